Source: an optimization exercise on an open RTL-to-GDS flow (aim: small area, a short achievable clock period and few clock cycles). Production flows keep margins and buffers that such runs may drop.
RTL that was checked went through simulation tests only; none was proved equivalent to the original.
The runs stand in the order in which they began. Some may have run side by side, so a run need not build on the results above it, and the first need not be the original design.
Some runs may be left out. An edit can pass the tests and still lose a function that they never use.
Only the layout flow was run in run 8; the RTL was not checked for function there.
Power and IR drop assume default switching activity.

File: design/flow/config.mk
export PLATFORM = sky130hd
export DESIGN_NAME = multichannel_oversample_averager
export DESIGN_NICKNAME = multichannel_oversample_averager
export VERILOG_FILES = /design/flow/design.v
export SDC_FILE = /design/flow/constraint.sdc
export NUM_CORES = 4
export LEC_CHECK = 0
export CAP_MARGIN = 20
export CORE_MARGIN = 2
export CORE_UTILIZATION = 40
export SLEW_MARGIN = 20
File: design/flow/constraint.sdc
create_clock -name core_clock -period 9.0 [get_ports {clock}]
set_input_delay 1.8000 -clock core_clock [delete_from_list [all_inputs] [get_ports {clock}]]
set_output_delay 1.8000 -clock core_clock [all_outputs]
set_load 0.01 [all_outputs]
File: design/flow/design.v
package moa_pkg;
   localparam int CHANNELS   = 16;
   localparam int OVERSAMPLE = 16;
   localparam int FULL_SCALE = 4095;
   localparam int UV_PER_MV  = 1000;
   localparam int FUNC_W     = 3;
   localparam int CH_W       = 4;
   localparam int ADC_W      = 12;
   localparam int MV_W       = 16;
   localparam int UV_W       = 26;
   localparam int AGE_W      = 17;
   localparam int ACC_W      = 20;
   localparam int SCAN_W     = 8;
   localparam int CSR_IDX_W  = 2;
   localparam int CSR_DATA_W = 16;
   localparam int PROD_W     = 28;    
   localparam int DIV_W      = 38;    
   localparam int CH_AW      = (CHANNELS > 1) ? $clog2(CHANNELS) : 1;
   localparam logic [FUNC_W-1:0] FUNC_SAMPLE  = 3'd0;
   localparam logic [FUNC_W-1:0] FUNC_ERROR   = 3'd1;
   localparam logic [FUNC_W-1:0] FUNC_TICK    = 3'd2;
   localparam logic [FUNC_W-1:0] FUNC_READ    = 3'd3;
   localparam logic [FUNC_W-1:0] FUNC_CONVERT = 3'd4;
   localparam logic [CSR_IDX_W-1:0] CSR_VREFINT_CAL  = 2'd0;
   localparam logic [CSR_IDX_W-1:0] CSR_NOMINAL_MV   = 2'd1;
   localparam logic [CSR_IDX_W-1:0] CSR_VREF_CHANNEL = 2'd2;
   localparam logic [MV_W-1:0]  NOMINAL_MV_RESET = 16'd3300;
   localparam logic [MV_W-1:0]  MV_MAX           = 16'hFFFF;
   localparam logic [UV_W-1:0]  UV_MAX           = 26'h3FF_FFFF;
   localparam logic [ADC_W-1:0] ADC_MAX          = 12'hFFF;
   localparam logic [AGE_W-1:0] AGE_MAX          = 17'h1_FFFF;
   typedef struct packed {
      logic [FUNC_W-1:0] func;
      logic [CH_W-1:0]   channel;
      logic [ADC_W-1:0]  value;
      logic              last_of_scan;
      logic [MV_W-1:0]   max_age_ms;
   } req_type;
   typedef struct packed {
      logic [ADC_W-1:0] avg_raw;
      logic [MV_W-1:0]  vdda_mv;
      logic [UV_W-1:0]  microvolts;
      logic             ready_res;
      logic             fresh;
   } rsp_type;
   typedef struct packed {
      logic [ADC_W-1:0] vrefint_cal;
      logic [MV_W-1:0]  nominal_vdda_mv;
      logic [CH_W-1:0]  vref_channel;
   } cfg_type;
endpackage
import moa_pkg::*;
module moa_div (
   input  logic                       clock,
   input  logic                       reset,
   input  logic                       start,
   input  logic [moa_pkg::DIV_W-1:0]  dividend,
   input  logic [moa_pkg::ADC_W-1:0]  divisor,
   output logic                       busy,
   output logic                       done,
   output logic [moa_pkg::DIV_W-1:0]  quotient
);
   localparam int STEPS  = DIV_W / 2;
   localparam int STEP_W = $clog2(STEPS + 1);
   logic [DIV_W-1:0]  dq_ff;
   logic [DIV_W-1:0]  dq_in;
   logic [ADC_W-1:0]  rem_ff;
   logic [ADC_W-1:0]  rem_in;
   logic [ADC_W-1:0]  dvs_ff;
   logic [STEP_W-1:0] cnt_ff;
   logic              done_ff;
   logic [ADC_W:0]    trial;
   always_comb begin
      rem_in = rem_ff;
      dq_in  = dq_ff;
      trial  = '0;
      for (int k = 0; k < 2; k++) begin
         trial = {rem_in, dq_in[DIV_W-1]};
         dq_in = {dq_in[DIV_W-2:0], 1'b0};
         if (trial >= {1'b0, dvs_ff}) begin
            rem_in   = ADC_W'(trial - {1'b0, dvs_ff});
            dq_in[0] = 1'b1;
         end else begin
            rem_in = trial[ADC_W-1:0];
         end
      end
   end
   always_ff @(posedge clock) begin
      if (reset) begin
         cnt_ff  <= '0;
         done_ff <= 1'b0;
      end else begin
         done_ff <= 1'b0;
         if (start) begin
            cnt_ff <= STEP_W'(STEPS);
         end else if (cnt_ff != '0) begin
            cnt_ff <= cnt_ff - 1'b1;
            if (cnt_ff == STEP_W'(1)) begin
               done_ff <= 1'b1;
            end
         end
      end
   end
   always_ff @(posedge clock) begin
      if (start) begin
         dq_ff  <= dividend;
         rem_ff <= '0;
         dvs_ff <= divisor;
      end else if (cnt_ff != '0) begin
         dq_ff  <= dq_in;
         rem_ff <= rem_in;
      end
   end
   assign busy     = (cnt_ff != '0);
   assign done     = done_ff;
   assign quotient = dq_ff;
endmodule
import moa_pkg::*;
module moa_core (
   input  logic              clock,
   input  logic              reset,
   input  moa_pkg::cfg_type  cfg,
   input  logic              req_valid,
   output logic              req_ready,
   input  moa_pkg::req_type  req_data,
   input  logic              out_free,
   output logic              res_push,
   output moa_pkg::rsp_type  res_data
);
   localparam logic [3:0] S_IDLE   = 4'd0;
   localparam logic [3:0] S_ACC_WR = 4'd1;
   localparam logic [3:0] S_SWEEP  = 4'd2;
   localparam logic [3:0] S_VREF   = 4'd3;
   localparam logic [3:0] S_MV_MUL = 4'd4;
   localparam logic [3:0] S_MV_DIV = 4'd5;
   localparam logic [3:0] S_RAW    = 4'd6;
   localparam logic [3:0] S_UV_MUL = 4'd7;
   localparam logic [3:0] S_UV_DIV = 4'd8;
   localparam logic [3:0] S_OUT    = 4'd9;
   localparam int SWP_W = $clog2(CHANNELS + 1);
   localparam logic [SWP_W-1:0]  SWP_LIMIT  = SWP_W'(CHANNELS);
   localparam logic [CH_W:0]     CH_LIMIT   = (CH_W + 1)'(CHANNELS);
   localparam logic [SCAN_W:0]   SCAN_LIMIT = (SCAN_W + 1)'(OVERSAMPLE);
   logic [3:0]        state_ff, state_in;
   logic [SCAN_W-1:0] scan_ff, scan_in;
   logic              ready_ff, ready_in;
   logic [AGE_W-1:0]  age_ff, age_in;
   logic [SWP_W-1:0]  sweep_cnt_ff, sweep_cnt_in;
   logic              sweep_pend_ff, sweep_pend_in;
   moa_pkg::req_type           req_ff;
   logic [CH_AW-1:0]  sweep_idx_ff, sweep_idx_in;
   logic [ADC_W-1:0]  now_ff, now_in;
   logic [PROD_W-1:0] prod_ff, prod_in;
   logic [MV_W-1:0]   mv_ff, mv_in;
   logic [ADC_W-1:0]  avg_out_ff, avg_out_in;
   logic [PROD_W-1:0] num_ff, num_in;
   logic [UV_W-1:0]   uv_ff, uv_in;
   logic [ACC_W-1:0]    acc_mem [CHANNELS];
   logic [CHANNELS-1:0] acc_vld_ff;
   logic [ACC_W-1:0]    acc_rdata_ff;
   logic                acc_rvld_ff;
   logic                acc_rd_en, acc_wr_en, acc_clr_en;
   logic [CH_AW-1:0]    acc_rd_addr, acc_wr_addr, acc_clr_addr;
   logic [ACC_W-1:0]    acc_wr_data;
   logic [ADC_W-1:0]    avg_mem [CHANNELS];
   logic [CHANNELS-1:0] avg_vld_ff;
   logic [ADC_W-1:0]    avg_rdata_ff;
   logic                avg_rvld_ff;
   logic                avg_rd_en, avg_wr_en;
   logic [CH_AW-1:0]    avg_rd_addr, avg_wr_addr;
   logic [ADC_W-1:0]    avg_wr_data;
   logic              div_start, div_busy, div_done;
   logic [DIV_W-1:0]  div_dividend, div_quot;
   logic [ADC_W-1:0]  div_divisor;
   logic              accept;
   logic              ch_ok_new, ch_ok, vref_ok;
   logic [ACC_W-1:0]  acc_eff, acc_quo;
   logic [ADC_W-1:0]  avg_clamp, now_eff, avg_sel, raw;
   logic [SCAN_W:0]   scan_next;
   assign accept    = req_valid && req_ready;
   assign req_ready = (state_ff == S_IDLE);
   assign ch_ok_new = ({1'b0, req_data.channel} < CH_LIMIT);
   assign ch_ok     = ({1'b0, req_ff.channel} < CH_LIMIT);
   assign vref_ok   = ({1'b0, cfg.vref_channel} < CH_LIMIT);
   assign acc_eff   = acc_rvld_ff ? acc_rdata_ff : '0;
   assign acc_quo   = acc_eff / ACC_W'(OVERSAMPLE);
   assign avg_clamp = (acc_quo > ACC_W'(ADC_MAX)) ? ADC_MAX : acc_quo[ADC_W-1:0];
   assign now_eff   = (vref_ok && avg_rvld_ff) ? avg_rdata_ff : '0;
   assign avg_sel   = (req_ff.func == FUNC_READ && ch_ok && avg_rvld_ff) ? avg_rdata_ff : '0;
   assign raw       = (req_ff.func == FUNC_READ) ? avg_sel : req_ff.value;
   assign scan_next = {1'b0, scan_ff} + 1'b1;
   always_comb begin
      state_in      = state_ff;
      scan_in       = scan_ff;
      ready_in      = ready_ff;
      age_in        = age_ff;
      sweep_cnt_in  = sweep_cnt_ff;
      sweep_pend_in = 1'b0;
      sweep_idx_in  = sweep_idx_ff;
      now_in        = now_ff;
      prod_in       = prod_ff;
      mv_in         = mv_ff;
      avg_out_in    = avg_out_ff;
      num_in        = num_ff;
      uv_in         = uv_ff;
      acc_rd_en    = 1'b0;
      acc_rd_addr  = req_ff.channel[CH_AW-1:0];
      acc_wr_en    = 1'b0;
      acc_wr_addr  = req_ff.channel[CH_AW-1:0];
      acc_wr_data  = acc_eff + ACC_W'(req_ff.value);
      acc_clr_en   = 1'b0;
      acc_clr_addr = sweep_idx_ff;
      avg_rd_en    = 1'b0;
      avg_rd_addr  = req_ff.channel[CH_AW-1:0];
      avg_wr_en    = 1'b0;
      avg_wr_addr  = sweep_idx_ff;
      avg_wr_data  = avg_clamp;
      div_start    = 1'b0;
      div_dividend = DIV_W'(prod_ff) + DIV_W'(now_ff >> 1);
      div_divisor  = now_ff;
      case (state_ff)
         S_IDLE: begin
            if (accept) begin
               case (req_data.func)
                  FUNC_SAMPLE: begin
                     acc_rd_en   = ch_ok_new;
                     acc_rd_addr = req_data.channel[CH_AW-1:0];
                     state_in    = S_ACC_WR;
                  end
                  FUNC_ERROR: begin
                     ready_in = 1'b0;
                  end
                  FUNC_TICK: begin
                     if (age_ff != AGE_MAX) begin
                        age_in = age_ff + 1'b1;
                     end
                  end
                  FUNC_READ, FUNC_CONVERT: begin
                     avg_rd_en   = 1'b1;
                     avg_rd_addr = cfg.vref_channel[CH_AW-1:0];
                     state_in    = S_VREF;
                  end
                  default: begin
                  end
               endcase
            end
         end
         S_ACC_WR: begin
            acc_wr_en = ch_ok;
            state_in  = S_IDLE;
            if (req_ff.last_of_scan) begin
               if (scan_next >= SCAN_LIMIT) begin
                  sweep_cnt_in = '0;
                  state_in     = S_SWEEP;
               end else begin
                  scan_in = scan_next[SCAN_W-1:0];
               end
            end
         end
         S_SWEEP: begin
            if (sweep_cnt_ff != SWP_LIMIT) begin
               acc_rd_en     = 1'b1;
               acc_rd_addr   = sweep_cnt_ff[CH_AW-1:0];
               sweep_pend_in = 1'b1;
               sweep_idx_in  = sweep_cnt_ff[CH_AW-1:0];
               sweep_cnt_in  = sweep_cnt_ff + 1'b1;
            end else begin
               scan_in  = '0;
               age_in   = '0;
               ready_in = 1'b1;
               state_in = S_IDLE;
            end
            if (sweep_pend_ff) begin
               avg_wr_en  = 1'b1;
               acc_clr_en = 1'b1;
            end
         end
         S_VREF: begin
            if (now_eff == '0 || cfg.vrefint_cal == '0) begin
               mv_in     = cfg.nominal_vdda_mv;
               avg_rd_en = 1'b1;
               state_in  = S_RAW;
            end else begin
               now_in   = now_eff;
               prod_in  = PROD_W'(cfg.nominal_vdda_mv) * PROD_W'(cfg.vrefint_cal);
               state_in = S_MV_MUL;
            end
         end
         S_MV_MUL: begin
            div_start = 1'b1;
            state_in  = S_MV_DIV;
         end
         S_MV_DIV: begin
            if (div_done) begin
               mv_in     = (div_quot > DIV_W'(MV_MAX)) ? MV_MAX : div_quot[MV_W-1:0];
               avg_rd_en = 1'b1;
               state_in  = S_RAW;
            end
         end
         S_RAW: begin
            avg_out_in = avg_sel;
            num_in     = PROD_W'(raw) * PROD_W'(mv_ff);
            state_in   = S_UV_MUL;
         end
         S_UV_MUL: begin
            div_start    = 1'b1;
            div_dividend = DIV_W'(num_ff) * DIV_W'(UV_PER_MV) + DIV_W'(FULL_SCALE / 2);
            div_divisor  = ADC_W'(FULL_SCALE);
            state_in     = S_UV_DIV;
         end
         S_UV_DIV: begin
            if (div_done) begin
               uv_in    = (div_quot > DIV_W'(UV_MAX)) ? UV_MAX : div_quot[UV_W-1:0];
               state_in = S_OUT;
            end
         end
         S_OUT: begin
            if (out_free) begin
               state_in = S_IDLE;
            end
         end
         default: begin
            state_in = S_IDLE;
         end
      endcase
   end
   always_ff @(posedge clock) begin
      if (reset) begin
         state_ff      <= S_IDLE;
         scan_ff       <= '0;
         ready_ff      <= 1'b0;
         age_ff        <= '0;
         sweep_cnt_ff  <= '0;
         sweep_pend_ff <= 1'b0;
      end else begin
         state_ff      <= state_in;
         scan_ff       <= scan_in;
         ready_ff      <= ready_in;
         age_ff        <= age_in;
         sweep_cnt_ff  <= sweep_cnt_in;
         sweep_pend_ff <= sweep_pend_in;
      end
   end
   always_ff @(posedge clock) begin
      if (accept) begin
         req_ff <= req_data;
      end
      sweep_idx_ff <= sweep_idx_in;
      now_ff       <= now_in;
      prod_ff      <= prod_in;
      mv_ff        <= mv_in;
      avg_out_ff   <= avg_out_in;
      num_ff       <= num_in;
      uv_ff        <= uv_in;
   end
   always_ff @(posedge clock) begin
      if (acc_wr_en) begin
         acc_mem[acc_wr_addr] <= acc_wr_data;
      end
      if (acc_rd_en) begin
         acc_rdata_ff <= acc_mem[acc_rd_addr];
         acc_rvld_ff  <= acc_vld_ff[acc_rd_addr];
      end
   end
   always_ff @(posedge clock) begin
      if (reset) begin
         acc_vld_ff <= '0;
      end else begin
         if (acc_wr_en) begin
            acc_vld_ff[acc_wr_addr] <= 1'b1;
         end
         if (acc_clr_en) begin
            acc_vld_ff[acc_clr_addr] <= 1'b0;
         end
      end
   end
   always_ff @(posedge clock) begin
      if (avg_wr_en) begin
         avg_mem[avg_wr_addr] <= avg_wr_data;
      end
      if (avg_rd_en) begin
         avg_rdata_ff <= avg_mem[avg_rd_addr];
         avg_rvld_ff  <= avg_vld_ff[avg_rd_addr];
      end
   end
   always_ff @(posedge clock) begin
      if (reset) begin
         avg_vld_ff <= '0;
      end else if (avg_wr_en) begin
         avg_vld_ff[avg_wr_addr] <= 1'b1;
      end
   end
   moa_div u_div (
      .clock    (clock),
      .reset    (reset),
      .start    (div_start),
      .dividend (div_dividend),
      .divisor  (div_divisor),
      .busy     (div_busy),
      .done     (div_done),
      .quotient (div_quot)
   );
   assign res_push            = (state_ff == S_OUT) && out_free;
   assign res_data.avg_raw    = avg_out_ff;
   assign res_data.vdda_mv    = mv_ff;
   assign res_data.microvolts = uv_ff;
   assign res_data.ready_res  = ready_ff;
   assign res_data.fresh      = ready_ff && (age_ff <= AGE_W'(req_ff.max_age_ms));
endmodule
import moa_pkg::*;
module multichannel_oversample_averager (
   input  logic                             clock,
   input  logic                             reset,
   input  logic                             req_valid,
   output logic                             req_ready,
   input  logic [35:0]                      req_data,
   output logic                             rsp_valid,
   input  logic                             rsp_ready,
   output logic [55:0]                      rsp_data,
   input  logic                             csr_valid,
   output logic                             csr_ready,
   input  logic [moa_pkg::CSR_IDX_W-1:0]    csr_index,
   input  logic [moa_pkg::CSR_DATA_W-1:0]   csr_data
);
   moa_pkg::cfg_type cfg_ff, cfg_in;
   logic    rsp_valid_ff, rsp_valid_in;
   moa_pkg::rsp_type rsp_data_ff;
   logic    out_free;
   logic    res_push;
   moa_pkg::rsp_type res_data;
   moa_pkg::req_type req_in;
   assign req_in = req_data;
   assign csr_ready = 1'b1;
   always_comb begin
      cfg_in = cfg_ff;
      if (csr_valid && csr_ready) begin
         case (csr_index)
            CSR_VREFINT_CAL:  cfg_in.vrefint_cal     = csr_data[ADC_W-1:0];
            CSR_NOMINAL_MV:   cfg_in.nominal_vdda_mv = csr_data[MV_W-1:0];
            CSR_VREF_CHANNEL: cfg_in.vref_channel    = csr_data[CH_W-1:0];
            default: begin
            end
         endcase
      end
   end
   always_ff @(posedge clock) begin
      if (reset) begin
         cfg_ff.vrefint_cal     <= '0;
         cfg_ff.nominal_vdda_mv <= NOMINAL_MV_RESET;
         cfg_ff.vref_channel    <= '0;
      end else begin
         cfg_ff <= cfg_in;
      end
   end
   assign out_free = !rsp_valid_ff || rsp_ready;
   always_comb begin
      rsp_valid_in = rsp_valid_ff;
      if (res_push) begin
         rsp_valid_in = 1'b1;
      end else if (rsp_ready) begin
         rsp_valid_in = 1'b0;
      end
   end
   always_ff @(posedge clock) begin
      if (reset) begin
         rsp_valid_ff <= 1'b0;
      end else begin
         rsp_valid_ff <= rsp_valid_in;
      end
   end
   always_ff @(posedge clock) begin
      if (res_push) begin
         rsp_data_ff <= res_data;
      end
   end
   assign rsp_valid = rsp_valid_ff;
   assign rsp_data  = rsp_data_ff;
   moa_core u_core (
      .clock     (clock),
      .reset     (reset),
      .cfg       (cfg_ff),
      .req_valid (req_valid),
      .req_ready (req_ready),
      .req_data  (req_in),
      .out_free  (out_free),
      .res_push  (res_push),
      .res_data  (res_data)
   );
endmodule
File: design/flow/run.sh
#!/bin/bash
# synth_recipe.tcl (not shown) runs the flow's synth.tcl, then flattens the netlist and writes it again
# the make line also repeats each setting of config.mk as NAME=value (left out here)
make -C /OpenROAD-flow-scripts/flow DESIGN_CONFIG=/design/flow/config.mk WORK_HOME=/design/flow/orfs CLKGATE_MAP_FILE= SYNTH_SCRIPT=/design/flow/synth_recipe.tcl finish
==> results of run 1 <==
==> flip-flops by register name (all words and copies together) (netlist names), 17 cells and up <==
register / flops
u_core.num_ff: 28
u_core.req_ff: 36
u_core.acc_rdata_ff: 20
u_core.age_ff: 17
cfg_ff: 32
rsp_data_ff: 56
u_core.acc_mem: 320
u_core.prod_ff: 28
u_core.uv_ff: 26
u_core.avg_mem: 192
u_core.u_div.dq_ff: 38
==> worst max path at each step <==
stage | end | slack [ns] | from
after CTS | u_core.num_ff[27] | 1.14 | u_core.req_ff[35]
after global placement | u_core.num_ff[27] | 1.20 | u_core.req_ff[35]
final | u_core.num_ff[27] | 1.09 | u_core.req_ff[35]
after detailed placement | u_core.num_ff[27] | 1.18 | u_core.req_ff[35]
after floorplan | u_core.num_ff[27] | 2.34 | u_core.req_ff[35]
after global routing | u_core.num_ff[27] | 0.49 | u_core.req_ff[35]
==> layer usage <==
layer  track usage [%]  vias up
met5                 0        -
met3             2.998      222
met2             32.48     1067
li1                  -    17230
met1             27.42    18850
met4             6.126        0
==> area by class of cell <==
class	instances	area (um^2)	area share (%)
Timing Repair Buffer	192	1779	2.792
Tap cell	1890	2365	3.710
Clock inverter	51	701.9	1.101
Inverter	557	2091	3.280
Sequential cell	933	26830	42.09
Clock buffer	138	2810	4.409
Multi-Input combinational cell	3196	27160	42.61
Antenna cell	1	2.502	0.003926
==> report_power, final <==
part	total, mW	internal (mW)	switching (mW)
logic	11.0	4.47	6.57
clock network	4.33	2.51	1.83
registers	6.27	5.93	0.333
==> cell usage in the layout (no fill, tap or decap), types with 73 or more instances in the layout <==
cell,n
clkbuf_16,103
nand2_1,622
and2_1,192
dfxtp_1,119
a31oi_1,73
nor2_1,222
fa_1,386
a211oi_1,137
edfxtp_1,814
o21ai_0,89
xnor2_1,88
ha_1,292
clkdlybuf4s50_1,115
and3_1,105
a21oi_1,178
inv_1,553
==> cell families (layout without fill, tap and decap cells) <==
logic type,after synthesis,in the layout
buf+inv,788,938
compound gates,775,775
other cells,1,2
simple gates,1484,1484
mux,90,90
fa+ha+maj,678,678
xor+xnor,168,168
flops,933,933
==> through the flow <==
step                      util, %  instance area, um^2  worst slack [ns]  hold slack (ns)
after floorplan                 -                56730             2.338           0.4003
after global placement      42.54                60080             1.197           0.4057
after detailed placement    42.55                60100             1.179           0.4045
after CTS                   45.04                63610             1.141           0.4146
after global routing        45.12                63730            0.4853           0.4233
final                       45.13                63730             1.094           0.4147
==> Yosys cell counts, drive strengths merged (7+ instances only) <==
cell,number
a211o,10
a211oi,138
a21boi,15
a21o,58
a21oi,179
a22oi,9
a311oi,48
a31o,12
a31oi,73
and2,198
and3,105
buf,39
clkbuf,192
dfxtp,119
edfxtp,814
fa,386
ha,292
inv,556
mux2,8
mux2i,30
mux4,52
nand2,625
nand2b,41
nand3,41
nand3b,14
nand4,29
nor2,236
nor2b,31
nor3,77
nor4,19
o211ai,18
o21a,15
o21ai,95
o21bai,12
o22a,19
o22ai,9
o31ai,10
o41ai,7
or2,38
or3,10
xnor2,96
xor2,72
==> results.sh, run 1 <==
export IMPL_status="complete, no violations"
export IMPL_rsz0062_at_grt="no"
export IMPL_clkTransAtPathRegs_ns=0.06
export IMPL_yosysTopAreaCellShare_pct=43.09
export IMPL_cts_setup_buffers=0
export IMPL_fin_nets=5718
export IMPL_path_buf_inv=4
export IMPL_syn_avg_cell_area_um2=11.54
export IMPL_portBuffers=116
export IMPL_place_congestion=0.8859
export IMPL_insertion_delay_ns=0.76
export IMPL_drtIter0Drc=2919
export IMPL_cts_max_path_buffers=3
export IMPL_dp_cells=6764
export IMPL_ios=118
export IMPL_drive_gt1_share_pct=8.269
export IMPL_max_cap_viol_count=0
export IMPL_powerDensity_mw_per_mm2=339.5
export IMPL_total_leakage_power_nw=25.24
export IMPL_critical_path_cell_chain="nand3b_1 -> nor2_1 -> and2_1 -> a21o_1 -> nand2_1 -> fa_1 -> inv_1 -> ha_1 -> fa_1 -> inv_1 -> fa_1 -> fa_1 -> inv_1 -> ha_1 -> inv_1 -> o21ai_0 -> a2111oi_0 -> o41ai_1 -> a2111oi_1 -> o31ai_1 -> nor3_1 -> o21ai_0 -> a21oi_1 -> xnor2_1"
export IMPL_skew_ns=0.06748
export IMPL_cts_num_sinks=933
export IMPL_final_cells=6958
export IMPL_synth_edf_count=814
export IMPL_synth_seq_area_share_pct=47.29
export IMPL_synth_compound_area_share_pct=9.361
export IMPL_synth_cell_type_count=99
export IMPL_relSlewSlack_pct=24.95
export IMPL_via_count=37360
export IMPL_num_fill_cells=13030
export IMPL_crit_family="adder cells"
export IMPL_htree_levels=3
export IMPL_grt_pass1_vias=37730
export IMPL_critical_path_max_fanout=16
export IMPL_hp_class="register to register"
export IMPL_routed_wl_um=145100
export IMPL_max_freq_mhz=126.5
export IMPL_peakVddDrop_uv=527.4
export IMPL_worst_setup_path_end_kind="register"
export IMPL_rows=138
export IMPL_reg2reg_to="u_core.num_ff[27]"
export IMPL_period_needed_ns=7.906
export IMPL_die_height_um=380.6
export IMPL_grt_max_degree=169
export IMPL_drc=0
export IMPL_viasPerCell=5.370
export IMPL_cp_num_cells=24
export IMPL_synth_xor_area_share_pct=2.594
export IMPL_grt_util_all_layers_pct=19.91
export IMPL_cts_buffers=101
export IMPL_hold_path_depth=0
export IMPL_rrSetupSlack_ns=1.09
export IMPL_synth_simple_gate_area_share_pct=12.62
export IMPL_holdBufCountCts=0
export IMPL_drt_met1_wl_um=64100
export IMPL_worstPathArrival_ns=8.37
export IMPL_syn_inst=4917
export IMPL_yosysTopAreaCell="edfxtp_1"
export IMPL_worst_pin_slew_ns=1.114
export IMPL_yosys_area_share_adder_pct=20.06
export IMPL_dr_wl_met2_um=68210
export IMPL_post_cts_resized=0
export IMPL_synth_area_mm2=0.05673
export IMPL_syn2layout_area_growth_pct=12.35
export IMPL_yosysWarnings=3
export IMPL_fin_tns_setup_ns=0
export IMPL_hold_path_end="rsp_data_ff[9]"
export IMPL_hpwl_um=99610
export IMPL_synth_fp_nets=5654
export IMPL_core_area_mm2=0.1412
export IMPL_slew_viol_final=0
export IMPL_dr_pass1_iters=6
export IMPL_synth_comb_area_leader="adder cells"
export IMPL_worstSetupPathType="register to register"
export IMPL_required_ns=9.46
export IMPL_start_kind="register"
export IMPL_cpMaxStageDelayCell="a2111oi_0"
export IMPL_die_area_mm2=0.1448
export IMPL_antenna_found_initial=2
export IMPL_yosys_top_cells_area="edfxtp_1 43%, fa_1 14%, ha_1 6.4%"
export IMPL_period_share_pct=87.85
export IMPL_grt_pass1_wl_um=224100
export IMPL_worst_r2r_path_depth=24
export IMPL_setup_viol=0
export IMPL_routed_top_layer="met4"
export IMPL_synthArstFlopShare_pct=0
export IMPL_overflow=0
export IMPL_final_hold_viol_count=0
export IMPL_ys_ff_latch=933
export IMPL_timing_rr_start="u_core.req_ff[35]"
export IMPL_synth_mux_area_share_pct=2.759
export IMPL_crit_path_max_incr_delay_ns=0.62
export IMPL_wl_met3_um=8639
export IMPL_hp_start="u_core.uv_ff[7]"
export IMPL_ant_nets=0
export IMPL_die_x_um=380.6
export IMPL_power_mw=21.64
export IMPL_initial_core_util_pct=40.16
export IMPL_cts_tree="built"
export IMPL_synth_top_flop_cell="edfxtp_1"
export IMPL_root_buffer="clkbuf_16"
export IMPL_avgRoutedWirePerCell_um=20.86
Testbench counts, summed over its fixed seeds: cycles 57,478.
==> run 2: changes to the inputs <==
==> design/flow/design.v (replaced) <==
package moa_pkg;
   localparam int CHANNELS   = 16;
   localparam int OVERSAMPLE = 16;
   localparam int FULL_SCALE = 4095;
   localparam int UV_PER_MV  = 1000;
   localparam int FUNC_W     = 3;
   localparam int CH_W       = 4;
   localparam int ADC_W      = 12;
   localparam int MV_W       = 16;
   localparam int UV_W       = 26;
   localparam int AGE_W      = 17;
   localparam int ACC_W      = 20;
   localparam int SCAN_W     = 8;
   localparam int CSR_IDX_W  = 2;
   localparam int CSR_DATA_W = 16;
   localparam int PROD_W     = 28;    
   localparam int DIV_W      = 38;    
   localparam int CH_AW      = (CHANNELS > 1) ? $clog2(CHANNELS) : 1;
   localparam logic [FUNC_W-1:0] FUNC_SAMPLE  = 3'd0;
   localparam logic [FUNC_W-1:0] FUNC_ERROR   = 3'd1;
   localparam logic [FUNC_W-1:0] FUNC_TICK    = 3'd2;
   localparam logic [FUNC_W-1:0] FUNC_READ    = 3'd3;
   localparam logic [FUNC_W-1:0] FUNC_CONVERT = 3'd4;
   localparam logic [CSR_IDX_W-1:0] CSR_VREFINT_CAL  = 2'd0;
   localparam logic [CSR_IDX_W-1:0] CSR_NOMINAL_MV   = 2'd1;
   localparam logic [CSR_IDX_W-1:0] CSR_VREF_CHANNEL = 2'd2;
   localparam logic [MV_W-1:0]  NOMINAL_MV_RESET = 16'd3300;
   localparam logic [MV_W-1:0]  MV_MAX           = 16'hFFFF;
   localparam logic [UV_W-1:0]  UV_MAX           = 26'h3FF_FFFF;
   localparam logic [ADC_W-1:0] ADC_MAX          = 12'hFFF;
   localparam logic [AGE_W-1:0] AGE_MAX          = 17'h1_FFFF;
   typedef struct packed {
      logic [FUNC_W-1:0] func;
      logic [CH_W-1:0]   channel;
      logic [ADC_W-1:0]  value;
      logic              last_of_scan;
      logic [MV_W-1:0]   max_age_ms;
   } req_type;
   typedef struct packed {
      logic [ADC_W-1:0] avg_raw;
      logic [MV_W-1:0]  vdda_mv;
      logic [UV_W-1:0]  microvolts;
      logic             ready_res;
      logic             fresh;
   } rsp_type;
   typedef struct packed {
      logic [ADC_W-1:0] vrefint_cal;
      logic [MV_W-1:0]  nominal_vdda_mv;
      logic [CH_W-1:0]  vref_channel;
   } cfg_type;
endpackage
module multichannel_oversample_averager (
   input  logic        clock,
   input  logic        reset,
   input  logic        req_valid,
   output logic        req_ready,
   input  logic [35:0] req_data,
   output logic        rsp_valid,
   input  logic        rsp_ready,
   output logic [55:0] rsp_data,
   input  logic        csr_valid,
   output logic        csr_ready,
   input  logic [1:0]  csr_index,
   input  logic [15:0] csr_data
);
   localparam logic [2:0] V_IDLE = 3'd0;
   localparam logic [2:0] V_WAIT = 3'd1;
   localparam logic [2:0] V_MUL  = 3'd2;
   localparam logic [2:0] V_LOAD = 3'd3;
   localparam logic [2:0] V_DIV  = 3'd4;
   logic [11:0] cal_ff;
   logic [15:0] nom_ff;
   logic [3:0]  vref_ff;
   assign csr_ready = 1'b1;
   wire csr_wr = csr_valid && (csr_index != 2'd3);
   always_ff @(posedge clock) begin
      if (reset) begin
         cal_ff  <= 12'd0;
         nom_ff  <= 16'd3300;
         vref_ff <= 4'd0;
      end else if (csr_valid) begin
         case (csr_index)
            2'd0: cal_ff  <= csr_data[11:0];
            2'd1: nom_ff  <= csr_data;
            2'd2: vref_ff <= csr_data[3:0];
            default: begin
            end
         endcase
      end
   end
   logic        rdy_ff;
   logic        s1_v;
   logic [2:0]  s1_func;
   logic [3:0]  s1_ch;
   logic [11:0] s1_val;
   logic        s1_last;
   logic [15:0] s1_age;
   logic [19:0] sum_q [16];
   logic [15:0] sum_vld;
   logic [11:0] avg_q [16];
   logic [15:0] avg_ovf;
   logic [15:0] avg_vld;
   logic        sweep_pend;
   logic [3:0]  scan_ff;
   logic [16:0] age_ff;
   logic        rflag_ff;
   logic        vdda_ok, vdda_ok_in;
   logic [2:0]  vstate;
   logic [2:0]  vcnt;
   logic [11:0] now_ff;
   logic [11:0] rem_ff;
   logic [15:0] dq_ff;
   logic        r1_v, r1_isrd, r1_rdy, r1_fresh;
   logic [11:0] r1_raw;
   logic        r2_v, r2_rdy, r2_fresh;
   logic [28:0] r2_p;
   logic [11:0] r2_avg;
   logic        r3_v, r3_rdy, r3_fresh;
   logic [25:0] r3_a;
   logic [12:0] r3_t;
   logic [11:0] r3_avg;
   logic        o_v, o_rdy, o_fresh;
   logic [25:0] o_uv;
   logic [11:0] o_avg;
   wire s1_isrd = (s1_func == 3'd3) || (s1_func == 3'd4);
   wire s1_read = (s1_func == 3'd3);
   wire adv_o = !o_v || rsp_ready;
   wire en_3  = !r3_v || adv_o;
   wire en_2  = !r2_v || en_3;
   wire en_1  = !r1_v || en_2;
   wire rd_go = s1_v && s1_isrd && vdda_ok && en_1;
   wire s1_go = s1_v && (!s1_isrd || (vdda_ok && en_1));
   assign req_ready = rdy_ff;
   always_ff @(posedge clock) begin
      if (reset) begin
         s1_v <= 1'b0;
      end else if (rdy_ff) begin
         s1_v <= req_valid;
      end else begin
         s1_v <= s1_v && !s1_go;
      end
   end
   always_ff @(posedge clock) begin
      if (rdy_ff) begin
         s1_func <= req_data[35:33];
         s1_ch   <= req_data[32:29];
         s1_val  <= req_data[28:17];
         s1_last <= req_data[16];
         s1_age  <= req_data[15:0];
      end
   end
   wire do_sample = s1_v && (s1_func == 3'd0);
   wire do_error  = s1_v && (s1_func == 3'd1);
   wire do_tick   = s1_v && (s1_func == 3'd2);
   wire [19:0] sum_rd  = (sum_vld[s1_ch] && !sweep_pend) ? sum_q[s1_ch] : 20'd0;
   wire [19:0] sum_new = sum_rd + {8'd0, s1_val};
   always_ff @(posedge clock) begin
      for (int i = 0; i < 16; i++) begin
         if (do_sample && (s1_ch == 4'(i))) begin
            sum_q[i] <= sum_new;
         end
      end
   end
   always_ff @(posedge clock) begin
      for (int i = 0; i < 16; i++) begin
         if (reset) begin
            sum_vld[i] <= 1'b0;
         end else if (do_sample && (s1_ch == 4'(i))) begin
            sum_vld[i] <= 1'b1;
         end else if (sweep_pend) begin
            sum_vld[i] <= 1'b0;
         end
      end
   end
   wire [3:0] scan_eff = sweep_pend ? 4'd0 : scan_ff;
   wire       trig     = do_sample && s1_last && (scan_eff == 4'd15);
   always_ff @(posedge clock) begin
      if (reset) begin
         scan_ff    <= 4'd0;
         sweep_pend <= 1'b0;
      end else begin
         scan_ff    <= scan_eff + 4'(do_sample && s1_last);
         sweep_pend <= trig;
      end
   end
   always_ff @(posedge clock) begin
      if (sweep_pend) begin
         for (int i = 0; i < 16; i++) begin
            avg_q[i]   <= sum_q[i][15:4];
            avg_ovf[i] <= |sum_q[i][19:16];
         end
      end
   end
   always_ff @(posedge clock) begin
      if (reset) begin
         avg_vld <= 16'd0;
      end else if (sweep_pend) begin
         avg_vld <= sum_vld;
      end
   end
   wire [3:0]  avg_addr = vdda_ok ? s1_ch : vref_ff;
   wire [11:0] avg_rd   = avg_vld[avg_addr] ? (avg_ovf[avg_addr] ? 12'hFFF : avg_q[avg_addr])
                                            : 12'd0;
   wire [16:0] age_eff = sweep_pend ? 17'd0 : age_ff;
   always_ff @(posedge clock) begin
      if (reset) begin
         age_ff   <= 17'd0;
         rflag_ff <= 1'b0;
      end else begin
         age_ff <= (do_tick && (age_eff != 17'h1FFFF)) ? age_eff + 17'd1 : age_eff;
         if (do_error) begin
            rflag_ff <= 1'b0;
         end else if (sweep_pend) begin
            rflag_ff <= 1'b1;
         end
      end
   end
   wire fresh = rflag_ff && (age_ff <= {1'b0, s1_age});
   wire inval      = trig || csr_wr;
   wire pipe_empty = !r1_v && !r2_v && !r3_v && !o_v;
   wire vmul       = (vstate == V_MUL);
   logic [11:0] rem_a, rem_b;
   logic [15:0] dq_a, dq_b;
   always_comb begin
      logic [12:0] t;
      t = {rem_ff, dq_ff[15]};
      if (t >= {1'b0, now_ff}) begin
         rem_a = 12'(t - {1'b0, now_ff});
         dq_a  = {dq_ff[14:0], 1'b1};
      end else begin
         rem_a = t[11:0];
         dq_a  = {dq_ff[14:0], 1'b0};
      end
      t = {rem_a, dq_a[15]};
      if (t >= {1'b0, now_ff}) begin
         rem_b = 12'(t - {1'b0, now_ff});
         dq_b  = {dq_a[14:0], 1'b1};
      end else begin
         rem_b = t[11:0];
         dq_b  = {dq_a[14:0], 1'b0};
      end
   end
   always_comb begin
      vdda_ok_in = vdda_ok;
      if (reset || inval) begin
         vdda_ok_in = 1'b0;
      end else if (vstate == V_LOAD) begin
         if (now_ff == 12'd0 || cal_ff == 12'd0 || r2_p[28:16] >= {1'b0, now_ff}) begin
            vdda_ok_in = 1'b1;
         end
      end else if (vstate == V_DIV && vcnt == 3'd7) begin
         vdda_ok_in = 1'b1;
      end
   end
   always_ff @(posedge clock) begin
      vdda_ok <= vdda_ok_in;
      if (reset || inval) begin
         vstate <= V_WAIT;
      end else begin
         case (vstate)
            V_WAIT: begin
               if (!sweep_pend && pipe_empty) begin
                  now_ff <= avg_rd;
                  vstate <= V_MUL;
               end
            end
            V_MUL: begin
               vstate <= V_LOAD;
            end
            V_LOAD: begin
               if (now_ff == 12'd0 || cal_ff == 12'd0) begin
                  dq_ff  <= nom_ff;
                  vstate <= V_IDLE;
               end else if (r2_p[28:16] >= {1'b0, now_ff}) begin
                  dq_ff  <= 16'hFFFF;
                  vstate <= V_IDLE;
               end else begin
                  rem_ff <= r2_p[27:16];
                  dq_ff  <= r2_p[15:0];
                  vcnt   <= 3'd0;
                  vstate <= V_DIV;
               end
            end
            V_DIV: begin
               rem_ff <= rem_b;
               dq_ff  <= dq_b;
               vcnt   <= vcnt + 3'd1;
               if (vcnt == 3'd7) begin
                  vstate <= V_IDLE;
               end
            end
            default: begin
            end
         endcase
      end
   end
   wire [15:0] vdda_ff = dq_ff;
   always_ff @(posedge clock) begin
      if (reset) begin
         r1_v <= 1'b0;
      end else if (en_1) begin
         r1_v <= rd_go;
      end
      if (en_1) begin
         r1_raw   <= s1_read ? avg_rd : s1_val;
         r1_isrd  <= s1_read;
         r1_rdy   <= rflag_ff;
         r1_fresh <= fresh;
      end
   end
   wire [11:0] mul_a   = vmul ? cal_ff : r1_raw;
   wire [15:0] mul_b   = vmul ? nom_ff : vdda_ff;
   wire [10:0] mul_c   = vmul ? now_ff[11:1] : 11'd0;
   wire [28:0] mul_out = 29'(mul_a * mul_b) + 29'(mul_c);
   always_ff @(posedge clock) begin
      if (reset) begin
         r2_v <= 1'b0;
      end else if (en_2) begin
         r2_v <= r1_v;
      end
      if (en_2) begin
         r2_p     <= mul_out;
         r2_avg   <= r1_isrd ? r1_raw : 12'd0;
         r2_rdy   <= r1_rdy;
         r2_fresh <= r1_fresh;
      end
   end
   wire [37:0] p38   = {10'd0, r2_p[27:0]};
   wire [37:0] q     = (p38 << 10) - (p38 << 5) + (p38 << 3) + 38'd2047;
   wire [12:0] t1    = {1'b0, q[23:12]} + {1'b0, q[11:0]};
   always_ff @(posedge clock) begin
      if (reset) begin
         r3_v <= 1'b0;
      end else if (en_3) begin
         r3_v <= r2_v;
      end
      if (en_3) begin
         r3_a     <= q[37:12];
         r3_t     <= t1;
         r3_avg   <= r2_avg;
         r3_rdy   <= r2_rdy;
         r3_fresh <= r2_fresh;
      end
   end
   wire [14:0] c_q  = {1'b0, r3_a[25:12]} + 15'(r3_t[12]);
   wire [14:0] t2   = c_q + {3'd0, r3_t[11:0]};
   wire [12:0] ef   = {1'b0, t2[11:0]} + {10'd0, t2[14:12]};
   wire        g    = (ef >= 13'd4095);
   wire [25:0] uv   = r3_a + 26'(c_q) + 26'(t2[14:12]) + 26'(g);
   always_ff @(posedge clock) begin
      if (reset) begin
         o_v <= 1'b0;
      end else if (adv_o) begin
         o_v <= r3_v;
      end
      if (adv_o) begin
         o_uv    <= uv;
         o_avg   <= r3_avg;
         o_rdy   <= r3_rdy;
         o_fresh <= r3_fresh;
      end
   end
   assign rsp_valid = o_v;
   assign rsp_data  = {o_avg, vdda_ff, o_uv, o_rdy, o_fresh};
   wire r1_v_n = en_1 ? rd_go : r1_v;
   wire r2_v_n = en_2 ? r1_v : r2_v;
   wire r3_v_n = en_3 ? r2_v : r3_v;
   wire o_v_n  = adv_o ? r3_v : o_v;
   wire full_n = r1_v_n && r2_v_n && r3_v_n && o_v_n;
   wire in_rd  = (req_data[35:33] == 3'd3) || (req_data[35:33] == 3'd4);
   wire s1_rd_n = rdy_ff ? (req_valid && in_rd) : (s1_v && s1_isrd && !s1_go);
   always_ff @(posedge clock) begin
      if (reset) begin
         rdy_ff <= 1'b1;
      end else begin
         rdy_ff <= !(s1_rd_n && !(vdda_ok_in && !full_n));
      end
   end
endmodule
==> results.sh, run 2 <==
export IMPL_fin_tns_setup_ns=0
export IMPL_skew_ns=0.04097
export IMPL_cpMaxStageDelayCell="o21ai_0"
export IMPL_drtIter0Drc=3260
export IMPL_clkTransAtPathRegs_ns=0.06
export IMPL_hpwl_um=97330
export IMPL_top_register="sum_q"
export IMPL_insertion_delay_ns=0.67
export IMPL_overflow=0
export IMPL_ys_ff_latch=855
export IMPL_viasPerCell=5.699
export IMPL_syn_avg_cell_area_um2=12.33
export IMPL_period_needed_ns=8.067
export IMPL_final_hold_viol_count=0
export IMPL_whs_ns=0.4133
export IMPL_setup_viol=0
export IMPL_synth_edf_count=758
export IMPL_rsz0062_at_grt="no"
export IMPL_num_fill_cells=10310
export IMPL_seq_area_mm2=0.02471
export IMPL_crit_path_max_incr_delay_ns=0.45
export IMPL_grt_max_degree=87
export IMPL_routed_wl_um=137000
export IMPL_worst_pin_slew_ns=1.209
export IMPL_synth_fp_nets=4280
export IMPL_cts_max_path_buffers=3
export IMPL_peakVddDrop_uv=707.3
export IMPL_fin_ws_ns=0.9335
export IMPL_hp_class="register to register"
export IMPL_dr_pass1_iters=8
export IMPL_yosysMostFrequentCell="edfxtp_1"
export IMPL_critical_path_max_fanout=5
export IMPL_final_cell_mix="758 x edfxtp_1, 343 x inv_1, 328 x nand2_1, 280 x ha_1, 228 x nor2_1"
export IMPL_grt_util_all_layers_pct=23.02
export IMPL_synth_cell_type_count=101
export IMPL_antenna_found_initial=5
export IMPL_drc=0
export IMPL_reg_largest_list="sum_q x320, avg_q x192, r2_p x29"
export IMPL_htree_levels=3
export IMPL_powerDensity_mw_per_mm2=408.8
export IMPL_drive_gt1_share_pct=9.352
export IMPL_avgRoutedWirePerCell_um=24.85
export IMPL_period_share_pct=89.63
export IMPL_critPathMostFrequentCell="ha_1"
export IMPL_ant_nets=0
export IMPL_root_buffer="clkbuf_16"
export IMPL_synth_seq_area_share_pct=53.32
export IMPL_cts_tree="built"
export IMPL_die_x_um=344.3
export IMPL_cts_buffers=88
export IMPL_via_count=31410
export IMPL_power_mw=21.55
export IMPL_status="complete, no violations"
export IMPL_ios=118
export IMPL_cts_num_sinks=855
export IMPL_rows=124
export IMPL_place_congestion=0.9208
export IMPL_grt_pass1_vias=30640
export IMPL_synth_top_flop_cell="edfxtp_1"
export IMPL_cts_setup_buffers=0
export IMPL_largest_reg_flops=320
export IMPL_relSlewSlack_pct=19.09
export IMPL_yosys_top_cells_area="edfxtp_1 49%, fa_1 7.9%, ha_1 7.6%"
export IMPL_core_area_mm2=0.1147
export IMPL_max_freq_mhz=124.0
export IMPL_synthArstFlopShare_pct=0
export IMPL_layout_commonest_cell="edfxtp_1"
export IMPL_yosysTopAreaCellShare_pct=49.13
export IMPL_start_kind="register"
export IMPL_worstPathArrival_ns=8.44
export IMPL_pre_cts_ws_ns=0.9789
export IMPL_post_cts_resized=0
export IMPL_synthTopCellsByCount="758 x edfxtp_1, 344 x inv_1, 329 x nand2_1, 280 x ha_1, 232 x nor2_1"
export IMPL_syn_inst=3759
export IMPL_required_ns=9.37
export IMPL_fin_nets=4446
export IMPL_max_cap_viol_count=0
export IMPL_worstSetupPathType="register to register"
export IMPL_syn2layout_area_growth_pct=13.79
export IMPL_diodes=0
export IMPL_slew_viol_final=0
export IMPL_multiInputGateArea_mm2=0.02002
export IMPL_yosysWarnings=3
export IMPL_synth_area_mm2=0.04633
export IMPL_die_height_um=344.3
export IMPL_worst_setup_path_end_kind="register"
export IMPL_holdBufCountCts=0
export IMPL_utilization_pct=45.98
export IMPL_die_area_mm2=0.1186
export IMPL_yosysTopAreaCell="edfxtp_1"
export IMPL_grt_pass1_wl_um=201900
export IMPL_portBuffers=116
export IMPL_total_leakage_power_nw=20.24
export IMPL_initial_core_util_pct=40.41
==> run 2: changes by cell type after synthesis, moves of 86 or more <==
cell and delta:
clkbuf_1 -113, nand2_1 -295, and3_1 -86, a211oi_1 -122
fa_1 -204, inv_1 -210, and2_1 -147
==> run 2: metal layers <==
layer	vias up	global-route usage (%)	wire [um]
li1	14120	-	-
met3	254	3.219	11000
met5	-	0	25
met1	15670	31.88	57690
met4	4	7.292	4320
met2	1360	37.46	63930
==> run 2: area by class of cell <==
class,instances,area share (%)
sequential,855,46.87
multi-input combinational,2432,37.97
clock buffer,111,4.483
tap,1512,3.588
timing repair buffer,200,3.413
inverter,348,2.478
clock inverter,53,1.201
==> run 2: through the flow <==
stage / instances / instance area, um^2
2_1_floorplan: 3759 / 46330
3_3_place_gp: 5346 / 49630
3_5_place_dp: 5346 / 49640
4_1_cts: 5510 / 52640
5_1_grt: 5511 / 52720
6_report: 5511 / 52720
==> run 2: final timing paths <==
path	to	cells after the start	from	slack, ns
max	o_uv[20]	35	r3_a[12]	0.93
min	r3_avg[9]	0	r2_avg[9]	0.41
max reg2reg	o_uv[20]	35	r3_a[12]	0.93
min reg2reg	r3_avg[9]	0	r2_avg[9]	0.41
==> run 2: where the power goes <==
group | switching [mW] | internal, mW
Sequential | 0.329 | 5.31
Combinational | 7.20 | 4.95
Clock | 1.62 | 2.15
==> run 2: critical path, delay by kind of cell, from the launching register on <==
kind	cells	cell delay, ns
AOI/OAI and AO/OA	15	3.17
muxes	1	0.19
buffers and inverters	3	0.19
adders and majority gates	8	2.28
DFF	1	0.38
xor gates and xnor gates	3	0.65
and+or+nand+nor	5	0.92
==> run 2: logic make-up (layout without fill, tap and decap cells) <==
kind of cell    after synthesis  in the layout  share of synthesized area (%)
compound gates              737            737                          11.17
xor+xnor                    148            148                          2.830
fa+ha+maj                   463            463                          15.45
buf+inv                     472            712                          3.970
flops                       855            855                          53.32
mux                         142            142                          3.648
other cells                   1              1                       0.008093
simple gates                941            941                          9.608
Testbench counts for the RTL of run 2, summed over its fixed seeds: cycles 7,965.
==> run 3: changes to the inputs <==
--- a/design/flow/config.mk
+++ b/design/flow/config.mk
@@ -9,3 +9,4 @@
 export CORE_MARGIN = 2
 export CORE_UTILIZATION = 40
+export SETUP_SLACK_MARGIN = 3
 export SLEW_MARGIN = 20
==> results.sh, run 3 <==
export IMPL_synth_top_flop_cell="edfxtp_1"
export IMPL_crit_family="compound AO/OA/AOI/OAI gates"
export IMPL_die_x_um=344.3
export IMPL_syn_avg_cell_area_um2=12.33
export IMPL_dr_pass1_iters=8
export IMPL_syn2layout_area_growth_pct=19.67
export IMPL_synthArstFlopShare_pct=0
export IMPL_syn_inst=3759
export IMPL_start_kind="register"
export IMPL_final_hold_viol_count=0
export IMPL_overflow=0
export IMPL_synth_cell_type_count=101
export IMPL_max_freq_mhz=145.8
export IMPL_cts_num_sinks=855
export IMPL_period_needed_ns=6.859
export IMPL_setup_viol=0
export IMPL_swShare_pct=41.24
export IMPL_worst_pin_slew_ns=1.053
export IMPL_portBuffers=116
export IMPL_slew_viol_final=0
export IMPL_yosysTopAreaCellShare_pct=49.13
export IMPL_root_buffer="clkbuf_16"
export IMPL_die_area_mm2=0.1186
export IMPL_yosys_top_cells_area="edfxtp_1 49%, fa_1 7.9%, ha_1 7.6%"
export IMPL_layout_commonest_cell="edfxtp_1"
export IMPL_initial_core_util_pct=40.41
export IMPL_ant_nets=0
export IMPL_core_area_mm2=0.1147
export IMPL_insertion_delay_ns=0.69
export IMPL_rrSetupSlack_ns=2.14
export IMPL_worstPathArrival_ns=7.25
export IMPL_synth_fp_nets=4280
export IMPL_viasPerCell=5.698
export IMPL_worst_setup_path_end_kind="register"
export IMPL_reg_largest_list="sum_q x320, avg_q x192, r2_p x29"
export IMPL_grt_max_degree=87
export IMPL_yosysWarnings=3
export IMPL_p_seq_share_pct=24.3
export IMPL_die_height_um=344.3
export IMPL_rsz0062_at_grt="yes"
export IMPL_critical_path_max_fanout=5
export IMPL_htree_levels=3
export IMPL_place_congestion=0.9208
export IMPL_cts_max_path_buffers=3
export IMPL_yosysTopAreaCell="edfxtp_1"
export IMPL_rows=124
export IMPL_skew_ns=0.04223
export IMPL_grt_pass1_wl_um=205400
export IMPL_total_leakage_power_nw=21.40
export IMPL_cts_tree="built"
export IMPL_grt_pass1_vias=31670
export IMPL_relSlewSlack_pct=27.98
export IMPL_power_internal_mw=13.61
export IMPL_peakVddDrop_uv=565.9
export IMPL_max_cap_viol_count=0
export IMPL_cts_buffers=91
export IMPL_power_switching_mw=9.552
export IMPL_fin_nets=4603
export IMPL_path_buf_inv=3
export IMPL_crit_path_max_incr_delay_ns=0.43
export IMPL_grt_util_all_layers_pct=23.35
export IMPL_top_register="sum_q"
export IMPL_hp_class="register to register"
export IMPL_clkTransAtPathRegs_ns=0.06
export IMPL_worstSetupPathType="register to register"
export IMPL_clkPwrFrac_pct=16.7
export IMPL_drtIter0Drc=3565
export IMPL_hpwl_um=95280
export IMPL_power_frac_comb_pct=59.0
export IMPL_via_count=32330
export IMPL_power_mw=23.16
export IMPL_synthTopCellsByCount="758 x edfxtp_1, 344 x inv_1, 329 x nand2_1, 280 x ha_1, 232 x nor2_1"
export IMPL_synth_seq_area_share_pct=53.32
export IMPL_avgRoutedWirePerCell_um=24.54
export IMPL_routed_wl_um=139200
export IMPL_final_cell_mix="758 x edfxtp_1, 329 x inv_1, 304 x nand2_1, 261 x ha_1, 220 x nor2_1"
export IMPL_synth_area_mm2=0.04633
export IMPL_cpMaxStageDelayCell="edfxtp_1"
export IMPL_yosysMostFrequentCell="edfxtp_1"
export IMPL_status="complete, no violations"
export IMPL_antenna_found_initial=3
export IMPL_whs_ns=0.4153
export IMPL_drive_gt1_share_pct=16.63
export IMPL_largest_reg_flops=320
export IMPL_ios=118
export IMPL_required_ns=9.39
export IMPL_period_share_pct=76.21
export IMPL_ys_ff_latch=855
export IMPL_drc=0
export IMPL_fin_tns_setup_ns=0
export IMPL_synth_edf_count=758
export IMPL_powerDensity_mw_per_mm2=417.7
## run 3: stage by stage
step	cells	worst slack, ns	utilization [%]	area, um^2
final	5673	2.141	48.36	55450
after global routing	5672	1.865	48.36	55450
after CTS	5628	2.226	47.67	54650
after detailed placement	5345	1.915	43.59	49980
after global placement	5345	1.959	43.58	49960
after floorplan	3759	2.572	-	46800
## run 3: power groups by stage
| stage | registers, mW | clock network, mW | logic (mW) |
|---|---|---|---|
| global placement | 5.73 | 0 | 12.0 |
| CTS | 5.63 | 3.90 | 13.1 |
| finish | 5.64 | 3.86 | 13.7 |
| global route | 5.65 | 4.06 | 15.2 |
| detailed placement | 5.73 | 0 | 12.0 |
| floorplan | 5.56 | 0 | 9.12 |
## run 3: worst reg2reg max path, delay by kind of cell, from the launching register on
family / cells / cell delay [ns]
simple gates: 2 / 0.27
mux: 1 / 0.16
buf+inv: 3 / 0.26
xor+xnor: 3 / 0.50
flops: 1 / 0.43
fa+ha+maj: 8 / 2.13
compound gates: 16 / 2.86
## run 3: final timing paths
kind | start | to | cells past startpoint
max | r3_t[12] | o_uv[20] | 33
min | r3_avg[0] | o_avg[0] | 0
max reg2reg | r3_t[12] | o_uv[20] | 33
min reg2reg | r3_avg[0] | o_avg[0] | 0
## run 3: layer usage
layer  global-route usage (%)  vias up  share of wire (%)
met4                    8.505        4                4.1
met1                    31.77    16030                 41
met2                    37.76     1512                 46
met3                    3.759      332                8.3
li1                         -    14450                  -
met5                        0        -              0.019
## run 3: cell type report
cell class | count | area (um^2)
Fill cell | 10040 | 59200
Sequential cell | 855 | 24720
Multi-Input combinational cell | 2436 | 21130
Timing Repair Buffer | 350 | 3316
Clock buffer | 107 | 2379
Tap cell | 1512 | 1892
Inverter | 348 | 1319
Clock inverter | 64 | 693.2
Antenna cell | 1 | 2.502
## run 3: repair_timing
item / CTS / global route
setup endpoints to repair: 115 / 149
hold buffers: 0 / 0
cloned: 11 / 0
resized for setup: 119 / 87
setup buffers: 101 / 40
pin swaps: 80 / 92
## run 3: cells by family after synthesis
group	Yosys count	synth area share, %
other cells	1	0.008093
compound gates	737	11.17
simple gates	941	9.608
flops	855	53.32
fa+ha+maj	463	15.45
buf+inv	472	3.970
mux	142	3.648
xor+xnor	148	2.830
==> run 4: changes to the inputs <==
--- a/design/flow/config.mk
+++ b/design/flow/config.mk
@@ -9,4 +9,4 @@
 export CORE_MARGIN = 2
 export CORE_UTILIZATION = 40
-export SETUP_SLACK_MARGIN = 3
+export SETUP_SLACK_MARGIN = 5
 export SLEW_MARGIN = 20
==> results.sh, run 4 <==
export IMPL_hp_class="register to register"
export IMPL_grt_util_all_layers_pct=24.27
export IMPL_worst_setup_path_end_kind="register"
export IMPL_yosysWarnings=3
export IMPL_required_ns=9.38
export IMPL_fin_nets=4764
export IMPL_synthArstFlopShare_pct=0
export IMPL_num_fill_cells=9727
export IMPL_max_freq_mhz=150.0
export IMPL_viasPerCell=5.698
export IMPL_power_frac_comb_pct=65.0
export IMPL_p_seq_share_pct=20.9
export IMPL_yosysTopAreaCell="edfxtp_1"
export IMPL_relSlewSlack_pct=24.90
export IMPL_antenna_found_initial=3
export IMPL_rsz0062_at_grt="yes"
export IMPL_die_area_mm2=0.1186
export IMPL_rows=124
export IMPL_synth_area_mm2=0.04633
export IMPL_via_count=33240
export IMPL_worst_r2r_path_depth=34
export IMPL_worstPathArrival_ns=7.05
export IMPL_diodes=0
export IMPL_worstSetupPathType="register to register"
export IMPL_synth_edf_count=758
export IMPL_die_x_um=344.3
export IMPL_layout_commonest_cell="edfxtp_1"
export IMPL_period_needed_ns=6.668
export IMPL_grt_pass1_wl_um=212500
export IMPL_critical_path_max_fanout=5
export IMPL_final_cell_mix="758 x edfxtp_1, 312 x inv_1, 300 x nand2_1, 280 x buf_4, 221 x ha_1"
export IMPL_hp_start="r2_rdy"
export IMPL_place_congestion=0.9352
export IMPL_drive_gt1_share_pct=24.04
export IMPL_period_share_pct=74.09
export IMPL_cts_buffers=92
export IMPL_synth_cell_type_count=101
export IMPL_syn_avg_cell_area_um2=12.33
export IMPL_top_register="sum_q"
export IMPL_yosysMostFrequentCell="edfxtp_1"
export IMPL_drc=0
export IMPL_power_switching_mw=10.96
export IMPL_synth_top_flop_cell="edfxtp_1"
export IMPL_hold_path_depth=0
export IMPL_fin_tns_setup_ns=0
export IMPL_reg_largest_list="sum_q x320, avg_q x192, r2_p x29"
export IMPL_syn2layout_area_growth_pct=26.70
export IMPL_cts_tree="built"
export IMPL_max_cap_viol_count=0
export IMPL_grt_pass1_vias=32790
export IMPL_hpwl_um=96240
export IMPL_power_internal_mw=15.72
export IMPL_die_height_um=344.3
export IMPL_peakVddDrop_uv=874.7
export IMPL_skew_ns=0.03650
export IMPL_powerDensity_mw_per_mm2=454.4
export IMPL_cts_num_sinks=855
export IMPL_start_kind="register"
export IMPL_timing_rr_start="r3_a[12]"
export IMPL_setup_viol=0
export IMPL_hold_path_end="r3_rdy"
export IMPL_dr_pass1_iters=6
export IMPL_ant_nets=0
export IMPL_worst_pin_slew_ns=1.124
export IMPL_initial_core_util_pct=40.41
export IMPL_largest_reg_flops=320
export IMPL_final_hold_viol_count=0
export IMPL_htree_levels=3
export IMPL_cts_max_path_buffers=3
export IMPL_yosys_top_cells_area="edfxtp_1 49%, fa_1 7.9%, ha_1 7.6%"
export IMPL_synthTopCellsByCount="758 x edfxtp_1, 344 x inv_1, 329 x nand2_1, 280 x ha_1, 232 x nor2_1"
export IMPL_yosysTopAreaCellShare_pct=49.13
export IMPL_swShare_pct=41.08
export IMPL_drtIter0Drc=3740
export IMPL_ys_ff_latch=855
export IMPL_synth_seq_area_share_pct=53.32
export IMPL_clkPwrFrac_pct=14.1
export IMPL_crit_path_max_incr_delay_ns=0.50
export IMPL_synth_fp_nets=4280
export IMPL_slew_viol_final=0
export IMPL_insertion_delay_ns=0.69
export IMPL_status="complete, no violations"
export IMPL_syn_inst=3759
export IMPL_crit_family="compound AO/OA/AOI/OAI gates"
export IMPL_root_buffer="clkbuf_16"
export IMPL_overflow=0
export IMPL_path_buf_inv=4
export IMPL_routed_wl_um=145500
export IMPL_rrSetupSlack_ns=2.33
export IMPL_ios=118
export IMPL_reg2reg_to="o_uv[22]"
export IMPL_avgRoutedWirePerCell_um=24.94
export IMPL_core_area_mm2=0.1147
export IMPL_grt_max_degree=86
export IMPL_total_leakage_power_nw=22.64
export IMPL_portBuffers=116
export IMPL_cpMaxStageDelayCell="fa_1"
export IMPL_power_mw=26.68
export IMPL_clkTransAtPathRegs_ns=0.06
run 4: metal layers:
| metal | track usage [%] | wire length (um) |
|---|---|---|
| met3 | 3.875 | 13030 |
| met2 | 39.08 | 67790 |
| met5 | 0 | 15 |
| met4 | 9.764 | 6296 |
| met1 | 32.83 | 58340 |
run 4: cell type report:
class / count / area [um^2] / area share, %
Clock buffer: 115 / 2419 / 4.120
Clock inverter: 58 / 571.8 / 0.9740
Inverter: 348 / 1328 / 2.261
Multi-Input combinational cell: 2436 / 22710 / 38.68
Sequential cell: 855 / 24720 / 42.11
Tap cell: 1512 / 1892 / 3.223
Timing Repair Buffer: 510 / 5069 / 8.634
run 4: worst max-delay path by stage:
stage	start	endpoint	slack, ns	depth (start not counted)
3_5_place_dp	vstate[2]	r2_p[27]	1.73	21
2_1_floorplan	r3_a[12]	o_uv[20]	2.60	35
5_1_grt	r3_a[12]	o_uv[22]	1.97	35
3_3_place_gp	vstate[2]	r2_p[27]	1.89	21
4_1_cts	r3_t[12]	o_uv[20]	2.37	35
6_report	r3_a[12]	o_uv[22]	2.33	34
run 4: cells by family after synthesis:
logic type,after synthesis,synth area share (%)
fa+ha+maj,463,15.45
mux,142,3.648
compound gates,737,11.17
other cells,1,0.008093
simple gates,941,9.608
buf+inv,472,3.970
xor+xnor,148,2.830
flops,855,53.32
run 4: metrics by stage:
stage	utilization, %	hold WS (ns)	cells	cell area [um^2]	setup slack, ns
2_1_floorplan	-	0.4003	3759	47450	2.601
3_3_place_gp	44.04	0.4019	5338	50500	1.894
3_5_place_dp	44.08	0.4054	5339	50540	1.731
4_1_cts	50.03	0.4195	5772	57370	2.375
5_1_grt	51.20	0.4257	5834	58710	1.971
6_report	51.20	0.4172	5834	58710	2.332
run 4: power groups by stage:
stage	Combinational [mW]	Sequential (mW)	Clock, mW
after floorplan	9.55	5.56	0
after global placement	12.4	5.73	0
after detailed placement	12.5	5.73	0
after CTS	15.4	5.59	3.80
after global routing	18.8	5.60	3.96
final	17.3	5.59	3.76
run 4: timing repair:
action,in CTS,in global routing
pin swaps,148,73
resized for setup,295,153
gates cloned,13,3
endpoints found under the setup margin,384,326
hold buffers,0,0
setup buffers,247,59
==> run 5: changes to the inputs <==
--- a/design/flow/design.v
+++ b/design/flow/design.v
@@ -95,5 +95,11 @@
    logic [11:0] s1_val;
    logic        s1_last;
-   logic [15:0] s1_age;
+   logic        s1_rdy;
+   logic        s1_fresh;
+   logic [19:0] s1_rd;
+   logic        s2_v;
+   logic [3:0]  s2_ch;
+   logic [11:0] s2_val;
+   logic [19:0] s2_rd;
    logic [19:0] sum_q [16];
    logic [15:0] sum_vld;
@@ -101,8 +107,8 @@
    logic [15:0] avg_ovf;
    logic [15:0] avg_vld;
-   logic        sweep_pend;
+   logic        swp1, swp2;
    logic [3:0]  scan_ff;
-   logic [16:0] age_ff;
-   logic        rflag_ff;
+   logic [16:0] age_ff, age_in;
+   logic        rflag_ff, rflag_in;
    logic        vdda_ok, vdda_ok_in;
    logic [2:0]  vstate;
@@ -117,6 +123,5 @@
    logic [11:0] r2_avg;
    logic        r3_v, r3_rdy, r3_fresh;
-   logic [25:0] r3_a;
-   logic [12:0] r3_t;
+   logic [37:0] r3_q;
    logic [11:0] r3_avg;
    logic        o_v, o_rdy, o_fresh;
@@ -141,11 +146,14 @@
       end
    end
+   wire [15:0] in_age   = req_data[15:0];
+   wire        in_fresh = rflag_in && (age_in <= {1'b0, in_age});
    always_ff @(posedge clock) begin
       if (rdy_ff) begin
-         s1_func <= req_data[35:33];
-         s1_ch   <= req_data[32:29];
-         s1_val  <= req_data[28:17];
-         s1_last <= req_data[16];
-         s1_age  <= req_data[15:0];
+         s1_func  <= req_data[35:33];
+         s1_ch    <= req_data[32:29];
+         s1_val   <= req_data[28:17];
+         s1_last  <= req_data[16];
+         s1_rdy   <= rflag_in;
+         s1_fresh <= in_fresh;
       end
    end
@@ -153,10 +161,22 @@
    wire do_error  = s1_v && (s1_func == 3'd1);
    wire do_tick   = s1_v && (s1_func == 3'd2);
-   wire [19:0] sum_rd  = (sum_vld[s1_ch] && !sweep_pend) ? sum_q[s1_ch] : 20'd0;
-   wire [19:0] sum_new = sum_rd + {8'd0, s1_val};
+   wire [19:0] s2_sum = (swp2 ? 20'd0 : s2_rd) + {8'd0, s2_val};
+   wire        fwd    = s2_v && (s2_ch == s1_ch);
+   wire [19:0] mem_rd = (sum_vld[s1_ch] && !swp2) ? sum_q[s1_ch] : 20'd0;
+   assign      s1_rd  = fwd ? s2_sum : mem_rd;
+   always_ff @(posedge clock) begin
+      if (reset) begin
+         s2_v <= 1'b0;
+      end else begin
+         s2_v <= do_sample;
+      end
+      s2_ch  <= s1_ch;
+      s2_val <= s1_val;
+      s2_rd  <= s1_rd;
+   end
    always_ff @(posedge clock) begin
       for (int i = 0; i < 16; i++) begin
-         if (do_sample && (s1_ch == 4'(i))) begin
-            sum_q[i] <= sum_new;
+         if (s2_v && (s2_ch == 4'(i))) begin
+            sum_q[i] <= s2_sum;
          end
       end
@@ -166,24 +186,25 @@
          if (reset) begin
             sum_vld[i] <= 1'b0;
-         end else if (do_sample && (s1_ch == 4'(i))) begin
+         end else if (s2_v && (s2_ch == 4'(i))) begin
             sum_vld[i] <= 1'b1;
-         end else if (sweep_pend) begin
+         end else if (swp2) begin
             sum_vld[i] <= 1'b0;
          end
       end
    end
-   wire [3:0] scan_eff = sweep_pend ? 4'd0 : scan_ff;
-   wire       trig     = do_sample && s1_last && (scan_eff == 4'd15);
+   wire trig = do_sample && s1_last && (scan_ff == 4'd15);
    always_ff @(posedge clock) begin
       if (reset) begin
-         scan_ff    <= 4'd0;
-         sweep_pend <= 1'b0;
+         scan_ff <= 4'd0;
+         swp1    <= 1'b0;
+         swp2    <= 1'b0;
       end else begin
-         scan_ff    <= scan_eff + 4'(do_sample && s1_last);
-         sweep_pend <= trig;
+         scan_ff <= scan_ff + 4'(do_sample && s1_last);
+         swp1    <= trig;
+         swp2    <= swp1;
       end
    end
    always_ff @(posedge clock) begin
-      if (sweep_pend) begin
+      if (swp2) begin
          for (int i = 0; i < 16; i++) begin
             avg_q[i]   <= sum_q[i][15:4];
@@ -195,5 +216,5 @@
       if (reset) begin
          avg_vld <= 16'd0;
-      end else if (sweep_pend) begin
+      end else if (swp2) begin
          avg_vld <= sum_vld;
       end
@@ -202,5 +223,18 @@
    wire [11:0] avg_rd   = avg_vld[avg_addr] ? (avg_ovf[avg_addr] ? 12'hFFF : avg_q[avg_addr])
                                             : 12'd0;
-   wire [16:0] age_eff = sweep_pend ? 17'd0 : age_ff;
+   always_comb begin
+      age_in   = age_ff;
+      rflag_in = rflag_ff;
+      if (trig) begin
+         age_in   = 17'd0;
+         rflag_in = 1'b1;
+      end
+      if (do_tick && (age_ff != 17'h1FFFF)) begin
+         age_in = age_ff + 17'd1;
+      end
+      if (do_error) begin
+         rflag_in = 1'b0;
+      end
+   end
    always_ff @(posedge clock) begin
       if (reset) begin
@@ -208,13 +242,8 @@
          rflag_ff <= 1'b0;
       end else begin
-         age_ff <= (do_tick && (age_eff != 17'h1FFFF)) ? age_eff + 17'd1 : age_eff;
-         if (do_error) begin
-            rflag_ff <= 1'b0;
-         end else if (sweep_pend) begin
-            rflag_ff <= 1'b1;
-         end
+         age_ff   <= age_in;
+         rflag_ff <= rflag_in;
       end
    end
-   wire fresh = rflag_ff && (age_ff <= {1'b0, s1_age});
    wire inval      = trig || csr_wr;
    wire pipe_empty = !r1_v && !r2_v && !r3_v && !o_v;
@@ -241,4 +270,6 @@
       end
    end
+   wire v_direct = (now_ff == 12'd0) || (cal_ff == 12'd0);
+   wire v_sat    = (r2_p[28:16] >= {1'b0, now_ff});
    always_comb begin
       vdda_ok_in = vdda_ok;
@@ -246,5 +277,5 @@
          vdda_ok_in = 1'b0;
       end else if (vstate == V_LOAD) begin
-         if (now_ff == 12'd0 || cal_ff == 12'd0 || r2_p[28:16] >= {1'b0, now_ff}) begin
+         if (v_direct || v_sat) begin
             vdda_ok_in = 1'b1;
          end
@@ -260,5 +291,5 @@
          case (vstate)
             V_WAIT: begin
-               if (!sweep_pend && pipe_empty) begin
+               if (!swp1 && !swp2 && pipe_empty) begin
                   now_ff <= avg_rd;
                   vstate <= V_MUL;
@@ -269,8 +300,8 @@
             end
             V_LOAD: begin
-               if (now_ff == 12'd0 || cal_ff == 12'd0) begin
+               if (v_direct) begin
                   dq_ff  <= nom_ff;
                   vstate <= V_IDLE;
-               end else if (r2_p[28:16] >= {1'b0, now_ff}) begin
+               end else if (v_sat) begin
                   dq_ff  <= 16'hFFFF;
                   vstate <= V_IDLE;
@@ -295,5 +326,4 @@
       end
    end
-   wire [15:0] vdda_ff = dq_ff;
    always_ff @(posedge clock) begin
       if (reset) begin
@@ -305,10 +335,10 @@
          r1_raw   <= s1_read ? avg_rd : s1_val;
          r1_isrd  <= s1_read;
-         r1_rdy   <= rflag_ff;
-         r1_fresh <= fresh;
+         r1_rdy   <= s1_rdy;
+         r1_fresh <= s1_fresh;
       end
    end
    wire [11:0] mul_a   = vmul ? cal_ff : r1_raw;
-   wire [15:0] mul_b   = vmul ? nom_ff : vdda_ff;
+   wire [15:0] mul_b   = vmul ? nom_ff : dq_ff;
    wire [10:0] mul_c   = vmul ? now_ff[11:1] : 11'd0;
    wire [28:0] mul_out = 29'(mul_a * mul_b) + 29'(mul_c);
@@ -326,7 +356,6 @@
       end
    end
-   wire [37:0] p38   = {10'd0, r2_p[27:0]};
-   wire [37:0] q     = (p38 << 10) - (p38 << 5) + (p38 << 3) + 38'd2047;
-   wire [12:0] t1    = {1'b0, q[23:12]} + {1'b0, q[11:0]};
+   wire [37:0] p38 = {10'd0, r2_p[27:0]};
+   wire [37:0] q   = (p38 << 10) - (p38 << 5) + (p38 << 3) + 38'd2047;
    always_ff @(posedge clock) begin
       if (reset) begin
@@ -336,6 +365,5 @@
       end
       if (en_3) begin
-         r3_a     <= q[37:12];
-         r3_t     <= t1;
+         r3_q     <= q;
          r3_avg   <= r2_avg;
          r3_rdy   <= r2_rdy;
@@ -343,9 +371,5 @@
       end
    end
-   wire [14:0] c_q  = {1'b0, r3_a[25:12]} + 15'(r3_t[12]);
-   wire [14:0] t2   = c_q + {3'd0, r3_t[11:0]};
-   wire [12:0] ef   = {1'b0, t2[11:0]} + {10'd0, t2[14:12]};
-   wire        g    = (ef >= 13'd4095);
-   wire [25:0] uv   = r3_a + 26'(c_q) + 26'(t2[14:12]) + 26'(g);
+   wire [37:0] s  = r3_q + {12'd0, r3_q[37:12]} + {24'd0, r3_q[37:24]} + 38'd3;
    always_ff @(posedge clock) begin
       if (reset) begin
@@ -355,5 +379,5 @@
       end
       if (adv_o) begin
-         o_uv    <= uv;
+         o_uv    <= s[37:12];
          o_avg   <= r3_avg;
          o_rdy   <= r3_rdy;
@@ -362,11 +386,11 @@
    end
    assign rsp_valid = o_v;
-   assign rsp_data  = {o_avg, vdda_ff, o_uv, o_rdy, o_fresh};
-   wire r1_v_n = en_1 ? rd_go : r1_v;
-   wire r2_v_n = en_2 ? r1_v : r2_v;
-   wire r3_v_n = en_3 ? r2_v : r3_v;
-   wire o_v_n  = adv_o ? r3_v : o_v;
-   wire full_n = r1_v_n && r2_v_n && r3_v_n && o_v_n;
-   wire in_rd  = (req_data[35:33] == 3'd3) || (req_data[35:33] == 3'd4);
+   assign rsp_data  = {o_avg, dq_ff, o_uv, o_rdy, o_fresh};
+   wire r1_v_n  = en_1 ? rd_go : r1_v;
+   wire r2_v_n  = en_2 ? r1_v : r2_v;
+   wire r3_v_n  = en_3 ? r2_v : r3_v;
+   wire o_v_n   = adv_o ? r3_v : o_v;
+   wire full_n  = r1_v_n && r2_v_n && r3_v_n && o_v_n;
+   wire in_rd   = (req_data[35:33] == 3'd3) || (req_data[35:33] == 3'd4);
    wire s1_rd_n = rdy_ff ? (req_valid && in_rd) : (s1_v && s1_isrd && !s1_go);
    always_ff @(posedge clock) begin
==> results.sh, run 5 <==
export IMPL_avgRoutedWirePerCell_um=25.52
export IMPL_num_fill_cells=9805
export IMPL_hold_path_end="s2_val[1]"
export IMPL_cts_num_sinks=875
export IMPL_yosysMostFrequentCell="edfxtp_1"
export IMPL_worst_pin_slew_ns=1.164
export IMPL_clkTransAtPathRegs_ns=0.07
export IMPL_timing_rr_start="vstate[1]"
export IMPL_power_mw=18.79
export IMPL_viasPerCell=5.717
export IMPL_core_area_mm2=0.1127
export IMPL_cts_tree="built"
export IMPL_synth_fp_nets=4125
export IMPL_worst_setup_path_end_kind="register"
export IMPL_worst_r2r_path_depth=22
export IMPL_yosysTopAreaCell="edfxtp_1"
export IMPL_slew_viol_final=0
export IMPL_grt_util_all_layers_pct=23.53
export IMPL_reg2reg_to="r2_p[25]"
export IMPL_synthTopCellsByCount="740 x edfxtp_1, 321 x inv_1, 288 x ha_1, 272 x nand2_1, 229 x nor2_1"
export IMPL_drtIter0Drc=3570
export IMPL_period_needed_ns=6.120
export IMPL_die_x_um=341.2
export IMPL_cpMaxStageDelayCell="fa_1"
export IMPL_worstPathArrival_ns=6.55
export IMPL_hpwl_um=93990
export IMPL_fin_nets=4409
export IMPL_required_ns=9.43
export IMPL_powerDensity_mw_per_mm2=344.4
export IMPL_via_count=31190
export IMPL_overflow=0
export IMPL_worstSetupPathType="register to register"
export IMPL_cts_max_path_buffers=3
export IMPL_htree_levels=3
export IMPL_die_height_um=341.2
export IMPL_synth_top_flop_cell="edfxtp_1"
export IMPL_cts_buffers=90
export IMPL_final_cell_mix="740 x edfxtp_1, 300 x inv_1, 259 x nand2_1, 259 x ha_1, 184 x nor2_1"
export IMPL_multiInputGateArea_mm2=0.02039
export IMPL_grt_max_degree=83
export IMPL_grt_pass1_wl_um=201900
export IMPL_ant_nets=0
export IMPL_syn_avg_cell_area_um2=12.67
export IMPL_relSlewSlack_pct=21.96
export IMPL_place_congestion=0.9390
export IMPL_yosys_top_cells_area="edfxtp_1 49%, fa_1 8.2%, ha_1 7.9%"
export IMPL_critical_path_max_fanout=7
export IMPL_dr_pass1_iters=7
export IMPL_root_buffer="clkbuf_16"
export IMPL_yosysWarnings=3
export IMPL_status="complete, no violations"
export IMPL_final_hold_viol_count=0
export IMPL_rsz0062_at_grt="yes"
export IMPL_synth_edf_count=740
export IMPL_largest_reg_flops=320
export IMPL_critical_path_cell_chain="inv_8 -> nor3_4 -> buf_8 -> buf_12 -> buf_12 -> mux2_4 -> buf_4 -> nand2_2 -> fa_1 -> fa_1 -> fa_1 -> fa_1 -> fa_1 -> inv_1 -> ha_1 -> and4_1 -> nand4_1 -> a21oi_2 -> o211ai_1 -> buf_4 -> a311oi_2 -> xor2_1"
export IMPL_syn2layout_area_growth_pct=19.97
export IMPL_syn_inst=3591
export IMPL_max_freq_mhz=163.4
export IMPL_fin_tns_setup_ns=0
export IMPL_insertion_delay_ns=0.69
export IMPL_hold_path_depth=0
export IMPL_hp_class="register to register"
export IMPL_total_leakage_power_nw=20.78
export IMPL_drc=0
export IMPL_rows=123
export IMPL_layout_commonest_cell="edfxtp_1"
export IMPL_setup_viol=0
export IMPL_synthArstFlopShare_pct=0
export IMPL_start_kind="register"
export IMPL_die_area_mm2=0.1164
export IMPL_synth_cell_type_count=84
export IMPL_peakVddDrop_uv=320.3
export IMPL_max_cap_viol_count=0
export IMPL_portBuffers=116
export IMPL_period_share_pct=68.00
export IMPL_reg_largest_list="sum_q x320, avg_q x192, r3_q x35"
export IMPL_drive_gt1_share_pct=16.34
export IMPL_yosysTopAreaCellShare_pct=48.85
export IMPL_ys_ff_latch=875
export IMPL_grt_pass1_vias=30720
export IMPL_initial_core_util_pct=40.38
export IMPL_seq_area_mm2=0.02495
export IMPL_ios=118
export IMPL_routed_wl_um=139200
export IMPL_critPathMostFrequentCell="fa_1"
export IMPL_skew_ns=0.03187
export IMPL_synth_seq_area_share_pct=54.79
export IMPL_crit_path_max_incr_delay_ns=0.51
export IMPL_rrSetupSlack_ns=2.88
export IMPL_synth_area_mm2=0.04549
export IMPL_top_register="sum_q"
export IMPL_hp_start="s1_val[1]"
export IMPL_antenna_found_initial=12
## run 5: worst max-delay path by stage
stage,from,endpoint,slack (ns),cells after the start
after floorplan,vstate[1],r2_p[27],3.28,22
final,vstate[1],r2_p[25],2.88,22
after CTS,vstate[1],r2_p[27],3.02,27
after detailed placement,vstate[1],r2_p[27],1.92,21
after global placement,vstate[1],r2_p[28],2.02,25
after global routing,vstate[1],r2_p[27],2.77,27
## run 5: per-stage QoR
stage | std cells | cell area, um^2 | setup slack (ns) | hold WS [ns] | util, %
finish | 5455 | 54570 | 2.880 | 0.3842 | 48.44
global placement | 5148 | 49240 | 2.016 | 0.3768 | 43.71
CTS | 5410 | 53900 | 3.021 | 0.3900 | 47.85
floorplan | 3591 | 46170 | 3.275 | 0.3441 | -
detailed placement | 5149 | 49260 | 1.919 | 0.3736 | 43.73
global route | 5454 | 54570 | 2.768 | 0.4065 | 48.44
## run 5: area by class of cell
type	instances	share of cell area, %
antenna	2	0.009171
clock buffer	123	4.636
clock inverter	47	1.032
inverter	321	2.242
multi-input combinational	2271	37.36
sequential	875	45.71
tap	1500	3.439
timing repair buffer	315	5.567
timing repair inverter	1	0.009171
## run 5: layer usage
layer / up-vias / global-route usage [%] / share of wire (%)
met1: 15600 / 31.10 / 40
met3: 319 / 4.317 / 8.7
met2: 1419 / 38.37 / 47
li1: 13840 / - / -
met5: - / 0 / 0.053
met4: 12 / 9.444 / 4.3
## run 5: worst max-delay path: cells and delay by family (launching register included)
family / cells / cell delay (ns)
adders and majority gates: 6 / 2.79
muxes: 1 / 0.34
and+or+nand+nor: 4 / 0.63
xor gates and xnor gates: 1 / 0.09
DFF: 1 / 0.38
buffers and inverters: 7 / 0.90
AOI/OAI and AO/OA: 3 / 0.71
## run 5: where the power goes
| part | leakage, nW | switching [mW] | total, mW | internal [mW] |
|---|---|---|---|---|
| logic | 11.3 | 5.17 | 9.43 | 4.26 |
| clock network | 1.52 | 1.66 | 3.89 | 2.23 |
| registers | 7.99 | 0.352 | 5.48 | 5.12 |
## run 5: what timing repair did
item | 4_1_cts | 5_1_grt
setup endpoints to repair | 196 | 140
gates resized for setup | 136 | 79
hold buffers | 0 | 0
setup buffers | 84 | 43
pin swaps | 43 | 44
gates cloned | 7 | 0
## run 5: cell families (layout without fill, tap and decap cells)
logic type | Yosys count | count (layout) | synth area share (%)
adders and majority gates | 476 | 476 | 16.17
other | 1 | 3 | 0.008244
muxes | 128 | 128 | 3.364
DFF | 875 | 875 | 54.79
and+or+nand+nor | 834 | 835 | 8.650
xor gates and xnor gates | 115 | 115 | 2.214
buffers and inverters | 446 | 807 | 3.801
AOI/OAI and AO/OA | 716 | 716 | 11.00
Testbench counts for the RTL of run 5, summed over its fixed seeds: cycles 7,989.
==> run 6: changes to the inputs <==
--- a/design/flow/design.v
+++ b/design/flow/design.v
@@ -67,6 +67,7 @@
    localparam logic [2:0] V_WAIT = 3'd1;
    localparam logic [2:0] V_MUL  = 3'd2;
-   localparam logic [2:0] V_LOAD = 3'd3;
-   localparam logic [2:0] V_DIV  = 3'd4;
+   localparam logic [2:0] V_ADD  = 3'd3;
+   localparam logic [2:0] V_LOAD = 3'd4;
+   localparam logic [2:0] V_DIV  = 3'd5;
    logic [11:0] cal_ff;
    logic [15:0] nom_ff;
@@ -120,9 +121,12 @@
    logic [11:0] r1_raw;
    logic        r2_v, r2_rdy, r2_fresh;
-   logic [28:0] r2_p;
+   logic [19:0] r2_pp0, r2_pp1, r2_pp2;
    logic [11:0] r2_avg;
    logic        r3_v, r3_rdy, r3_fresh;
-   logic [37:0] r3_q;
+   logic [28:0] r3_p;
    logic [11:0] r3_avg;
+   logic        r4_v, r4_rdy, r4_fresh;
+   logic [37:0] r4_q;
+   logic [11:0] r4_avg;
    logic        o_v, o_rdy, o_fresh;
    logic [25:0] o_uv;
@@ -131,7 +135,8 @@
    wire s1_read = (s1_func == 3'd3);
    wire adv_o = !o_v || rsp_ready;
-   wire en_3  = !r3_v || adv_o;
-   wire en_2  = !r2_v || en_3;
-   wire en_1  = !r1_v || en_2;
+   wire en_4  = !r4_v || !o_v || rsp_ready;
+   wire en_3  = !r3_v || !r4_v || !o_v || rsp_ready;
+   wire en_2  = !r2_v || !r3_v || !r4_v || !o_v || rsp_ready;
+   wire en_1  = !r1_v || !r2_v || !r3_v || !r4_v || !o_v || rsp_ready;
    wire rd_go = s1_v && s1_isrd && vdda_ok && en_1;
    wire s1_go = s1_v && (!s1_isrd || (vdda_ok && en_1));
@@ -247,5 +252,5 @@
    end
    wire inval      = trig || csr_wr;
-   wire pipe_empty = !r1_v && !r2_v && !r3_v && !o_v;
+   wire pipe_empty = !r1_v && !r2_v && !r3_v && !r4_v && !o_v;
    wire vmul       = (vstate == V_MUL);
    logic [11:0] rem_a, rem_b;
@@ -271,5 +276,5 @@
    end
    wire v_direct = (now_ff == 12'd0) || (cal_ff == 12'd0);
-   wire v_sat    = (r2_p[28:16] >= {1'b0, now_ff});
+   wire v_sat    = (r3_p[28:16] >= {1'b0, now_ff});
    always_comb begin
       vdda_ok_in = vdda_ok;
@@ -297,4 +302,7 @@
             end
             V_MUL: begin
+               vstate <= V_ADD;
+            end
+            V_ADD: begin
                vstate <= V_LOAD;
             end
@@ -307,6 +315,6 @@
                   vstate <= V_IDLE;
                end else begin
-                  rem_ff <= r2_p[27:16];
-                  dq_ff  <= r2_p[15:0];
+                  rem_ff <= r3_p[27:16];
+                  dq_ff  <= r3_p[15:0];
                   vcnt   <= 3'd0;
                   vstate <= V_DIV;
@@ -339,8 +347,6 @@
       end
    end
-   wire [11:0] mul_a   = vmul ? cal_ff : r1_raw;
-   wire [15:0] mul_b   = vmul ? nom_ff : dq_ff;
-   wire [10:0] mul_c   = vmul ? now_ff[11:1] : 11'd0;
-   wire [28:0] mul_out = 29'(mul_a * mul_b) + 29'(mul_c);
+   wire [11:0] mul_a = vmul ? cal_ff : r1_raw;
+   wire [15:0] mul_b = vmul ? nom_ff : dq_ff;
    always_ff @(posedge clock) begin
       if (reset) begin
@@ -350,5 +356,7 @@
       end
       if (en_2) begin
-         r2_p     <= mul_out;
+         r2_pp0   <= 20'(mul_a[3:0] * mul_b);
+         r2_pp1   <= 20'(mul_a[7:4] * mul_b);
+         r2_pp2   <= 20'(mul_a[11:8] * mul_b);
          r2_avg   <= r1_isrd ? r1_raw : 12'd0;
          r2_rdy   <= r1_rdy;
@@ -356,6 +364,7 @@
       end
    end
-   wire [37:0] p38 = {10'd0, r2_p[27:0]};
-   wire [37:0] q   = (p38 << 10) - (p38 << 5) + (p38 << 3) + 38'd2047;
+   wire        vadd    = (vstate == V_ADD);
+   wire [10:0] add_c   = vadd ? now_ff[11:1] : 11'd0;
+   wire [28:0] p_sum   = 29'(r2_pp0) + {5'd0, r2_pp1, 4'd0} + {1'd0, r2_pp2, 8'd0} + 29'(add_c);
    always_ff @(posedge clock) begin
       if (reset) begin
@@ -365,5 +374,5 @@
       end
       if (en_3) begin
-         r3_q     <= q;
+         r3_p     <= p_sum;
          r3_avg   <= r2_avg;
          r3_rdy   <= r2_rdy;
@@ -371,16 +380,31 @@
       end
    end
-   wire [37:0] s  = r3_q + {12'd0, r3_q[37:12]} + {24'd0, r3_q[37:24]} + 38'd3;
+   wire [37:0] p38 = {10'd0, r3_p[27:0]};
+   wire [37:0] q   = (p38 << 10) - (p38 << 5) + (p38 << 3) + 38'd2047;
+   always_ff @(posedge clock) begin
+      if (reset) begin
+         r4_v <= 1'b0;
+      end else if (en_4) begin
+         r4_v <= r3_v;
+      end
+      if (en_4) begin
+         r4_q     <= q;
+         r4_avg   <= r3_avg;
+         r4_rdy   <= r3_rdy;
+         r4_fresh <= r3_fresh;
+      end
+   end
+   wire [37:0] s  = r4_q + {12'd0, r4_q[37:12]} + {24'd0, r4_q[37:24]} + 38'd3;
    always_ff @(posedge clock) begin
       if (reset) begin
          o_v <= 1'b0;
       end else if (adv_o) begin
-         o_v <= r3_v;
+         o_v <= r4_v;
       end
       if (adv_o) begin
          o_uv    <= s[37:12];
-         o_avg   <= r3_avg;
-         o_rdy   <= r3_rdy;
-         o_fresh <= r3_fresh;
+         o_avg   <= r4_avg;
+         o_rdy   <= r4_rdy;
+         o_fresh <= r4_fresh;
       end
    end
@@ -390,6 +414,7 @@
    wire r2_v_n  = en_2 ? r1_v : r2_v;
    wire r3_v_n  = en_3 ? r2_v : r3_v;
-   wire o_v_n   = adv_o ? r3_v : o_v;
-   wire full_n  = r1_v_n && r2_v_n && r3_v_n && o_v_n;
+   wire r4_v_n  = en_4 ? r3_v : r4_v;
+   wire o_v_n   = adv_o ? r4_v : o_v;
+   wire full_n  = r1_v_n && r2_v_n && r3_v_n && r4_v_n && o_v_n;
    wire in_rd   = (req_data[35:33] == 3'd3) || (req_data[35:33] == 3'd4);
    wire s1_rd_n = rdy_ff ? (req_valid && in_rd) : (s1_v && s1_isrd && !s1_go);
==> results.sh, run 6 <==
export IMPL_place_congestion=0.9152
export IMPL_worstPathArrival_ns=5.17
export IMPL_start_kind="register"
export IMPL_synth_cell_type_count=91
export IMPL_skew_ns=0.06956
export IMPL_worstSetupPathType="register to register"
export IMPL_worst_setup_path_end_kind="register"
export IMPL_synthArstFlopShare_pct=0
export IMPL_largest_reg_flops=320
export IMPL_drtIter0Drc=3668
export IMPL_avgRoutedWirePerCell_um=25.55
export IMPL_synth_seq_area_share_pct=55.31
export IMPL_clkTransAtPathRegs_ns=0.07
export IMPL_power_internal_mw=12.36
export IMPL_setup_viol=0
export IMPL_synth_top_flop_cell="edfxtp_1"
export IMPL_hp_class="register to register"
export IMPL_htree_levels=3
export IMPL_root_buffer="clkbuf_16"
export IMPL_drive_gt1_share_pct=19.00
export IMPL_synth_edf_count=814
export IMPL_fin_nets=4887
export IMPL_ys_ff_latch=950
export IMPL_routed_wl_um=155000
export IMPL_synth_area_mm2=0.04912
export IMPL_final_cells=6065
export IMPL_top_register="sum_q"
export IMPL_dpl_cell_area_mm2=0.05299
export IMPL_power_frac_comb_pct=48.6
export IMPL_syn2layout_area_growth_pct=21.71
export IMPL_dp_cells=5660
export IMPL_die_area_mm2=0.1256
export IMPL_grt_pass1_wl_um=222200
export IMPL_hpwl_um=103800
export IMPL_slew_viol_final=0
export IMPL_syn_avg_cell_area_um2=12.31
export IMPL_peakVddDrop_uv=289.3
export IMPL_critical_path_cell_chain="nor3_4 -> buf_6 -> buf_12 -> buf_16 -> mux2i_4 -> or2_4 -> fa_1 -> fa_1 -> inv_1 -> ha_1 -> a21o_1 -> a211oi_2 -> nor2_2 -> o41a_1 -> a41oi_2 -> a2111oi_4 -> nor3b_2 -> a21oi_2 -> xor2_1"
export IMPL_critical_path_max_fanout=5
export IMPL_cts_max_path_buffers=3
export IMPL_drc=0
export IMPL_yosysWarnings=3
export IMPL_cpMaxStageDelayCell="fa_1"
export IMPL_rows=128
export IMPL_syn_inst=3991
export IMPL_overflow=0
export IMPL_viasPerCell=5.675
export IMPL_relSlewSlack_pct=23.63
export IMPL_ios=118
export IMPL_core_area_mm2=0.1219
export IMPL_cts_tree="built"
export IMPL_yosys_top_cells_area="edfxtp_1 50%, ha_1 8.5%, fa_1 5.7%"
export IMPL_portBuffers=116
export IMPL_final_cell_mix="814 x edfxtp_1, 312 x nor2_1, 306 x inv_1, 294 x ha_1, 229 x buf_4"
export IMPL_period_needed_ns=4.767
export IMPL_grt_max_degree=87
export IMPL_yosysMostFrequentCell="edfxtp_1"
export IMPL_critPathMostFrequentCell="fa_1"
export IMPL_status="complete, no violations"
export IMPL_period_share_pct=52.96
export IMPL_die_height_um=354.4
export IMPL_power_switching_mw=7.595
export IMPL_ant_nets=0
export IMPL_cts_buffers=100
export IMPL_powerDensity_mw_per_mm2=333.7
export IMPL_insertion_delay_ns=0.72
export IMPL_clkPwrFrac_pct=20.6
export IMPL_antenna_found_initial=1
export IMPL_worst_pin_slew_ns=1.141
export IMPL_layout_commonest_cell="edfxtp_1"
export IMPL_p_seq_share_pct=30.8
export IMPL_cts_num_sinks=950
export IMPL_via_count=34420
export IMPL_synthTopCellsByCount="814 x edfxtp_1, 351 x nor2_1, 342 x inv_1, 333 x ha_1, 228 x nand2_1"
export IMPL_synth_fp_nets=4523
export IMPL_dr_pass1_iters=6
export IMPL_total_leakage_power_nw=22.92
export IMPL_grt_util_all_layers_pct=24.01
export IMPL_yosysTopAreaCell="edfxtp_1"
export IMPL_swShare_pct=38.07
export IMPL_holdBufCountCts=0
export IMPL_initial_core_util_pct=40.30
export IMPL_die_x_um=354.4
export IMPL_fin_tns_setup_ns=0
export IMPL_grt_pass1_vias=33430
export IMPL_crit_path_max_incr_delay_ns=0.53
export IMPL_power_mw=19.95
export IMPL_stdcell_area_mm2=0.05978
export IMPL_rsz0062_at_grt="yes"
export IMPL_final_hold_viol_count=0
export IMPL_required_ns=9.40
export IMPL_yosysTopAreaCellShare_pct=49.76
export IMPL_max_freq_mhz=209.8
export IMPL_max_cap_viol_count=0
export IMPL_reg_largest_list="sum_q x320, avg_q x192, r4_q x35"
-- run 6: logic make-up after synthesis --
kind of cell | Yosys count | synth area share (%)
simple gates | 981 | 9.402
mux | 120 | 2.871
flops | 950 | 55.31
other cells | 1 | 0.007634
fa+ha+maj | 474 | 14.21
compound gates | 828 | 11.69
buf+inv | 480 | 3.719
xor+xnor | 157 | 2.799
-- run 6: power by group through the flow --
stage	combinational (mW)	clock, mW	sequential (mW)
floorplan	6.41	0	6.01
global placement	8.38	0	6.24
detailed placement	8.46	0	6.25
CTS	9.34	4.17	6.14
global route	10.8	4.33	6.17
finish	9.70	4.12	6.14
-- run 6: final timing paths --
check | start | end | slack, ns | cells after the start
max | vstate[0] | r2_pp1[19] | 4.23 | 19
min | r1_fresh | r2_fresh | 0.41 | 0
max reg2reg | vstate[0] | r2_pp1[19] | 4.23 | 19
min reg2reg | r1_fresh | r2_fresh | 0.41 | 0
-- run 6: final cells by class --
class / instances / area [um^2]
timing repair buffer: 398 / 3680
sequential: 950 / 27180
multi-input combinational: 2563 / 22320
antenna: 2 / 5.005
clock buffer: 136 / 2739
clock inverter: 49 / 524.3
inverter: 342 / 1301
fill: 10550 / 62090
tap: 1625 / 2033
-- run 6: stage by stage --
step           util (%)  worst slack (ns)  hold WS [ns]
2_1_floorplan         -             4.352        0.3427
3_3_place_gp      43.47             2.894        0.4030
3_5_place_dp      43.47             2.818        0.4045
4_1_cts           48.31             4.286        0.4137
5_1_grt           49.05             4.059        0.4173
6_report          49.05             4.233        0.4127
-- run 6: repair_timing --
action / in CTS / in global routing
setup buffers: 160 / 52
resized for setup: 244 / 105
gates cloned: 6 / 0
pin swaps: 91 / 58
setup endpoints to repair: 214 / 156
-- run 6: layer usage --
layer	part of all wire [%]	GRT usage [%]	vias to the layer above
li1	-	-	15490
met1	41	31.70	17090
met2	47	39.54	1489
met3	7.7	3.943	344
met4	4.3	9.500	0
met5	0	0	-
-- run 6: critical path: cells and delay by family, from the launching register on --
kind	cells	cell delay [ns]
AND/OR/NAND/NOR	4	0.73
buffers and inverters	4	0.41
adder cells (fa/ha/maj)	3	1.22
multiplexers	1	0.35
AO/OA/AOI/OAI	6	1.28
XOR/XNOR	1	0.14
flip-flops	1	0.36
Testbench counts for the RTL of run 6, summed over its fixed seeds: cycles 8,021.
==> run 7: changes to the inputs <==
--- a/design/flow/design.v
+++ b/design/flow/design.v
@@ -50,4 +50,52 @@
    } cfg_type;
 endpackage
+module moa_add #(
+   parameter int W = 8
+) (
+   input  logic [W-1:0] a,
+   input  logic [W-1:0] b,
+   input  logic         ci,
+   output logic [W-1:0] s
+);
+   localparam int L = (W > 1) ? $clog2(W) : 1;
+   logic [W*(L+1)-1:0] g, p;
+   genvar l, i;
+   generate
+      assign g[0] = (a[0] & b[0]) | ((a[0] ^ b[0]) & ci);
+      assign p[0] = a[0] ^ b[0];
+      for (i = 1; i < W; i++) begin : g_pg
+         assign g[i] = a[i] & b[i];
+         assign p[i] = a[i] ^ b[i];
+      end
+      for (l = 0; l < L; l++) begin : g_lvl
+         for (i = 0; i < W; i++) begin : g_bit
+            if (((i >> l) & 1) == 1) begin : g_op
+               localparam int J = ((i >> (l + 1)) << (l + 1)) + (1 << l) - 1;
+               assign g[(l+1)*W + i] = g[l*W + i] | (p[l*W + i] & g[l*W + J]);
+               assign p[(l+1)*W + i] = p[l*W + i] & p[l*W + J];
+            end else begin : g_pass
+               assign g[(l+1)*W + i] = g[l*W + i];
+               assign p[(l+1)*W + i] = p[l*W + i];
+            end
+         end
+      end
+      assign s[0] = p[0] ^ ci;
+      for (i = 1; i < W; i++) begin : g_sum
+         assign s[i] = p[i] ^ g[L*W + i - 1];
+      end
+   endgenerate
+endmodule
+module moa_csa #(
+   parameter int W = 8
+) (
+   input  logic [W-1:0] a,
+   input  logic [W-1:0] b,
+   input  logic [W-1:0] c,
+   output logic [W-1:0] s,
+   output logic [W-1:0] cy
+);
+   assign s  = a ^ b ^ c;
+   assign cy = (a & b) | (a & c) | (b & c);
+endmodule
 module multichannel_oversample_averager (
    input  logic        clock,
@@ -70,22 +118,30 @@
    localparam logic [2:0] V_LOAD = 3'd4;
    localparam logic [2:0] V_DIV  = 3'd5;
+   localparam logic [2:0] V_FIN  = 3'd6;
    logic [11:0] cal_ff;
    logic [15:0] nom_ff;
-   logic [3:0]  vref_ff;
+   logic [3:0]  vref_ff, vref_in;
    assign csr_ready = 1'b1;
    wire csr_wr = csr_valid && (csr_index != 2'd3);
+   always_comb begin
+      vref_in = vref_ff;
+      if (reset) begin
+         vref_in = 4'd0;
+      end else if (csr_valid && csr_index == 2'd2) begin
+         vref_in = csr_data[3:0];
+      end
+   end
    always_ff @(posedge clock) begin
+      vref_ff <= vref_in;
       if (reset) begin
-         cal_ff  <= 12'd0;
-         nom_ff  <= 16'd3300;
-         vref_ff <= 4'd0;
+         cal_ff <= 12'd0;
+         nom_ff <= 16'd3300;
       end else if (csr_valid) begin
-         case (csr_index)
-            2'd0: cal_ff  <= csr_data[11:0];
-            2'd1: nom_ff  <= csr_data;
-            2'd2: vref_ff <= csr_data[3:0];
-            default: begin
-            end
-         endcase
+         if (csr_index == 2'd0) begin
+            cal_ff <= csr_data[11:0];
+         end
+         if (csr_index == 2'd1) begin
+            nom_ff <= csr_data;
+         end
       end
    end
@@ -94,4 +150,5 @@
    logic [2:0]  s1_func;
    logic [3:0]  s1_ch;
+   logic [3:0]  s1_addr;
    logic [11:0] s1_val;
    logic        s1_last;
@@ -108,5 +165,5 @@
    logic [15:0] avg_ovf;
    logic [15:0] avg_vld;
-   logic        swp1, swp2;
+   logic        swp1, swp2, swp3;
    logic [3:0]  scan_ff;
    logic [16:0] age_ff, age_in;
@@ -116,4 +173,5 @@
    logic [2:0]  vcnt;
    logic [11:0] now_ff;
+   logic [13:0] now3_ff;
    logic [11:0] rem_ff;
    logic [15:0] dq_ff;
@@ -124,5 +182,5 @@
    logic [11:0] r2_avg;
    logic        r3_v, r3_rdy, r3_fresh;
-   logic [28:0] r3_p;
+   logic [27:0] r3_x;
    logic [11:0] r3_avg;
    logic        r4_v, r4_rdy, r4_fresh;
@@ -163,10 +221,20 @@
       end
    end
+   always_ff @(posedge clock) begin
+      if (!vdda_ok_in) begin
+         s1_addr <= vref_in;
+      end else if (rdy_ff) begin
+         s1_addr <= req_data[32:29];
+      end else begin
+         s1_addr <= s1_ch;
+      end
+   end
    wire do_sample = s1_v && (s1_func == 3'd0);
    wire do_error  = s1_v && (s1_func == 3'd1);
    wire do_tick   = s1_v && (s1_func == 3'd2);
-   wire [19:0] s2_sum = (swp2 ? 20'd0 : s2_rd) + {8'd0, s2_val};
+   logic [19:0] s2_sum;
+   moa_add #(.W(20)) u_sum_add (.a(s2_rd), .b({8'd0, s2_val}), .ci(1'b0), .s(s2_sum));
    wire        fwd    = s2_v && (s2_ch == s1_ch);
-   wire [19:0] mem_rd = (sum_vld[s1_ch] && !swp2) ? sum_q[s1_ch] : 20'd0;
+   wire [19:0] mem_rd = sum_vld[s1_ch] ? sum_q[s1_ch] : 20'd0;
    assign      s1_rd  = fwd ? s2_sum : mem_rd;
    always_ff @(posedge clock) begin
@@ -178,5 +246,5 @@
       s2_ch  <= s1_ch;
       s2_val <= s1_val;
-      s2_rd  <= s1_rd;
+      s2_rd  <= swp1 ? 20'd0 : s1_rd;
    end
    always_ff @(posedge clock) begin
@@ -189,10 +257,8 @@
    always_ff @(posedge clock) begin
       for (int i = 0; i < 16; i++) begin
-         if (reset) begin
+         if (reset || swp1) begin
             sum_vld[i] <= 1'b0;
          end else if (s2_v && (s2_ch == 4'(i))) begin
             sum_vld[i] <= 1'b1;
-         end else if (swp2) begin
-            sum_vld[i] <= 1'b0;
          end
       end
@@ -204,8 +270,10 @@
          swp1    <= 1'b0;
          swp2    <= 1'b0;
+         swp3    <= 1'b0;
       end else begin
          scan_ff <= scan_ff + 4'(do_sample && s1_last);
          swp1    <= trig;
          swp2    <= swp1;
+         swp3    <= swp2;
       end
    end
@@ -219,13 +287,14 @@
    end
    always_ff @(posedge clock) begin
-      if (reset) begin
-         avg_vld <= 16'd0;
-      end else if (swp2) begin
-         avg_vld <= sum_vld;
+      for (int i = 0; i < 16; i++) begin
+         if (reset) begin
+            avg_vld[i] <= 1'b0;
+         end else if (swp1) begin
+            avg_vld[i] <= sum_vld[i] || (s2_v && (s2_ch == 4'(i)));
+         end
       end
    end
-   wire [3:0]  avg_addr = vdda_ok ? s1_ch : vref_ff;
-   wire [11:0] avg_rd   = avg_vld[avg_addr] ? (avg_ovf[avg_addr] ? 12'hFFF : avg_q[avg_addr])
-                                            : 12'd0;
+   wire [11:0] avg_rd = avg_vld[s1_addr] ? (avg_ovf[s1_addr] ? 12'hFFF : avg_q[s1_addr])
+                                         : 12'd0;
    always_comb begin
       age_in   = age_ff;
@@ -253,37 +322,39 @@
    wire inval      = trig || csr_wr;
    wire pipe_empty = !r1_v && !r2_v && !r3_v && !r4_v && !o_v;
-   wire vmul       = (vstate == V_MUL);
-   logic [11:0] rem_a, rem_b;
-   logic [15:0] dq_a, dq_b;
+   logic [13:0] dv_t;
+   logic [14:0] dv_d1, dv_d2, dv_d3;
+   logic [11:0] rem_n;
+   logic [1:0]  qd;
+   assign dv_t = {rem_ff, dq_ff[15:14]};
+   moa_add #(.W(15)) u_dv1 (.a({1'b0, dv_t}), .b(~{3'd0, now_ff}), .ci(1'b1), .s(dv_d1));
+   moa_add #(.W(15)) u_dv2 (.a({1'b0, dv_t}), .b(~{2'd0, now_ff, 1'b0}), .ci(1'b1), .s(dv_d2));
+   moa_add #(.W(15)) u_dv3 (.a({1'b0, dv_t}), .b(~{1'd0, now3_ff}), .ci(1'b1), .s(dv_d3));
    always_comb begin
-      logic [12:0] t;
-      t = {rem_ff, dq_ff[15]};
-      if (t >= {1'b0, now_ff}) begin
-         rem_a = 12'(t - {1'b0, now_ff});
-         dq_a  = {dq_ff[14:0], 1'b1};
+      if (!dv_d3[14]) begin
+         qd    = 2'd3;
+         rem_n = dv_d3[11:0];
+      end else if (!dv_d2[14]) begin
+         qd    = 2'd2;
+         rem_n = dv_d2[11:0];
+      end else if (!dv_d1[14]) begin
+         qd    = 2'd1;
+         rem_n = dv_d1[11:0];
       end else begin
-         rem_a = t[11:0];
-         dq_a  = {dq_ff[14:0], 1'b0};
-      end
-      t = {rem_a, dq_a[15]};
-      if (t >= {1'b0, now_ff}) begin
-         rem_b = 12'(t - {1'b0, now_ff});
-         dq_b  = {dq_a[14:0], 1'b1};
-      end else begin
-         rem_b = t[11:0];
-         dq_b  = {dq_a[14:0], 1'b0};
+         qd    = 2'd0;
+         rem_n = dv_t[11:0];
       end
    end
    wire v_direct = (now_ff == 12'd0) || (cal_ff == 12'd0);
-   wire v_sat    = (r3_p[28:16] >= {1'b0, now_ff});
+   wire v_sat    = (r3_x[27:16] >= now_ff);
+   wire v_up     = ({1'b0, rem_ff} + {2'd0, now_ff[11:1]}) >= {1'b0, now_ff};
    always_comb begin
       vdda_ok_in = vdda_ok;
       if (reset || inval) begin
          vdda_ok_in = 1'b0;
-      end else if (vstate == V_LOAD) begin
+      end else if (vstate == V_LOAD && !swp1 && !swp2 && !swp3) begin
          if (v_direct || v_sat) begin
             vdda_ok_in = 1'b1;
          end
-      end else if (vstate == V_DIV && vcnt == 3'd7) begin
+      end else if (vstate == V_FIN) begin
          vdda_ok_in = 1'b1;
       end
@@ -291,4 +362,7 @@
    always_ff @(posedge clock) begin
       vdda_ok <= vdda_ok_in;
+      if (!vdda_ok) begin
+         now_ff <= avg_rd;
+      end
       if (reset || inval) begin
          vstate <= V_WAIT;
@@ -296,6 +370,6 @@
          case (vstate)
             V_WAIT: begin
-               if (!swp1 && !swp2 && pipe_empty) begin
-                  now_ff <= avg_rd;
+               if (pipe_empty) begin
+                  dq_ff  <= nom_ff;
                   vstate <= V_MUL;
                end
@@ -308,24 +382,32 @@
             end
             V_LOAD: begin
-               if (v_direct) begin
-                  dq_ff  <= nom_ff;
-                  vstate <= V_IDLE;
-               end else if (v_sat) begin
-                  dq_ff  <= 16'hFFFF;
-                  vstate <= V_IDLE;
-               end else begin
-                  rem_ff <= r3_p[27:16];
-                  dq_ff  <= r3_p[15:0];
-                  vcnt   <= 3'd0;
-                  vstate <= V_DIV;
+               if (!swp1 && !swp2 && !swp3) begin
+                  now3_ff <= {2'd0, now_ff} + {1'd0, now_ff, 1'b0};
+                  if (v_direct) begin
+                     vstate <= V_IDLE;
+                  end else if (v_sat) begin
+                     dq_ff  <= 16'hFFFF;
+                     vstate <= V_IDLE;
+                  end else begin
+                     rem_ff <= r3_x[27:16];
+                     dq_ff  <= r3_x[15:0];
+                     vcnt   <= 3'd0;
+                     vstate <= V_DIV;
+                  end
                end
             end
             V_DIV: begin
-               rem_ff <= rem_b;
-               dq_ff  <= dq_b;
+               rem_ff <= rem_n;
+               dq_ff  <= {dq_ff[13:0], qd};
                vcnt   <= vcnt + 3'd1;
                if (vcnt == 3'd7) begin
-                  vstate <= V_IDLE;
+                  vstate <= V_FIN;
+               end
+            end
+            V_FIN: begin
+               if (v_up && dq_ff != 16'hFFFF) begin
+                  dq_ff <= dq_ff + 16'd1;
                end
+               vstate <= V_IDLE;
             end
             default: begin
@@ -341,5 +423,5 @@
       end
       if (en_1) begin
-         r1_raw   <= s1_read ? avg_rd : s1_val;
+         r1_raw   <= !vdda_ok ? cal_ff : (s1_read ? avg_rd : s1_val);
          r1_isrd  <= s1_read;
          r1_rdy   <= s1_rdy;
@@ -347,6 +429,18 @@
       end
    end
-   wire [11:0] mul_a = vmul ? cal_ff : r1_raw;
-   wire [15:0] mul_b = vmul ? nom_ff : dq_ff;
+   logic [19:0] pp [3];
+   genvar k;
+   generate
+      for (k = 0; k < 3; k++) begin : g_slice
+         wire [19:0] row0 = r1_raw[4*k]     ? {4'd0, dq_ff}       : 20'd0;
+         wire [19:0] row1 = r1_raw[4*k + 1] ? {3'd0, dq_ff, 1'b0} : 20'd0;
+         wire [19:0] row2 = r1_raw[4*k + 2] ? {2'd0, dq_ff, 2'b0} : 20'd0;
+         wire [19:0] row3 = r1_raw[4*k + 3] ? {1'd0, dq_ff, 3'b0} : 20'd0;
+         wire [19:0] s_a, c_a, s_b, c_b;
+         moa_csa #(.W(20)) u_c0 (.a(row0), .b(row1), .c(row2), .s(s_a), .cy(c_a));
+         moa_csa #(.W(20)) u_c1 (.a(s_a), .b({c_a[18:0], 1'b0}), .c(row3), .s(s_b), .cy(c_b));
+         moa_add #(.W(20)) u_a (.a(s_b), .b({c_b[18:0], 1'b0}), .ci(1'b0), .s(pp[k]));
+      end
+   endgenerate
    always_ff @(posedge clock) begin
       if (reset) begin
@@ -356,7 +450,7 @@
       end
       if (en_2) begin
-         r2_pp0   <= 20'(mul_a[3:0] * mul_b);
-         r2_pp1   <= 20'(mul_a[7:4] * mul_b);
-         r2_pp2   <= 20'(mul_a[11:8] * mul_b);
+         r2_pp0   <= pp[0];
+         r2_pp1   <= pp[1];
+         r2_pp2   <= pp[2];
          r2_avg   <= r1_isrd ? r1_raw : 12'd0;
          r2_rdy   <= r1_rdy;
@@ -364,7 +458,10 @@
       end
    end
-   wire        vadd    = (vstate == V_ADD);
-   wire [10:0] add_c   = vadd ? now_ff[11:1] : 11'd0;
-   wire [28:0] p_sum   = 29'(r2_pp0) + {5'd0, r2_pp1, 4'd0} + {1'd0, r2_pp2, 8'd0} + 29'(add_c);
+   wire [27:0]  x_s, x_c, x_w;
+   moa_csa #(.W(28)) u_x (.a({8'd0, r2_pp0}),
+                          .b({4'd0, r2_pp1, 2'd0, r2_v, 1'b0}),
+                          .c({r2_pp2, 8'd0}),
+                          .s(x_s), .cy(x_c));
+   moa_add #(.W(28)) u_xa (.a(x_s), .b({x_c[26:0], 1'b0}), .ci(1'b0), .s(x_w));
    always_ff @(posedge clock) begin
       if (reset) begin
@@ -374,5 +471,5 @@
       end
       if (en_3) begin
-         r3_p     <= p_sum;
+         r3_x     <= x_w;
          r3_avg   <= r2_avg;
          r3_rdy   <= r2_rdy;
@@ -380,6 +477,9 @@
       end
    end
-   wire [37:0] p38 = {10'd0, r3_p[27:0]};
-   wire [37:0] q   = (p38 << 10) - (p38 << 5) + (p38 << 3) + 38'd2047;
+   wire [37:0] x38 = {10'd0, r3_x};
+   wire [37:0] q_s, q_c, q_w;
+   moa_csa #(.W(38)) u_q (.a({r3_x, 10'd51}), .b(~(x38 << 5)), .c(x38 << 3),
+                          .s(q_s), .cy(q_c));
+   moa_add #(.W(38)) u_qa (.a(q_s), .b({q_c[36:0], 1'b0}), .ci(1'b0), .s(q_w));
    always_ff @(posedge clock) begin
       if (reset) begin
@@ -389,5 +489,5 @@
       end
       if (en_4) begin
-         r4_q     <= q;
+         r4_q     <= q_w;
          r4_avg   <= r3_avg;
          r4_rdy   <= r3_rdy;
@@ -395,5 +495,8 @@
       end
    end
-   wire [37:0] s  = r4_q + {12'd0, r4_q[37:12]} + {24'd0, r4_q[37:24]} + 38'd3;
+   wire [37:0] u_s, u_c, u_w;
+   moa_csa #(.W(38)) u_u (.a(r4_q), .b({12'd0, r4_q[37:12]}), .c({24'd0, r4_q[37:24]}),
+                          .s(u_s), .cy(u_c));
+   moa_add #(.W(38)) u_ua (.a(u_s), .b({u_c[36:0], 1'b0}), .ci(1'b0), .s(u_w));
    always_ff @(posedge clock) begin
       if (reset) begin
@@ -403,5 +506,5 @@
       end
       if (adv_o) begin
-         o_uv    <= s[37:12];
+         o_uv    <= u_w[37:12];
          o_avg   <= r4_avg;
          o_rdy   <= r4_rdy;
==> results.sh, run 7 <==
export IMPL_synth_cell_type_count=96
export IMPL_avgRoutedWirePerCell_um=24.12
export IMPL_synthTopCellsByCount="823 x edfxtp_1, 294 x ha_1, 289 x nor2_1, 209 x inv_1, 194 x and2_1"
export IMPL_start_kind="register"
export IMPL_final_hold_viol_count=0
export IMPL_hold_path_end="s2_val[8]"
export IMPL_synth_seq_area_share_pct=56.81
export IMPL_stdcell_area_mm2=0.05707
export IMPL_top_usage_layer="met2"
export IMPL_core_area_mm2=0.1203
export IMPL_synth_top_flop_cell="edfxtp_1"
export IMPL_cpMaxStageDelayCell="fa_1"
export IMPL_fin_nets=4556
export IMPL_synth_edf_count=823
export IMPL_grt_pass1_vias=31530
export IMPL_reg2reg_to="r2_pp0[17]"
export IMPL_die_height_um=352.6
export IMPL_portBuffers=116
export IMPL_antenna_found_initial=6
export IMPL_place_congestion=0.8649
export IMPL_cts_num_sinks=968
export IMPL_worst_r2r_path_depth=15
export IMPL_grt_max_degree=85
export IMPL_gr_usage_met2_pct=36.54
export IMPL_initial_core_util_pct=40.42
export IMPL_critical_path_cell_chain="buf_12 -> buf_8 -> and2_4 -> fa_1 -> fa_1 -> ha_4 -> a21oi_4 -> o21bai_4 -> a21oi_2 -> a21oi_2 -> a31o_2 -> a21o_1 -> a21o_1 -> fa_2 -> xor2_1"
export IMPL_rsz0062_at_grt="yes"
export IMPL_yosysTopAreaCellShare_pct=50.84
export IMPL_total_leakage_power_nw=22.10
export IMPL_slew_viol_final=0
export IMPL_max_freq_mhz=238.3
export IMPL_yosysMostFrequentCell="edfxtp_1"
export IMPL_period_share_pct=46.63
export IMPL_cts_max_path_buffers=3
export IMPL_diodes=0
export IMPL_syn_avg_cell_area_um2=12.87
export IMPL_top_register="sum_q"
export IMPL_peakVddDrop_uv=210.1
export IMPL_ios=118
export IMPL_critical_path_max_fanout=5
export IMPL_synth_area_mm2=0.04862
export IMPL_yosys_top_cells_area="edfxtp_1 51%, ha_1 7.6%, fa_1 6.7%"
export IMPL_skew_ns=0.07034
export IMPL_reg_largest_list="sum_q x320, avg_q x192, r4_q x35"
export IMPL_timing_rr_start="r1_raw[2]"
export IMPL_viasPerCell=5.566
export IMPL_rrSetupSlack_ns=4.80
export IMPL_grt_pass1_wl_um=203800
export IMPL_worstPathArrival_ns=4.66
export IMPL_worst_pin_slew_ns=1.102
export IMPL_largest_reg_flops=320
export IMPL_root_buffer="clkbuf_16"
export IMPL_dpl_cell_area_mm2=0.05202
export IMPL_rows=127
export IMPL_dr_pass1_iters=6
export IMPL_overflow=0
export IMPL_cts_buffers=103
export IMPL_fin_tns_setup_ns=0
export IMPL_synth_fp_nets=4293
export IMPL_die_area_mm2=0.1243
export IMPL_drc=0
export IMPL_syn_inst=3777
export IMPL_htree_levels=3
export IMPL_clkTransAtPathRegs_ns=0.07
export IMPL_worstSetupPathType="register to register"
export IMPL_grt_util_all_layers_pct=21.94
export IMPL_synthArstFlopShare_pct=0
export IMPL_setup_viol=0
export IMPL_hpwl_um=91700
export IMPL_grtUsageMet3_pct=3.312
export IMPL_ys_ff_latch=968
export IMPL_yosysTopAreaCell="edfxtp_1"
export IMPL_status="complete, no violations"
export IMPL_hold_path_depth=0
export IMPL_crit_path_max_incr_delay_ns=0.62
export IMPL_use_met1_pct=28.99
export IMPL_period_needed_ns=4.197
export IMPL_crit_family="adder cells"
export IMPL_num_fill_cells=10640
export IMPL_max_cap_viol_count=0
export IMPL_powerDensity_mw_per_mm2=229.6
export IMPL_via_count=31950
export IMPL_die_x_um=352.6
export IMPL_insertion_delay_ns=0.72
export IMPL_cts_tree="built"
export IMPL_hp_start="s1_val[8]"
export IMPL_drive_gt1_share_pct=13.28
export IMPL_drtIter0Drc=3320
export IMPL_relSlewSlack_pct=26.10
export IMPL_path_buf_inv=2
export IMPL_syn2layout_area_growth_pct=17.39
export IMPL_ant_nets=0
export IMPL_required_ns=9.47
export IMPL_layout_commonest_cell="edfxtp_1"
export IMPL_worst_setup_path_end_kind="register"
export IMPL_hp_class="register to register"
export IMPL_yosysWarnings=6
export IMPL_routed_wl_um=138500
export IMPL_final_cell_mix="823 x edfxtp_1, 280 x ha_1, 258 x nor2_1, 199 x inv_1, 188 x and2_1"
==> run 7: cell count changes after synthesis, sizes merged, moves of 29 or more <==
| cell | previous run | this run |
|---|---|---|
| ha | 333 | 294 |
| xor2 | 47 | 76 |
| a21oi | 198 | 157 |
| and2 | 20 | 194 |
| nand2 | 228 | 160 |
| inv | 342 | 210 |
| nor2 | 351 | 289 |
| mux2i | 73 | 42 |
==> run 7: metrics by stage <==
stage / worst slack, ns / hold WS (ns) / utilization [%] / cells / power, mW
4_1_cts: 4.781 / 0.3836 / 46.86 / 5702 / 13.05
6_report: 4.803 / 0.3758 / 47.44 / 5740 / 13.10
2_1_floorplan: 4.802 / 0.3473 / - / 3777 / 7.807
5_1_grt: 4.711 / 0.3881 / 47.44 / 5740 / 13.78
3_3_place_gp: 4.293 / 0.3741 / 43.23 / 5421 / 8.671
3_5_place_dp: 4.307 / 0.3606 / 43.25 / 5421 / 8.717
==> run 7: where the power goes <==
part,internal (mW),switching (mW)
combinational,1.50,1.82
clock,2.44,1.84
sequential,5.28,0.233
==> run 7: cells by family (layout without fill, tap and decap cells) <==
family / count (synthesis) / in the layout / share of synthesized area [%]
other: 1 / 1 / 0.007714
buffers and inverters: 368 / 719 / 2.978
muxes: 68 / 68 / 1.791
AOI/OAI and AO/OA: 762 / 762 / 10.99
and+or+nand+nor: 991 / 991 / 10.23
xor gates and xnor gates: 162 / 162 / 2.919
DFF: 968 / 968 / 56.81
adders and majority gates: 457 / 457 / 14.28
==> run 7: layer usage <==
| metal | up-vias | wire length [um] |
|---|---|---|
| met5 | - | 0 |
| met4 | 0 | 5148 |
| met3 | 274 | 10470 |
| met2 | 1379 | 66600 |
| met1 | 15800 | 56250 |
| li1 | 14500 | - |
==> run 7: layout make-up <==
cell class,count,area (um^2),area share (%)
timing repair buffer,315,2875,5.038
inverter,211,800.8,1.403
sequential,968,27630,48.40
clock inverter,65,673.1,1.179
tap,1612,2017,3.534
clock buffer,128,2754,4.825
multi-input combinational,2441,20330,35.61
==> run 7: what timing repair did <==
action,4_1_cts,5_1_grt
gates cloned,1,1
setup buffers,87,36
hold buffers,0,0
gates resized for setup,30,61
pin swaps,33,27
endpoints found under the setup margin,51,58
==> run 7: worst max path at each step <==
stage,startpoint,end,slack (ns),depth (start not counted)
final,r1_raw[2],r2_pp0[17],4.80,15
after global routing,r1_raw[2],r2_pp0[17],4.71,15
after CTS,r1_raw[6],r2_pp1[17],4.78,14
after detailed placement,rsp_ready,rdy_ff,4.31,9
after global placement,rsp_ready,rdy_ff,4.29,9
after floorplan,dq_ff[4],r2_pp0[17],4.80,16
==> run 7: worst reg2reg max path, stage by stage, from the launching register on <==
cell      delay [ns]
edfxtp_1        0.43
buf_12          0.17
buf_8           0.13
and2_4          0.13
fa_1            0.48
fa_1            0.62
ha_4            0.24
a21oi_4         0.19
o21bai_4        0.08
a21oi_2         0.18
a21oi_2         0.11
a31o_2          0.25
a21o_1          0.21
a21o_1          0.22
fa_2            0.35
xor2_1          0.14
Testbench counts for the RTL of run 7, summed over its fixed seeds: cycles 7,997.
==> run 8: changes to the inputs <==
--- a/design/flow/design.v
+++ b/design/flow/design.v
@@ -190,4 +190,8 @@
    logic [25:0] o_uv;
    logic [11:0] o_avg;
+   wire do_sample = s1_v && (s1_func == 3'd0);
+   wire do_error  = s1_v && (s1_func == 3'd1);
+   wire do_tick   = s1_v && (s1_func == 3'd2);
+   wire trig = do_sample && s1_last && (scan_ff == 4'd15);
    wire s1_isrd = (s1_func == 3'd3) || (s1_func == 3'd4);
    wire s1_read = (s1_func == 3'd3);
@@ -209,6 +213,9 @@
       end
    end
-   wire [15:0] in_age   = req_data[15:0];
-   wire        in_fresh = rflag_in && (age_in <= {1'b0, in_age});
+   wire [16:0] in_age   = {1'b0, req_data[15:0]};
+   wire        age_lt   = (age_ff < in_age);
+   wire        age_eq   = (age_ff == in_age);
+   wire        age_inc  = do_tick && (age_ff != 17'h1FFFF);
+   wire        in_fresh = rflag_in && (trig || age_lt || (age_eq && !age_inc));
    always_ff @(posedge clock) begin
       if (rdy_ff) begin
@@ -230,7 +237,4 @@
       end
    end
-   wire do_sample = s1_v && (s1_func == 3'd0);
-   wire do_error  = s1_v && (s1_func == 3'd1);
-   wire do_tick   = s1_v && (s1_func == 3'd2);
    logic [19:0] s2_sum;
    moa_add #(.W(20)) u_sum_add (.a(s2_rd), .b({8'd0, s2_val}), .ci(1'b0), .s(s2_sum));
@@ -264,5 +268,4 @@
       end
    end
-   wire trig = do_sample && s1_last && (scan_ff == 4'd15);
    always_ff @(posedge clock) begin
       if (reset) begin
==> design/flow/flow/run.sh (new file) <==
#!/bin/bash
# Layout flow: the standard ORFS flow, except that the input and output
# ports are buffered with sky130_fd_sc_hd__buf_4 cells instead of the delay
# buffers that buffer_ports picks by default. Every tool's output goes to
# standard.log in the work folder.
set -euo pipefail
cp standard.sh standard_sh.txt
export BUFFER_PORTS_ARGS="-buffer_cell sky130_fd_sc_hd__buf_4"
bash standard.sh > standard.log 2>&1
==> design/flow/standard.sh (new file) <==
#!/bin/bash
# synth_recipe.tcl (not shown) runs the flow's synth.tcl, then flattens the netlist and writes it again
# the make line also repeats each setting of config.mk as NAME=value (left out here)
make -C /OpenROAD-flow-scripts/flow DESIGN_CONFIG=/design/flow/config.mk WORK_HOME=/design/flow/orfs CLKGATE_MAP_FILE= SYNTH_SCRIPT=/design/flow/synth_recipe.tcl "${@:-finish}"
removed: design/flow/run.sh
==> results.sh, run 8 <==
export IMPL_critical_path_max_fanout=5
export IMPL_via_count=32040
export IMPL_period_share_pct=47.86
export IMPL_ant_nets=0
export IMPL_yosys_top_cells_area="edfxtp_1 51%, ha_1 7.6%, fa_1 6.7%"
export IMPL_ys_ff_latch=968
export IMPL_initial_core_util_pct=40.35
export IMPL_grt_max_degree=81
export IMPL_timing_rr_start="r1_raw[1]"
export IMPL_yosysTopAreaCell="edfxtp_1"
export IMPL_largest_reg_flops=320
export IMPL_slew_viol_final=0
export IMPL_top_register="sum_q"
export IMPL_place_congestion=0.8703
export IMPL_grt_pass1_wl_um=207200
export IMPL_max_cap_viol_count=0
export IMPL_use_met1_pct=30.55
export IMPL_max_freq_mhz=232.2
export IMPL_worst_setup_path_end_kind="register"
export IMPL_synth_top_flop_cell="edfxtp_1"
export IMPL_synthArstFlopShare_pct=0
export IMPL_final_hold_viol_count=0
export IMPL_peakVddDrop_uv=213.2
export IMPL_reg_largest_list="sum_q x320, avg_q x192, r4_q x35"
export IMPL_cts_tree="built"
export IMPL_reg2reg_to="r2_pp0[17]"
export IMPL_synth_seq_area_share_pct=56.97
export IMPL_syn_inst=3782
export IMPL_synth_area_mm2=0.04847
export IMPL_required_ns=9.39
export IMPL_yosysMostFrequentCell="edfxtp_1"
export IMPL_critPathCapture="r2_pp0[17]"
export IMPL_dr_pass1_iters=6
export IMPL_hp_class="register to register"
export IMPL_yosysTopAreaCellShare_pct=50.98
export IMPL_routed_wl_um=139800
export IMPL_relSlewSlack_pct=13.90
export IMPL_die_x_um=352.1
export IMPL_worstPathArrival_ns=4.69
export IMPL_antenna_found_initial=8
export IMPL_viasPerCell=5.580
export IMPL_ios=118
export IMPL_multiInputGateArea_mm2=0.02016
export IMPL_grtUsageMet3_pct=3.922
export IMPL_total_leakage_power_nw=21.98
export IMPL_grt_pass1_vias=31880
export IMPL_drive_gt1_share_pct=15.84
export IMPL_die_area_mm2=0.1240
export IMPL_grt_util_all_layers_pct=22.28
export IMPL_synth_edf_count=823
export IMPL_drc=0
export IMPL_setup_viol=0
export IMPL_rows=127
export IMPL_synth_cell_type_count=83
export IMPL_insertion_delay_ns=0.73
export IMPL_rsz0062_at_grt="yes"
export IMPL_num_fill_cells=10670
export IMPL_synthTopCellsByCount="823 x edfxtp_1, 313 x nor2_1, 294 x ha_1, 211 x inv_1, 189 x and2_1"
export IMPL_layout_commonest_cell="edfxtp_1"
export IMPL_powerDensity_mw_per_mm2=234.5
export IMPL_worst_r2r_path_depth=16
export IMPL_seq_area_mm2=0.02762
export IMPL_hpwl_um=92900
export IMPL_holdBufCountCts=0
export IMPL_die_height_um=352.1
export IMPL_top_usage_layer="met2"
export IMPL_yosysWarnings=6
export IMPL_gr_usage_met2_pct=36.02
export IMPL_core_area_mm2=0.1201
export IMPL_final_cell_mix="823 x edfxtp_1, 282 x buf_4, 281 x ha_1, 280 x nor2_1, 203 x inv_1"
export IMPL_dpl_cell_area_mm2=0.05157
export IMPL_syn_avg_cell_area_um2=12.82
export IMPL_cts_num_sinks=968
export IMPL_htree_levels=3
export IMPL_rrSetupSlack_ns=4.69
export IMPL_worst_pin_slew_ns=1.290
export IMPL_stdcell_area_mm2=0.05652
export IMPL_start_kind="register"
export IMPL_skew_ns=0.09738
export IMPL_portBuffers=116
export IMPL_root_buffer="clkbuf_16"
export IMPL_cts_buffers=103
export IMPL_syn2layout_area_growth_pct=16.61
export IMPL_avgRoutedWirePerCell_um=24.35
export IMPL_drtIter0Drc=3095
export IMPL_power_mw=13.26
export IMPL_fin_tns_setup_ns=0
export IMPL_fin_nets=4554
export IMPL_status="complete, no violations"
export IMPL_hold_path_depth=0
export IMPL_clkTransAtPathRegs_ns=0.06
export IMPL_period_needed_ns=4.307
export IMPL_cts_max_path_buffers=3
export IMPL_crit_start="r1_raw[1]"
export IMPL_synth_fp_nets=4298
export IMPL_overflow=0
export IMPL_worstSetupPathType="register to register"
==> run 8: per-layer routing <==
layer,vias to the layer above,wire length (um)
met1,16000,58780
met3,248,11450
li1,14470,-
met5,-,35
met4,6,4373
met2,1315,65180
==> run 8: critical path: stages, from the launching register on <==
cell and delay (ns):
edfxtp_1 0.42, buf_6 0.17, and2_4 0.16, fa_1 0.54
fa_1 0.44, ha_1 0.29, a21o_1 0.17, a21o_1 0.21
a21oi_4 0.19, o21ai_2 0.10, o211ai_1 0.16, buf_4 0.16
a21boi_4 0.05, o21a_1 0.21, or2_4 0.24, fa_2 0.35
xor2_1 0.14
==> run 8: worst min-delay path by stage <==
stage          slack (ns)   endpoint      start
3_5_place_dp         0.36  s2_val[3]  s1_val[3]
3_3_place_gp         0.35  s2_val[6]  s1_val[6]
4_1_cts              0.33  s2_val[6]  s1_val[6]
2_1_floorplan        0.35  s2_val[0]  s1_val[0]
6_report             0.34  s2_val[6]  s1_val[6]
5_1_grt              0.35  s2_val[6]  s1_val[6]
==> run 8: kinds of logic (layout without fill, tap and decap cells) <==
group / after synthesis / after routing / share of synthesized area [%]
AO/OA/AOI/OAI: 735 / 735 / 10.52
flip-flops: 968 / 968 / 56.97
buffers and inverters: 366 / 712 / 2.914
adder cells (fa/ha/maj): 457 / 457 / 14.32
XOR/XNOR: 163 / 163 / 2.945
AND/OR/NAND/NOR: 1030 / 1030 / 10.66
other: 1 / 3 / 0.007736
multiplexers: 62 / 62 / 1.665
==> run 8: layout make-up <==
cell class	instances	area share, %
flip-flops and latches	968	48.87
multi-input cells	2448	35.67
clock buffers	129	4.839
repair buffers	306	4.288
well taps	1612	3.568
inverters	211	1.408
clock inverters	66	1.348
diodes	2	0.008854
==> run 8: power by group <==
part / switching, mW / internal, mW
clock: 1.88 / 2.47
combinational: 1.89 / 1.50
sequential: 0.232 / 5.28
==> run 8: metrics by stage <==
stage               worst slack [ns]  cells  util [%]  hold slack (ns)
finish                         4.693   5742     47.05           0.3402
global route                   4.558   5740     47.05           0.3470
CTS                            4.683   5696     46.53           0.3309
detailed placement             4.364   5421     42.93           0.3615
global placement               4.407   5421     42.92           0.3540
floorplan                      4.745   3782         -           0.3473
==> run 8: repair_timing <==
action                     CTS  global route
setup endpoints to repair   35           116
gates resized for setup     35            55
setup buffers               80            42
pin swaps                   31            41
==> run 9: changes to the inputs <==
--- a/design/flow/design.v
+++ b/design/flow/design.v
@@ -119,4 +119,5 @@
    localparam logic [2:0] V_DIV  = 3'd5;
    localparam logic [2:0] V_FIN  = 3'd6;
+   localparam logic [2:0] V_3X   = 3'd7;
    logic [11:0] cal_ff;
    logic [15:0] nom_ff;
@@ -149,6 +150,6 @@
    logic        s1_v;
    logic [2:0]  s1_func;
-   logic [3:0]  s1_ch;
-   logic [3:0]  s1_addr;
+   logic [15:0] s1_oh;
+   logic [15:0] s1_aoh;
    logic [11:0] s1_val;
    logic        s1_last;
@@ -157,5 +158,5 @@
    logic [19:0] s1_rd;
    logic        s2_v;
-   logic [3:0]  s2_ch;
+   logic [15:0] s2_oh;
    logic [11:0] s2_val;
    logic [19:0] s2_rd;
@@ -176,8 +177,9 @@
    logic [11:0] rem_ff;
    logic [15:0] dq_ff;
+   logic [17:0] v3_ff;
    logic        r1_v, r1_isrd, r1_rdy, r1_fresh;
    logic [11:0] r1_raw;
    logic        r2_v, r2_rdy, r2_fresh;
-   logic [19:0] r2_pp0, r2_pp1, r2_pp2;
+   logic [21:0] r2_sa, r2_sb;
    logic [11:0] r2_avg;
    logic        r3_v, r3_rdy, r3_fresh;
@@ -193,5 +195,5 @@
    wire do_error  = s1_v && (s1_func == 3'd1);
    wire do_tick   = s1_v && (s1_func == 3'd2);
-   wire trig = do_sample && s1_last && (scan_ff == 4'd15);
+   wire trig      = do_sample && s1_last && (scan_ff == 4'd15);
    wire s1_isrd = (s1_func == 3'd3) || (s1_func == 3'd4);
    wire s1_read = (s1_func == 3'd3);
@@ -218,8 +220,10 @@
    wire        age_inc  = do_tick && (age_ff != 17'h1FFFF);
    wire        in_fresh = rflag_in && (trig || age_lt || (age_eq && !age_inc));
+   wire [15:0] in_oh   = 16'(1) << req_data[32:29];
+   wire [15:0] vref_oh = 16'(1) << vref_in;
    always_ff @(posedge clock) begin
       if (rdy_ff) begin
          s1_func  <= req_data[35:33];
-         s1_ch    <= req_data[32:29];
+         s1_oh    <= in_oh;
          s1_val   <= req_data[28:17];
          s1_last  <= req_data[16];
@@ -230,16 +234,22 @@
    always_ff @(posedge clock) begin
       if (!vdda_ok_in) begin
-         s1_addr <= vref_in;
+         s1_aoh <= vref_oh;
       end else if (rdy_ff) begin
-         s1_addr <= req_data[32:29];
+         s1_aoh <= in_oh;
       end else begin
-         s1_addr <= s1_ch;
+         s1_aoh <= s1_oh;
       end
    end
    logic [19:0] s2_sum;
    moa_add #(.W(20)) u_sum_add (.a(s2_rd), .b({8'd0, s2_val}), .ci(1'b0), .s(s2_sum));
-   wire        fwd    = s2_v && (s2_ch == s1_ch);
-   wire [19:0] mem_rd = sum_vld[s1_ch] ? sum_q[s1_ch] : 20'd0;
-   assign      s1_rd  = fwd ? s2_sum : mem_rd;
+   logic [19:0] mem_rd;
+   always_comb begin
+      mem_rd = 20'd0;
+      for (int i = 0; i < 16; i++) begin
+         mem_rd = mem_rd | ({20{s1_oh[i] && sum_vld[i]}} & sum_q[i]);
+      end
+   end
+   wire   fwd   = s2_v && ((s2_oh & s1_oh) != 16'd0);
+   assign s1_rd = fwd ? s2_sum : mem_rd;
    always_ff @(posedge clock) begin
       if (reset) begin
@@ -248,5 +258,5 @@
          s2_v <= do_sample;
       end
-      s2_ch  <= s1_ch;
+      s2_oh  <= s1_oh;
       s2_val <= s1_val;
       s2_rd  <= swp1 ? 20'd0 : s1_rd;
@@ -254,5 +264,5 @@
    always_ff @(posedge clock) begin
       for (int i = 0; i < 16; i++) begin
-         if (s2_v && (s2_ch == 4'(i))) begin
+         if (s2_v && s2_oh[i]) begin
             sum_q[i] <= s2_sum;
          end
@@ -263,5 +273,5 @@
          if (reset || swp1) begin
             sum_vld[i] <= 1'b0;
-         end else if (s2_v && (s2_ch == 4'(i))) begin
+         end else if (s2_v && s2_oh[i]) begin
             sum_vld[i] <= 1'b1;
          end
@@ -294,10 +304,21 @@
             avg_vld[i] <= 1'b0;
          end else if (swp1) begin
-            avg_vld[i] <= sum_vld[i] || (s2_v && (s2_ch == 4'(i)));
+            avg_vld[i] <= sum_vld[i] || (s2_v && s2_oh[i]);
          end
       end
    end
-   wire [11:0] avg_rd = avg_vld[s1_addr] ? (avg_ovf[s1_addr] ? 12'hFFF : avg_q[s1_addr])
-                                         : 12'd0;
+   logic [11:0] avg_sel;
+   logic        avg_vsel, avg_osel;
+   always_comb begin
+      avg_sel  = 12'd0;
+      avg_vsel = 1'b0;
+      avg_osel = 1'b0;
+      for (int i = 0; i < 16; i++) begin
+         avg_sel  = avg_sel | ({12{s1_aoh[i]}} & avg_q[i]);
+         avg_vsel = avg_vsel | (s1_aoh[i] && avg_vld[i]);
+         avg_osel = avg_osel | (s1_aoh[i] && avg_ovf[i]);
+      end
+   end
+   wire [11:0] avg_rd = avg_vsel ? (avg_osel ? 12'hFFF : avg_sel) : 12'd0;
    always_comb begin
       age_in   = age_ff;
@@ -307,5 +328,5 @@
          rflag_in = 1'b1;
       end
-      if (do_tick && (age_ff != 17'h1FFFF)) begin
+      if (age_inc) begin
          age_in = age_ff + 17'd1;
       end
@@ -348,4 +369,7 @@
       end
    end
+   wire [15:0] x3_in = (vstate == V_WAIT) ? nom_ff : dq_ff;
+   logic [17:0] x3;
+   moa_add #(.W(18)) u_x3 (.a({2'd0, x3_in}), .b({1'd0, x3_in, 1'b0}), .ci(1'b0), .s(x3));
    wire v_direct = (now_ff == 12'd0) || (cal_ff == 12'd0);
    wire v_sat    = (r3_x[27:16] >= now_ff);
@@ -355,9 +379,5 @@
       if (reset || inval) begin
          vdda_ok_in = 1'b0;
-      end else if (vstate == V_LOAD && !swp1 && !swp2 && !swp3) begin
-         if (v_direct || v_sat) begin
-            vdda_ok_in = 1'b1;
-         end
-      end else if (vstate == V_FIN) begin
+      end else if (vstate == V_3X) begin
          vdda_ok_in = 1'b1;
       end
@@ -375,4 +395,5 @@
                if (pipe_empty) begin
                   dq_ff  <= nom_ff;
+                  v3_ff  <= x3;
                   vstate <= V_MUL;
                end
@@ -388,8 +409,8 @@
                   now3_ff <= {2'd0, now_ff} + {1'd0, now_ff, 1'b0};
                   if (v_direct) begin
-                     vstate <= V_IDLE;
+                     vstate <= V_3X;
                   end else if (v_sat) begin
                      dq_ff  <= 16'hFFFF;
-                     vstate <= V_IDLE;
+                     vstate <= V_3X;
                   end else begin
                      rem_ff <= r3_x[27:16];
@@ -412,4 +433,8 @@
                   dq_ff <= dq_ff + 16'd1;
                end
+               vstate <= V_3X;
+            end
+            V_3X: begin
+               v3_ff  <= x3;
                vstate <= V_IDLE;
             end
@@ -432,16 +457,23 @@
       end
    end
-   logic [19:0] pp [3];
+   function automatic logic [17:0] mul_row(input logic [1:0] d, input logic [15:0] v,
+                                           input logic [17:0] v3);
+      case (d)
+         2'd1:    mul_row = {2'd0, v};
+         2'd2:    mul_row = {1'd0, v, 1'b0};
+         2'd3:    mul_row = v3;
+         default: mul_row = 18'd0;
+      endcase
+   endfunction
+   logic [21:0] sl [2];
    genvar k;
    generate
-      for (k = 0; k < 3; k++) begin : g_slice
-         wire [19:0] row0 = r1_raw[4*k]     ? {4'd0, dq_ff}       : 20'd0;
-         wire [19:0] row1 = r1_raw[4*k + 1] ? {3'd0, dq_ff, 1'b0} : 20'd0;
-         wire [19:0] row2 = r1_raw[4*k + 2] ? {2'd0, dq_ff, 2'b0} : 20'd0;
-         wire [19:0] row3 = r1_raw[4*k + 3] ? {1'd0, dq_ff, 3'b0} : 20'd0;
-         wire [19:0] s_a, c_a, s_b, c_b;
-         moa_csa #(.W(20)) u_c0 (.a(row0), .b(row1), .c(row2), .s(s_a), .cy(c_a));
-         moa_csa #(.W(20)) u_c1 (.a(s_a), .b({c_a[18:0], 1'b0}), .c(row3), .s(s_b), .cy(c_b));
-         moa_add #(.W(20)) u_a (.a(s_b), .b({c_b[18:0], 1'b0}), .ci(1'b0), .s(pp[k]));
+      for (k = 0; k < 2; k++) begin : g_slice
+         wire [21:0] row0 = {4'd0, mul_row(r1_raw[6*k+1 -: 2], dq_ff, v3_ff)};
+         wire [21:0] row1 = {2'd0, mul_row(r1_raw[6*k+3 -: 2], dq_ff, v3_ff), 2'd0};
+         wire [21:0] row2 = {mul_row(r1_raw[6*k+5 -: 2], dq_ff, v3_ff), 4'd0};
+         wire [21:0] s_a, c_a;
+         moa_csa #(.W(22)) u_c0 (.a(row0), .b(row1), .c(row2), .s(s_a), .cy(c_a));
+         moa_add #(.W(22)) u_a (.a(s_a), .b({c_a[20:0], 1'b0}), .ci(1'b0), .s(sl[k]));
       end
    endgenerate
@@ -453,7 +485,6 @@
       end
       if (en_2) begin
-         r2_pp0   <= pp[0];
-         r2_pp1   <= pp[1];
-         r2_pp2   <= pp[2];
+         r2_sa    <= sl[0];
+         r2_sb    <= sl[1];
          r2_avg   <= r1_isrd ? r1_raw : 12'd0;
          r2_rdy   <= r1_rdy;
@@ -461,10 +492,6 @@
       end
    end
-   wire [27:0]  x_s, x_c, x_w;
-   moa_csa #(.W(28)) u_x (.a({8'd0, r2_pp0}),
-                          .b({4'd0, r2_pp1, 2'd0, r2_v, 1'b0}),
-                          .c({r2_pp2, 8'd0}),
-                          .s(x_s), .cy(x_c));
-   moa_add #(.W(28)) u_xa (.a(x_s), .b({x_c[26:0], 1'b0}), .ci(1'b0), .s(x_w));
+   logic [27:0] x_w;
+   moa_add #(.W(28)) u_xa (.a({6'd0, r2_sa}), .b({r2_sb, 4'd0, r2_v, 1'b0}), .ci(1'b0), .s(x_w));
    always_ff @(posedge clock) begin
       if (reset) begin
==> results.sh, run 9 <==
export IMPL_fin_tns_setup_ns=0
export IMPL_antenna_found_initial=12
export IMPL_hp_class="register to register"
export IMPL_final_hold_viol_count=0
export IMPL_cts_tree="built"
export IMPL_largest_reg_flops=320
export IMPL_avgRoutedWirePerCell_um=25.02
export IMPL_dr_pass1_iters=5
export IMPL_synth_top_flop_cell="edfxtp_1"
export IMPL_top_register="sum_q"
export IMPL_yosys_top_cells_area="edfxtp_1 50%, dfxtp_1 7.4%, ha_1 7.2%"
export IMPL_die_area_mm2=0.1259
export IMPL_die_height_um=354.9
export IMPL_synth_edf_count=825
export IMPL_via_count=33240
export IMPL_final_cells=5787
export IMPL_holdBufCountCts=0
export IMPL_critPathMostFrequentCell="o21ai_2"
export IMPL_worstSetupPathType="register to register"
export IMPL_max_freq_mhz=255.7
export IMPL_num_fill_cells=10960
export IMPL_timing_rr_start="v3_ff[2]"
export IMPL_yosysMostFrequentCell="edfxtp_1"
export IMPL_total_leakage_power_nw=21.91
export IMPL_peakVddDrop_uv=252.1
export IMPL_overflow=0
export IMPL_worstPathArrival_ns=4.39
export IMPL_worst_r2r_path_depth=14
export IMPL_reg_largest_list="sum_q x320, avg_q x192, r4_q x35"
export IMPL_reg2reg_to="r2_sb[21]"
export IMPL_yosysTopAreaCell="edfxtp_1"
export IMPL_setup_viol=0
export IMPL_portBuffers=116
export IMPL_ios=118
export IMPL_synth_fp_nets=4331
export IMPL_syn_inst=3896
export IMPL_layout_commonest_cell="edfxtp_1"
export IMPL_max_cap_viol_count=0
export IMPL_skew_ns=0.09239
export IMPL_diodes=0
export IMPL_ant_nets=0
export IMPL_dp_cells=5532
export IMPL_worst_setup_path_end_kind="register"
export IMPL_powerDensity_mw_per_mm2=234.0
export IMPL_root_buffer="clkbuf_16"
export IMPL_grt_pass1_vias=32100
export IMPL_hpwl_um=94480
export IMPL_required_ns=9.48
export IMPL_drc=0
export IMPL_viasPerCell=5.744
export IMPL_rows=128
export IMPL_drive_gt1_share_pct=14.58
export IMPL_htree_levels=3
export IMPL_period_needed_ns=3.911
export IMPL_initial_core_util_pct=40.35
export IMPL_core_area_mm2=0.1220
export IMPL_clkTransAtPathRegs_ns=0.06
export IMPL_synth_cell_type_count=81
export IMPL_worst_pin_slew_ns=1.035
export IMPL_slew_viol_final=0
export IMPL_stdcell_area_mm2=0.05657
export IMPL_hp_start="s1_oh[2]"
export IMPL_dpl_cell_area_mm2=0.05207
export IMPL_cts_num_sinks=1006
export IMPL_routed_wl_um=144800
export IMPL_cts_buffers=105
export IMPL_start_kind="register"
export IMPL_crit_path_max_incr_delay_ns=0.59
export IMPL_status="complete, no violations"
export IMPL_synthTopCellsByCount="825 x edfxtp_1, 284 x ha_1, 245 x nor2_1, 235 x inv_1, 215 x a22oi_1"
export IMPL_synth_seq_area_share_pct=57.66
export IMPL_period_share_pct=43.46
export IMPL_drtIter0Drc=3574
export IMPL_cts_max_path_buffers=3
export IMPL_die_x_um=354.9
export IMPL_hold_path_depth=0
export IMPL_grt_pass1_wl_um=210100
export IMPL_insertion_delay_ns=0.76
export IMPL_critical_path_max_fanout=6
export IMPL_yosysTopAreaCellShare_pct=50.31
export IMPL_synthArstFlopShare_pct=0
export IMPL_syn2layout_area_growth_pct=14.86
export IMPL_rrSetupSlack_ns=5.09
export IMPL_yosysWarnings=6
export IMPL_grt_max_degree=84
export IMPL_ys_ff_latch=1006
export IMPL_final_cell_mix="825 x edfxtp_1, 283 x ha_1, 243 x nor2_1, 232 x inv_1, 232 x buf_4"
export IMPL_rsz0062_at_grt="yes"
export IMPL_relSlewSlack_pct=31.00
export IMPL_fin_nets=4504
export IMPL_place_congestion=0.8807
export IMPL_cpMaxStageDelayCell="edfxtp_1"
export IMPL_hold_path_end="s2_oh[2]"
export IMPL_grt_util_all_layers_pct=22.55
export IMPL_syn_avg_cell_area_um2=12.64
export IMPL_critical_path_cell_chain="mux2_2 -> a22oi_2 -> fa_1 -> inv_1 -> ha_1 -> a211oi_1 -> o21bai_1 -> a21o_1 -> o21ai_2 -> o2111ai_1 -> o211ai_1 -> o21ai_2 -> a31o_2 -> xnor2_1"
export IMPL_synth_area_mm2=0.04925
[run 9: cell types whose count changed after synthesis, moves of 30 or more]
cell and change:
fa_1 -71, a22o_1 +54, mux2_2 +90, a21o_1 +31, a22oi_1 +48, and2_1 -132
nand3_1 +30, dfxtp_1 +36, nor2_1 -68
[run 9: area by class of cell]
class	instances	area, um^2	area share (%)
timing repair buffer	245	1953	3.453
clock inverter	60	797.0	1.409
inverter	238	898.4	1.588
multi-input combinational	2473	19540	34.55
tap	1625	2033	3.594
sequential	1006	28410	50.22
clock buffer	140	2934	5.187
[run 9: power by group]
group / total, mW / internal [mW] / switching, mW
combinational: 2.90 / 1.31 / 1.58
sequential: 5.72 / 5.45 / 0.270
clock: 4.62 / 2.69 / 1.93
[run 9: metal layers]
metal	routed length [um]	part of all wire, %	track usage [%]
met1	59640	41	29.99
met2	67070	46	36.60
met3	12790	8.8	4.892
met4	5208	3.6	7.602
met5	57	0.039	0
[run 9: critical path, delay by kind of cell, from the launching register on]
family / cells / cell delay, ns
XOR/XNOR: 1 / 0.12
buffers and inverters: 1 / 0.10
adder cells (fa/ha/maj): 2 / 0.68
AO/OA/AOI/OAI: 9 / 1.80
flip-flops: 1 / 0.59
multiplexers: 1 / 0.36
[run 9: cells by family (layout without fill, tap and decap cells)]
logic type                 after synthesis  count (layout)  share of synthesized area, %
other                                    1               1                      0.007615
muxes                                  143             143                         3.171
adders and majority gates              376             376                         10.96
xor gates and xnor gates               178             178                         3.166
AOI/OAI and AO/OA                      894             894                         12.88
buffers and inverters                  417             683                         3.265
DFF                                   1006            1006                         57.66
and+or+nand+nor                        881             881                         8.895
[run 9: worst max-delay path by stage]
stage | slack [ns] | startpoint | endpoint | cells after the start
3_3_place_gp | 4.03 | r1_raw[6] | r2_sb[21] | 14
5_1_grt | 4.89 | r1_raw[9] | r2_sb[21] | 15
6_report | 5.09 | v3_ff[2] | r2_sb[21] | 14
4_1_cts | 4.91 | dq_ff[2] | r2_sb[21] | 15
2_1_floorplan | 5.03 | r1_raw[11] | r2_sb[21] | 18
3_5_place_dp | 3.89 | r1_raw[6] | r2_sb[21] | 14
[run 9: repair_timing]
item                                   CTS  global route
endpoints found under the hold margin    0             0
setup endpoints to repair              155           100
gates resized for setup                 32            41
pin swaps                                6            11
setup buffers                           29            25
cloned                                   0             0
[run 9: metrics by stage]
stage                     hold WS (ns)  utilization, %  worst slack (ns)  power, mW
after CTS                       0.3619           45.99             4.912      13.27
after global routing            0.3841           46.35             4.886      13.86
after detailed placement        0.3556           42.67             3.891      8.649
after floorplan                 0.3473               -             5.034      7.811
final                           0.3653           46.35             5.089      13.23
after global placement          0.3614           42.65             4.031      8.610
Testbench counts for the RTL of run 9, summed over its fixed seeds: cycles 8,021.
==> run 10: changes to the inputs <==
--- a/design/flow/design.v
+++ b/design/flow/design.v
@@ -369,10 +369,11 @@
       end
    end
-   wire [15:0] x3_in = (vstate == V_WAIT) ? nom_ff : dq_ff;
+   logic       x3_nom;
+   wire [15:0] x3_in = x3_nom ? nom_ff : dq_ff;
    logic [17:0] x3;
    moa_add #(.W(18)) u_x3 (.a({2'd0, x3_in}), .b({1'd0, x3_in, 1'b0}), .ci(1'b0), .s(x3));
    wire v_direct = (now_ff == 12'd0) || (cal_ff == 12'd0);
    wire v_sat    = (r3_x[27:16] >= now_ff);
-   wire v_up     = ({1'b0, rem_ff} + {2'd0, now_ff[11:1]}) >= {1'b0, now_ff};
+   wire v_up     = ({rem_ff, 1'b0} >= {1'b0, now_ff});
    always_comb begin
       vdda_ok_in = vdda_ok;
@@ -385,4 +386,5 @@
    always_ff @(posedge clock) begin
       vdda_ok <= vdda_ok_in;
+      x3_nom  <= reset || inval || (vstate == V_WAIT && !pipe_empty);
       if (!vdda_ok) begin
          now_ff <= avg_rd;
@@ -430,7 +432,5 @@
             end
             V_FIN: begin
-               if (v_up && dq_ff != 16'hFFFF) begin
-                  dq_ff <= dq_ff + 16'd1;
-               end
+               dq_ff  <= (v_up && dq_ff != 16'hFFFF) ? dq_ff + 16'd1 : dq_ff;
                vstate <= V_3X;
             end
==> results.sh, run 10 <==
export IMPL_drtIter0Drc=4175
export IMPL_layout_commonest_cell="edfxtp_1"
export IMPL_cts_tree="built"
export IMPL_via_count=32710
export IMPL_hp_class="register to register"
export IMPL_avgRoutedWirePerCell_um=25.32
export IMPL_max_cap_viol_count=0
export IMPL_worst_setup_path_end_kind="register"
export IMPL_cts_buffers=103
export IMPL_synth_edf_count=825
export IMPL_status="complete, no violations"
export IMPL_yosysMostFrequentCell="edfxtp_1"
export IMPL_relSlewSlack_pct=23.38
export IMPL_ant_nets=0
export IMPL_grt_util_all_layers_pct=22.66
export IMPL_reg_largest_list="sum_q x320, avg_q x192, r4_q x35"
export IMPL_yosysTopAreaCell="edfxtp_1"
export IMPL_worst_pin_slew_ns=1.139
export IMPL_synth_cell_type_count=95
export IMPL_yosys_top_cells_area="edfxtp_1 51%, dfxtp_1 7.5%, ha_1 6.7%"
export IMPL_synth_compound_area_share_pct=12.92
export IMPL_final_cell_mix="825 x edfxtp_1, 258 x ha_1, 258 x buf_4, 245 x inv_1, 233 x nor2_1"
export IMPL_critical_path_max_fanout=3
export IMPL_setup_viol=0
export IMPL_yosysTopAreaCellShare_pct=50.91
export IMPL_pre_cts_ws_ns=3.935
export IMPL_synthArstFlopShare_pct=0
export IMPL_syn2layout_area_growth_pct=15.57
export IMPL_cts_max_path_buffers=3
export IMPL_synth_seq_area_share_pct=58.40
export IMPL_largest_reg_flops=320
export IMPL_dpl_cell_area_mm2=0.05145
export IMPL_max_freq_mhz=253.7
export IMPL_skew_ns=0.05431
export IMPL_ios=118
export IMPL_viasPerCell=5.703
export IMPL_cts_num_sinks=1007
export IMPL_total_leakage_power_nw=21.54
export IMPL_yosysWarnings=6
export IMPL_ys_ff_latch=1007
export IMPL_routed_wl_um=145200
export IMPL_synth_xor_area_share_pct=2.898
export IMPL_syn_inst=3824
export IMPL_final_hold_viol_count=0
export IMPL_grt_pass1_wl_um=209400
export IMPL_synth_fp_nets=4235
export IMPL_synth_top_flop_cell="edfxtp_1"
export IMPL_period_share_pct=43.79
export IMPL_powerDensity_mw_per_mm2=231.6
export IMPL_rows=127
export IMPL_worstSetupPathType="register to register"
export IMPL_grt_max_degree=82
export IMPL_die_height_um=352.8
export IMPL_overflow=0
export IMPL_required_ns=9.42
export IMPL_holdBufCountCts=0
export IMPL_insertion_delay_ns=0.73
export IMPL_period_needed_ns=3.941
export IMPL_initial_core_util_pct=40.45
export IMPL_htree_levels=3
export IMPL_worstPathArrival_ns=4.36
export IMPL_stdcell_area_mm2=0.05624
export IMPL_fin_nets=4443
export IMPL_dr_pass1_iters=6
export IMPL_drive_gt1_share_pct=15.84
export IMPL_syn_avg_cell_area_um2=12.73
export IMPL_synth_simple_gate_area_share_pct=9.074
export IMPL_die_area_mm2=0.1245
export IMPL_portBuffers=116
export IMPL_fin_tns_setup_ns=0
export IMPL_hpwl_um=94020
export IMPL_clkTransAtPathRegs_ns=0.06
export IMPL_core_area_mm2=0.1203
export IMPL_rsz0062_at_grt="yes"
export IMPL_fin_ws_ns=5.059
export IMPL_synthTopCellsByCount="825 x edfxtp_1, 261 x ha_1, 251 x inv_1, 235 x nor2_1, 217 x a22oi_1"
export IMPL_die_x_um=352.8
export IMPL_top_register="sum_q"
export IMPL_num_fill_cells=10680
export IMPL_synth_comb_area_leader="compound AO/OA/AOI/OAI gates"
export IMPL_drc=0
export IMPL_yosys_area_share_adder_pct=10.45
export IMPL_root_buffer="clkbuf_16"
export IMPL_synth_mux_area_share_pct=2.885
export IMPL_peakVddDrop_uv=224.6
export IMPL_slew_viol_final=0
export IMPL_grt_pass1_vias=31120
export IMPL_place_congestion=0.8897
export IMPL_start_kind="register"
export IMPL_antenna_found_initial=6
export IMPL_synth_area_mm2=0.04866
[run 10: cell count changes after synthesis, sizes merged, moves of 14 or more]
| cell | previous run | this run |
|---|---|---|
| a21oi | 156 | 141 |
| mux2 | 101 | 82 |
| o21a | 35 | 50 |
| a21o | 63 | 49 |
| inv | 236 | 252 |
| ha | 284 | 261 |
[run 10: logic make-up (layout without fill, tap and decap cells)]
kind of cell / Yosys count / after routing
and+or+nand+nor: 880 / 880
AOI/OAI and AO/OA: 864 / 864
buffers and inverters: 429 / 727
other: 1 / 3
adders and majority gates: 352 / 352
muxes: 130 / 130
DFF: 1007 / 1007
xor gates and xnor gates: 161 / 161
[run 10: area by class of cell]
class / instances / area, um^2 / area share [%]
inverter: 254 / 962.2 / 1.711
tap: 1612 / 2017 / 3.586
sequential: 1007 / 28420 / 50.54
clock buffer: 148 / 2964 / 5.271
timing repair buffer: 278 / 2278 / 4.051
antenna: 2 / 5.005 / 0.008899
clock inverter: 47 / 593.1 / 1.055
multi-input combinational: 2388 / 18990 / 33.77
[run 10: through the flow]
| stage | hold slack (ns) | utilization, % | power, mW | cells |
|---|---|---|---|---|
| 6_report | 0.3752 | 46.75 | 13.02 | 5736 |
| 3_3_place_gp | 0.3536 | 42.77 | 8.574 | 5443 |
| 4_1_cts | 0.3735 | 46.19 | 13.08 | 5691 |
| 2_1_floorplan | 0.3473 | - | 7.787 | 3824 |
| 5_1_grt | 0.3990 | 46.75 | 13.65 | 5734 |
| 3_5_place_dp | 0.3605 | 42.77 | 8.628 | 5443 |
[run 10: critical path, cell delays in order (launching register included)]
cell and delay, ns:
edfxtp_1 0.46, buf_4 0.15, mux2_2 0.32, a22oi_1 0.18, fa_1 0.47, inv_1 0.07, ha_1 0.22, a21o_1 0.21
a21oi_4 0.17, o21a_1 0.20, o311ai_2 0.16, and3_1 0.19, or2_2 0.29, fa_1 0.43, xor2_1 0.17
[run 10: routing by layer]
| metal | vias up | wire (um) | global-route usage [%] |
|---|---|---|---|
| met3 | 270 | 11910 | 3.979 |
| met5 | - | 30 | 0 |
| li1 | 14780 | - | - |
| met1 | 16230 | 59290 | 30.37 |
| met4 | 6 | 4722 | 7.137 |
| met2 | 1430 | 69260 | 37.43 |
[run 10: final timing paths]
path	start	to	slack [ns]	depth (start not counted)
setup / recovery	r1_raw[7]	r2_sb[17]	5.06	14
setup reg to reg	r1_raw[7]	r2_sb[17]	5.06	14
hold reg to reg	s1_val[1]	s2_val[1]	0.38	0
hold / removal	s1_val[1]	s2_val[1]	0.38	0
[run 10: power breakdown]
group / internal [mW] / total, mW / leakage (nW) / switching (mW)
sequential: 5.44 / 5.69 / 9.57 / 0.256
clock: 2.57 / 4.43 / 1.75 / 1.86
combinational: 1.30 / 2.90 / 10.2 / 1.60
[run 10: timing repair]
action / in CTS / in global routing
gates cloned: 0 / 3
gates resized for setup: 18 / 48
pin swaps: 0 / 18
setup buffers: 53 / 39
setup endpoints to repair: 27 / 26
Testbench counts for the RTL of run 10, summed over its fixed seeds: cycles 8,021.
==> run 11: changes to the inputs <==
--- a/design/flow/config.mk
+++ b/design/flow/config.mk
@@ -9,4 +9,6 @@
 export CORE_MARGIN = 2
 export CORE_UTILIZATION = 40
+export CTS_CLUSTER_DIAMETER = 100
+export CTS_CLUSTER_SIZE = 30
 export SETUP_SLACK_MARGIN = 5
 export SLEW_MARGIN = 20
==> results.sh, run 11 <==
export IMPL_status="complete, no violations"
export IMPL_routed_top_layer="met5"
export IMPL_core_area_mm2=0.1203
export IMPL_top_register="sum_q"
export IMPL_place_congestion=0.8897
export IMPL_hp_start="s1_val[1]"
export IMPL_period_share_pct=44.15
export IMPL_syn_avg_cell_area_um2=12.73
export IMPL_cts_buffers=42
export IMPL_largest_reg_flops=320
export IMPL_dr_wl_met2_um=68770
export IMPL_via_count=32060
export IMPL_critical_path_max_fanout=11
export IMPL_routed_wl_um=143000
export IMPL_start_kind="register"
export IMPL_insertion_delay_ns=0.70
export IMPL_timing_rr_start="r1_raw[7]"
export IMPL_portBuffers=116
export IMPL_overflow=0
export IMPL_layout_commonest_cell="edfxtp_1"
export IMPL_synth_seq_area_share_pct=58.40
export IMPL_diodes=0
export IMPL_period_needed_ns=3.973
export IMPL_rows=127
export IMPL_die_height_um=352.8
export IMPL_rrSetupSlack_ns=5.03
export IMPL_wl_met3_um=11280
export IMPL_drt_met1_wl_um=58870
export IMPL_hpwl_um=94020
export IMPL_die_x_um=352.8
export IMPL_multiInputGateArea_mm2=0.01895
export IMPL_htree_levels=2
export IMPL_yosys_top_cells_area="edfxtp_1 51%, dfxtp_1 7.5%, ha_1 6.7%"
export IMPL_slew_viol_final=0
export IMPL_cts_max_path_buffers=3
export IMPL_synth_top_flop_cell="edfxtp_1"
export IMPL_reg2reg_to="r2_sb[17]"
export IMPL_worst_setup_path_end_kind="register"
export IMPL_avgRoutedWirePerCell_um=25.54
export IMPL_worstPathArrival_ns=4.40
export IMPL_grt_util_all_layers_pct=22.35
export IMPL_syn2layout_area_growth_pct=10.60
export IMPL_pre_cts_ws_ns=3.935
export IMPL_ant_nets=0
export IMPL_synth_cell_type_count=95
export IMPL_viasPerCell=5.727
export IMPL_yosysWarnings=6
export IMPL_drc=0
export IMPL_synth_area_mm2=0.04866
export IMPL_relSlewSlack_pct=24.16
export IMPL_skew_ns=0.05676
export IMPL_ios=118
export IMPL_grt_pass1_vias=30490
export IMPL_worst_r2r_path_depth=15
export IMPL_ys_ff_latch=1007
export IMPL_hp_class="register to register"
export IMPL_worst_pin_slew_ns=1.127
export IMPL_yosysTopAreaCellShare_pct=50.91
export IMPL_rsz0062_at_grt="yes"
export IMPL_final_cell_mix="825 x edfxtp_1, 259 x ha_1, 247 x inv_1, 241 x buf_4, 233 x nor2_1"
export IMPL_synth_edf_count=825
export IMPL_drtIter0Drc=3863
export IMPL_final_hold_viol_count=0
export IMPL_yosysTopAreaCell="edfxtp_1"
export IMPL_fin_nets=4363
export IMPL_max_freq_mhz=251.7
export IMPL_seq_area_mm2=0.02842
export IMPL_initial_core_util_pct=40.45
export IMPL_antenna_found_initial=6
export IMPL_peakVddDrop_uv=225.0
export IMPL_fin_ws_ns=5.027
export IMPL_cts_num_sinks=1007
export IMPL_worstSetupPathType="register to register"
export IMPL_drive_gt1_share_pct=13.07
export IMPL_required_ns=9.42
export IMPL_whs_ns=0.3881
export IMPL_grt_pass1_wl_um=206600
export IMPL_max_cap_viol_count=0
export IMPL_synthTopCellsByCount="825 x edfxtp_1, 261 x ha_1, 251 x inv_1, 235 x nor2_1, 217 x a22oi_1"
export IMPL_powerDensity_mw_per_mm2=205.4
export IMPL_power_mw=11.06
export IMPL_syn_inst=3824
export IMPL_reg_largest_list="sum_q x320, avg_q x192, r4_q x35"
export IMPL_setup_viol=0
export IMPL_num_fill_cells=10910
export IMPL_grt_max_degree=82
export IMPL_synth_fp_nets=4235
export IMPL_cts_tree="built"
export IMPL_synthArstFlopShare_pct=0
export IMPL_dr_pass1_iters=6
export IMPL_total_leakage_power_nw=20.32
export IMPL_stdcell_area_mm2=0.05382
export IMPL_root_buffer="clkbuf_16"
export IMPL_clkTransAtPathRegs_ns=0.11
export IMPL_die_area_mm2=0.1245
export IMPL_hold_path_end="s2_val[1]"
export IMPL_fin_tns_setup_ns=0
export IMPL_yosysMostFrequentCell="edfxtp_1"
export IMPL_dpl_cell_area_mm2=0.05145
export IMPL_hold_path_depth=0
==> run 11: critical path: stages, from the launching register on <==
cell and delay [ns]:
edfxtp_1 0.50, buf_4 0.19, nor2b_4 0.13, buf_12 0.16, a22oi_1 0.24, fa_1 0.46
inv_1 0.07, ha_1 0.26, a21o_1 0.20, a21oi_2 0.15, nand2b_4 0.14, o311ai_2 0.13
and3_1 0.19, or2_2 0.29, fa_1 0.43, xor2_1 0.16
==> run 11: logic make-up after synthesis <==
logic type               count (synthesis)  synth area share, %
flip-flops                            1007                58.40
buffers and inverters                  429                3.368
multiplexers                           130                2.885
AO/OA/AOI/OAI                          864                12.92
other                                    1             0.007706
XOR/XNOR                               161                2.898
adder cells (fa/ha/maj)                352                10.45
AND/OR/NAND/NOR                        880                9.074
==> run 11: layer usage <==
metal | vias up | global-route usage [%]
met5 | - | 0
met1 | 15960 | 30.16
met2 | 1332 | 37.36
li1 | 14540 | -
met4 | 6 | 6.248
met3 | 220 | 3.499
==> run 11: timing repair <==
item                                    CTS  global route
pin swaps                                 0            19
hold buffers                              0             0
resized for setup                        17            41
gates cloned                              0             1
endpoints found under the setup margin   27            28
setup buffers                            57            18
==> run 11: final cells by class <==
type                            count  share of cell area (%)
Sequential cell                  1007                   52.81
Multi-Input combinational cell   2388                   35.21
Timing Repair Buffer              259                   3.903
Tap cell                         1612                   3.748
Clock buffer                       63                   2.099
Inverter                          254                   1.788
Clock inverter                     15                  0.4394
==> run 11: worst max path at each step <==
stage                         start   endpoint  slack [ns]
after floorplan           r1_raw[1]  r2_sa[17]        5.01
after global placement    r1_raw[7]  r2_sb[17]        3.87
after detailed placement  r1_raw[7]  r2_sb[17]        3.94
after CTS                 r1_raw[9]  r2_sb[17]        4.89
after global routing      r1_raw[9]  r2_sb[17]        4.88
final                     r1_raw[7]  r2_sb[17]        5.03
==> run 11: metrics by stage <==
stage	instances	utilization [%]
detailed placement	5443	42.77
global placement	5443	42.77
finish	5598	44.74
CTS	5578	44.39
floorplan	3824	-
global route	5598	44.74
==> run 11: power by group <==
group | total [mW] | leakage [nW] | switching, mW | internal, mW
Clock | 2.48 | 0.653 | 1.51 | 0.970
Combinational | 2.89 | 10.1 | 1.60 | 1.29
Sequential | 5.68 | 9.57 | 0.255 | 5.43
==> run 12: changes to the inputs <==
==> design/flow/flow/run.sh (replaced) <==
#!/bin/bash
set -euo pipefail
cp standard.sh standard_sh.txt
sed -e 's/SETUP_SLACK_MARGIN=[0-9.]*/SETUP_SLACK_MARGIN=5.5/' standard.sh > standard_m.sh
grep -q 'SETUP_SLACK_MARGIN=5.5' standard_m.sh
export BUFFER_PORTS_ARGS="-buffer_cell sky130_fd_sc_hd__buf_4"
bash standard_m.sh > standard.log 2>&1
--- a/design/flow/config.mk
+++ b/design/flow/config.mk
@@ -9,6 +9,4 @@
 export CORE_MARGIN = 2
 export CORE_UTILIZATION = 40
-export CTS_CLUSTER_DIAMETER = 100
-export CTS_CLUSTER_SIZE = 30
 export SETUP_SLACK_MARGIN = 5
 export SLEW_MARGIN = 20
==> results.sh, run 12 <==
export IMPL_worstSetupPathType="register to register"
export IMPL_synthArstFlopShare_pct=0
export IMPL_rows=127
export IMPL_core_area_mm2=0.1203
export IMPL_ios=118
export IMPL_worst_pin_slew_ns=1.066
export IMPL_portBuffers=116
export IMPL_cts_num_sinks=1007
export IMPL_drive_gt1_share_pct=18.36
export IMPL_cpMaxStageDelayCell="edfxtp_1"
export IMPL_critical_path_max_fanout=5
export IMPL_die_x_um=352.8
export IMPL_syn2layout_area_growth_pct=17.58
export IMPL_syn_inst=3824
export IMPL_yosysTopAreaCell="edfxtp_1"
export IMPL_worstPathArrival_ns=4.15
export IMPL_synth_cell_type_count=95
export IMPL_cts_tree="built"
export IMPL_final_cells=5803
export IMPL_final_cell_mix="825 x edfxtp_1, 320 x buf_4, 246 x ha_1, 238 x inv_1, 231 x nor2_1"
export IMPL_largest_reg_flops=320
export IMPL_drtIter0Drc=3967
export IMPL_clkPwrFrac_pct=33.4
export IMPL_hp_class="register to register"
export IMPL_insertion_delay_ns=0.74
export IMPL_rrSetupSlack_ns=5.29
export IMPL_cts_max_path_buffers=3
export IMPL_synth_fp_nets=4235
export IMPL_die_area_mm2=0.1245
export IMPL_slew_viol_final=0
export IMPL_top_register="sum_q"
export IMPL_synth_top_flop_cell="edfxtp_1"
export IMPL_yosysMostFrequentCell="edfxtp_1"
export IMPL_dp_cells=5437
export IMPL_critical_path_cell_chain="buf_6 -> mux2_2 -> a22oi_2 -> fa_1 -> inv_1 -> ha_1 -> a21o_1 -> a21oi_2 -> nand2b_4 -> o311ai_4 -> and3_1 -> or2_4 -> fa_2 -> xor2_1"
export IMPL_start_kind="register"
export IMPL_ys_ff_latch=1007
export IMPL_fin_ws_ns=5.285
export IMPL_status="complete, no violations"
export IMPL_antenna_found_initial=4
export IMPL_power_mw=13.44
export IMPL_num_fill_cells=10600
export IMPL_setup_viol=0
export IMPL_whs_ns=0.3981
export IMPL_rsz0062_at_grt="yes"
export IMPL_relSlewSlack_pct=27.97
export IMPL_drc=0
export IMPL_synth_edf_count=825
export IMPL_power_frac_comb_pct=24.3
export IMPL_worst_setup_path_end_kind="register"
export IMPL_peakVddDrop_uv=324.7
export IMPL_avgRoutedWirePerCell_um=25.11
export IMPL_period_needed_ns=3.715
export IMPL_yosys_top_cells_area="edfxtp_1 51%, dfxtp_1 7.5%, ha_1 6.7%"
export IMPL_clkTransAtPathRegs_ns=0.07
export IMPL_yosysTopAreaCellShare_pct=50.91
export IMPL_die_height_um=352.8
export IMPL_htree_levels=3
export IMPL_routed_wl_um=145700
export IMPL_grt_max_degree=73
export IMPL_required_ns=9.43
export IMPL_final_hold_viol_count=0
export IMPL_reg_largest_list="sum_q x320, avg_q x192, r4_q x35"
export IMPL_dr_pass1_iters=7
export IMPL_syn_avg_cell_area_um2=12.73
export IMPL_layout_commonest_cell="edfxtp_1"
export IMPL_stdcell_area_mm2=0.05722
export IMPL_dpl_cell_area_mm2=0.05154
export IMPL_power_internal_mw=9.583
export IMPL_grt_util_all_layers_pct=22.88
export IMPL_cts_buffers=103
export IMPL_place_congestion=0.8988
export IMPL_fin_nets=4510
export IMPL_hpwl_um=92820
export IMPL_synth_area_mm2=0.04866
export IMPL_swShare_pct=28.72
export IMPL_viasPerCell=5.698
export IMPL_max_freq_mhz=269.2
export IMPL_powerDensity_mw_per_mm2=234.9
export IMPL_total_leakage_power_nw=21.98
export IMPL_pre_cts_ws_ns=4.170
export IMPL_overflow=0
export IMPL_max_cap_viol_count=0
export IMPL_p_seq_share_pct=42.2
export IMPL_grt_pass1_vias=31780
export IMPL_crit_path_max_incr_delay_ns=0.50
export IMPL_synth_seq_area_share_pct=58.40
export IMPL_yosysWarnings=6
export IMPL_utilization_pct=47.57
export IMPL_grt_pass1_wl_um=210800
export IMPL_synthTopCellsByCount="825 x edfxtp_1, 261 x ha_1, 251 x inv_1, 235 x nor2_1, 217 x a22oi_1"
export IMPL_power_switching_mw=3.861
export IMPL_skew_ns=0.06304
export IMPL_initial_core_util_pct=40.45
export IMPL_ant_nets=0
export IMPL_fin_tns_setup_ns=0
export IMPL_period_share_pct=41.28
export IMPL_holdBufCountCts=0
export IMPL_via_count=33070
export IMPL_root_buffer="clkbuf_16"
-- run 12: path summary, 6_finish.rpt --
check	end	from	cells after the start
worst max-delay path	r2_sb[17]	r1_raw[11]	14
worst min-delay path	s2_oh[14]	s1_oh[14]	0
worst max register to register	r2_sb[17]	r1_raw[11]	14
worst min register to register	s2_oh[14]	s1_oh[14]	0
-- run 12: what timing repair did --
action	in CTS	in global routing
setup buffers	126	42
pin swaps	30	38
endpoints found under the setup margin	205	125
gates cloned	0	1
gates resized for setup	70	63
-- run 12: metal layers --
layer	GRT usage [%]	wire length, um	vias to the layer above
li1	-	-	14920
met1	30.30	59390	16240
met2	36.99	67590	1535
met3	4.439	12060	368
met4	9.145	6641	4
met5	0	28	-
-- run 12: kinds of logic (layout without fill, tap and decap cells) --
group                    count (synthesis)  in the layout  synth area share [%]
flip-flops                            1007           1007                 58.40
AND/OR/NAND/NOR                        880            880                 9.074
AO/OA/AOI/OAI                          864            864                 12.92
buffers and inverters                  429            794                 3.368
adder cells (fa/ha/maj)                352            352                 10.45
XOR/XNOR                               161            161                 2.898
multiplexers                           130            130                 2.885
other                                    1              3              0.007706
-- run 12: power by group through the flow --
stage               Clock, mW  Sequential [mW]  Combinational [mW]
finish                   4.50             5.68                3.27
global route             4.73             5.70                3.63
CTS                      4.56             5.68                2.98
detailed placement          0             5.81                2.81
global placement            0             5.81                2.76
floorplan                   0             5.70                2.10
-- run 12: cell type report --
| cell class | instances | area (um^2) | share of cell area (%) |
|---|---|---|---|
| sequential | 1007 | 28430 | 49.68 |
| timing repair buffer | 345 | 2786 | 4.870 |
| clock inverter | 44 | 631.9 | 1.104 |
| antenna | 2 | 5.005 | 0.008747 |
| multi-input combinational | 2388 | 19430 | 33.96 |
| inverter | 254 | 973.4 | 1.701 |
| tap | 1612 | 2017 | 3.525 |
| clock buffer | 151 | 2947 | 5.150 |
-- run 12: worst max-delay path, delay by kind of cell (launching register included) --
family                   cells  cell delay (ns)
adder cells (fa/ha/maj)      3             1.00
buffers and inverters        2             0.24
AO/OA/AOI/OAI                4             0.61
multiplexers                 1             0.34
XOR/XNOR                     1             0.15
AND/OR/NAND/NOR              3             0.57
flip-flops                   1             0.50
==> run 13: changes to the inputs <==
--- a/design/flow/design.v
+++ b/design/flow/design.v
@@ -98,4 +98,39 @@
    assign cy = (a & b) | (a & c) | (b & c);
 endmodule
+module moa_add_ks #(
+   parameter int W = 8
+) (
+   input  logic [W-1:0] a,
+   input  logic [W-1:0] b,
+   input  logic         ci,
+   output logic [W-1:0] s
+);
+   localparam int L = (W > 1) ? $clog2(W) : 1;
+   logic [W*(L+1)-1:0] g, p;
+   genvar l, i;
+   generate
+      assign g[0] = (a[0] & b[0]) | ((a[0] ^ b[0]) & ci);
+      assign p[0] = a[0] ^ b[0];
+      for (i = 1; i < W; i++) begin : g_pg
+         assign g[i] = a[i] & b[i];
+         assign p[i] = a[i] ^ b[i];
+      end
+      for (l = 0; l < L; l++) begin : g_lvl
+         for (i = 0; i < W; i++) begin : g_bit
+            if (i >= (1 << l)) begin : g_op
+               assign g[(l+1)*W + i] = g[l*W + i] | (p[l*W + i] & g[l*W + i - (1 << l)]);
+               assign p[(l+1)*W + i] = p[l*W + i] & p[l*W + i - (1 << l)];
+            end else begin : g_pass
+               assign g[(l+1)*W + i] = g[l*W + i];
+               assign p[(l+1)*W + i] = p[l*W + i];
+            end
+         end
+      end
+      assign s[0] = p[0] ^ ci;
+      for (i = 1; i < W; i++) begin : g_sum
+         assign s[i] = p[i] ^ g[L*W + i - 1];
+      end
+   endgenerate
+endmodule
 module multichannel_oversample_averager (
    input  logic        clock,
@@ -150,5 +185,5 @@
    logic        s1_v;
    logic [2:0]  s1_func;
-   logic [15:0] s1_oh;
+   logic [3:0]  s1_ch;
    logic [15:0] s1_aoh;
    logic [11:0] s1_val;
@@ -158,5 +193,5 @@
    logic [19:0] s1_rd;
    logic        s2_v;
-   logic [15:0] s2_oh;
+   logic [3:0]  s2_ch;
    logic [11:0] s2_val;
    logic [19:0] s2_rd;
@@ -177,4 +212,6 @@
    logic [11:0] rem_ff;
    logic [15:0] dq_ff;
+   logic [1:0]  dq_top;
+   logic [15:0] vo_ff;
    logic [17:0] v3_ff;
    logic        r1_v, r1_isrd, r1_rdy, r1_fresh;
@@ -225,5 +262,5 @@
       if (rdy_ff) begin
          s1_func  <= req_data[35:33];
-         s1_oh    <= in_oh;
+         s1_ch    <= req_data[32:29];
          s1_val   <= req_data[28:17];
          s1_last  <= req_data[16];
@@ -238,17 +275,11 @@
          s1_aoh <= in_oh;
       end else begin
-         s1_aoh <= s1_oh;
+         s1_aoh <= 16'(1) << s1_ch;
       end
    end
    logic [19:0] s2_sum;
    moa_add #(.W(20)) u_sum_add (.a(s2_rd), .b({8'd0, s2_val}), .ci(1'b0), .s(s2_sum));
-   logic [19:0] mem_rd;
-   always_comb begin
-      mem_rd = 20'd0;
-      for (int i = 0; i < 16; i++) begin
-         mem_rd = mem_rd | ({20{s1_oh[i] && sum_vld[i]}} & sum_q[i]);
-      end
-   end
-   wire   fwd   = s2_v && ((s2_oh & s1_oh) != 16'd0);
+   wire [19:0] mem_rd = sum_vld[s1_ch] ? sum_q[s1_ch] : 20'd0;
+   wire        fwd    = s2_v && (s2_ch == s1_ch);
    assign s1_rd = fwd ? s2_sum : mem_rd;
    always_ff @(posedge clock) begin
@@ -258,5 +289,5 @@
          s2_v <= do_sample;
       end
-      s2_oh  <= s1_oh;
+      s2_ch  <= s1_ch;
       s2_val <= s1_val;
       s2_rd  <= swp1 ? 20'd0 : s1_rd;
@@ -264,5 +295,5 @@
    always_ff @(posedge clock) begin
       for (int i = 0; i < 16; i++) begin
-         if (s2_v && s2_oh[i]) begin
+         if (s2_v && (s2_ch == 4'(i))) begin
             sum_q[i] <= s2_sum;
          end
@@ -273,5 +304,5 @@
          if (reset || swp1) begin
             sum_vld[i] <= 1'b0;
-         end else if (s2_v && s2_oh[i]) begin
+         end else if (s2_v && (s2_ch == 4'(i))) begin
             sum_vld[i] <= 1'b1;
          end
@@ -304,5 +335,5 @@
             avg_vld[i] <= 1'b0;
          end else if (swp1) begin
-            avg_vld[i] <= sum_vld[i] || (s2_v && s2_oh[i]);
+            avg_vld[i] <= sum_vld[i] || (s2_v && (s2_ch == 4'(i)));
          end
       end
@@ -350,5 +381,5 @@
    logic [11:0] rem_n;
    logic [1:0]  qd;
-   assign dv_t = {rem_ff, dq_ff[15:14]};
+   assign dv_t = {rem_ff, dq_top};
    moa_add #(.W(15)) u_dv1 (.a({1'b0, dv_t}), .b(~{3'd0, now_ff}), .ci(1'b1), .s(dv_d1));
    moa_add #(.W(15)) u_dv2 (.a({1'b0, dv_t}), .b(~{2'd0, now_ff, 1'b0}), .ci(1'b1), .s(dv_d2));
@@ -418,4 +449,5 @@
                      rem_ff <= r3_x[27:16];
                      dq_ff  <= r3_x[15:0];
+                     dq_top <= r3_x[15:14];
                      vcnt   <= 3'd0;
                      vstate <= V_DIV;
@@ -426,4 +458,5 @@
                rem_ff <= rem_n;
                dq_ff  <= {dq_ff[13:0], qd};
+               dq_top <= dq_ff[13:12];
                vcnt   <= vcnt + 3'd1;
                if (vcnt == 3'd7) begin
@@ -437,4 +470,5 @@
             V_3X: begin
                v3_ff  <= x3;
+               vo_ff  <= dq_ff;
                vstate <= V_IDLE;
             end
@@ -511,5 +545,5 @@
    moa_csa #(.W(38)) u_q (.a({r3_x, 10'd51}), .b(~(x38 << 5)), .c(x38 << 3),
                           .s(q_s), .cy(q_c));
-   moa_add #(.W(38)) u_qa (.a(q_s), .b({q_c[36:0], 1'b0}), .ci(1'b0), .s(q_w));
+   moa_add_ks #(.W(38)) u_qa (.a(q_s), .b({q_c[36:0], 1'b0}), .ci(1'b0), .s(q_w));
    always_ff @(posedge clock) begin
       if (reset) begin
@@ -528,5 +562,5 @@
    moa_csa #(.W(38)) u_u (.a(r4_q), .b({12'd0, r4_q[37:12]}), .c({24'd0, r4_q[37:24]}),
                           .s(u_s), .cy(u_c));
-   moa_add #(.W(38)) u_ua (.a(u_s), .b({u_c[36:0], 1'b0}), .ci(1'b0), .s(u_w));
+   moa_add_ks #(.W(38)) u_ua (.a(u_s), .b({u_c[36:0], 1'b0}), .ci(1'b0), .s(u_w));
    always_ff @(posedge clock) begin
       if (reset) begin
@@ -543,5 +577,5 @@
    end
    assign rsp_valid = o_v;
-   assign rsp_data  = {o_avg, dq_ff, o_uv, o_rdy, o_fresh};
+   assign rsp_data  = {o_avg, vo_ff, o_uv, o_rdy, o_fresh};
    wire r1_v_n  = en_1 ? rd_go : r1_v;
    wire r2_v_n  = en_2 ? r1_v : r2_v;
--- a/design/flow/config.mk
+++ b/design/flow/config.mk
@@ -9,4 +9,6 @@
 export CORE_MARGIN = 2
 export CORE_UTILIZATION = 40
+export CTS_CLUSTER_DIAMETER = 80
+export CTS_CLUSTER_SIZE = 30
 export SETUP_SLACK_MARGIN = 5
 export SLEW_MARGIN = 20
==> results.sh, run 13 <==
export IMPL_required_ns=9.44
export IMPL_drive_gt1_share_pct=17.85
export IMPL_rsz0062_at_grt="yes"
export IMPL_synth_comb_area_leader="compound AO/OA/AOI/OAI gates"
export IMPL_num_fill_cells=10840
export IMPL_grt_max_degree=172
export IMPL_yosysTopAreaCellShare_pct=52.04
export IMPL_core_area_mm2=0.1216
export IMPL_layout_commonest_cell="edfxtp_1"
export IMPL_grt_pass1_wl_um=207800
export IMPL_portBuffers=116
export IMPL_syn2layout_area_growth_pct=14.76
export IMPL_period_share_pct=40.97
export IMPL_routed_wl_um=144000
export IMPL_synth_area_mm2=0.04887
export IMPL_total_leakage_power_nw=20.69
export IMPL_grt_util_all_layers_pct=22.37
export IMPL_fin_nets=4482
export IMPL_synth_mux_area_share_pct=3.656
export IMPL_synthTopCellsByCount="847 x edfxtp_1, 292 x nor2_1, 260 x ha_1, 239 x inv_1, 201 x a22oi_1"
export IMPL_setup_viol=0
export IMPL_yosys_top_cells_area="edfxtp_1 52%, ha_1 6.7%, dfxtp_1 6.3%"
export IMPL_syn_avg_cell_area_um2=12.70
export IMPL_ys_ff_latch=1001
export IMPL_synth_fp_nets=4255
export IMPL_largest_reg_flops=320
export IMPL_synth_cell_type_count=90
export IMPL_ios=118
export IMPL_synth_xor_area_share_pct=3.100
export IMPL_yosys_area_share_adder_pct=10.22
export IMPL_status="complete, no violations"
export IMPL_final_hold_viol_count=0
export IMPL_max_cap_viol_count=0
export IMPL_die_x_um=353.5
export IMPL_top_register="sum_q"
export IMPL_synth_top_flop_cell="edfxtp_1"
export IMPL_viasPerCell=5.732
export IMPL_cpMaxStageDelayCell="fa_1"
export IMPL_clkTransAtPathRegs_ns=0.11
export IMPL_start_kind="register"
export IMPL_antenna_found_initial=12
export IMPL_path_buf_inv=4
export IMPL_worstPathArrival_ns=4.12
export IMPL_final_cell_mix="847 x edfxtp_1, 318 x buf_4, 262 x nor2_1, 241 x ha_1, 219 x inv_1"
export IMPL_synth_simple_gate_area_share_pct=8.479
export IMPL_cts_num_sinks=1001
export IMPL_drtIter0Drc=3550
export IMPL_critPathMostFrequentCell="buf_4"
export IMPL_yosysTopAreaCell="edfxtp_1"
export IMPL_worst_pin_slew_ns=1.073
export IMPL_worst_setup_path_end_kind="register"
export IMPL_crit_path_max_incr_delay_ns=0.50
export IMPL_reg_largest_list="sum_q x320, avg_q x192, r4_q x35"
export IMPL_yosysMostFrequentCell="edfxtp_1"
export IMPL_ant_nets=0
export IMPL_crit_family="adder cells"
export IMPL_synth_seq_area_share_pct=58.35
export IMPL_powerDensity_mw_per_mm2=219.5
export IMPL_synthArstFlopShare_pct=0
export IMPL_synth_compound_area_share_pct=12.93
export IMPL_via_count=32950
export IMPL_peakVddDrop_uv=229.5
export IMPL_htree_levels=2
export IMPL_die_area_mm2=0.1250
export IMPL_place_congestion=0.8721
export IMPL_insertion_delay_ns=0.76
export IMPL_hpwl_um=94570
export IMPL_initial_core_util_pct=40.21
export IMPL_worstSetupPathType="register to register"
export IMPL_relSlewSlack_pct=28.32
export IMPL_grt_pass1_vias=31310
export IMPL_holdBufCountCts=0
export IMPL_avgRoutedWirePerCell_um=25.06
export IMPL_hp_class="register to register"
export IMPL_die_height_um=353.5
export IMPL_yosysWarnings=6
export IMPL_fin_tns_setup_ns=0
export IMPL_cts_max_path_buffers=3
export IMPL_dr_pass1_iters=8
export IMPL_cts_buffers=52
export IMPL_period_needed_ns=3.687
export IMPL_synth_edf_count=847
export IMPL_rows=128
export IMPL_max_freq_mhz=271.2
export IMPL_utilization_pct=46.14
export IMPL_critical_path_cell_chain="buf_4 -> nor2b_4 -> buf_4 -> buf_4 -> a22oi_1 -> fa_1 -> inv_1 -> ha_1 -> or2_2 -> a21oi_1 -> a21oi_4 -> a21o_1 -> fa_2 -> xor2_1"
export IMPL_root_buffer="clkbuf_16"
export IMPL_critical_path_max_fanout=6
export IMPL_skew_ns=0.08723
export IMPL_syn_inst=3849
export IMPL_slew_viol_final=0
export IMPL_drc=0
export IMPL_overflow=0
export IMPL_cts_tree="built"
run 13: path summary, 6_finish.rpt:
| kind | depth (start not counted) | start | endpoint | slack, ns |
|---|---|---|---|---|
| max | 14 | r1_raw[1] | r2_sa[17] | 5.31 |
| min | 0 | sum_q[10][7] | avg_q[10][3] | 0.41 |
| max reg2reg | 14 | r1_raw[1] | r2_sa[17] | 5.31 |
| min reg2reg | 0 | sum_q[10][7] | avg_q[10][3] | 0.41 |
run 13: power breakdown:
| group | internal [mW] | leakage, nW | switching [mW] | total (mW) |
|---|---|---|---|---|
| logic | 1.72 | 10.4 | 1.94 | 3.65 |
| registers | 5.42 | 9.35 | 0.257 | 5.68 |
| clock network | 1.25 | 0.912 | 1.73 | 2.98 |
| total | 8.39 | 20.7 | 3.92 | 12.3 |
run 13: stage by stage:
stage	setup WS, ns	cell area, um^2	cells	total power [mW]	hold slack [ns]
after CTS	5.356	55200	5689	12.01	0.4018
after global routing	5.189	56070	5743	12.95	0.4160
after global placement	4.318	52010	5484	8.871	0.4036
after detailed placement	4.206	52030	5484	8.913	0.4045
after floorplan	5.426	49310	3849	8.045	0.3462
final	5.313	56090	5748	12.31	0.4097
run 13: what timing repair did:
| item | in CTS | in global routing |
|---|---|---|
| pin swaps | 31 | 58 |
| gates resized for setup | 72 | 71 |
| gates cloned | 3 | 0 |
| setup buffers | 106 | 53 |
| setup endpoints to repair | 235 | 204 |
run 13: cell type report:
type / count / area [um^2] / area share [%]
Clock inverter: 31 / 595.6 / 1.062
Multi-Input combinational cell: 2433 / 19800 / 35.29
Sequential cell: 1001 / 28530 / 50.87
Inverter: 239 / 908.4 / 1.620
Tap cell: 1625 / 2033 / 3.625
Clock buffer: 65 / 1350 / 2.407
Antenna cell: 5 / 12.51 / 0.02231
Timing Repair Buffer: 349 / 2861 / 5.102
run 13: logic make-up after synthesis:
| kind of cell | count (synthesis) |
|---|---|
| flip-flops | 1001 |
| adder cells (fa/ha/maj) | 347 |
| buffers and inverters | 416 |
| AND/OR/NAND/NOR | 855 |
| XOR/XNOR | 173 |
| AO/OA/AOI/OAI | 897 |
| other | 1 |
| multiplexers | 159 |
run 13: routing by layer:
metal	wire length (um)	up-vias	track usage (%)
met2	65970	1463	35.77
met4	4124	10	6.085
met3	13090	256	3.840
met5	71	-	0
li1	-	14900	-
met1	60780	16330	31.45
Testbench counts for the RTL of run 13, summed over its fixed seeds: cycles 8,021.
==> run 14: changes to the inputs <==
--- a/design/flow/config.mk
+++ b/design/flow/config.mk
@@ -8,5 +8,5 @@
 export CAP_MARGIN = 20
 export CORE_MARGIN = 2
-export CORE_UTILIZATION = 40
+export CORE_UTILIZATION = 55
 export CTS_CLUSTER_DIAMETER = 80
 export CTS_CLUSTER_SIZE = 30
==> results.sh, run 14 <==
export IMPL_portBuffers=116
export IMPL_dr_pass1_iters=6
export IMPL_worst_setup_path_end_kind="register"
export IMPL_max_freq_mhz=258.8
export IMPL_routed_wl_um=148100
export IMPL_setup_viol=0
export IMPL_period_needed_ns=3.864
export IMPL_peakVddDrop_uv=266.7
export IMPL_grt_pass1_wl_um=215300
export IMPL_worstPathArrival_ns=4.27
export IMPL_start_kind="register"
export IMPL_yosysTopAreaCellShare_pct=52.04
export IMPL_relSlewSlack_pct=22.71
export IMPL_fin_tns_setup_ns=0
export IMPL_reg_largest_list="sum_q x320, avg_q x192, r4_q x35"
export IMPL_ios=118
export IMPL_insertion_delay_ns=0.68
export IMPL_critical_path_max_fanout=5
export IMPL_cts_buffers=49
export IMPL_rows=109
export IMPL_synth_seq_area_share_pct=58.35
export IMPL_hpwl_um=96530
export IMPL_viasPerCell=6.368
export IMPL_top_register="sum_q"
export IMPL_antenna_found_initial=1
export IMPL_yosysWarnings=6
export IMPL_largest_reg_flops=320
export IMPL_dpl_cell_area_mm2=0.05145
export IMPL_worst_r2r_path_depth=16
export IMPL_utilization_pct=62.84
export IMPL_hp_start="r4_avg[9]"
export IMPL_diodes=0
export IMPL_cpMaxStageDelayCell="fa_1"
export IMPL_synthArstFlopShare_pct=0
export IMPL_syn_avg_cell_area_um2=12.70
export IMPL_yosysTopAreaCell="edfxtp_1"
export IMPL_cts_max_path_buffers=3
export IMPL_die_height_um=302.1
export IMPL_synth_top_flop_cell="edfxtp_1"
export IMPL_grt_util_all_layers_pct=32.24
export IMPL_ant_nets=0
export IMPL_num_fill_cells=6794
export IMPL_avgRoutedWirePerCell_um=28.00
export IMPL_syn_inst=3849
export IMPL_fin_nets=4491
export IMPL_hp_class="register to register"
export IMPL_via_count=33690
export IMPL_holdBufCountCts=0
export IMPL_final_hold_viol_count=0
export IMPL_period_share_pct=42.93
export IMPL_core_area_mm2=0.08824
export IMPL_layout_commonest_cell="edfxtp_1"
export IMPL_stdcell_area_mm2=0.05545
export IMPL_skew_ns=0.05217
export IMPL_syn2layout_area_growth_pct=13.45
export IMPL_grt_max_degree=79
export IMPL_cts_num_sinks=1001
export IMPL_crit_start="r1_raw[2]"
export IMPL_synth_cell_type_count=90
export IMPL_required_ns=9.41
export IMPL_total_leakage_power_nw=20.64
export IMPL_final_cell_mix="847 x edfxtp_1, 329 x buf_4, 273 x nor2_1, 236 x ha_1, 217 x inv_1"
export IMPL_timing_rr_start="r1_raw[2]"
export IMPL_rsz0062_at_grt="yes"
export IMPL_crit_path_max_incr_delay_ns=0.58
export IMPL_initial_core_util_pct=55.39
export IMPL_max_cap_viol_count=0
export IMPL_synth_fp_nets=4255
export IMPL_grt_pass1_vias=33210
export IMPL_drc=0
export IMPL_powerDensity_mw_per_mm2=219.1
export IMPL_synthTopCellsByCount="847 x edfxtp_1, 292 x nor2_1, 260 x ha_1, 239 x inv_1, 201 x a22oi_1"
export IMPL_status="complete, no violations"
export IMPL_yosysMostFrequentCell="edfxtp_1"
export IMPL_synth_edf_count=847
export IMPL_clkTransAtPathRegs_ns=0.10
export IMPL_place_congestion=0.9286
export IMPL_die_area_mm2=0.09126
export IMPL_worstSetupPathType="register to register"
export IMPL_worst_pin_slew_ns=1.157
export IMPL_synth_area_mm2=0.04887
export IMPL_cts_tree="built"
export IMPL_slew_viol_final=0
export IMPL_yosys_top_cells_area="edfxtp_1 52%, ha_1 6.7%, dfxtp_1 6.3%"
export IMPL_ys_ff_latch=1001
export IMPL_drive_gt1_share_pct=18.16
export IMPL_critical_path_cell_chain="buf_12 -> nor2b_4 -> buf_6 -> a22oi_2 -> fa_1 -> inv_1 -> ha_1 -> o21a_1 -> o21ai_2 -> o31ai_4 -> o21ai_2 -> a21oi_2 -> a31oi_2 -> o31ai_2 -> a21oi_1 -> xor2_1"
export IMPL_critPathMostFrequentCell="o21ai_2"
export IMPL_die_x_um=302.1
export IMPL_hold_path_depth=0
export IMPL_htree_levels=2
export IMPL_drtIter0Drc=3431
export IMPL_root_buffer="clkbuf_16"
export IMPL_overflow=0
[run 14: changes by cell type in the layout (fill, tap and decap cells not counted), moves of 5 or more]
cell and change:
diode_2 -5, ha_4 +5, nor2_4 -5, buf_12 -5, buf_4 +11, clkinv_16 -5, nor2_1 +11, nor2_2 -6
ha_1 -5, buf_6 +6
[run 14: per-layer routing]
layer	vias up	part of all wire, %	track usage, %
met5	-	0	0
met4	0	4.8	12.49
met3	349	7.3	4.223
met2	1486	50	55.56
met1	16930	38	41.56
li1	14920	-	-
[run 14: cells by family (layout without fill, tap and decap cells)]
family                     count (synthesis)  in the layout  synth area share, %
DFF                                     1001           1001                58.35
AOI/OAI and AO/OA                        897            898                12.93
and+or+nand+nor                          855            855                8.479
buffers and inverters                    416            691                3.257
adders and majority gates                347            347                10.22
xor gates and xnor gates                 173            173                3.100
muxes                                    159            159                3.656
other                                      1              1             0.007673
[run 14: critical path, delay by kind of cell (launching register included)]
family | cells | cell delay (ns)
adder cells (fa/ha/maj) | 2 | 0.85
AND/OR/NAND/NOR | 1 | 0.22
flip-flops | 1 | 0.48
buffers and inverters | 3 | 0.36
XOR/XNOR | 1 | 0.17
AO/OA/AOI/OAI | 9 | 1.53
[run 14: power breakdown]
part	internal [mW]	total [mW]	leakage (nW)	switching, mW
combinational	1.70	3.72	10.5	2.02
sequential	5.42	5.67	9.35	0.247
clock	1.17	2.76	0.807	1.59
[run 14: repair_timing]
item                                    4_1_cts  5_1_grt
pin swaps                                    36       51
setup buffers                               117       48
gates resized for setup                      88       82
gates cloned                                  4        0
endpoints found under the setup margin      255      237
[run 14: area by class of cell]
type	instances	area [um^2]	area share, %
Tap cell	1165	1458	2.629
Inverter	239	908.4	1.638
Timing Repair Buffer	361	2977	5.368
Sequential cell	1001	28530	51.45
Clock buffer	64	1282	2.313
Multi-Input combinational cell	2433	19880	35.85
Clock inverter	27	415.4	0.7492
[run 14: worst paths after layout]
kind	to	slack, ns
max	r2_sa[21]	5.14
min	o_avg[9]	0.43
min reg2reg	o_avg[9]	0.43
max reg2reg	r2_sa[21]	5.14
[run 14: through the flow]
step / power [mW] / hold WS, ns / cells / worst slack [ns]
global placement: 8.902 / 0.4002 / 5028 / 4.188
detailed placement: 8.980 / 0.4045 / 5030 / 4.120
CTS: 11.90 / 0.4292 / 5242 / 5.250
global route: 12.75 / 0.4339 / 5290 / 4.986
finish: 12.15 / 0.4253 / 5290 / 5.136
floorplan: 8.045 / 0.3462 / 3849 / 5.426
==> run 15: changes to the inputs <==
--- a/design/flow/design.v
+++ b/design/flow/design.v
@@ -218,5 +218,5 @@
    logic [11:0] r1_raw;
    logic        r2_v, r2_rdy, r2_fresh;
-   logic [21:0] r2_sa, r2_sb;
+   logic [19:0] r2_sa, r2_sb, r2_sc;
    logic [11:0] r2_avg;
    logic        r3_v, r3_rdy, r3_fresh;
@@ -500,14 +500,11 @@
       endcase
    endfunction
-   logic [21:0] sl [2];
+   logic [19:0] sl [3];
    genvar k;
    generate
-      for (k = 0; k < 2; k++) begin : g_slice
-         wire [21:0] row0 = {4'd0, mul_row(r1_raw[6*k+1 -: 2], dq_ff, v3_ff)};
-         wire [21:0] row1 = {2'd0, mul_row(r1_raw[6*k+3 -: 2], dq_ff, v3_ff), 2'd0};
-         wire [21:0] row2 = {mul_row(r1_raw[6*k+5 -: 2], dq_ff, v3_ff), 4'd0};
-         wire [21:0] s_a, c_a;
-         moa_csa #(.W(22)) u_c0 (.a(row0), .b(row1), .c(row2), .s(s_a), .cy(c_a));
-         moa_add #(.W(22)) u_a (.a(s_a), .b({c_a[20:0], 1'b0}), .ci(1'b0), .s(sl[k]));
+      for (k = 0; k < 3; k++) begin : g_slice
+         wire [19:0] row0 = {2'd0, mul_row(r1_raw[4*k+1 -: 2], dq_ff, v3_ff)};
+         wire [19:0] row1 = {mul_row(r1_raw[4*k+3 -: 2], dq_ff, v3_ff), 2'd0};
+         moa_add #(.W(20)) u_a (.a(row0), .b(row1), .ci(1'b0), .s(sl[k]));
       end
    endgenerate
@@ -521,4 +518,5 @@
          r2_sa    <= sl[0];
          r2_sb    <= sl[1];
+         r2_sc    <= sl[2];
          r2_avg   <= r1_isrd ? r1_raw : 12'd0;
          r2_rdy   <= r1_rdy;
@@ -526,6 +524,8 @@
       end
    end
-   logic [27:0] x_w;
-   moa_add #(.W(28)) u_xa (.a({6'd0, r2_sa}), .b({r2_sb, 4'd0, r2_v, 1'b0}), .ci(1'b0), .s(x_w));
+   wire [27:0] x_s, x_c, x_w;
+   moa_csa #(.W(28)) u_x (.a({8'd0, r2_sa}), .b({4'd0, r2_sb, 2'd0, r2_v, 1'b0}),
+                          .c({r2_sc, 8'd0}), .s(x_s), .cy(x_c));
+   moa_add #(.W(28)) u_xa (.a(x_s), .b({x_c[26:0], 1'b0}), .ci(1'b0), .s(x_w));
    always_ff @(posedge clock) begin
       if (reset) begin
--- a/design/flow/config.mk
+++ b/design/flow/config.mk
@@ -8,5 +8,5 @@
 export CAP_MARGIN = 20
 export CORE_MARGIN = 2
-export CORE_UTILIZATION = 55
+export CORE_UTILIZATION = 40
 export CTS_CLUSTER_DIAMETER = 80
 export CTS_CLUSTER_SIZE = 30
==> results.sh, run 15 <==
export IMPL_status="complete, no violations"
export IMPL_reg_largest_list="sum_q x320, avg_q x192, r4_q x35"
export IMPL_gr_usage_met2_pct=36.56
export IMPL_initial_core_util_pct=40.36
export IMPL_required_ns=9.45
export IMPL_critical_path_max_fanout=6
export IMPL_fin_tns_setup_ns=0
export IMPL_core_area_mm2=0.1220
export IMPL_hp_class="register to register"
export IMPL_via_count=33180
export IMPL_relSlewSlack_pct=20.28
export IMPL_yosysTopAreaCell="edfxtp_1"
export IMPL_rows=128
export IMPL_synth_area_mm2=0.04926
export IMPL_place_congestion=0.8840
export IMPL_syn2layout_area_growth_pct=13.97
export IMPL_fin_nets=4460
export IMPL_synth_fp_nets=4257
export IMPL_grt_pass1_wl_um=215400
export IMPL_drc=0
export IMPL_layout_commonest_cell="edfxtp_1"
export IMPL_viasPerCell=5.802
export IMPL_rsz0062_at_grt="yes"
export IMPL_setup_viol=0
export IMPL_grt_max_degree=82
export IMPL_cts_buffers=51
export IMPL_htree_levels=2
export IMPL_worstSetupPathType="register to register"
export IMPL_yosysMostFrequentCell="edfxtp_1"
export IMPL_ys_ff_latch=1017
export IMPL_cts_max_path_buffers=3
export IMPL_rrSetupSlack_ns=5.23
export IMPL_top_usage_layer="met2"
export IMPL_cts_num_sinks=1017
export IMPL_syn_inst=3847
export IMPL_die_area_mm2=0.1260
export IMPL_peakVddDrop_uv=374.2
export IMPL_drive_gt1_share_pct=17.62
export IMPL_worst_r2r_path_depth=15
export IMPL_antenna_found_initial=4
export IMPL_worstPathArrival_ns=4.22
export IMPL_cts_tree="built"
export IMPL_powerDensity_mw_per_mm2=218.3
export IMPL_synthArstFlopShare_pct=0
export IMPL_start_kind="register"
export IMPL_synth_top_flop_cell="edfxtp_1"
export IMPL_yosysWarnings=6
export IMPL_final_hold_viol_count=0
export IMPL_diodes=0
export IMPL_whs_ns=0.4283
export IMPL_total_leakage_power_nw=20.88
export IMPL_portBuffers=116
export IMPL_hpwl_um=99680
export IMPL_pre_cts_ws_ns=4.278
export IMPL_worst_setup_path_end_kind="register"
export IMPL_synth_edf_count=863
export IMPL_top_register="sum_q"
export IMPL_die_height_um=354.9
export IMPL_worst_pin_slew_ns=1.193
export IMPL_max_cap_viol_count=0
export IMPL_die_x_um=354.9
export IMPL_final_cell_mix="863 x edfxtp_1, 306 x buf_4, 257 x ha_1, 250 x nor2_1, 195 x nand2_1"
export IMPL_largest_reg_flops=320
export IMPL_skew_ns=0.08029
export IMPL_dr_pass1_iters=6
export IMPL_slew_viol_final=0
export IMPL_synthTopCellsByCount="863 x edfxtp_1, 281 x nor2_1, 274 x ha_1, 199 x nand2_1, 188 x a21oi_1"
export IMPL_overflow=0
export IMPL_routed_wl_um=149900
export IMPL_avgRoutedWirePerCell_um=26.22
export IMPL_period_share_pct=41.88
export IMPL_root_buffer="clkbuf_16"
export IMPL_grtUsageMet3_pct=4.405
export IMPL_drtIter0Drc=4146
export IMPL_hold_path_depth=0
export IMPL_period_needed_ns=3.769
export IMPL_grt_util_all_layers_pct=23.23
export IMPL_syn_avg_cell_area_um2=12.80
export IMPL_insertion_delay_ns=0.73
export IMPL_ant_nets=0
export IMPL_synth_seq_area_share_pct=58.87
export IMPL_yosysTopAreaCellShare_pct=52.61
export IMPL_ios=118
export IMPL_grt_pass1_vias=31980
export IMPL_holdBufCountCts=0
export IMPL_fin_ws_ns=5.231
export IMPL_use_met1_pct=32.66
export IMPL_clkTransAtPathRegs_ns=0.11
export IMPL_max_freq_mhz=265.3
export IMPL_yosys_top_cells_area="edfxtp_1 53%, ha_1 7.0%, dfxtp_1 6.3%"
export IMPL_synth_cell_type_count=82
[run 15: cell types whose count changed after synthesis, sizes merged, moves of 14 or more]
cell	change
a221oi	-15
a22o	+42
a22oi	-33
buf	-14
edfxtp	+16
ha	+14
inv	-53
nand2	+18
nand3	+16
o21ai	-14
o22ai	-18
[run 15: worst paths after layout]
check | end | startpoint
worst min-delay path | r3_avg[0] | r2_avg[0]
worst min register to register | r3_avg[0] | r2_avg[0]
worst max-delay path | r2_sb[17] | v3_ff[2]
worst max register to register | r2_sb[17] | v3_ff[2]
[run 15: cell families after synthesis]
family,Yosys count,share of synthesized area [%]
DFF,1017,58.87
and+or+nand+nor,897,8.825
muxes,158,3.592
AOI/OAI and AO/OA,891,12.81
xor gates and xnor gates,170,3.023
adders and majority gates,351,10.09
other,1,0.007613
buffers and inverters,362,2.787
[run 15: worst max-delay path, cell delays in order, from the launching register on]
cell and delay [ns]:
edfxtp_1 0.55, mux2_2 0.32, a22o_1 0.20, ha_2 0.18, fa_2 0.36, a21o_1 0.18, a21oi_2 0.17, nor2b_2 0.07
or4_4 0.45, nand3_4 0.10, a31oi_4 0.09, and2_4 0.17, o21ai_2 0.10, nand2b_1 0.09, fa_2 0.39, xor2_1 0.14
[run 15: through the flow]
step / std cells / total power [mW] / area, um^2 / util, %
2_1_floorplan: 3847 / 8.014 / 49490 / -
3_3_place_gp: 5491 / 8.875 / 52430 / 42.96
3_5_place_dp: 5492 / 8.913 / 52450 / 42.98
4_1_cts: 5671 / 11.96 / 55400 / 45.39
5_1_grt: 5718 / 12.88 / 56140 / 46.00
6_report: 5718 / 12.26 / 56140 / 46.00
[run 15: report_power, final]
group / total (mW) / internal (mW) / switching (mW)
logic: 3.63 / 1.67 / 1.96
clock network: 2.89 / 1.19 / 1.70
registers: 5.74 / 5.49 / 0.245
[run 15: what timing repair did]
| action | CTS | global route |
|---|---|---|
| resized for setup | 95 | 75 |
| endpoints found under the setup margin | 284 | 244 |
| setup buffers | 83 | 47 |
| pin swaps | 48 | 57 |
[run 15: final cells by class]
type                       count  area (um^2)
timing repair buffer         326         2560
clock buffer                  70         1379
sequential                  1017        29010
fill                       11000        65900
inverter                     186        698.2
multi-input combinational   2468        20000
tap                         1625         2033
clock inverter                26        454.2
[run 15: layer usage]
metal / routed length [um] / vias up
li1: - / 14920
met3: 14780 / 274
met2: 67500 / 1605
met5: 19 / -
met1: 62850 / 16370
met4: 4760 / 4
Testbench counts for the RTL of run 15, summed over its fixed seeds: cycles 8,021.
==> run 16: changes to the inputs <==
==> design/flow/flow/run.sh (replaced) <==
#!/bin/bash
set -euo pipefail
cp standard.sh standard_sh.txt
sed -e 's/SETUP_SLACK_MARGIN=[0-9.]*/SETUP_SLACK_MARGIN=6/' standard.sh > standard_m.sh
grep -q 'SETUP_SLACK_MARGIN=6' standard_m.sh
export BUFFER_PORTS_ARGS="-buffer_cell sky130_fd_sc_hd__buf_4"
bash standard_m.sh > standard.log 2>&1
==> results.sh, run 16 <==
export IMPL_status="complete, no violations"
export IMPL_cts_buffers=53
export IMPL_antenna_found_initial=6
export IMPL_slew_viol_final=0
export IMPL_hp_class="register to register"
export IMPL_synth_seq_area_share_pct=58.87
export IMPL_pre_cts_ws_ns=4.406
export IMPL_swShare_pct=32.56
export IMPL_synthTopCellsByCount="863 x edfxtp_1, 281 x nor2_1, 274 x ha_1, 199 x nand2_1, 188 x a21oi_1"
export IMPL_hold_path_end="o_rdy"
export IMPL_worst_setup_path_end_kind="register"
export IMPL_portBuffers=116
export IMPL_synth_area_mm2=0.04926
export IMPL_cts_max_path_buffers=3
export IMPL_final_hold_viol_count=0
export IMPL_period_needed_ns=3.734
export IMPL_yosysTopAreaCellShare_pct=52.61
export IMPL_peakVddDrop_uv=337.0
export IMPL_skew_ns=0.07301
export IMPL_largest_reg_flops=320
export IMPL_viasPerCell=5.787
export IMPL_total_leakage_power_nw=22.06
export IMPL_fin_ws_ns=5.266
export IMPL_die_x_um=354.9
export IMPL_yosysMostFrequentCell="edfxtp_1"
export IMPL_p_seq_share_pct=44.2
export IMPL_diodes=0
export IMPL_syn2layout_area_growth_pct=20.25
export IMPL_synth_top_flop_cell="edfxtp_1"
export IMPL_grt_max_degree=84
export IMPL_critPathMostFrequentCell="fa_2"
export IMPL_grt_pass1_vias=32890
export IMPL_syn_avg_cell_area_um2=12.80
export IMPL_holdBufCountCts=0
export IMPL_initial_core_util_pct=40.36
export IMPL_syn_inst=3847
export IMPL_final_cell_mix="863 x edfxtp_1, 311 x buf_4, 241 x ha_1, 235 x nor2_1, 189 x nand2_1"
export IMPL_overflow=0
export IMPL_fin_nets=4604
export IMPL_clkPwrFrac_pct=23.4
export IMPL_insertion_delay_ns=0.73
export IMPL_crit_path_max_incr_delay_ns=0.46
export IMPL_worstPathArrival_ns=4.19
export IMPL_worst_pin_slew_ns=1.093
export IMPL_ios=118
export IMPL_place_congestion=0.8864
export IMPL_via_count=33930
export IMPL_power_frac_comb_pct=32.4
export IMPL_hpwl_um=99740
export IMPL_synth_fp_nets=4257
export IMPL_hp_start="r4_rdy"
export IMPL_max_freq_mhz=267.8
export IMPL_num_fill_cells=10650
export IMPL_timing_rr_start="dq_ff[2]"
export IMPL_start_kind="register"
export IMPL_drtIter0Drc=3594
export IMPL_worst_r2r_path_depth=16
export IMPL_power_switching_mw=4.237
export IMPL_die_height_um=354.9
export IMPL_reg2reg_to="r2_sb[17]"
export IMPL_setup_viol=0
export IMPL_utilization_pct=48.53
export IMPL_cts_num_sinks=1017
export IMPL_layout_commonest_cell="edfxtp_1"
export IMPL_fin_tns_setup_ns=0
export IMPL_critical_path_cell_chain="buf_6 -> mux2_2 -> a22o_1 -> ha_2 -> fa_2 -> a21o_1 -> a21oi_2 -> nor2b_2 -> or4_4 -> nand3_4 -> a31oi_4 -> and2_4 -> o21ai_2 -> nand2b_1 -> fa_2 -> xor2_1"
export IMPL_yosysTopAreaCell="edfxtp_1"
export IMPL_rrSetupSlack_ns=5.27
export IMPL_synth_edf_count=863
export IMPL_period_share_pct=41.49
export IMPL_htree_levels=2
export IMPL_ys_ff_latch=1017
export IMPL_avgRoutedWirePerCell_um=26.10
export IMPL_worstSetupPathType="register to register"
export IMPL_relSlewSlack_pct=26.93
export IMPL_root_buffer="clkbuf_16"
export IMPL_path_buf_inv=1
export IMPL_power_mw=13.01
export IMPL_grt_util_all_layers_pct=23.49
export IMPL_rsz0062_at_grt="yes"
export IMPL_critical_path_max_fanout=4
export IMPL_yosysWarnings=6
export IMPL_yosys_top_cells_area="edfxtp_1 53%, ha_1 7.0%, dfxtp_1 6.3%"
export IMPL_cts_tree="built"
export IMPL_power_internal_mw=8.774
export IMPL_ant_nets=0
export IMPL_clkTransAtPathRegs_ns=0.11
export IMPL_core_area_mm2=0.1220
export IMPL_drc=0
export IMPL_powerDensity_mw_per_mm2=219.7
export IMPL_synth_cell_type_count=82
export IMPL_reg_largest_list="sum_q x320, avg_q x192, r4_q x35"
export IMPL_die_area_mm2=0.1260
export IMPL_synthArstFlopShare_pct=0
export IMPL_grt_pass1_wl_um=218700
export IMPL_cpMaxStageDelayCell="edfxtp_1"
export IMPL_crit_family="adder cells"
export IMPL_dr_pass1_iters=6
export IMPL_required_ns=9.45
export IMPL_hold_path_depth=0
export IMPL_max_cap_viol_count=0
export IMPL_routed_wl_um=153000
export IMPL_top_register="sum_q"
export IMPL_rows=128
export IMPL_drive_gt1_share_pct=24.76
-- run 16: cell counts after synthesis --
Identical to the previous run, type by type.
-- run 16: worst max-delay path by stage --
stage | startpoint | end | slack, ns | depth (start not counted)
floorplan | dq_ff[2] | r2_sb[17] | 5.18 | 17
detailed placement | r1_raw[9] | r2_sc[17] | 4.41 | 12
finish | dq_ff[2] | r2_sb[17] | 5.27 | 16
global route | dq_ff[2] | r2_sb[17] | 5.17 | 16
global placement | r1_raw[9] | r2_sc[17] | 4.49 | 12
CTS | dq_ff[2] | r2_sb[17] | 5.25 | 16
-- run 16: power groups by stage --
stage	combinational (mW)	clock [mW]	sequential (mW)
after global placement	3.19	0	5.88
after floorplan	2.42	0	5.77
final	4.22	3.05	5.75
after CTS	3.82	3.09	5.75
after detailed placement	3.24	0	5.88
after global routing	4.62	3.23	5.77
-- run 16: what timing repair did --
item / 4_1_cts / 5_1_grt
setup endpoints to repair: 557 / 471
resized for setup: 305 / 210
gates cloned: 7 / 4
pin swaps: 144 / 144
setup buffers: 186 / 76
-- run 16: logic make-up after synthesis --
kind of cell,count (synthesis),synth area share (%)
buffers and inverters,362,2.787
multiplexers,158,3.592
adder cells (fa/ha/maj),351,10.09
flip-flops,1017,58.87
other,1,0.007613
AO/OA/AOI/OAI,891,12.81
XOR/XNOR,170,3.023
AND/OR/NAND/NOR,897,8.825
-- run 16: layout make-up --
type                       instances  area (um^2)  area share (%)
timing repair buffer             466         4238           7.155
timing repair inverter             2        15.01         0.02535
sequential                      1017        29030           49.01
inverter                         186        714.4           1.206
clock inverter                    29        580.6          0.9802
clock buffer                      69         1386           2.341
tap                             1625         2033           3.433
multi-input combinational       2468        21240           35.85
-- run 16: metrics by stage --
stage / instance area, um^2 / hold WS [ns] / instances
floorplan: 49810 / 0.3462 / 3847
global placement: 52720 / 0.4019 / 5491
detailed placement: 52740 / 0.4045 / 5491
CTS: 57580 / 0.4053 / 5782
global route: 59230 / 0.4121 / 5862
finish: 59230 / 0.4024 / 5862
-- run 16: per-layer routing --
layer / routed length, um / GRT usage [%] / part of all wire [%] / up-vias
li1: - / - / - / 15210
met1: 63010 / 31.97 / 41 / 16790
met2: 69860 / 37.54 / 46 / 1597
met3: 13850 / 4.333 / 9.0 / 323
met4: 6274 / 8.653 / 4.1 / 6
met5: 35 / 0 / 0.023 / -
==> run 17: changes to the inputs <==
--- a/design/flow/design.v
+++ b/design/flow/design.v
@@ -218,5 +218,5 @@
    logic [11:0] r1_raw;
    logic        r2_v, r2_rdy, r2_fresh;
-   logic [19:0] r2_sa, r2_sb, r2_sc;
+   logic [21:0] r2_sa, r2_sb;
    logic [11:0] r2_avg;
    logic        r3_v, r3_rdy, r3_fresh;
@@ -500,11 +500,14 @@
       endcase
    endfunction
-   logic [19:0] sl [3];
+   logic [21:0] sl [2];
    genvar k;
    generate
-      for (k = 0; k < 3; k++) begin : g_slice
-         wire [19:0] row0 = {2'd0, mul_row(r1_raw[4*k+1 -: 2], dq_ff, v3_ff)};
-         wire [19:0] row1 = {mul_row(r1_raw[4*k+3 -: 2], dq_ff, v3_ff), 2'd0};
-         moa_add #(.W(20)) u_a (.a(row0), .b(row1), .ci(1'b0), .s(sl[k]));
+      for (k = 0; k < 2; k++) begin : g_slice
+         wire [21:0] row0 = {4'd0, mul_row(r1_raw[6*k+1 -: 2], dq_ff, v3_ff)};
+         wire [21:0] row1 = {2'd0, mul_row(r1_raw[6*k+3 -: 2], dq_ff, v3_ff), 2'd0};
+         wire [21:0] row2 = {mul_row(r1_raw[6*k+5 -: 2], dq_ff, v3_ff), 4'd0};
+         wire [21:0] s_a, c_a;
+         moa_csa #(.W(22)) u_c0 (.a(row0), .b(row1), .c(row2), .s(s_a), .cy(c_a));
+         moa_add #(.W(22)) u_a (.a(s_a), .b({c_a[20:0], 1'b0}), .ci(1'b0), .s(sl[k]));
       end
    endgenerate
@@ -518,5 +521,4 @@
          r2_sa    <= sl[0];
          r2_sb    <= sl[1];
-         r2_sc    <= sl[2];
          r2_avg   <= r1_isrd ? r1_raw : 12'd0;
          r2_rdy   <= r1_rdy;
@@ -524,8 +526,6 @@
       end
    end
-   wire [27:0] x_s, x_c, x_w;
-   moa_csa #(.W(28)) u_x (.a({8'd0, r2_sa}), .b({4'd0, r2_sb, 2'd0, r2_v, 1'b0}),
-                          .c({r2_sc, 8'd0}), .s(x_s), .cy(x_c));
-   moa_add #(.W(28)) u_xa (.a(x_s), .b({x_c[26:0], 1'b0}), .ci(1'b0), .s(x_w));
+   logic [27:0] x_w;
+   moa_add #(.W(28)) u_xa (.a({6'd0, r2_sa}), .b({r2_sb, 4'd0, r2_v, 1'b0}), .ci(1'b0), .s(x_w));
    always_ff @(posedge clock) begin
       if (reset) begin
==> design/flow/flow/run.sh (replaced) <==
#!/bin/bash
set -euo pipefail
cp standard.sh standard_sh.txt
sed -e 's/SETUP_SLACK_MARGIN=[0-9.]*/SETUP_SLACK_MARGIN=5.75/' standard.sh > standard_m.sh
grep -q 'SETUP_SLACK_MARGIN=5.75' standard_m.sh
export BUFFER_PORTS_ARGS="-buffer_cell sky130_fd_sc_hd__buf_4"
bash standard_m.sh > standard.log 2>&1
==> results.sh, run 17 <==
export IMPL_core_area_mm2=0.1216
export IMPL_die_area_mm2=0.1250
export IMPL_synth_comb_area_leader="compound AO/OA/AOI/OAI gates"
export IMPL_cts_num_sinks=1001
export IMPL_fin_ws_ns=5.237
export IMPL_synth_xor_area_share_pct=3.100
export IMPL_dp_cells=5493
export IMPL_swShare_pct=32.10
export IMPL_setup_viol=0
export IMPL_yosysTopAreaCell="edfxtp_1"
export IMPL_initial_core_util_pct=40.21
export IMPL_relSlewSlack_pct=26.47
export IMPL_largest_reg_flops=320
export IMPL_rows=128
export IMPL_period_share_pct=41.81
export IMPL_insertion_delay_ns=0.75
export IMPL_power_mw=12.74
export IMPL_routed_wl_um=150000
export IMPL_drt_met1_wl_um=62200
export IMPL_power_frac_comb_pct=33.3
export IMPL_cts_tree="built"
export IMPL_cts_max_path_buffers=3
export IMPL_yosys_area_share_adder_pct=10.22
export IMPL_worstSetupPathType="register to register"
export IMPL_fin_tns_setup_ns=0
export IMPL_ant_nets=0
export IMPL_yosysTopAreaCellShare_pct=52.04
export IMPL_hp_start="sum_q[13][11]"
export IMPL_cts_buffers=49
export IMPL_place_congestion=0.8859
export IMPL_yosysWarnings=6
export IMPL_p_seq_share_pct=44.5
export IMPL_reg2reg_to="r2_sb[17]"
export IMPL_synth_cell_type_count=90
export IMPL_hpwl_um=94820
export IMPL_overflow=0
export IMPL_syn_inst=3849
export IMPL_grt_pass1_vias=31840
export IMPL_worstPathArrival_ns=4.22
export IMPL_syn_avg_cell_area_um2=12.70
export IMPL_synthArstFlopShare_pct=0
export IMPL_power_internal_mw=8.649
export IMPL_worst_pin_slew_ns=1.099
export IMPL_rrSetupSlack_ns=5.24
export IMPL_peakVddDrop_uv=212.0
export IMPL_max_freq_mhz=265.7
export IMPL_synth_simple_gate_area_share_pct=8.479
export IMPL_clkTransAtPathRegs_ns=0.11
export IMPL_required_ns=9.45
export IMPL_layout_commonest_cell="edfxtp_1"
export IMPL_die_height_um=353.5
export IMPL_timing_rr_start="r1_raw[9]"
export IMPL_worst_r2r_path_depth=15
export IMPL_yosysMostFrequentCell="edfxtp_1"
export IMPL_drc=0
export IMPL_utilization_pct=47.40
export IMPL_fin_nets=4608
export IMPL_drtIter0Drc=3625
export IMPL_synth_mux_area_share_pct=3.656
export IMPL_root_buffer="clkbuf_16"
export IMPL_grt_pass1_wl_um=213200
export IMPL_powerDensity_mw_per_mm2=221.1
export IMPL_power_switching_mw=4.088
export IMPL_hold_path_depth=0
export IMPL_htree_levels=2
export IMPL_dr_pass1_iters=6
export IMPL_final_cell_mix="847 x edfxtp_1, 409 x buf_4, 257 x nor2_1, 226 x ha_1, 212 x inv_1"
export IMPL_via_count=33940
export IMPL_routed_top_layer="met5"
export IMPL_period_needed_ns=3.763
export IMPL_antenna_found_initial=12
export IMPL_skew_ns=0.1104
export IMPL_synthTopCellsByCount="847 x edfxtp_1, 292 x nor2_1, 260 x ha_1, 239 x inv_1, 201 x a22oi_1"
export IMPL_status="complete, no violations"
export IMPL_grt_max_degree=84
export IMPL_worst_setup_path_end_kind="register"
export IMPL_ios=118
export IMPL_reg_largest_list="sum_q x320, avg_q x192, r4_q x35"
export IMPL_max_cap_viol_count=0
export IMPL_top_register="sum_q"
export IMPL_syn2layout_area_growth_pct=17.89
export IMPL_pre_cts_ws_ns=4.145
export IMPL_wl_met3_um=14250
export IMPL_avgRoutedWirePerCell_um=25.54
export IMPL_hp_class="register to register"
export IMPL_portBuffers=116
export IMPL_start_kind="register"
export IMPL_viasPerCell=5.779
export IMPL_final_cells=5872
export IMPL_synth_top_flop_cell="edfxtp_1"
export IMPL_ys_ff_latch=1001
export IMPL_yosys_top_cells_area="edfxtp_1 52%, ha_1 6.7%, dfxtp_1 6.3%"
export IMPL_num_fill_cells=10680
export IMPL_grt_util_all_layers_pct=22.91
export IMPL_rsz0062_at_grt="yes"
export IMPL_synth_edf_count=847
export IMPL_synth_compound_area_share_pct=12.93
export IMPL_final_hold_viol_count=0
export IMPL_synth_seq_area_share_pct=58.35
export IMPL_synth_area_mm2=0.04887
export IMPL_synth_fp_nets=4255
export IMPL_drive_gt1_share_pct=22.35
export IMPL_critical_path_max_fanout=10
export IMPL_die_x_um=353.5
export IMPL_dr_wl_met2_um=69430
export IMPL_slew_viol_final=0
export IMPL_clkPwrFrac_pct=22.2
export IMPL_hold_path_end="avg_q[13][7]"
export IMPL_total_leakage_power_nw=21.37
[run 17: cell types whose count changed after synthesis, moves of 16 or more]
cell | previous run | this run
nand2_1 | 199 | 181
a22o_1 | 118 | 76
nand3_1 | 88 | 70
a22oi_1 | 168 | 201
o22ai_1 | 10 | 28
edfxtp_1 | 863 | 847
inv_1 | 186 | 239
[run 17: worst max-delay path by stage]
| stage | cells past startpoint | end | from | slack [ns] |
|---|---|---|---|---|
| 3_3_place_gp | 14 | r2_sb[21] | r1_raw[7] | 4.20 |
| 4_1_cts | 15 | r2_sb[17] | r1_raw[7] | 5.35 |
| 5_1_grt | 16 | r2_sb[21] | dq_ff[0] | 5.14 |
| 2_1_floorplan | 8 | rdy_ff | rsp_ready | 5.43 |
| 3_5_place_dp | 14 | r2_sb[21] | r1_raw[7] | 4.15 |
| 6_report | 15 | r2_sb[17] | r1_raw[9] | 5.24 |
[run 17: layout make-up]
class | instances | area [um^2] | area share [%]
antenna | 6 | 15.01 | 0.02606
inverter | 239 | 922.1 | 1.601
clock buffer | 61 | 1271 | 2.206
timing repair inverter | 1 | 7.507 | 0.01303
tap | 1625 | 2033 | 3.529
timing repair buffer | 468 | 3901 | 6.771
clock inverter | 29 | 516.7 | 0.8969
sequential | 1001 | 28530 | 49.52
multi-input combinational | 2442 | 20420 | 35.44
[run 17: cells by family (layout without fill, tap and decap cells)]
group                      after synthesis  count (layout)
DFF                                   1001            1001
buffers and inverters                  416             798
and+or+nand+nor                        855             864
muxes                                  159             159
AOI/OAI and AO/OA                      897             898
other                                    1               7
xor gates and xnor gates               173             173
adders and majority gates              347             347
[run 17: metrics by stage]
stage	cell area [um^2]	hold WS [ns]
4_1_cts	56070	0.3920
3_5_place_dp	52150	0.4045
6_report	57610	0.3914
5_1_grt	57600	0.4242
2_1_floorplan	49350	0.3462
3_3_place_gp	52130	0.4019
[run 17: what timing repair did]
action                                  CTS  global route
gates cloned                              9             9
hold endpoints to repair                  0             0
gates resized for setup                 147           145
endpoints found under the setup margin  331           214
pin swaps                                84           111
hold buffers                              0             0
setup buffers                           170            95
[run 17: per-layer routing]
metal	vias up	global-route usage [%]
met5	-	0
met1	16870	32.27
met2	1628	36.65
li1	15170	-
met3	260	3.830
met4	4	6.221
[run 17: worst max-delay path: stages (launching register included)]
cell,delay [ns]
edfxtp_1,0.41
buf_6,0.16
buf_4,0.12
buf_6,0.14
mux2_2,0.34
a22oi_1,0.22
fa_1,0.46
inv_1,0.07
ha_1,0.27
or2_2,0.31
a21oi_1,0.19
a21oi_2,0.07
buf_4,0.15
a21o_1,0.16
fa_2,0.33
xor2_1,0.16
[run 17: power groups by stage]
stage | logic, mW | clock network [mW] | registers (mW)
2_1_floorplan | 2.36 | 0 | 5.69
3_3_place_gp | 3.06 | 0 | 5.82
3_5_place_dp | 3.10 | 0 | 5.82
4_1_cts | 3.68 | 2.87 | 5.67
5_1_grt | 4.67 | 3.02 | 5.69
6_report | 4.24 | 2.83 | 5.67
Testbench counts for the RTL of run 17, summed over its fixed seeds: cycles 8,021.
==> run 18: changes to the inputs <==
==> design/flow/flow/run.sh (replaced) <==
#!/bin/bash
set -euo pipefail
cp standard.sh standard_sh.txt
sed -e 's/SETUP_SLACK_MARGIN=[0-9.]*/SETUP_SLACK_MARGIN=5.5/' standard.sh > standard_m.sh
grep -q 'SETUP_SLACK_MARGIN=5.5' standard_m.sh
export BUFFER_PORTS_ARGS="-buffer_cell sky130_fd_sc_hd__buf_4"
bash standard_m.sh > standard.log 2>&1
--- a/design/flow/config.mk
+++ b/design/flow/config.mk
@@ -13,2 +13,3 @@
 export SETUP_SLACK_MARGIN = 5
 export SLEW_MARGIN = 20
+export TNS_END_PERCENT = 10
==> results.sh, run 18 <==
export IMPL_worst_pin_slew_ns=1.165
export IMPL_hp_class="register to register"
export IMPL_routed_wl_um=145200
export IMPL_slew_viol_final=0
export IMPL_fin_tns_setup_ns=0
export IMPL_yosysTopAreaCellShare_pct=52.04
export IMPL_yosysTopAreaCell="edfxtp_1"
export IMPL_setup_viol=0
export IMPL_syn2layout_area_growth_pct=13.60
export IMPL_rsz0062_at_grt="yes"
export IMPL_grt_util_all_layers_pct=22.61
export IMPL_synthTopCellsByCount="847 x edfxtp_1, 292 x nor2_1, 260 x ha_1, 239 x inv_1, 201 x a22oi_1"
export IMPL_total_leakage_power_nw=20.49
export IMPL_status="complete, no violations"
export IMPL_yosys_top_cells_area="edfxtp_1 52%, ha_1 6.7%, dfxtp_1 6.3%"
export IMPL_root_buffer="clkbuf_16"
export IMPL_layout_commonest_cell="edfxtp_1"
export IMPL_cts_buffers=51
export IMPL_avgRoutedWirePerCell_um=25.41
export IMPL_worst_setup_path_end_kind="register"
export IMPL_grt_pass1_vias=31590
export IMPL_rows=128
export IMPL_grt_max_degree=175
export IMPL_die_x_um=353.5
export IMPL_grt_pass1_wl_um=210400
export IMPL_yosysWarnings=6
export IMPL_synth_seq_area_share_pct=58.35
export IMPL_synth_top_flop_cell="edfxtp_1"
export IMPL_initial_core_util_pct=40.21
export IMPL_required_ns=9.33
export IMPL_synthArstFlopShare_pct=0
export IMPL_core_area_mm2=0.1216
export IMPL_viasPerCell=5.741
export IMPL_insertion_delay_ns=0.75
export IMPL_dr_pass1_iters=6
export IMPL_antenna_found_initial=13
export IMPL_max_cap_viol_count=0
export IMPL_max_freq_mhz=264.0
export IMPL_cts_max_path_buffers=3
export IMPL_holdBufCountCts=0
export IMPL_htree_levels=2
export IMPL_drtIter0Drc=3877
export IMPL_final_hold_viol_count=0
export IMPL_syn_inst=3849
export IMPL_place_congestion=0.8918
export IMPL_ys_ff_latch=1001
export IMPL_seq_area_mm2=0.02853
export IMPL_peakVddDrop_uv=238.5
export IMPL_ios=118
export IMPL_skew_ns=0.1002
export IMPL_worstSetupPathType="register to register"
export IMPL_period_share_pct=42.09
export IMPL_yosysMostFrequentCell="edfxtp_1"
export IMPL_top_register="sum_q"
export IMPL_portBuffers=116
export IMPL_utilization_pct=45.67
export IMPL_reg_largest_list="sum_q x320, avg_q x192, r4_q x35"
export IMPL_die_area_mm2=0.1250
export IMPL_num_fill_cells=10850
export IMPL_cts_tree="built"
export IMPL_syn_avg_cell_area_um2=12.70
export IMPL_largest_reg_flops=320
export IMPL_drc=0
export IMPL_whs_ns=0.3735
export IMPL_synth_cell_type_count=90
export IMPL_synth_area_mm2=0.04887
export IMPL_final_cell_mix="847 x edfxtp_1, 289 x buf_4, 264 x nor2_1, 245 x ha_1, 225 x inv_1"
export IMPL_critical_path_max_fanout=14
export IMPL_synth_fp_nets=4255
export IMPL_start_kind="register"
export IMPL_worstPathArrival_ns=4.12
export IMPL_period_needed_ns=3.788
export IMPL_powerDensity_mw_per_mm2=215.6
export IMPL_overflow=0
export IMPL_drive_gt1_share_pct=16.79
export IMPL_hpwl_um=94970
export IMPL_relSlewSlack_pct=22.25
export IMPL_clkTransAtPathRegs_ns=0.11
export IMPL_synth_edf_count=847
export IMPL_power_mw=11.97
export IMPL_ant_nets=0
export IMPL_die_height_um=353.5
export IMPL_cts_num_sinks=1001
export IMPL_fin_nets=4448
export IMPL_via_count=32800
export IMPL_multiInputGateArea_mm2=0.01963
==> run 18: cell types whose count changed in the layout (fill, tap and decap cells not counted), moves of 12 or more <==
cell	delta
buf_6	-25
buf_4	-120
nor2_2	-12
a21oi_2	-16
a21oi_1	+20
inv_1	+13
ha_1	+19
ha_4	-19
==> run 18: final cells by class <==
class / instances / area share, %
diodes: 3 / 0.01352
clock buffers: 63 / 2.380
clock inverters: 33 / 0.9398
inverters: 239 / 1.623
multi-input cells: 2432 / 35.36
flip-flops and latches: 1001 / 51.38
well taps: 1625 / 3.662
repair buffers: 317 / 4.640
==> run 18: final timing paths <==
check	start	end	slack, ns	depth (start not counted)
worst max-delay path	s1_aoh[1]	r1_raw[3]	5.21	8
worst min-delay path	s1_val[7]	s2_val[7]	0.37	0
worst max register to register	s1_aoh[1]	r1_raw[3]	5.21	8
worst min register to register	s1_val[7]	s2_val[7]	0.37	0
==> run 18: per-stage QoR <==
stage / instance area, um^2 / cells / setup slack, ns
after floorplan: 48910 / 3849 / 5.184
after detailed placement: 51850 / 5485 / 3.771
after CTS: 54900 / 5680 / 5.280
final: 55520 / 5713 / 5.212
after global routing: 55510 / 5710 / 5.177
after global placement: 51840 / 5485 / 3.893
==> run 18: timing repair <==
item	4_1_cts	5_1_grt
pin swaps	35	35
gates resized for setup	81	64
setup buffers	95	30
cloned	4	0
endpoints found under the setup margin	315	240
==> run 18: report_power, final <==
part           internal, mW  total, mW  leakage (nW)  switching (mW)
Clock                  1.17       2.88         0.876            1.71
Combinational          1.56       3.40          10.3            1.84
Sequential             5.42       5.69          9.35           0.268
==> run 18: routing by layer <==
layer	track usage, %	routed length [um]	share of wire [%]	vias up
met5	0	63	0.043	-
met2	35.88	65950	45	1559
met4	6.970	4799	3.3	10
met3	4.325	13780	9.5	270
met1	31.42	60600	42	16130
li1	-	-	-	14830
==> run 18: kinds of logic (layout without fill, tap and decap cells) <==
logic type               count (synthesis)  count (layout)  synth area share (%)
flip-flops                            1001            1001                 58.35
buffers and inverters                  416             652                 3.257
AND/OR/NAND/NOR                        855             855                 8.479
adder cells (fa/ha/maj)                347             347                 10.22
XOR/XNOR                               173             173                 3.100
multiplexers                           159             159                 3.656
other                                    1               4              0.007673
AO/OA/AOI/OAI                          897             897                 12.93
==> run 18: worst max-delay path: stages (launching register included) <==
cell and delay [ns]:
dfxtp_1 0.31, buf_4 0.24, a22o_1 0.27, a221oi_1 0.24, nand3_1 0.14, nor2_2 0.91
a41oi_1 0.64, mux2i_1 0.44, a21oi_1 0.21
==> run 19: changes to the inputs <==
==> design/flow/flow/run.sh (replaced) <==
#!/bin/bash
set -euo pipefail
cp standard.sh standard_sh.txt
sed -e 's/SETUP_SLACK_MARGIN=[0-9.]*/SETUP_SLACK_MARGIN=5.25/' standard.sh > standard_m.sh
grep -q 'SETUP_SLACK_MARGIN=5.25' standard_m.sh
export BUFFER_PORTS_ARGS="-buffer_cell sky130_fd_sc_hd__buf_4"
bash standard_m.sh > standard.log 2>&1
--- a/design/flow/config.mk
+++ b/design/flow/config.mk
@@ -13,3 +13,2 @@
 export SETUP_SLACK_MARGIN = 5
 export SLEW_MARGIN = 20
-export TNS_END_PERCENT = 10
==> results.sh, run 19 <==
export IMPL_portBuffers=116
export IMPL_cts_max_path_buffers=3
export IMPL_die_x_um=353.5
export IMPL_layout_commonest_cell="edfxtp_1"
export IMPL_ant_nets=0
export IMPL_cts_buffers=51
export IMPL_start_kind="register"
export IMPL_htree_levels=2
export IMPL_worst_setup_path_end_kind="register"
export IMPL_utilization_pct=45.35
export IMPL_reg_largest_list="sum_q x320, avg_q x192, r4_q x35"
export IMPL_yosysMostFrequentCell="edfxtp_1"
export IMPL_final_cell_mix="847 x edfxtp_1, 274 x buf_4, 265 x nor2_1, 248 x ha_1, 230 x inv_1"
export IMPL_cts_num_sinks=1001
export IMPL_max_freq_mhz=264.8
export IMPL_rsz0062_at_grt="yes"
export IMPL_hp_class="register to register"
export IMPL_clkTransAtPathRegs_ns=0.12
export IMPL_fin_tns_setup_ns=0
export IMPL_holdBufCountCts=0
export IMPL_critical_path_max_fanout=10
export IMPL_hpwl_um=94680
export IMPL_worstSetupPathType="register to register"
export IMPL_required_ns=9.47
export IMPL_yosysTopAreaCell="edfxtp_1"
export IMPL_peakVddDrop_uv=220.2
export IMPL_syn_inst=3849
export IMPL_root_buffer="clkbuf_16"
export IMPL_cpMaxStageDelayCell="fa_1"
export IMPL_ios=118
export IMPL_yosys_top_cells_area="edfxtp_1 52%, ha_1 6.7%, dfxtp_1 6.3%"
export IMPL_antenna_found_initial=16
export IMPL_worst_pin_slew_ns=1.200
export IMPL_drive_gt1_share_pct=15.69
export IMPL_setup_viol=0
export IMPL_drtIter0Drc=3879
export IMPL_cts_tree="built"
export IMPL_synth_area_mm2=0.04887
export IMPL_period_needed_ns=3.776
export IMPL_grt_pass1_vias=31350
export IMPL_synth_fp_nets=4255
export IMPL_grt_util_all_layers_pct=22.36
export IMPL_worstPathArrival_ns=4.25
export IMPL_via_count=32850
export IMPL_dpl_cell_area_mm2=0.05186
export IMPL_path_buf_inv=3
export IMPL_dr_wl_met2_um=65800
export IMPL_synthTopCellsByCount="847 x edfxtp_1, 292 x nor2_1, 260 x ha_1, 239 x inv_1, 201 x a22oi_1"
export IMPL_routed_wl_um=143200
export IMPL_die_height_um=353.5
export IMPL_stdcell_area_mm2=0.05512
export IMPL_synth_seq_area_share_pct=58.35
export IMPL_syn_avg_cell_area_um2=12.70
export IMPL_total_leakage_power_nw=20.33
export IMPL_initial_core_util_pct=40.21
export IMPL_overflow=0
export IMPL_grt_max_degree=89
export IMPL_core_area_mm2=0.1216
export IMPL_num_fill_cells=10810
export IMPL_skew_ns=0.1194
export IMPL_grt_pass1_wl_um=208100
export IMPL_yosysWarnings=6
export IMPL_routed_top_layer="met5"
export IMPL_dr_pass1_iters=6
export IMPL_relSlewSlack_pct=19.93
export IMPL_top_register="sum_q"
export IMPL_drt_met1_wl_um=58990
export IMPL_viasPerCell=5.770
export IMPL_syn2layout_area_growth_pct=12.79
export IMPL_largest_reg_flops=320
export IMPL_synth_top_flop_cell="edfxtp_1"
export IMPL_insertion_delay_ns=0.75
export IMPL_crit_family="compound AO/OA/AOI/OAI gates"
export IMPL_period_share_pct=41.96
export IMPL_drc=0
export IMPL_slew_viol_final=0
export IMPL_synth_edf_count=847
export IMPL_critical_path_cell_chain="buf_4 -> buf_4 -> buf_6 -> mux2_2 -> a22o_1 -> ha_1 -> ha_1 -> a211oi_2 -> o21a_1 -> o31ai_4 -> o21ai_2 -> a21oi_4 -> a21o_1 -> fa_1 -> xor2_1"
export IMPL_status="complete, no violations"
export IMPL_ys_ff_latch=1001
export IMPL_die_area_mm2=0.1250
export IMPL_avgRoutedWirePerCell_um=25.14
export IMPL_wl_met3_um=13520
export IMPL_place_congestion=0.8940
export IMPL_max_cap_viol_count=0
export IMPL_synth_cell_type_count=90
export IMPL_yosysTopAreaCellShare_pct=52.04
export IMPL_synthArstFlopShare_pct=0
export IMPL_final_hold_viol_count=0
export IMPL_powerDensity_mw_per_mm2=215.1
export IMPL_rows=128
export IMPL_crit_path_max_incr_delay_ns=0.43
export IMPL_fin_nets=4428
## run 19: cell counts after synthesis
Identical to the previous run, type by type.
## run 19: what timing repair did
action                                  4_1_cts  5_1_grt
setup buffers                                82       23
pin swaps                                     9       28
gates resized for setup                      37       61
endpoints found under the setup margin      182       85
gates cloned                                  1        1
## run 19: final cells by class
type	instances	area, um^2	area share (%)
diodes	4	10.01	0.01816
clock inverters	29	462.9	0.8399
multi-input cells	2433	19440	35.27
inverters	239	904.6	1.641
flip-flops and latches	1001	28530	51.75
clock buffers	67	1346	2.442
well taps	1625	2033	3.689
repair buffers	296	2394	4.342
## run 19: power breakdown
| group | leakage (nW) | switching, mW | internal [mW] | total [mW] |
|---|---|---|---|---|
| Combinational | 10.1 | 1.80 | 1.48 | 3.28 |
| Sequential | 9.35 | 0.273 | 5.42 | 5.70 |
| Clock | 0.868 | 1.69 | 1.19 | 2.88 |
## run 19: cells by family after synthesis
| family | share of synthesized area, % |
|---|---|
| XOR/XNOR | 3.100 |
| multiplexers | 3.656 |
| adder cells (fa/ha/maj) | 10.22 |
| other | 0.007673 |
| flip-flops | 58.35 |
| AND/OR/NAND/NOR | 8.479 |
| buffers and inverters | 3.257 |
| AO/OA/AOI/OAI | 12.93 |
## run 19: stage by stage
| stage | instances | setup WS [ns] | total power [mW] | hold slack, ns |
|---|---|---|---|---|
| 6_report | 5694 | 5.224 | 11.86 | 0.4067 |
| 5_1_grt | 5690 | 5.042 | 12.50 | 0.4284 |
| 4_1_cts | 5665 | 5.087 | 11.79 | 0.4195 |
| 3_5_place_dp | 5486 | 3.788 | 8.897 | 0.4045 |
| 3_3_place_gp | 5485 | 3.958 | 8.858 | 0.4031 |
| 2_1_floorplan | 3849 | 5.249 | 8.029 | 0.3462 |
## run 19: worst paths after layout
kind	start	to	slack, ns	depth (start not counted)
hold / removal	r3_avg[4]	r4_avg[4]	0.41	0
setup reg to reg	r1_raw[7]	r2_sb[17]	5.22	15
hold reg to reg	r3_avg[4]	r4_avg[4]	0.41	0
setup / recovery	r1_raw[7]	r2_sb[17]	5.22	15
## run 19: metal layers
layer | GRT usage, % | up-vias
met5 | 0 | -
met4 | 6.979 | 14
met3 | 4.052 | 288
met2 | 35.83 | 1567
met1 | 30.87 | 16180
li1 | - | 14810

==> separate check: timing with driven ports <==
No port has a modelled driver above. Below, the same layouts with a new extraction and two added sets of constraints. Step 1 assumes that a clkbuf_16 drives the clock port and a buf_2 every other input. Step 2 also shifts input and output timing later by t, the mid clock arrival at the registers, as if the neighbouring blocks saw the same clock. Slacks: ideal / step 1 / step 2; pairs: ideal / step 1.
run	t, ns	setup slack, ns	slew at the worst register clock pin (ns)
run 1	0.800	1.094 / 1.094 / 1.094	0.07 / 0.07
run 2	0.724	0.933 / 0.933 / 0.933	0.07 / 0.07
run 3	0.736	2.141 / 2.141 / 2.141	0.07 / 0.07
run 4	0.736	2.332 / 2.332 / 2.332	0.07 / 0.07
run 5	0.748	2.880 / 2.880 / 2.880	0.07 / 0.07
run 6	0.759	4.233 / 4.233 / 4.233	0.07 / 0.07
run 7	0.757	4.803 / 4.803 / 4.564	0.07 / 0.07
run 8	0.756	4.693 / 4.693 / 4.625	0.07 / 0.07
run 9	0.784	5.089 / 5.089 / 4.618	0.07 / 0.07
run 10	0.764	5.059 / 5.059 / 4.984	0.07 / 0.07
run 11	0.742	5.027 / 5.027 / 4.991	0.12 / 0.12
run 12	0.783	5.285 / 5.285 / 4.943	0.07 / 0.07
run 13	0.784	5.313 / 5.313 / 4.954	0.12 / 0.12
run 14	0.730	5.136 / 5.136 / 5.051	0.12 / 0.12
run 15	0.762	5.231 / 5.231 / 5.036	0.12 / 0.12
run 16	0.762	5.266 / 5.266 / 5.120	0.12 / 0.12
run 17	0.767	5.237 / 5.237 / 5.169	0.12 / 0.12
run 18	0.770	5.212 / 5.212 / 4.727	0.12 / 0.12
run 19	0.757	5.224 / 5.224 / 4.827	0.12 / 0.12
After both steps setup and hold are still met in every run listed. For run 18, which loses most, drivers alone change the setup slack by 0.000 ns; drivers and shift together by -0.485 ns.
